Context: an optimization exercise on an open-source flow, tuned for small area. The choices shown serve that exercise and are no tape-out recipe.
RTL that was checked went through simulation tests only; none was proved equivalent to the original.
Order is by start time. A run may have started before the one above it ended, and the first run may already hold edits.
Some runs may be left out. An edit can pass the tests and still lose a function that they never use.
No functional check of the RTL was part of runs 2, 6, 10 and 14.
Power and IR drop assume default switching activity.

<file path="design.v">
package rv_regfile_pkg;
  localparam int DEF_DATA_W = 32;
  localparam int DEF_DEPTH  = 32;
  localparam int REG_ZERO   = 0;
  function automatic int calc_aw(input int depth);
    if (depth < 2) calc_aw = 1;
    else calc_aw = $clog2(depth);
  endfunction
endpackage
module regfile_sb_pend
#(
  parameter int DEPTH = rv_regfile_pkg::DEF_DEPTH,
  parameter int AW    = rv_regfile_pkg::calc_aw(DEPTH)
) (
  input  logic             clk,
  input  logic             reset,
  input  logic             we,
  input  logic [AW-1:0]    wr_addr,
  input  logic             iss_valid,
  input  logic [AW-1:0]    iss_addr,
  output logic [DEPTH-1:0] pend,
  output logic [AW:0]      pend_cnt
);
  localparam int CW = AW + 1;
  logic             set_en, clr_en, inc, dec;
  logic [DEPTH-1:0] pend_nxt;
  logic [CW-1:0]    cnt_nxt;
  always_comb begin
    set_en   = iss_valid && (iss_addr != AW'(rv_regfile_pkg::REG_ZERO));
    clr_en   = we && (wr_addr != AW'(rv_regfile_pkg::REG_ZERO));
    pend_nxt = pend;
    if (clr_en) pend_nxt[wr_addr] = 1'b0;
    if (set_en) pend_nxt[iss_addr] = 1'b1;
    inc      = set_en && !pend[iss_addr];
    dec      = clr_en && pend[wr_addr] && !(set_en && (iss_addr == wr_addr));
    cnt_nxt  = pend_cnt + CW'(inc) - CW'(dec);
  end
  always_ff @(posedge clk) begin
    if (reset) begin
      pend     <= '0;
      pend_cnt <= '0;
    end else begin
      pend     <= pend_nxt;
      pend_cnt <= cnt_nxt;
    end
  end
endmodule
module regfile_sb
#(
  parameter  int DATA_W = rv_regfile_pkg::DEF_DATA_W,
  parameter  int DEPTH  = rv_regfile_pkg::DEF_DEPTH,
  parameter  int NUM_RD = 2,
  localparam int AW     = rv_regfile_pkg::calc_aw(DEPTH)
) (
  input  logic                     clk,
  input  logic                     reset,
  input  logic                     we,
  input  logic [AW-1:0]            wr_addr,
  input  logic [DATA_W-1:0]        wr_data,
  input  logic [NUM_RD*AW-1:0]     rd_addr,
  output logic [NUM_RD*DATA_W-1:0] rd_data,
  output logic [NUM_RD-1:0]        rd_busy,
  input  logic                     iss_valid,
  input  logic [AW-1:0]            iss_addr,
  output logic [AW:0]              pend_cnt,
  output logic                     all_clear
);
  logic [DEPTH-1:0][DATA_W-1:0] mem;
  logic [DEPTH-1:0]             pend;
  logic [AW:0]                  cnt_q;
  regfile_sb_pend #(.DEPTH(DEPTH), .AW(AW)) u_pend (
    .clk       (clk),
    .reset     (reset),
    .we        (we),
    .wr_addr   (wr_addr),
    .iss_valid (iss_valid),
    .iss_addr  (iss_addr),
    .pend      (pend),
    .pend_cnt  (cnt_q)
  );
  always_ff @(posedge clk) begin
    if (reset)
      mem <= '0;
    else if (we && (wr_addr != AW'(rv_regfile_pkg::REG_ZERO)))
      mem[wr_addr] <= wr_data;
  end
  assign pend_cnt  = reset ? '0 : cnt_q;
  assign all_clear = (pend_cnt == '0);
  for (genvar i = 0; i < NUM_RD; i++) begin : g_rd
    logic [AW-1:0]     a;
    logic [DATA_W-1:0] d;
    logic              b;
    assign a = rd_addr[i*AW +: AW];
    always_comb begin
      d = mem[a];
      b = pend[a];
      if (reset || (a == AW'(rv_regfile_pkg::REG_ZERO))) begin
        d = '0;
        b = 1'b0;
      end
    end
    assign rd_data[i*DATA_W +: DATA_W] = d;
    assign rd_busy[i]                  = b;
  end
endmodule
</file>
<file path="run.sh">
#!/bin/bash
# synth_recipe.tcl (not shown) runs the flow's synth.tcl, then flattens the netlist and writes it again
# the make line also repeats each setting of config.mk as NAME=value (left out here)
make -C /OpenROAD-flow-scripts/flow DESIGN_CONFIG=/design/flow/config.mk WORK_HOME=/design/flow/orfs CLKGATE_MAP_FILE= SYNTH_SCRIPT=/design/flow/synth_recipe.tcl finish
</file>
<file path="config.mk">
export PLATFORM = sky130hd
export DESIGN_NAME = regfile_sb
export DESIGN_NICKNAME = regfile_sb
export VERILOG_FILES = /design/flow/design.v
export SDC_FILE = /design/flow/constraint.sdc
export NUM_CORES = 4
export LEC_CHECK = 0
export CAP_MARGIN = 20
export CORE_MARGIN = 2
export CORE_UTILIZATION = 40
export SLEW_MARGIN = 20
</file>
<file path="constraint.sdc">
create_clock -name core_clock -period 4.7 [get_ports {clk}]
set_input_delay 0.9400 -clock core_clock [delete_from_list [all_inputs] [get_ports {clk}]]
set_output_delay 0.9400 -clock core_clock [all_outputs]
set_load 0.01 [all_outputs]
</file>
==> metrics.md, run 1 <==
| Metric | Value |
|---|---|
| R2R depth | 16 |
| Routed WL | 205300 µm |
| Post-route insts no fill | 7633 |
| Root Driver | clkbuf_16 |
| R2r endpoint | u_pend.pend_cnt[4]$_SDFF_PP0_ |
| Post-Place Cells | 7423 |
| Final Core Density | 0.4636 |
| P&R area growth vs syn | 14.95% |
| H-tree depth | 3 |
| FF-to-FF Start | u_pend.pend[4]$_SDFF_PP0_ |
| Initial antenna violation count | 1 |
| Post-synth cell types | 69 |
| Total CTS buffers | 112 |
| Share of cells above drive strength 1 | 0.1873 |
| Starting Density | 0.4033 |
| Seq pwr share | 0.448 |
| Design Power | 20470 µW |
| Number of I/O port buffers | 128 |
| Fill count | 12518 |
| Final worst-path cycle share | 0.9579 |
| Pwr Density | 325.6 mW/mm² |
| Wire length per cell | 26.90 µm |
| Maximum vdd drop | 0.3136 mV |
| Comb power frac | 0.096 |
| Syn_nets | 5921 |
| Overflow after GRT | 0 |
| Final hold viol count | 0 |
| Hold_buf cts | 0 |
| CTS max path bufs | 3 |
| R2R setup slack | 1.55 ns |
| Internal power | 15280 µW |
| CTS Sinks | 1062 |
| Worst EP required | 3.76 ns |
| Worst clock skew | 0.005251 ns |
| 1st-iter DRT viols | 5611 |
| Die area | 0.1397 mm² |
| Clock share of power | 0.456 |
| Post-synth EDFFs | 0 |
| Die H | 373.8 µm |
| Arrival time worst endpoint | 3.56 ns |
| Slew Viols, Final | 0 |
| Residual DRC count | 0 |
| Startpoint class of the critical path | input port |
| Fmax | 222.1 MHz |
| Sw Share | 0.2537 |
| Clk Latency, worst-skew pair | 0.71 ns |
| Num ports | 129 |
| Dpl cell area | 0.05902 mm² |
| DR vias/cell | 6.142 |
| Antenna-violating nets left | 0 |
| Syn avg cell area | 9.347 µm² |
| Fin nets | 5826 |
| Multi-input gate area | 0.03117 mm² |
| CP Class | input port to output pin |
| Fin crit period | 4.502 ns |
| Largest net degree at the start of global routing | 191 |
| Final Cell Area | 0.06288 mm² |
| Asr flop ratio synth | 0 |
| Post-CTS Setup Inserts | 0 |
| Static Leak | 0.02110 µW |
| Vias | 46885 |
| Crit. End Element | output pin |
| Hold Crit Start | reset |
| Seq. cell area | 0.02126 mm² |
| Unrepaired setup endpoints after global routing | false |
| CTS tree | done |
| Number of synthesized register bits | 1062 |
| GP Congestion | 0.8423 |
| CP Launch Point | rd_addr[5] |
| CP max FO | 17 |
| Chip width | 373.8 µm |
| Seq/Total Area, Yosys | 0.3887 |
| Core area | 0.1356 mm² |
| Drt pass-1 iters | 6 |
| Hold Crit Endpoint | mem[849]$_SDFFE_PP0P_ |
| Row cnt | 135 |
| Switching power of the nets | 5194 µW |
| Ys Warns | 2 |
| Outcome | timing/DRC/antenna clean |
| Hold Path Cell Cnt | 2 |
| Post_cts resized | 0 |
| Final setup viols | 0 |
| Clk slew on worst S/H paths | 0.07 ns |
| Worst Tran Pin Value | 1.102 ns |
| Max_cap viols | 0 |
| Synth Instances | 5852 |
| Vias in the first global route | 45240 |
| Worst slew margin | 0.2651 |
| Total GRT Usage | 0.2870 |
| Hold Slack | 0.4308 ns |
| # diodes | 0 |
| Synth Cell Area | 0.05470 mm² |
| Dpl hpwl | 121200 µm |
| First-pass GRT wire length | 302400 µm |
| Top_reg_cell synth | dfxtp_1 |
| Hold WC Path Type | input port to flip-flop |
[critical path, cell delays in order]
cell             delay, ns
buf_8                 0.24
buf_4                 0.24
mux4_2                0.52
mux2i_1               0.44
o22a_1                0.23
o221ai_1              0.31
clkdlybuf4s50_1       0.59
[power groups by stage]
stage	Combinational, µW	Sequential, µW	Clock, µW
finish	1960	9170	9340
global route	2050	9180	9760
CTS	1930	9170	9400
detailed placement	1920	9370	0
global placement	1920	9360	0
floorplan	1200	9340	0
[layer usage]
layer  part of all wire  vias up  global-route usage
li1                   -    20496                   -
met1               0.39    23217              0.3838
met2               0.44     2635              0.4383
met3               0.11      537             0.05638
met4              0.057        0              0.1542
met5                  0        -                   0
[flip-flops by register name, summed over array words and instances, names as in the netlist]
signal           cells
mem               1024
u_pend.pend         32
u_pend.pend_cnt      6
[per-stage QoR]
step	setup TNS, ns	setup WS (ns)
after floorplan	0	0.4270
after global placement	-0.04696	-0.04696
after detailed placement	0	0.04311
after CTS	0	0.2674
after global routing	0	0.1494
final	0	0.1978
[area by class of cell]
| class | instances | share of cell area |
|---|---|---|
| multi-input combinational | 4166 | 0.4958 |
| sequential | 1062 | 0.3381 |
| timing repair buffer | 394 | 0.06810 |
| clock buffer | 176 | 0.05516 |
| tap | 1781 | 0.03544 |
| clock inverter | 33 | 0.006109 |
| inverter | 21 | 0.001254 |
[cells in the final DEF (no fill, tap or decap), types with 66 or more instances in the layout]
master	instances
a21oi_1	907
buf_12	80
buf_4	184
clkbuf_16	116
clkdlybuf4s50_1	109
dfxtp_1	1062
mux2i_1	363
mux4_2	544
nand2_1	1801
nor2_1	151
o221ai_1	66
o22a_1	66
[worst max-delay path by stage]
stage | endpoint | slack, ns
floorplan | u_pend.pend_cnt[4]$_SDFF_PP0_ | 0.43
finish | rd_data[63] | 0.20
CTS | rd_data[34] | 0.27
global route | rd_data[34] | 0.15
detailed placement | u_pend.pend_cnt[4]$_SDFF_PP0_ | 0.04
global placement | u_pend.pend_cnt[4]$_SDFF_PP0_ | -0.05
[kinds of logic (layout without fill, tap and decap cells)]
family / after synthesis / in the layout / share of synthesized area
simple gates: 2110 / 2110 / 0.1509
buf+inv: 624 / 624 / 0.04730
flops: 1062 / 1062 / 0.3887
xor+xnor: 15 / 15 / 0.002676
compound gates: 1120 / 1120 / 0.1168
mux: 908 / 908 / 0.2906
fa+ha+maj: 13 / 13 / 0.003111
[cells in the mapped netlist, types with 5 or more instances]
library cell,count,area [µm²]
buf_4,14,105.1
a22oi_1,23,172.7
buf_2,154,770.7
clkbuf_1,379,1423
nor3_1,13,65.06
nand2_1,1817,6820
mux2i_1,363,3633
and3_1,10,62.56
nand2b_1,5,31.28
and2_1,5,31.28
o22a_1,66,578.1
nand4_1,7,43.79
mux4_2,544,12250
nor2_1,162,608.1
buf_1,56,210.2
inv_1,20,75.07
dfxtp_1,1062,21260
nand3_1,25,125.1
nor2b_1,37,231.5
xnor2_1,5,43.79
a21oi_1,907,4539
o221ai_1,66,578.1
o31ai_1,6,45.04
ha_1,12,150.1
xor2_1,8,70.07
o21ai_0,11,55.05
==> inputs of run 2 (changes only) <==
==> design.v (replaced) <==
package rv_regfile_pkg;
  localparam int DEF_DATA_W = 32;
  localparam int DEF_DEPTH  = 32;
  localparam int REG_ZERO   = 0;
  function automatic int calc_aw(input int depth);
    if (depth < 2) calc_aw = 1;
    else calc_aw = $clog2(depth);
  endfunction
endpackage
module regfile_sb_pend
#(
  parameter int DEPTH = rv_regfile_pkg::DEF_DEPTH,
  parameter int AW    = rv_regfile_pkg::calc_aw(DEPTH)
) (
  input  logic             clk,
  input  logic             reset,
  input  logic [DEPTH-1:1] set,
  input  logic [DEPTH-1:1] clr,
  output logic [DEPTH-1:1] pend,
  output logic [AW:0]      pend_cnt
);
  localparam int CW = AW + 1;
  logic             inc, dec;
  logic [DEPTH-1:1] pend_nxt;
  logic [CW-1:0]    cnt_nxt;
  always_comb begin
    inc = 1'b0;
    dec = 1'b0;
    for (int r = 1; r < DEPTH; r++) begin
      pend_nxt[r] = set[r] || (pend[r] && !clr[r]);
      inc = inc || (set[r] && !pend[r]);
      dec = dec || (clr[r] && pend[r] && !set[r]);
    end
    cnt_nxt = pend_cnt + CW'(inc) - CW'(dec);
  end
  always_ff @(posedge clk) begin
    if (reset) begin
      pend     <= '0;
      pend_cnt <= '0;
    end else begin
      pend     <= pend_nxt;
      pend_cnt <= cnt_nxt;
    end
  end
endmodule
module regfile_sb
#(
  parameter  int DATA_W = rv_regfile_pkg::DEF_DATA_W,
  parameter  int DEPTH  = rv_regfile_pkg::DEF_DEPTH,
  parameter  int NUM_RD = 2,
  localparam int AW     = rv_regfile_pkg::calc_aw(DEPTH)
) (
  input  logic                     clk,
  input  logic                     reset,
  input  logic                     we,
  input  logic [AW-1:0]            wr_addr,
  input  logic [DATA_W-1:0]        wr_data,
  input  logic [NUM_RD*AW-1:0]     rd_addr,
  output logic [NUM_RD*DATA_W-1:0] rd_data,
  output logic [NUM_RD-1:0]        rd_busy,
  input  logic                     iss_valid,
  input  logic [AW-1:0]            iss_addr,
  output logic [AW:0]              pend_cnt,
  output logic                     all_clear
);
  logic [DEPTH-1:1][DATA_W-1:0] mem;
  logic [DEPTH-1:1]             pend;
  logic [DEPTH-1:1]             set, clr, wen;
  logic [AW:0]                  cnt_q;
  logic [DATA_W-1:0]            wd;
  always_comb begin
    for (int r = 1; r < DEPTH; r++) begin
      set[r] = iss_valid && (iss_addr == AW'(r));
      clr[r] = we && (wr_addr == AW'(r));
      wen[r] = reset || clr[r];
    end
  end
  regfile_sb_pend #(.DEPTH(DEPTH), .AW(AW)) u_pend (
    .clk      (clk),
    .reset    (reset),
    .set      (set),
    .clr      (clr),
    .pend     (pend),
    .pend_cnt (cnt_q)
  );
  assign wd = reset ? '0 : wr_data;
  for (genvar r = 1; r < DEPTH; r++) begin : g_reg
    always_ff @(posedge clk) begin
      if (wen[r])
        mem[r] <= wd;
    end
  end
  assign pend_cnt  = reset ? '0 : cnt_q;
  assign all_clear = (pend_cnt == '0);
  for (genvar i = 0; i < NUM_RD; i++) begin : g_rd
    logic [AW-1:0]    a;
    logic [DEPTH-1:1] sel;
    assign a = rd_addr[i*AW +: AW];
    always_comb begin
      for (int r = 1; r < DEPTH; r++)
        sel[r] = !reset && (a == AW'(r));
    end
    for (genvar k = 0; k <= DATA_W; k++) begin : g_bit
      logic [DEPTH-1:1] col;
      logic             y;
      for (genvar r = 1; r < DEPTH; r++) begin : g_col
        if (k < DATA_W) begin : g_d
          assign col[r] = mem[r][k];
        end else begin : g_b
          assign col[r] = pend[r];
        end
      end
      regfile_sb_ao31 u_ao (.d(col), .s(sel), .y(y));
      if (k < DATA_W) begin : g_od
        assign rd_data[i*DATA_W + k] = y;
      end else begin : g_ob
        assign rd_busy[i] = y;
      end
    end
  end
endmodule
module regfile_sb_ao31 (
  input  logic [30:0] d,
  input  logic [30:0] s,
  output logic        y
);
  logic [10:0] n;
  logic [2:0]  o;
  for (genvar g = 0; g < 10; g++) begin : g_aoi
    regfile_sb_aoi222 u (
      .a1(d[3*g]),   .a2(s[3*g]),
      .b1(d[3*g+1]), .b2(s[3*g+1]),
      .c1(d[3*g+2]), .c2(s[3*g+2]),
      .y (n[g])
    );
  end
  regfile_sb_nand2 u_n30 (.a(d[30]), .b(s[30]), .y(n[10]));
  regfile_sb_nand4 u_o0 (.a(n[0]), .b(n[1]), .c(n[2]),  .d(n[3]), .y(o[0]));
  regfile_sb_nand4 u_o1 (.a(n[4]), .b(n[5]), .c(n[6]),  .d(n[7]), .y(o[1]));
  regfile_sb_nand3 u_o2 (.a(n[8]), .b(n[9]), .c(n[10]), .y(o[2]));
  regfile_sb_or3   u_y  (.a(o[0]), .b(o[1]), .c(o[2]),  .y(y));
endmodule
module regfile_sb_aoi222 (
  input  logic a1, a2, b1, b2, c1, c2,
  output logic y
);
  assign y = !((a1 && a2) || (b1 && b2) || (c1 && c2));
endmodule
module regfile_sb_nand2 (
  input  logic a, b,
  output logic y
);
  assign y = !(a && b);
endmodule
module regfile_sb_nand3 (
  input  logic a, b, c,
  output logic y
);
  assign y = !(a && b && c);
endmodule
module regfile_sb_nand4 (
  input  logic a, b, c, d,
  output logic y
);
  assign y = !(a && b && c && d);
endmodule
module regfile_sb_or3 (
  input  logic a, b, c,
  output logic y
);
  assign y = a || b || c;
endmodule
--- a/config.mk
+++ b/config.mk
@@ -11 +11,3 @@
 export SLEW_MARGIN = 20
+export SYNTH_HIERARCHICAL = 1
+export SYNTH_MINIMUM_KEEP_SIZE = 0
==> run 2 against run 1 <==
Now fails the layout checks on negative setup slack. Worst hold slack better by 0.10 ns. Non-clock buffer count up 196. Power up 3.9%. Critical path depth up 4. Count of clock-buffer cells in the layout down 48. Area after synthesis down 23%. Largest power group is now registers.
==> metrics.md, run 2 <==
| Metric | Value |
|---|---|
| Hold Path Cell Cnt | 2 (unchanged) |
| Number of flip-flops in the largest register | 992 (was 1024) |
| Wire length per cell | 37.21 µm (was 26.90 µm) |
| Worst clock skew | 0.02047 ns (was 0.005251 ns) |
| Antenna-violating nets left | 0 (unchanged) |
| Final worst-path cycle share | 1.010 (was 0.9579) |
| Most common cell after layout, fill and taps aside | edfxtp_1 (was nand2_1) |
| Initial antenna violation count | 3 (was 1) |
| Slew Viols, Final | 0 (unchanged) |
| Die area | 0.1078 mm² (was 0.1397 mm²) |
| Total CTS buffers | 103 (was 112) |
| Fin nets | 3245 (was 5826) |
| Crit. End Element | output pin (unchanged) |
| Total GRT Usage | 0.3129 (was 0.2870) |
| Root Driver | clkbuf_16 (unchanged) |
| Arrival time worst endpoint | 3.81 ns (was 3.56 ns) |
| Most frequent cells in the layout | edfxtp_1, a222oi_1, buf_4, nand4_1, buf_12 (was nand2_1, dfxtp_1, a21oi_1, mux4_2, mux2i_1) |
| Comb power frac | 0.085 (was 0.096) |
| GP Congestion | 1.022 (was 0.8423) |
| CTS max path bufs | 3 (unchanged) |
| Asr flop ratio synth | 0 (unchanged) |
| Largest net degree at the start of global routing | 47 (was 191) |
| Seq/Total Area, Yosys | 0.7259 (was 0.3887) |
| H-tree depth | 3 (unchanged) |
| Num ports | 129 (unchanged) |
| Dpl cell area | 0.04989 mm² (was 0.05902 mm²) |
| Overflow after GRT | 0 (unchanged) |
| Sw Share | 0.2420 (was 0.2537) |
| Biggest regs | mem: 992 flops, u_pend.pend: 31 flops, u_pend.pend_cnt: 6 flops (was mem: 1024 flops, u_pend.pend: 32 flops, u_pend.pend_cnt: 6 flops) |
| Startpoint class of the critical path | input port (unchanged) |
| Max stage delay cell, worst path | a222oi_1 (was clkdlybuf4s50_1) |
| Fmax | 210.6 MHz (was 222.1 MHz) |
| CP Class | input port to output pin (unchanged) |
| Crit-path most repeated cell | buf_6 |
| Final setup viols | 3 (was 0) |
| R2R setup slack | 1.21 ns (was 1.55 ns) |
| Clk Latency, worst-skew pair | 0.68 ns (was 0.71 ns) |
| Clock share of power | 0.381 (was 0.456) |
| Failing Checks | negative setup slack |
| Clk slew on worst S/H paths | 0.06 ns (was 0.07 ns) |
| Residual DRC count | 0 (unchanged) |
| Post-synth EDFFs | 992 (was 0) |
| R2R depth | 13 (was 16) |
| Routed WL | 172800 µm (was 205300 µm) |
| Hold_buf cts | 0 (unchanged) |
| Vias | 33811 (was 46885) |
| R2r endpoint | u_pend.pend_cnt[4]$_SDFF_PP0_ (unchanged) |
| Core area | 0.1039 mm² (was 0.1356 mm²) |
| Seq pwr share | 0.534 (was 0.448) |
| Internal power | 16120 µW (was 15280 µW) |
| Row cnt | 118 (was 135) |
| Synth Cell Area | 0.04206 mm² (was 0.05470 mm²) |
| Synth Instances | 2565 (was 5852) |
| Dominant cell type by area after synthesis | edfxtp_1 (was dfxtp_1) |
| Worst Tran Pin Value | 1.117 ns (was 1.102 ns) |
| Number of synthesized register bits | 1029 (was 1062) |
| Vias in the first global route | 32821 (was 45240) |
| Final Cell Area | 0.05432 mm² (was 0.06288 mm²) |
| Switching power of the nets | 5145 µW (was 5194 µW) |
| Share of cells above drive strength 1 | 0.2557 (was 0.1873) |
| Chip width | 328.3 µm (was 373.8 µm) |
| Hold Crit Start | u_pend.pend[18]$_SDFF_PP0_ (was reset) |
| Syn avg cell area | 16.40 µm² (was 9.347 µm²) |
| Max_cap viols | 0 (unchanged) |
| Syn_nets | 2628 (was 5921) |
| Static Leak | 0.01843 µW (was 0.02110 µW) |
| CTS Sinks | 1029 (was 1062) |
| Ys Warns | 8 (was 2) |
| DR vias/cell | 7.281 (was 6.142) |
| Pwr Density | 391.4 mW/mm² (was 325.6 mW/mm²) |
| Largest Register | mem (unchanged) |
| Post-synth cell types | 41 (was 69) |
| Top_reg_cell synth | edfxtp_1 (was dfxtp_1) |
| Hold Crit Endpoint | u_pend.pend[18]$_SDFF_PP0_ (was mem[849]$_SDFFE_PP0P_) |
| CTS tree | done (unchanged) |
| Most frequent cell after synthesis | edfxtp_1 (was nand2_1) |
| Die H | 328.3 µm (was 373.8 µm) |
| P&R area growth vs syn | 29.16% (was 14.95%) |
| CP max FO | 15 (was 17) |
| Outcome | failed layout checks (was timing/DRC/antenna clean) |
| First-pass GRT wire length | 241200 µm (was 302400 µm) |
| FF-to-FF Start | u_pend.pend[20]$_SDFF_PP0_ (was u_pend.pend[4]$_SDFF_PP0_) |
| Worst EP required | 3.76 ns (about the same) |
| Top cells by area, synth | edfxtp_1, a222oi_1, nand4_1 (was dfxtp_1, mux4_2, nand2_1) |
| Crit-path max cell delay | 0.54 ns (was 0.59 ns) |
| Synth top area share | 0.7083 (was 0.3887) |
| Maximum vdd drop | 0.3547 mV (was 0.3136 mV) |
| Dpl ws | -0.4370 ns (was 0.04311 ns) |
| Final Core Density | 0.5226 (was 0.4636) |
| Dpl hpwl | 104400 µm (was 121200 µm) |
| Fin crit period | 4.747 ns (was 4.502 ns) |
| Worst slew margin | 0.2554 (was 0.2651) |
| Final worst setup slack | -0.04747 ns (was 0.1978 ns) |
| Hold WC Path Type | flip-flop to flip-flop (was input port to flip-flop) |
| 1st-iter DRT viols | 9334 (was 5611) |
| Starting Density | 0.4046 (was 0.4033) |
| Final hold viol count | 0 (unchanged) |
| Drt pass-1 iters | 11 (was 6) |
| Crit-path cells | clkdlybuf4s50_1, buf_6, or4b_1, buf_6, nor2_4, buf_12, buf_4, a222oi_1, nand4_1, or3_4, clkdlybuf4s15_1 (was buf_8, buf_4, mux4_2, mux2i_1, o22a_1, o221ai_1, clkdlybuf4s50_1) |
| Most frequent cells after synthesis | edfxtp_1, a222oi_1, nand4_1 (was nand2_1, dfxtp_1, a21oi_1) |
| Number of I/O port buffers | 128 (unchanged) |
run 2: per-module statistics from Yosys (local to each module, per instance), excerpt:
module | cell area (µm²) | cells inside | copies in the design
regfile_sb_aoi222 | 10.01 | 1 | 660
regfile_sb_nand3 | 5.005 | 1 | 66
regfile_sb_nand4 | 6.256 | 1 | 132
regfile_sb_or3 | 6.256 | 1 | 66
regfile_sb | 31790 | 1335 | 1
regfile_sb_nand2 | 3.754 | 1 | 66
run 2: what timing repair did:
| item | 4_1_cts | 5_1_grt |
|---|---|---|
| pin swaps | 213 | 87 |
| resized for setup | 167 | 47 |
| cloned | 26 | 0 |
| setup buffers | 36 | 12 |
| endpoints found under the setup margin | 66 | 49 |
| hold endpoints to repair | 0 | 0 |
run 2: critical path, delay by kind of cell:
kind | cells | cell delay [ns]
simple gates | 4 | 0.95
buf+inv | 6 | 1.34
compound gates | 1 | 0.54
run 2: worst max path at each step:
| stage | cells after the start | startpoint | slack, ns | to |
|---|---|---|---|---|
| after floorplan | 7 | reset | 0.52 | rd_busy[1] |
| after global placement | 11 | rd_addr[4] | -0.47 | rd_data[20] |
| after detailed placement | 11 | rd_addr[4] | -0.44 | rd_data[20] |
| after CTS | 10 | rd_addr[1] | -0.18 | rd_data[16] |
| after global routing | 11 | rd_addr[3] | -0.01 | rd_data[2] |
| final | 11 | rd_addr[2] | -0.05 | rd_data[20] |
run 2: cells by family (layout without fill, tap and decap cells):
kind of cell | Yosys count | count (layout) | share of synthesized area
flops | 1029 | 1029 | 0.7259
compound gates | 761 | 761 | 0.1722
simple gates | 623 | 648 | 0.07996
buf+inv | 141 | 813 | 0.01883
fa+ha+maj | 7 | 7 | 0.002261
xor+xnor | 4 | 4 | 0.0008331
other cells | 0 | 2 | 0
run 2: cell type report:
class	count	area (µm²)
diodes	2	5.005
clock buffers	128	2671
clock inverters	57	605.6
fillers	8387	49620
inverters	38	142.6
multi-input cells	1420	12360
flip-flops and latches	1029	30530
well taps	1380	1727
repair buffers	590	6286
run 2: routing by layer:
layer	wire length, µm	track usage
met4	11170	0.1713
met3	26910	0.08846
met2	74890	0.4662
met1	59850	0.4143
met5	0	0
run 2: power by group through the flow:
stage               clock [µW]  sequential [µW]  combinational, µW
floorplan                    0            11400                771
global placement             0            11400               1640
detailed placement           0            11500               1680
CTS                       8150            11300               1750
global route              8520            11400               1870
finish                    8090            11300               1820
run 2: per-stage QoR:
stage	hold WS, ns	cells	power [µW]	TNS, ns
4_1_cts	0.5322	4630	21230	-0.5817
2_1_floorplan	0.4864	2565	12180	0
5_1_grt	0.5686	4643	21810	-0.01340
3_5_place_dp	0.5231	4383	13200	-21.22
3_3_place_gp	0.5114	4382	13090	-20.21
6_report	0.5335	4644	21260	-0.08895
==> inputs of run 3 (changes only) <==
--- a/design.v
+++ b/design.v
@@ -18,3 +18,3 @@
   input  logic [DEPTH-1:1] clr,
-  output logic [DEPTH-1:1] pend,
+  output logic [DEPTH-1:1] pend_n,
   output logic [AW:0]      pend_cnt
@@ -23,3 +23,3 @@
   logic             inc, dec;
-  logic [DEPTH-1:1] pend_nxt;
+  logic [DEPTH-1:1] pend_n_nxt;
   logic [CW-1:0]    cnt_nxt;
@@ -29,5 +29,5 @@
     for (int r = 1; r < DEPTH; r++) begin
-      pend_nxt[r] = set[r] || (pend[r] && !clr[r]);
-      inc = inc || (set[r] && !pend[r]);
-      dec = dec || (clr[r] && pend[r] && !set[r]);
+      pend_n_nxt[r] = !(set[r] || (!pend_n[r] && !clr[r]));
+      inc = inc || (set[r] && pend_n[r]);
+      dec = dec || (clr[r] && !pend_n[r] && !set[r]);
     end
@@ -37,6 +37,6 @@
     if (reset) begin
-      pend     <= '0;
+      pend_n   <= '1;
       pend_cnt <= '0;
     end else begin
-      pend     <= pend_nxt;
+      pend_n   <= pend_n_nxt;
       pend_cnt <= cnt_nxt;
@@ -65,7 +65,7 @@
 );
-  logic [DEPTH-1:1][DATA_W-1:0] mem;
-  logic [DEPTH-1:1]             pend;
+  logic [DEPTH-1:1][DATA_W-1:0] mem_n;
+  logic [DEPTH-1:1]             pend_n;
   logic [DEPTH-1:1]             set, clr, wen;
   logic [AW:0]                  cnt_q;
-  logic [DATA_W-1:0]            wd;
+  logic [DATA_W-1:0]            wd_n;
   always_comb begin
@@ -82,6 +82,6 @@
     .clr      (clr),
-    .pend     (pend),
+    .pend_n   (pend_n),
     .pend_cnt (cnt_q)
   );
-  assign wd = reset ? '0 : wr_data;
+  assign wd_n = ~wr_data | {DATA_W{reset}};
   for (genvar r = 1; r < DEPTH; r++) begin : g_reg
@@ -89,3 +89,3 @@
       if (wen[r])
-        mem[r] <= wd;
+        mem_n[r] <= wd_n;
     end
@@ -96,3 +96,3 @@
     logic [AW-1:0]    a;
-    logic [DEPTH-1:1] sel;
+    logic [DEPTH-1:1] sel_n;
     assign a = rd_addr[i*AW +: AW];
@@ -100,3 +100,3 @@
       for (int r = 1; r < DEPTH; r++)
-        sel[r] = !reset && (a == AW'(r));
+        sel_n[r] = reset || (a != AW'(r));
     end
@@ -107,8 +107,8 @@
         if (k < DATA_W) begin : g_d
-          assign col[r] = mem[r][k];
+          assign col[r] = mem_n[r][k];
         end else begin : g_b
-          assign col[r] = pend[r];
+          assign col[r] = pend_n[r];
         end
       end
-      regfile_sb_ao31 u_ao (.d(col), .s(sel), .y(y));
+      regfile_sb_oa31 u_oa (.dn(col), .sn(sel_n), .y(y));
       if (k < DATA_W) begin : g_od
@@ -121,30 +121,33 @@
 endmodule
-module regfile_sb_ao31 (
-  input  logic [30:0] d,
-  input  logic [30:0] s,
+module regfile_sb_oa31 (
+  input  logic [30:0] dn,
+  input  logic [30:0] sn,
   output logic        y
 );
-  logic [10:0] n;
-  logic [2:0]  o;
-  for (genvar g = 0; g < 10; g++) begin : g_aoi
-    regfile_sb_aoi222 u (
-      .a1(d[3*g]),   .a2(s[3*g]),
-      .b1(d[3*g+1]), .b2(s[3*g+1]),
-      .c1(d[3*g+2]), .c2(s[3*g+2]),
-      .y (n[g])
+  logic [15:0] t;
+  logic [7:0]  u;
+  logic [1:0]  v;
+  for (genvar g = 0; g < 15; g++) begin : g_oai
+    regfile_sb_oai22 u_g (
+      .a1(dn[2*g]),   .a2(sn[2*g]),
+      .b1(dn[2*g+1]), .b2(sn[2*g+1]),
+      .y (t[g])
     );
   end
-  regfile_sb_nand2 u_n30 (.a(d[30]), .b(s[30]), .y(n[10]));
-  regfile_sb_nand4 u_o0 (.a(n[0]), .b(n[1]), .c(n[2]),  .d(n[3]), .y(o[0]));
-  regfile_sb_nand4 u_o1 (.a(n[4]), .b(n[5]), .c(n[6]),  .d(n[7]), .y(o[1]));
-  regfile_sb_nand3 u_o2 (.a(n[8]), .b(n[9]), .c(n[10]), .y(o[2]));
-  regfile_sb_or3   u_y  (.a(o[0]), .b(o[1]), .c(o[2]),  .y(y));
+  regfile_sb_nor2 u_t15 (.a(dn[30]), .b(sn[30]), .y(t[15]));
+  for (genvar g = 0; g < 8; g++) begin : g_nor
+    regfile_sb_nor2 u_g (.a(t[2*g]), .b(t[2*g+1]), .y(u[g]));
+  end
+  for (genvar g = 0; g < 2; g++) begin : g_nand
+    regfile_sb_nand4 u_g (.a(u[4*g]), .b(u[4*g+1]), .c(u[4*g+2]), .d(u[4*g+3]), .y(v[g]));
+  end
+  regfile_sb_or2 u_y (.a(v[0]), .b(v[1]), .y(y));
 endmodule
-module regfile_sb_aoi222 (
-  input  logic a1, a2, b1, b2, c1, c2,
+module regfile_sb_oai22 (
+  input  logic a1, a2, b1, b2,
   output logic y
 );
-  assign y = !((a1 && a2) || (b1 && b2) || (c1 && c2));
+  assign y = !((a1 || a2) && (b1 || b2));
 endmodule
-module regfile_sb_nand2 (
+module regfile_sb_nor2 (
   input  logic a, b,
@@ -152,9 +155,3 @@
 );
-  assign y = !(a && b);
-endmodule
-module regfile_sb_nand3 (
-  input  logic a, b, c,
-  output logic y
-);
-  assign y = !(a && b && c);
+  assign y = !(a || b);
 endmodule
@@ -166,7 +163,7 @@
 endmodule
-module regfile_sb_or3 (
-  input  logic a, b, c,
+module regfile_sb_or2 (
+  input  logic a, b,
   output logic y
 );
-  assign y = a || b || c;
+  assign y = a || b;
 endmodule
==> run 3 against run 2 <==
Still fails the layout checks on negative setup slack. Global-route usage shrank 1.2 points. Clock skew shrank 0.016 ns. Sequential share of layout area rose by 1.5 points. Flip-flop and latch count did not move. Sequential power about the same. Via count is 3.7% higher. Count of clock-buffer cells in the layout rose by 6. Non-clock buffer count down 166. Register-to-register slack better by 0.27 ns. Critical endpoint is now rd_data[39].
==> metrics.md, run 3 <==
| Metric | Value |
|---|---|
| Fmax | 212.4 MHz (was 210.6 MHz) |
| Syn_nets | 3387 (was 2628) |
| Die H | 333.0 µm (was 328.3 µm) |
| Dominant cell type by area after synthesis | edfxtp_1 (unchanged) |
| Crit. End Element | output pin (unchanged) |
| Worst slew margin | 0.1990 (was 0.2554) |
| Top_reg_cell synth | edfxtp_1 (unchanged) |
| Hold WC Path Type | flip-flop to flip-flop (unchanged) |
| Fin nets | 3815 (was 3245) |
| Largest Register | mem_n (was mem) |
| Wire length per cell | 32.73 µm (was 37.21 µm) |
| Maximum vdd drop | 0.2806 mV (was 0.3547 mV) |
| Switching power of the nets | 5014 µW (was 5145 µW) |
| Hold_buf cts | 0 (unchanged) |
| Worst clock skew | 0.004707 ns (was 0.02047 ns) |
| 1st-iter DRT viols | 5375 (was 9334) |
| Sw Share | 0.2392 (was 0.2420) |
| Critical Path Sink | rd_data[39] (was rd_data[20]) |
| Max stage delay cell, worst path | dlygate4sd2_1 (was a222oi_1) |
| Num ports | 129 (unchanged) |
| Seq pwr share | 0.540 (was 0.534) |
| Crit-path cells | dlygate4sd2_1, and4bb_1, nand2_2, buf_4, buf_12, o22ai_1, nor2_1, nand4_1, or2_1, clkdlybuf4s50_1 (was clkdlybuf4s50_1, buf_6, or4b_1, buf_6, nor2_4, buf_12, buf_4, a222oi_1, nand4_1, or3_4, clkdlybuf4s15_1) |
| Synth Cell Area | 0.04331 mm² (was 0.04206 mm²) |
| Final worst setup slack | -0.008360 ns (was -0.04747 ns) |
| CTS Sinks | 1029 (unchanged) |
| Arrival time worst endpoint | 3.77 ns (was 3.81 ns) |
| Ys Warns | 8 (unchanged) |
| R2r endpoint | u_pend.pend_cnt[4]$_SDFF_PP0_ (unchanged) |
| Most frequent cells in the layout | edfxtp_1, o22ai_1, nor2_1, buf_4, nand4_1 (was edfxtp_1, a222oi_1, buf_4, nand4_1, buf_12) |
| CTS tree | done (unchanged) |
| Dpl cell area | 0.04957 mm² (was 0.04989 mm²) |
| Dpl hpwl | 110100 µm (was 104400 µm) |
| Number of flip-flops in the largest register | 992 (unchanged) |
| CP Class | input port to output pin (unchanged) |
| Largest net degree at the start of global routing | 82 (was 47) |
| GP Congestion | 0.9423 (was 1.022) |
| Total GRT Usage | 0.3008 (was 0.3129) |
| Core area | 0.1072 mm² (was 0.1039 mm²) |
| Static Leak | 0.01845 µW (was 0.01843 µW) |
| Top cells by area, synth | edfxtp_1, o22ai_1, nor2_1 (was edfxtp_1, a222oi_1, nand4_1) |
| Clock share of power | 0.378 (was 0.381) |
| Asr flop ratio synth | 0 (unchanged) |
| Post-synth EDFFs | 992 (unchanged) |
| R2R setup slack | 1.48 ns (was 1.21 ns) |
| Post-Place Cells | 5045 (was 4383) |
| Failing Checks | negative setup slack (unchanged) |
| Synth top area share | 0.6879 (was 0.7083) |
| Pwr Density | 396.0 mW/mm² (was 391.4 mW/mm²) |
| Number of I/O port buffers | 128 (unchanged) |
| Final worst-path cycle share | 1.002 (was 1.010) |
| Seq/Total Area, Yosys | 0.7050 (was 0.7259) |
| Antenna-violating nets left | 0 (unchanged) |
| Worst EP required | 3.76 ns (about the same) |
| Final setup viols | 1 (was 3) |
| First-pass GRT wire length | 238100 µm (was 241200 µm) |
| Startpoint class of the critical path | input port (unchanged) |
| Vias | 35076 (was 33811) |
| Die area | 0.1109 mm² (was 0.1078 mm²) |
| Total CTS buffers | 105 (was 103) |
| Most frequent cell after synthesis | edfxtp_1 (unchanged) |
| Number of synthesized register bits | 1029 (unchanged) |
| R2R depth | 12 (was 13) |
| Comb power frac | 0.081 (was 0.085) |
| H-tree depth | 3 (unchanged) |
| Worst Tran Pin Value | 1.198 ns (was 1.117 ns) |
| Chip width | 333.0 µm (was 328.3 µm) |
| DR vias/cell | 6.693 (was 7.281) |
| Starting Density | 0.4040 (was 0.4046) |
| Clk Latency, worst-skew pair | 0.69 ns (was 0.68 ns) |
| Final hold viol count | 0 (unchanged) |
| Max_cap viols | 0 (unchanged) |
| Most frequent cells after synthesis | edfxtp_1, o22ai_1, nor2_1 (was edfxtp_1, a222oi_1, nand4_1) |
| Biggest regs | mem_n: 992 flops, u_pend.pend_n: 31 flops, u_pend.pend_cnt: 6 flops (was mem: 992 flops, u_pend.pend: 31 flops, u_pend.pend_cnt: 6 flops) |
| Outcome | failed layout checks (unchanged) |
| Overflow after GRT | 0 (unchanged) |
| Syn avg cell area | 13.03 µm² (was 16.40 µm²) |
| Unrepaired setup endpoints after global routing | false |
| CP Launch Point | rd_addr[7] (was rd_addr[2]) |
| Most common cell after layout, fill and taps aside | edfxtp_1 (unchanged) |
| Slew Viols, Final | 0 (unchanged) |
| Internal power | 15950 µW (was 16120 µW) |
| Drt pass-1 iters | 6 (was 11) |
| Residual DRC count | 0 (unchanged) |
| Post-synth cell types | 50 (was 41) |
| Root Driver | clkbuf_16 (unchanged) |
| Share of cells above drive strength 1 | 0.1463 (was 0.2557) |
| Post-route insts no fill | 5241 (was 4644) |
| P&R area growth vs syn | 22.23% (was 29.16%) |
| Crit-path max cell delay | 0.57 ns (was 0.54 ns) |
| Initial antenna violation count | 6 (was 3) |
| Clk slew on worst S/H paths | 0.06 ns (about the same) |
| Row cnt | 120 (was 118) |
| Final Cell Area | 0.05293 mm² (was 0.05432 mm²) |
| Vias in the first global route | 33233 (was 32821) |
| CP max FO | 13 (was 15) |
| Fill count | 9179 (was 8387) |
| Fin crit period | 4.708 ns (was 4.747 ns) |
| Routed WL | 171500 µm (was 172800 µm) |
| CTS max path bufs | 3 (unchanged) |
| Synth Instances | 3324 (was 2565) |
| FF-to-FF Start | u_pend.pend_n[25]$_SDFF_PP1_ (was u_pend.pend[20]$_SDFF_PP0_) |
run 3: what timing repair did:
item | CTS | global route
pin swaps | 0 | 0
cloned | 0 | 0
endpoints found under the hold margin | 0 | 0
setup buffers | 1 | 1
endpoints found under the setup margin | 66 | 60
gates resized for setup | 19 | 10
run 3: how the worst min path moves through the flow:
stage,from,end,slack [ns],cells after the start
2_1_floorplan,u_pend.pend_n[21]$_SDFF_PP1_,u_pend.pend_n[21]$_SDFF_PP1_,0.52,2
3_3_place_gp,u_pend.pend_n[10]$_SDFF_PP1_,u_pend.pend_n[10]$_SDFF_PP1_,0.55,2
3_5_place_dp,u_pend.pend_n[10]$_SDFF_PP1_,u_pend.pend_n[10]$_SDFF_PP1_,0.55,2
4_1_cts,u_pend.pend_n[10]$_SDFF_PP1_,u_pend.pend_n[10]$_SDFF_PP1_,0.56,2
5_1_grt,u_pend.pend_n[9]$_SDFF_PP1_,u_pend.pend_n[9]$_SDFF_PP1_,0.60,2
6_report,u_pend.pend_n[10]$_SDFF_PP1_,u_pend.pend_n[10]$_SDFF_PP1_,0.56,2
run 3: final cells by class:
type	count	area, µm²	share of cell area
Timing Repair Buffer	424	4726	0.08928
Tap cell	1403	1755	0.03316
Clock buffer	134	2779	0.05250
Clock inverter	56	409.1	0.007730
Antenna cell	3	7.507	0.0001418
Sequential cell	1029	30530	0.5768
Multi-Input combinational cell	2185	12700	0.2399
Inverter	7	26.28	0.0004964
run 3: power by group through the flow:
stage                     clock network [µW]  logic, µW  registers (µW)
final                                   7930       1700           11300
after global routing                    8340       1770           11400
after CTS                               7970       1670           11300
after detailed placement                   0       1660           11500
after global placement                     0       1640           11500
after floorplan                            0        863           11400
run 3: modules after synthesis, one instance, submodules excluded, excerpt:
module	cell area, µm²	cells inside
regfile_sb_nand4	6.256	1
regfile_sb	31870	1335
regfile_sb_nor2	3.754	1
regfile_sb_oai22	6.256	1
regfile_sb_or2	6.256	1
run 3: logic make-up (layout without fill, tap and decap cells):
group	count (synthesis)	count (layout)	share of synthesized area
AOI/OAI and AO/OA	1091	1091	0.1615
and+or+nand+nor	1083	1083	0.1148
DFF	1029	1029	0.7050
buffers and inverters	110	621	0.01578
adders and majority gates	7	7	0.002196
xor gates and xnor gates	4	4	0.0008091
other	0	3	0
run 3: through the flow:
step | power (µW) | hold slack [ns] | util | setup TNS [ns] | setup slack, ns
2_1_floorplan | 12280 | 0.5188 | - | 0 | 0.7404
3_3_place_gp | 13110 | 0.5462 | 0.4619 | -16.80 | -0.4583
3_5_place_dp | 13160 | 0.5503 | 0.4624 | -15.93 | -0.3598
4_1_cts | 20960 | 0.5552 | 0.4929 | 0 | 0.004117
5_1_grt | 21520 | 0.6000 | 0.4937 | 0 | 0.003116
6_report | 20960 | 0.5585 | 0.4938 | -0.008360 | -0.008360
run 3: worst max-delay path, delay by kind of cell:
kind | cells | cell delay, ns
and+or+nand+nor | 5 | 1.27
buffers and inverters | 4 | 1.44
AOI/OAI and AO/OA | 1 | 0.10
run 3: per-layer routing:
metal	global-route usage	routed length [µm]
met1	0.4013	63660
met2	0.4563	74960
met3	0.07582	23140
met4	0.1528	9706
met5	0	57
==> inputs of run 4 (changes only) <==
==> flow/run.sh (new file) <==
#!/bin/bash
set -e
export CTS_ARGS="-sink_clustering_enable -repair_clock_nets -dont_use_dummy_load"
export BUFFER_PORTS_ARGS="-buffer_cell sky130_fd_sc_hd__buf_2"
bash standard.sh > standard.log 2>&1
==> standard.sh (new file) <==
#!/bin/bash
# synth_recipe.tcl (not shown) runs the flow's synth.tcl, then flattens the netlist and writes it again
# the make line also repeats each setting of config.mk as NAME=value (left out here)
make -C /OpenROAD-flow-scripts/flow DESIGN_CONFIG=/design/flow/config.mk WORK_HOME=/design/flow/orfs CLKGATE_MAP_FILE= SYNTH_SCRIPT=/design/flow/synth_recipe.tcl "${@:-finish}"
--- a/config.mk
+++ b/config.mk
@@ -10,2 +10,3 @@
 export CORE_UTILIZATION = 40
+export SETUP_SLACK_MARGIN = 0.2
 export SLEW_MARGIN = 20
removed: run.sh
==> run 4 against run 3 <==
Now clean on timing, DRC and antenna. Core utilization fell by 2.5 points. Die area unchanged. Clock skew up 0.023 ns. Cell count shrank 3.8%. Via count shrank 2.4%. Critical path type unchanged. Critical endpoint is now rd_data[38].
==> metrics.md, run 4 <==
| Metric | Value |
|---|---|
| Outcome | timing/DRC/antenna clean (was failed layout checks) |
| Chip width | 333.0 µm (unchanged) |
| Crit. End Element | output pin (unchanged) |
| R2R depth | 12 (unchanged) |
| 1st-iter DRT viols | 5198 (was 5375) |
| Worst Tran Pin Value | 1.230 ns (was 1.198 ns) |
| Die H | 333.0 µm (unchanged) |
| Num ports | 129 (unchanged) |
| First-pass GRT wire length | 230400 µm (was 238100 µm) |
| Slew Viols, Final | 0 (unchanged) |
| P&R area growth vs syn | 16.05% (was 22.23%) |
| Routed WL | 166200 µm (was 171500 µm) |
| Top_reg_cell synth | edfxtp_1 (unchanged) |
| Clk slew on worst S/H paths | 0.06 ns (about the same) |
| R2r endpoint | u_pend.pend_cnt[4]$_SDFF_PP0_ (unchanged) |
| Most frequent cell after synthesis | edfxtp_1 (unchanged) |
| Share of cells above drive strength 1 | 0.1479 (was 0.1463) |
| Number of flip-flops in the largest register | 992 (unchanged) |
| H-tree depth | 3 (unchanged) |
| Dominant cell type by area after synthesis | edfxtp_1 (unchanged) |
| Most frequent cells after synthesis | edfxtp_1, o22ai_1, nor2_1 (unchanged) |
| Most common cell after layout, fill and taps aside | edfxtp_1 (unchanged) |
| Fin crit period | 4.414 ns (was 4.708 ns) |
| Starting Density | 0.4040 (unchanged) |
| Pwr Density | 397.1 mW/mm² (was 396.0 mW/mm²) |
| Post-route insts no fill | 5043 (was 5241) |
| Static Leak | 0.01744 µW (was 0.01845 µW) |
| Core area | 0.1072 mm² (unchanged) |
| Final hold viol count | 0 (unchanged) |
| CP max FO | 22 (was 13) |
| Top cells by area, synth | edfxtp_1, o22ai_1, nor2_1 (unchanged) |
| Most frequent cells in the layout | edfxtp_1, o22ai_1, nor2_1, nand4_1, buf_4 (was edfxtp_1, o22ai_1, nor2_1, buf_4, nand4_1) |
| Seq/Total Area, Yosys | 0.7050 (unchanged) |
| CTS tree | done (unchanged) |
| Unrepaired setup endpoints after global routing | false (unchanged) |
| Number of I/O port buffers | 128 (unchanged) |
| Synth top area share | 0.6879 (unchanged) |
| Asr flop ratio synth | 0 (unchanged) |
| Root Driver | clkbuf_16 (unchanged) |
| TNS Setup | 0 ns (was -0.008360 ns) |
| Hold_buf cts | 0 (unchanged) |
| Hold Crit Start | u_pend.pend_n[10]$_SDFF_PP1_ (unchanged) |
| Largest Register | mem_n (unchanged) |
| Final setup viols | 0 (was 1) |
| Die area | 0.1109 mm² (unchanged) |
| Startpoint class of the critical path | input port (unchanged) |
| Vias in the first global route | 32408 (was 33233) |
| CTS max path bufs | 3 (unchanged) |
| Ys Warns | 8 (unchanged) |
| Overflow after GRT | 0 (unchanged) |
| Hold Crit Endpoint | u_pend.pend_n[10]$_SDFF_PP1_ (unchanged) |
| Synth Cell Area | 0.04331 mm² (unchanged) |
| Worst slew margin | 0.1778 (was 0.1990) |
| Initial antenna violation count | 5 (was 6) |
| Post-CTS Setup Inserts | 0 (was 1) |
| Hold Path Cell Cnt | 2 (unchanged) |
| Final worst-path cycle share | 0.9392 (was 1.002) |
| Post-synth EDFFs | 992 (unchanged) |
| Fill count | 9375 (was 9179) |
| Wire length per cell | 32.96 µm (was 32.73 µm) |
| Clk Latency, worst-skew pair | 0.68 ns (was 0.69 ns) |
| Post_cts resized | 1 (was 19) |
| CP Class | input port to output pin (unchanged) |
| Syn_nets | 3387 (unchanged) |
| Fmax | 226.5 MHz (was 212.4 MHz) |
| Synth Instances | 3324 (unchanged) |
| GP Congestion | 0.9403 (was 0.9423) |
| Hold WC Path Type | flip-flop to flip-flop (unchanged) |
| Drt pass-1 iters | 5 (was 6) |
| Dpl hpwl | 104500 µm (was 110100 µm) |
| Design Power | 19960 µW (was 20960 µW) |
| Arrival time worst endpoint | 3.47 ns (was 3.77 ns) |
| Total GRT Usage | 0.2914 (was 0.3008) |
| Number of synthesized register bits | 1029 (unchanged) |
| Maximum vdd drop | 0.3037 mV (was 0.2806 mV) |
| Syn avg cell area | 13.03 µm² (unchanged) |
| Residual DRC count | 0 (unchanged) |
| FF-to-FF Start | u_pend.pend_n[25]$_SDFF_PP1_ (unchanged) |
| Worst EP required | 3.76 ns (about the same) |
| Total CTS buffers | 105 (unchanged) |
| Row cnt | 120 (unchanged) |
| CTS Sinks | 1029 (unchanged) |
| Biggest regs | mem_n: 992 flops, u_pend.pend_n: 31 flops, u_pend.pend_cnt: 6 flops (unchanged) |
| CP Launch Point | reset (was rd_addr[7]) |
| Largest net degree at the start of global routing | 60 (was 82) |
| Vias | 34238 (was 35076) |
| Max_cap viols | 0 (unchanged) |
| R2R setup slack | 1.58 ns (was 1.48 ns) |
| DR vias/cell | 6.789 (was 6.693) |
| Antenna-violating nets left | 0 (unchanged) |
| Post-synth cell types | 50 (unchanged) |
| Worst clock skew | 0.02816 ns (was 0.004707 ns) |
| Post-Place Cells | 4934 (was 5045) |
| Fin nets | 3703 (was 3815) |
run 4: changes by cell type in the layout (fill, tap and decap cells not counted), moves of 27 or more:
cell / change
buf_2: +127
clkdlybuf4s50_1: -121
buf_4: -65
buf_12: -46
clkbuf_1: -27
clkinv_1: -27
run 4: stage by stage:
stage | utilization | setup slack, ns | hold WS, ns | cell area (µm²)
2_1_floorplan | - | 0.7404 | 0.5188 | 43310
5_1_grt | 0.4687 | 0.2523 | 0.5996 | 50250
3_3_place_gp | 0.4427 | -0.01469 | 0.5435 | 47460
3_5_place_dp | 0.4434 | 0.003745 | 0.5462 | 47530
4_1_cts | 0.4679 | 0.2047 | 0.5543 | 50160
6_report | 0.4688 | 0.2857 | 0.5753 | 50260
run 4: Yosys stat by module (local to each module, per instance), excerpt:
module            cells inside  times used  flops+latches
regfile_sb_oai22             1         990              0
regfile_sb_nor2              1         594              0
regfile_sb_or2               1          66              0
regfile_sb_nand4             1         132              0
regfile_sb                1335           1            992
run 4: logic make-up after synthesis:
| kind of cell | count (synthesis) | share of synthesized area |
|---|---|---|
| buf+inv | 110 | 0.01578 |
| xor+xnor | 4 | 0.0008091 |
| compound gates | 1091 | 0.1615 |
| fa+ha+maj | 7 | 0.002196 |
| simple gates | 1083 | 0.1148 |
| flops | 1029 | 0.7050 |
run 4: critical path: stages:
cell     delay [ns]
buf_4          0.21
nor4b_2        0.67
nand2_2        0.50
buf_12         0.33
o22ai_1        0.18
nor2_1         0.06
nand4_1        0.22
or2_1          0.18
buf_2          0.14
run 4: worst max path at each step:
stage	endpoint	slack [ns]	depth (start not counted)
3_5_place_dp	rd_data[21]	0.004	9
6_report	rd_data[38]	0.29	9
2_1_floorplan	u_pend.pend_cnt[4]$_SDFF_PP0_	0.74	15
5_1_grt	rd_data[38]	0.25	9
4_1_cts	rd_data[9]	0.20	9
3_3_place_gp	rd_data[21]	-0.01	9
run 4: per-layer routing:
| layer | part of all wire | GRT usage | vias to the layer above |
|---|---|---|---|
| met3 | 0.14 | 0.07006 | 569 |
| met2 | 0.44 | 0.4426 | 2787 |
| met1 | 0.37 | 0.3915 | 16787 |
| met4 | 0.055 | 0.1456 | 4 |
| li1 | - | - | 14091 |
| met5 | 0.00017 | 0 | - |
run 4: area by class of cell:
type / instances / area (µm²) / area share
Inverter: 7 / 26.28 / 0.0005228
Sequential cell: 1029 / 30530 / 0.6075
Multi-Input combinational cell: 2185 / 12610 / 0.2510
Tap cell: 1403 / 1755 / 0.03493
Clock buffer: 105 / 2628 / 0.05228
Antenna cell: 2 / 5.005 / 0.00009959
Timing Repair Buffer: 312 / 2698 / 0.05368
run 4: power breakdown:
part           leakage [µW]  total (µW)  switching [µW]  internal (µW)
Combinational       0.00600        1540            1060            481
Sequential           0.0102       11300             385          10900
Clock               0.00129        7100            3210           3890
==> inputs of run 5 (changes only) <==
==> run.sh (new file) <==
#!/bin/bash
# synth_recipe.tcl (not shown) runs the flow's synth.tcl, then flattens the netlist and writes it again
# the make line also repeats each setting of config.mk as NAME=value (left out here)
make -C /OpenROAD-flow-scripts/flow DESIGN_CONFIG=/design/flow/config.mk WORK_HOME=/design/flow/orfs CLKGATE_MAP_FILE= SYNTH_SCRIPT=/design/flow/synth_recipe.tcl finish
removed: flow/run.sh
removed: standard.sh
==> run 5 against run 4 <==
Still clean on timing, DRC and antenna. Die area unchanged. Clock power up 12%. Synthesized cell count unchanged. Sequential power about the same. Core utilization rose by 2.6 points. Sequential share of layout area fell by 3.2 points. Maximum frequency is 0.22% higher. Clock skew shrank 0.022 ns. Area after synthesis is the same. Worst hold slack worse by 0.013 ns. Cell count grew 4.0%. Via count rose by 2.8%. Critical path type unchanged.
==> metrics.md, run 5 <==
| Metric | Value |
|---|---|
| Outcome | timing/DRC/antenna clean (unchanged) |
| Multi-input gate area | 0.01271 mm² (was 0.01261 mm²) |
| Synth top area share | 0.6879 (unchanged) |
| Crit-path max cell delay | 0.48 ns (was 0.67 ns) |
| Seq/Total Area, Yosys | 0.7050 (unchanged) |
| CTS max path bufs | 3 (unchanged) |
| Dpl hpwl | 110100 µm (was 104500 µm) |
| Total GRT Usage | 0.3009 (was 0.2914) |
| Seq pwr share | 0.540 (was 0.567) |
| Number of flip-flops in the largest register | 992 (unchanged) |
| Root Driver | clkbuf_16 (unchanged) |
| Final setup viols | 0 (unchanged) |
| Antenna-violating nets left | 0 (unchanged) |
| Die area | 0.1109 mm² (unchanged) |
| Wire length per cell | 32.75 µm (was 32.96 µm) |
| Clock share of power | 0.378 (was 0.356) |
| Top_reg_cell synth | edfxtp_1 (unchanged) |
| Max_cap viols | 0 (unchanged) |
| Clk slew on worst S/H paths | 0.06 ns (about the same) |
| Number of I/O port buffers | 128 (unchanged) |
| Fmax | 227.0 MHz (was 226.5 MHz) |
| Pwr Density | 395.4 mW/mm² (was 397.1 mW/mm²) |
| Worst Tran Pin Value | 1.163 ns (was 1.230 ns) |
| First-pass GRT wire length | 238200 µm (was 230400 µm) |
| CTS Sinks | 1029 (unchanged) |
| P&R area growth vs syn | 22.41% (was 16.05%) |
| CP max FO | 15 (was 22) |
| Design Power | 20960 µW (was 19960 µW) |
| Maximum vdd drop | 0.2779 mV (was 0.3037 mV) |
| Syn_nets | 3387 (unchanged) |
| Starting Density | 0.4040 (unchanged) |
| Syn avg cell area | 13.03 µm² (unchanged) |
| Seq. cell area | 0.03053 mm² (unchanged) |
| Top cells by area, synth | edfxtp_1, o22ai_1, nor2_1 (unchanged) |
| Static Leak | 0.01849 µW (was 0.01744 µW) |
| CTS tree | done (unchanged) |
| CP Class | input port to output pin (unchanged) |
| Most common cell after layout, fill and taps aside | edfxtp_1 (unchanged) |
| Startpoint class of the critical path | input port (unchanged) |
| Core area | 0.1072 mm² (unchanged) |
| H-tree depth | 3 (unchanged) |
| Die H | 333.0 µm (unchanged) |
| Switching power of the nets | 5008 µW (was 4655 µW) |
| Dominant cell type by area after synthesis | edfxtp_1 (unchanged) |
| Comb power frac | 0.082 (was 0.077) |
| Worst slew margin | 0.2224 (was 0.1778) |
| DR vias/cell | 6.712 (was 6.789) |
| Initial antenna violation count | 6 (was 5) |
| Most frequent cell after synthesis | edfxtp_1 (unchanged) |
| Sw Share | 0.2389 (was 0.2332) |
| Most frequent cells in the layout | edfxtp_1, o22ai_1, nor2_1, buf_4, nand4_1 (was edfxtp_1, o22ai_1, nor2_1, nand4_1, buf_4) |
| Slew Viols, Final | 0 (unchanged) |
| Fin nets | 3820 (was 3703) |
| Crit-path cells | clkdlybuf4s15_2, and4bb_2, nand2_2, buf_12, buf_12, o22ai_1, nor2_1, nand4_1, or2_1, clkdlybuf4s50_1 (was buf_4, nor4b_2, nand2_2, buf_12, o22ai_1, nor2_1, nand4_1, or2_1, buf_2) |
| Final Core Density | 0.4945 (was 0.4688) |
| Fin crit period | 4.405 ns (was 4.414 ns) |
| Post-synth EDFFs | 992 (unchanged) |
| Hold WC Path Type | flip-flop to flip-flop (unchanged) |
| Number of synthesized register bits | 1029 (unchanged) |
| Worst EP required | 3.76 ns (about the same) |
| Synth Cell Area | 0.04331 mm² (unchanged) |
| GP Congestion | 0.9423 (was 0.9403) |
| Hold Crit Start | u_pend.pend_n[10]$_SDFF_PP1_ (unchanged) |
| Largest net degree at the start of global routing | 82 (was 60) |
| Total CTS buffers | 105 (unchanged) |
| Final worst-path cycle share | 0.9372 (was 0.9392) |
| Asr flop ratio synth | 0 (unchanged) |
| Biggest regs | mem_n: 992 flops, u_pend.pend_n: 31 flops, u_pend.pend_cnt: 6 flops (unchanged) |
| Internal power | 15950 µW (was 15300 µW) |
| Max stage delay cell, worst path | clkdlybuf4s50_1 (was nor4b_2) |
| Crit. End Element | output pin (unchanged) |
| Worst clock skew | 0.005924 ns (was 0.02816 ns) |
| CP Launch Point | rd_addr[9] (was reset) |
| Worst path bufs/invs | 4 (was 3) |
| Chip width | 333.0 µm (unchanged) |
| Synth Instances | 3324 (unchanged) |
| Arrival time worst endpoint | 3.46 ns (was 3.47 ns) |
| FF-to-FF Start | u_pend.pend_n[25]$_SDFF_PP1_ (unchanged) |
| Final hold viol count | 0 (unchanged) |
| Crit-path most repeated cell | buf_12 |
| Num ports | 129 (unchanged) |
| 1st-iter DRT viols | 5299 (was 5198) |
| Most frequent cells after synthesis | edfxtp_1, o22ai_1, nor2_1 (unchanged) |
| Residual DRC count | 0 (unchanged) |
| Vias | 35197 (was 34238) |
| Share of cells above drive strength 1 | 0.1508 (was 0.1479) |
| Vias in the first global route | 33316 (was 32408) |
| Post-synth cell types | 50 (unchanged) |
| Largest delay share family, worst path | buffers and inverters (was simple AND/OR/NAND/NOR gates) |
| Fill count | 9177 (was 9375) |
| Clk Latency, worst-skew pair | 0.69 ns (was 0.68 ns) |
| Drt pass-1 iters | 6 (was 5) |
| Routed WL | 171800 µm (was 166200 µm) |
| Largest Register | mem_n (unchanged) |
| Overflow after GRT | 0 (unchanged) |
| Unrepaired setup endpoints after global routing | false (unchanged) |
| Row cnt | 120 (unchanged) |
| Ys Warns | 8 (unchanged) |
==> run 5: worst paths after layout <==
kind / end / slack (ns) / depth (start not counted)
max: rd_data[54] / 0.30 / 10
min: u_pend.pend_n[10]$_SDFF_PP1_ / 0.56 / 2
max reg2reg: u_pend.pend_cnt[4]$_SDFF_PP0_ / 1.42 / 12
min reg2reg: u_pend.pend_n[10]$_SDFF_PP1_ / 0.56 / 2
==> run 5: cell families (layout without fill, tap and decap cells) <==
| kind of cell | count (synthesis) | in the layout | synth area share |
|---|---|---|---|
| DFF | 1029 | 1029 | 0.7050 |
| AOI/OAI and AO/OA | 1091 | 1091 | 0.1615 |
| buffers and inverters | 110 | 626 | 0.01578 |
| adders and majority gates | 7 | 7 | 0.002196 |
| other | 0 | 1 | 0 |
| and+or+nand+nor | 1083 | 1083 | 0.1148 |
| xor gates and xnor gates | 4 | 4 | 0.0008091 |
==> run 5: per-module statistics from Yosys, one instance, submodules excluded, excerpt <==
| module | cells inside | copies in the design | flops+latches | cell area, µm² |
|---|---|---|---|---|
| regfile_sb | 1335 | 1 | 992 | 31870 |
| regfile_sb_nand4 | 1 | 132 | 0 | 6.256 |
| regfile_sb_nor2 | 1 | 594 | 0 | 3.754 |
| regfile_sb_oai22 | 1 | 990 | 0 | 6.256 |
| regfile_sb_or2 | 1 | 66 | 0 | 6.256 |
==> run 5: area by class of cell <==
type	count	area share
Antenna cell	1	0.00004721
Clock buffer	134	0.05242
Clock inverter	56	0.007718
Inverter	7	0.0004957
Multi-Input combinational cell	2185	0.2398
Sequential cell	1029	0.5759
Tap cell	1403	0.03311
Timing Repair Buffer	429	0.09052
==> run 5: what timing repair did <==
item,in CTS,in global routing
hold buffers,0,0
pin swaps,1,2
endpoints found under the setup margin,66,46
gates resized for setup,45,14
setup buffers,7,0
==> run 5: metal layers <==
metal	vias up	routed length [µm]	global-route usage
li1	14436	-	-
met1	17318	63280	0.4009
met2	2811	75330	0.4566
met3	624	23310	0.07535
met4	8	9771	0.1549
met5	-	63	0
==> run 5: through the flow <==
stage	setup TNS, ns	setup slack, ns	cell area (µm²)	std cells	hold WS, ns
after floorplan	0	0.7404	43310	3324	0.5188
after global placement	-16.80	-0.4583	49520	5043	0.5462
after detailed placement	-15.93	-0.3598	49570	5045	0.5503
after CTS	0	0.1960	52970	5242	0.5552
after global routing	0	0.2586	53010	5243	0.6000
final	0	0.2954	53010	5244	0.5626
==> run 5: power by group through the flow <==
stage                     registers [µW]  clock network [µW]  logic (µW)
final                              11300                7920        1710
after global routing               11400                8340        1780
after CTS                          11300                7970        1680
after detailed placement           11500                   0        1660
after global placement             11500                   0        1640
after floorplan                    11400                   0         863
==> run 5: tightest hold or removal path: stages (launching register included) <==
cell      delay (ns)
dfxtp_1         0.34
nor2_1          0.11
o21bai_1        0.06
==> inputs of run 6 (changes only) <==
--- a/design.v
+++ b/design.v
@@ -137,9 +137,3 @@
   regfile_sb_nor2 u_t15 (.a(dn[30]), .b(sn[30]), .y(t[15]));
-  for (genvar g = 0; g < 8; g++) begin : g_nor
-    regfile_sb_nor2 u_g (.a(t[2*g]), .b(t[2*g+1]), .y(u[g]));
-  end
-  for (genvar g = 0; g < 2; g++) begin : g_nand
-    regfile_sb_nand4 u_g (.a(u[4*g]), .b(u[4*g+1]), .c(u[4*g+2]), .d(u[4*g+3]), .y(v[g]));
-  end
-  regfile_sb_or2 u_y (.a(v[0]), .b(v[1]), .y(y));
+  regfile_sb_or16 u_y (.t(t), .y(y));
 endmodule
@@ -169 +163,7 @@
 endmodule
+module regfile_sb_or16 (
+  input  logic [15:0] t,
+  output logic        y
+);
+  assign y = |t;
+endmodule
==> flow/run.sh (new file) <==
#!/bin/bash
set -e
export CTS_ARGS="-sink_clustering_enable -repair_clock_nets -dont_use_dummy_load -buf_list {sky130_fd_sc_hd__clkbuf_4 sky130_fd_sc_hd__clkbuf_8} -sink_clustering_size 20"
export BUFFER_PORTS_ARGS="-buffer_cell sky130_fd_sc_hd__buf_2"
bash standard.sh > standard.log 2>&1
==> standard.sh (new file) <==
#!/bin/bash
# synth_recipe.tcl (not shown) runs the flow's synth.tcl, then flattens the netlist and writes it again
# the make line also repeats each setting of config.mk as NAME=value (left out here)
make -C /OpenROAD-flow-scripts/flow DESIGN_CONFIG=/design/flow/config.mk WORK_HOME=/design/flow/orfs CLKGATE_MAP_FILE= SYNTH_SCRIPT=/design/flow/synth_recipe.tcl "${@:-finish}"
--- a/config.mk
+++ b/config.mk
@@ -10,3 +10,3 @@
 export CORE_UTILIZATION = 40
-export SETUP_SLACK_MARGIN = 0.2
+export SETUP_SLACK_MARGIN = 0.1
 export SLEW_MARGIN = 20
removed: run.sh
==> run 6 against run 5 <==
Die area down 2.6%. Critical path type unchanged. First-iteration DRC count about the same. Critical path depth down 2. Still clean. Cell area down 7.3%. Largest power group unchanged. Power down 8.6%. Non-clock buffer count down 82.
==> metrics.md, run 6 <==
| Metric | Value |
|---|---|
| Vias in the first global route | 32012 (was 33316) |
| XOR/XNOR Fraction of Synth Area | 0.0008312 (was 0.0008090) |
| Most frequent cell after synthesis | edfxtp_1 (unchanged) |
| Maximum vdd drop | 0.2890 mV (was 0.2779 mV) |
| Row cnt | 119 (was 120) |
| Synth Cell Area | 0.04215 mm² (was 0.04331 mm²) |
| Syn avg cell area | 14.40 µm² (was 13.03 µm²) |
| CTS tree | done (unchanged) |
| Largest net degree at the start of global routing | 55 (was 82) |
| Total GRT Usage | 0.3097 (was 0.3009) |
| Clk Latency, worst-skew pair | 0.83 ns (was 0.69 ns) |
| Syn_nets | 2991 (was 3387) |
| Number of flip-flops in the largest register | 992 (unchanged) |
| Mux cell area share after synthesis | 0 (unchanged) |
| R2r endpoint | u_pend.pend_cnt[4]$_SDFF_PP0_ (unchanged) |
| Core area | 0.1050 mm² (was 0.1072 mm²) |
| Share of cells above drive strength 1 | 0.1911 (was 0.1508) |
| Die area | 0.1080 mm² (was 0.1109 mm²) |
| Arrival time worst endpoint | 3.49 ns (was 3.46 ns) |
| Design Power | 19150 µW (was 20960 µW) |
| Fill count | 9078 (was 9177) |
| Fin nets | 3403 (was 3820) |
| Residual DRC count | 0 (unchanged) |
| CTS Sinks | 1029 (unchanged) |
| Final Cell Area | 0.04916 mm² (was 0.05301 mm²) |
| H-tree depth | 4 (was 3) |
| Fmax | 225.5 MHz (was 227.0 MHz) |
| Largest family of logic cells by synthesized area | compound AO/OA/AOI/OAI gates (unchanged) |
| Synth Instances | 2928 (was 3324) |
| Ys Warns | 8 (unchanged) |
| Total CTS buffers | 166 (was 105) |
| Final worst-path cycle share | 0.9435 (was 0.9372) |
| Post-synth EDFFs | 992 (unchanged) |
| Hold Crit Endpoint | u_pend.pend_n[14]$_SDFF_PP1_ (was u_pend.pend_n[10]$_SDFF_PP1_) |
| Root Driver | clkbuf_8 (was clkbuf_16) |
| Dominant cell type by area after synthesis | edfxtp_1 (unchanged) |
| Biggest regs | mem_n: 992 flops, u_pend.pend_n: 31 flops, u_pend.pend_cnt: 6 flops (unchanged) |
| Seq. cell area | 0.03053 mm² (unchanged) |
| Most frequent cells in the layout | edfxtp_1, o22ai_1, nor4_1, nor2_1, clkbuf_8 (was edfxtp_1, o22ai_1, nor2_1, buf_4, nand4_1) |
| Number of I/O port buffers | 128 (unchanged) |
| Most common cell after layout, fill and taps aside | edfxtp_1 (unchanged) |
| 1st-iter DRT viols | 5297 (was 5299) |
| TNS Setup | 0 ns (unchanged) |
| Top cells by area, synth | edfxtp_1, o22ai_1, nor4_1 (was edfxtp_1, o22ai_1, nor2_1) |
| Vias | 33773 (was 35197) |
| Most frequent cells after synthesis | edfxtp_1, o22ai_1, nor4_1 (was edfxtp_1, o22ai_1, nor2_1) |
| R2R setup slack | 1.52 ns (was 1.42 ns) |
| Routed WL | 171100 µm (was 171800 µm) |
| Number of synthesized register bits | 1029 (unchanged) |
| First-pass GRT wire length | 233600 µm (was 238200 µm) |
| Hold_buf cts | 0 (unchanged) |
| Post-route insts no fill | 4740 (was 5244) |
| Final hold viol count | 0 (unchanged) |
| Slew Viols, Final | 0 (unchanged) |
| P&R area growth vs syn | 16.63% (was 22.41%) |
| Worst Tran Pin Value | 1.271 ns (was 1.163 ns) |
| Initial antenna violation count | 16 (was 6) |
| Wire length per cell | 36.10 µm (was 32.75 µm) |
| Seq/Total Area, Yosys | 0.7243 (was 0.7050) |
| Hold Slack | 0.5639 ns (was 0.5626 ns) |
| FF-to-FF Start | u_pend.pend_n[12]$_SDFF_PP1_ (was u_pend.pend_n[25]$_SDFF_PP1_) |
| GP Congestion | 0.9613 (was 0.9423) |
| Static Leak | 0.01688 µW (was 0.01849 µW) |
| CP Class | input port to output pin (unchanged) |
| Outcome | timing/DRC/antenna clean (unchanged) |
| Fin crit period | 4.434 ns (was 4.405 ns) |
| Asr flop ratio synth | 0 (unchanged) |
| Antenna-violating nets left | 0 (unchanged) |
| Hold WC Path Type | flip-flop to flip-flop (unchanged) |
| Drt pass-1 iters | 6 (unchanged) |
| Dpl hpwl | 106900 µm (was 110100 µm) |
| Num ports | 129 (unchanged) |
| CP max FO | 23 (was 15) |
| Compound-cell area share of the yosys netlist | 0.1659 (was 0.1615) |
| Unrepaired setup endpoints after global routing | false (unchanged) |
| CTS max path bufs | 3 (unchanged) |
| Chip width | 328.6 µm (was 333.0 µm) |
| Pwr Density | 389.5 mW/mm² (was 395.4 mW/mm²) |
| Hold Path Cell Cnt | 2 (unchanged) |
| Starting Density | 0.4015 (was 0.4040) |
| Largest Register | mem_n (unchanged) |
| Top_reg_cell synth | edfxtp_1 (unchanged) |
| Post-synth cell types | 49 (was 50) |
| Die H | 328.6 µm (was 333.0 µm) |
| Multi-input gate area | 0.01146 mm² (was 0.01271 mm²) |
| Simple logic cell fraction of the synthesized area | 0.09048 (was 0.1148) |
| Startpoint class of the critical path | input port (unchanged) |
| Post_cts resized | 0 (was 45) |
| R2R depth | 13 (was 12) |
| Synth top area share | 0.7067 (was 0.6879) |
| Max_cap viols | 0 (unchanged) |
| Worst EP required | 3.76 ns (about the same) |
| Worst clock skew | 0.06316 ns (was 0.005924 ns) |
| Post-Place Cells | 4560 (was 5045) |
| Post-CTS Setup Inserts | 0 (was 7) |
| DR vias/cell | 7.125 (was 6.712) |
| Crit. End Element | output pin (unchanged) |
| Final setup viols | 0 (unchanged) |
| Clk slew on worst S/H paths | 0.06 ns (about the same) |
| Dpl cell area | 0.04673 mm² (was 0.04957 mm²) |
| Adder-Cell Fraction of Synth Area | 0.002256 (was 0.002196) |
| Worst slew margin | 0.1503 (was 0.2224) |
| Hold Crit Start | u_pend.pend_n[14]$_SDFF_PP1_ (was u_pend.pend_n[10]$_SDFF_PP1_) |
| Overflow after GRT | 0 (unchanged) |
run 6: metrics by stage:
| stage | util | setup WS (ns) |
|---|---|---|
| floorplan | - | 0.7404 |
| global placement | 0.4451 | 0.2284 |
| detailed placement | 0.4451 | 0.2358 |
| CTS | 0.4669 | 0.3508 |
| global route | 0.4682 | 0.2847 |
| finish | 0.4683 | 0.2655 |
run 6: kinds of logic after synthesis:
kind of cell,after synthesis
compound gates,1091
simple gates,687
flops,1029
buf+inv,110
xor+xnor,4
fa+ha+maj,7
run 6: worst max path at each step:
stage | slack (ns) | cells past startpoint | startpoint | end
2_1_floorplan | 0.74 | 15 | iss_addr[2] | u_pend.pend_cnt[4]$_SDFF_PP0_
3_3_place_gp | 0.23 | 16 | iss_addr[2] | u_pend.pend_cnt[4]$_SDFF_PP0_
3_5_place_dp | 0.24 | 16 | iss_addr[2] | u_pend.pend_cnt[4]$_SDFF_PP0_
4_1_cts | 0.35 | 8 | reset | rd_data[20]
5_1_grt | 0.28 | 9 | rd_addr[1] | rd_data[24]
6_report | 0.27 | 8 | reset | rd_data[3]
run 6: cell type report:
| cell class | instances | share of cell area |
|---|---|---|
| diodes | 11 | 0.0005600 |
| clock buffers | 166 | 0.04648 |
| inverters | 7 | 0.0005345 |
| repair buffers | 347 | 0.06287 |
| well taps | 1391 | 0.03540 |
| multi-input cells | 1789 | 0.2331 |
| flip-flops and latches | 1029 | 0.6210 |
run 6: power breakdown:
part / switching, µW / internal (µW)
combinational: 1050 / 454
clock: 3210 / 3100
sequential: 393 / 10900
total: 4650 / 14500
run 6: routing by layer:
layer,wire (µm),track usage,part of all wire
met3,22700,0.08575,0.13
met2,75030,0.4657,0.44
met1,61610,0.3975,0.36
met4,11730,0.1931,0.069
met5,18,0,0.00011
run 6: worst max-delay path, stage by stage:
cell and delay, ns:
buf_4 0.33, nor4b_2 0.17, nand2_2 0.11, buf_4 0.38, o22ai_1 0.16, nor4_1 0.82
nand4_1 0.30, buf_2 0.23
run 6: per-module statistics from Yosys, one instance, submodules excluded, a selection:
module,times used,flip-flops and latches,cells inside
regfile_sb,1,992,1335
regfile_sb_or16,66,0,5
regfile_sb_oai22,990,0,1
regfile_sb_nor2,66,0,1
==> inputs of run 7 (changes only) <==
--- a/design.v
+++ b/design.v
@@ -16,4 +16,8 @@
   input  logic             reset,
-  input  logic [DEPTH-1:1] set,
-  input  logic [DEPTH-1:1] clr,
+  input  logic [DEPTH-1:1] setr,
+  input  logic [DEPTH-1:1] clr_n,
+  input  logic [DEPTH-1:1] wen,
+  input  logic             iss_valid,
+  input  logic [AW-1:0]    iss_addr,
+  input  logic [AW-1:0]    wr_addr,
   output logic [DEPTH-1:1] pend_n,
@@ -22,13 +26,12 @@
   localparam int CW = AW + 1;
-  logic             inc, dec;
-  logic [DEPTH-1:1] pend_n_nxt;
+  logic             inc, dec, hit_w;
   logic [CW-1:0]    cnt_nxt;
+  for (genvar r = 1; r < DEPTH; r++) begin : g_pend
+    always_ff @(posedge clk)
+      pend_n[r] <= (pend_n[r] || wen[r]) && !setr[r];
+  end
+  regfile_sb_ao31 u_inc (.d(pend_n), .s(setr), .y(inc));
+  regfile_sb_oa31 u_hit (.dn(pend_n), .sn(clr_n), .y(hit_w));
   always_comb begin
-    inc = 1'b0;
-    dec = 1'b0;
-    for (int r = 1; r < DEPTH; r++) begin
-      pend_n_nxt[r] = !(set[r] || (!pend_n[r] && !clr[r]));
-      inc = inc || (set[r] && pend_n[r]);
-      dec = dec || (clr[r] && !pend_n[r] && !set[r]);
-    end
+    dec     = hit_w && !(iss_valid && (iss_addr == wr_addr));
     cnt_nxt = pend_cnt + CW'(inc) - CW'(dec);
@@ -36,9 +39,6 @@
   always_ff @(posedge clk) begin
-    if (reset) begin
-      pend_n   <= '1;
+    if (reset)
       pend_cnt <= '0;
-    end else begin
-      pend_n   <= pend_n_nxt;
+    else
       pend_cnt <= cnt_nxt;
-    end
   end
@@ -67,3 +67,3 @@
   logic [DEPTH-1:1]             pend_n;
-  logic [DEPTH-1:1]             set, clr, wen;
+  logic [DEPTH-1:1]             setr, clr_n, wen;
   logic [AW:0]                  cnt_q;
@@ -72,5 +72,5 @@
     for (int r = 1; r < DEPTH; r++) begin
-      set[r] = iss_valid && (iss_addr == AW'(r));
-      clr[r] = we && (wr_addr == AW'(r));
-      wen[r] = reset || clr[r];
+      setr[r]  = !reset && iss_valid && (iss_addr == AW'(r));
+      clr_n[r] = !(we && (wr_addr == AW'(r)));
+      wen[r]   = reset || !clr_n[r];
     end
@@ -78,8 +78,12 @@
   regfile_sb_pend #(.DEPTH(DEPTH), .AW(AW)) u_pend (
-    .clk      (clk),
-    .reset    (reset),
-    .set      (set),
-    .clr      (clr),
-    .pend_n   (pend_n),
-    .pend_cnt (cnt_q)
+    .clk       (clk),
+    .reset     (reset),
+    .setr      (setr),
+    .clr_n     (clr_n),
+    .wen       (wen),
+    .iss_valid (iss_valid),
+    .iss_addr  (iss_addr),
+    .wr_addr   (wr_addr),
+    .pend_n    (pend_n),
+    .pend_cnt  (cnt_q)
   );
@@ -169 +173,46 @@
 endmodule
+module regfile_sb_ao31 (
+  input  logic [30:0] d,
+  input  logic [30:0] s,
+  output logic        y
+);
+  logic [10:0] n;
+  logic [2:0]  o;
+  for (genvar g = 0; g < 10; g++) begin : g_aoi
+    regfile_sb_aoi222 u_g (
+      .a1(d[3*g]),   .a2(s[3*g]),
+      .b1(d[3*g+1]), .b2(s[3*g+1]),
+      .c1(d[3*g+2]), .c2(s[3*g+2]),
+      .y (n[g])
+    );
+  end
+  regfile_sb_nand2 u_n30 (.a(d[30]), .b(s[30]), .y(n[10]));
+  regfile_sb_nand4 u_o0 (.a(n[0]), .b(n[1]), .c(n[2]),  .d(n[3]), .y(o[0]));
+  regfile_sb_nand4 u_o1 (.a(n[4]), .b(n[5]), .c(n[6]),  .d(n[7]), .y(o[1]));
+  regfile_sb_nand3 u_o2 (.a(n[8]), .b(n[9]), .c(n[10]), .y(o[2]));
+  regfile_sb_or3   u_y  (.a(o[0]), .b(o[1]), .c(o[2]),  .y(y));
+endmodule
+module regfile_sb_aoi222 (
+  input  logic a1, a2, b1, b2, c1, c2,
+  output logic y
+);
+  assign y = !((a1 && a2) || (b1 && b2) || (c1 && c2));
+endmodule
+module regfile_sb_nand2 (
+  input  logic a, b,
+  output logic y
+);
+  assign y = !(a && b);
+endmodule
+module regfile_sb_nand3 (
+  input  logic a, b, c,
+  output logic y
+);
+  assign y = !(a && b && c);
+endmodule
+module regfile_sb_or3 (
+  input  logic a, b, c,
+  output logic y
+);
+  assign y = a || b || c;
+endmodule
==> flow/run.sh (replaced) <==
#!/bin/bash
set -e
export CTS_ARGS="-sink_clustering_enable -repair_clock_nets -dont_use_dummy_load -buf_list {sky130_fd_sc_hd__clkbuf_8} -sink_clustering_size 12 -sink_clustering_max_diameter 100"
export BUFFER_PORTS_ARGS="-buffer_cell sky130_fd_sc_hd__buf_2"
bash standard.sh > standard.log 2>&1
==> run 7 against run 6 <==
Highest routed layer is now met4. First-iteration DRC count is 3.6% higher. Routed wire length is 4.5% lower. Sequential power hardly changed. Clock skew is 0.024 ns lower. Non-clock buffer count is 8 lower. Maximum frequency is 3.4% lower.
==> metrics.md, run 7 <==
| Metric | Value |
|---|---|
| Routed WL | 163300 µm (was 171100 µm) |
| Synth Instances | 2901 (was 2928) |
| Seq/Total Area, Yosys | 0.7281 (was 0.7243) |
| Die area | 0.1074 mm² (was 0.1080 mm²) |
| Syn_nets | 2964 (was 2991) |
| Die H | 327.8 µm (was 328.6 µm) |
| Biggest regs | mem_n: 992 flops, u_pend.pend_n: 31 flops, u_pend.pend_cnt: 6 flops (unchanged) |
| Synth Cell Area | 0.04193 mm² (was 0.04215 mm²) |
| Root Driver | clkbuf_8 (unchanged) |
| Worst Tran Pin Value | 1.134 ns (was 1.271 ns) |
| Final Core Density | 0.4593 (was 0.4683) |
| Final worst-path cycle share | 0.9767 (was 0.9435) |
| Most frequent cells after synthesis | o22ai_1, edfxtp_1, nor4_1 (was edfxtp_1, o22ai_1, nor4_1) |
| CP max FO | 24 (was 23) |
| Maximum vdd drop | 0.2083 mV (was 0.2890 mV) |
| Post-synth cell types | 41 (was 49) |
| First-pass GRT wire length | 225600 µm (was 233600 µm) |
| Clk slew on worst S/H paths | 0.09 ns (was 0.06 ns) |
| Post-synth EDFFs | 992 (unchanged) |
| CP Class | input port to output pin (unchanged) |
| Worst EP required | 3.76 ns (about the same) |
| Hold Crit Start | u_pend.pend_n[15]$_DFF_P_ (was u_pend.pend_n[14]$_SDFF_PP1_) |
| Ys Warns | 8 (unchanged) |
| Wire length per cell | 35.41 µm (was 36.10 µm) |
| Clk Latency, worst-skew pair | 0.78 ns (was 0.83 ns) |
| TNS Setup | 0 ns (unchanged) |
| Arrival time worst endpoint | 3.65 ns (was 3.49 ns) |
| Chip width | 327.8 µm (was 328.6 µm) |
| Vias in the first global route | 31275 (was 32012) |
| Drt pass-1 iters | 9 (was 6) |
| Hold_buf cts | 0 (unchanged) |
| Slew Viols, Final | 0 (unchanged) |
| Max_cap viols | 0 (unchanged) |
| Outcome | timing/DRC/antenna clean (unchanged) |
| H-tree depth | 3 (was 4) |
| Fmax | 217.8 MHz (was 225.5 MHz) |
| Num ports | 129 (unchanged) |
| Dominant cell type by area after synthesis | edfxtp_1 (unchanged) |
| Fin crit period | 4.590 ns (was 4.434 ns) |
| Static Leak | 0.01605 µW (was 0.01688 µW) |
| Worst slew margin | 0.2440 (was 0.1503) |
| Crit. End Element | output pin (unchanged) |
| GP Congestion | 0.9079 (was 0.9613) |
| Hold WC Path Type | flip-flop to flip-flop (unchanged) |
| Antenna-violating nets left | 0 (unchanged) |
| Largest net degree at the start of global routing | 34 (was 55) |
| Largest Register | mem_n (unchanged) |
| Initial antenna violation count | 4 (was 16) |
| 1st-iter DRT viols | 5486 (was 5297) |
| Fill count | 9045 (was 9078) |
| Overflow after GRT | 0 (unchanged) |
| Starting Density | 0.4040 (was 0.4015) |
| Most frequent cells in the layout | o22ai_1, edfxtp_1, nor4_1, buf_4, nor2_1 (was edfxtp_1, o22ai_1, nor4_1, nor2_1, clkbuf_8) |
| Number of I/O port buffers | 128 (unchanged) |
| Dpl cell area | 0.04630 mm² (was 0.04673 mm²) |
| Total CTS buffers | 96 (was 166) |
| Top cells by area, synth | edfxtp_1, o22ai_1, nor4_1 (unchanged) |
| Final hold viol count | 0 (unchanged) |
| FF-to-FF Start | u_pend.pend_n[23]$_DFF_P_ (was u_pend.pend_n[12]$_SDFF_PP1_) |
| Fin nets | 3295 (was 3403) |
| Most frequent cell after synthesis | o22ai_1 (was edfxtp_1) |
| Top_reg_cell synth | edfxtp_1 (unchanged) |
| CP Launch Point | reset (unchanged) |
| Final setup viols | 0 (unchanged) |
| CTS max path bufs | 3 (unchanged) |
| Residual DRC count | 0 (unchanged) |
| Final Cell Area | 0.04767 mm² (was 0.04916 mm²) |
| Synth top area share | 0.7104 (was 0.7067) |
| Vias | 32831 (was 33773) |
| Asr flop ratio synth | 0 (unchanged) |
| Startpoint class of the critical path | input port (unchanged) |
| Syn avg cell area | 14.45 µm² (was 14.40 µm²) |
| Row cnt | 118 (was 119) |
| DR vias/cell | 7.117 (was 7.125) |
| Number of synthesized register bits | 1029 (unchanged) |
| Unrepaired setup endpoints after global routing | true (was false) |
| Total GRT Usage | 0.2963 (was 0.3097) |
| Pwr Density | 366.7 mW/mm² (was 389.5 mW/mm²) |
| CTS tree | done (unchanged) |
| Dpl hpwl | 102100 µm (was 106900 µm) |
| Share of cells above drive strength 1 | 0.1721 (was 0.1911) |
| Number of flip-flops in the largest register | 992 (unchanged) |
| P&R area growth vs syn | 13.68% (was 16.63%) |
| CTS Sinks | 1029 (unchanged) |
| Core area | 0.1038 mm² (was 0.1050 mm²) |
| Most common cell after layout, fill and taps aside | o22ai_1 (was edfxtp_1) |
| Worst clock skew | 0.03926 ns (was 0.06316 ns) |
-- run 7: layout make-up --
| class | count | area [µm²] | area share |
|---|---|---|---|
| inverters | 8 | 30.03 | 0.0006300 |
| diodes | 3 | 7.507 | 0.0001575 |
| clock buffers | 96 | 1321 | 0.02772 |
| flip-flops and latches | 1029 | 30530 | 0.6405 |
| well taps | 1380 | 1727 | 0.03622 |
| repair buffers | 339 | 3132 | 0.06570 |
| multi-input cells | 1758 | 10920 | 0.2291 |
-- run 7: cells by family (layout without fill, tap and decap cells) --
group	after synthesis	count (layout)	synth area share
compound gates	1056	1056	0.1595
xor+xnor	9	9	0.001880
fa+ha+maj	7	7	0.002268
buf+inv	114	443	0.01677
flops	1029	1029	0.7281
other cells	0	3	0
simple gates	686	686	0.09154
-- run 7: path summary, 6_finish.rpt --
path	endpoint	slack, ns	depth (start not counted)
max	rd_data[26]	0.11	7
min	u_pend.pend_n[15]$_DFF_P_	0.53	2
max reg2reg	u_pend.pend_cnt[4]$_SDFF_PP0_	1.67	13
min reg2reg	u_pend.pend_n[15]$_DFF_P_	0.53	2
-- run 7: per-layer routing --
metal | share of wire | GRT usage | up-vias
met3 | 0.14 | 0.07868 | 620
met1 | 0.36 | 0.3937 | 16090
li1 | - | - | 13246
met4 | 0.061 | 0.1548 | 0
met2 | 0.44 | 0.4469 | 2875
met5 | 0 | 0 | -
-- run 7: what timing repair did --
item	CTS	global route
gates resized for setup	0	2
setup buffers	0	0
endpoints found under the setup margin	0	25
-- run 7: Yosys stat by module, one instance, submodules excluded, a selection --
| module | cells | flops+latches |
|---|---|---|
| regfile_sb_nand4 | 1 | 0 |
| regfile_sb_nand2 | 1 | 0 |
| regfile_sb_nand3 | 1 | 0 |
| regfile_sb_or16 | 5 | 0 |
| regfile_sb_nor2 | 1 | 0 |
| regfile_sb_aoi222 | 1 | 0 |
| regfile_sb_oai22 | 1 | 0 |
-- run 7: power by group --
| part | total, µW | internal, µW | switching (µW) |
|---|---|---|---|
| combinational | 1450 | 441 | 1010 |
| clock | 4730 | 1810 | 2920 |
| sequential | 11300 | 10900 | 388 |
| total | 17500 | 13200 | 4310 |
-- run 7: worst max-delay path, cell delays in order --
cell and delay [ns]:
buf_4 0.29, and4bb_2 0.33, nand2_2 0.60, o22ai_1 0.21, nor4_1 0.80, nand4_1 0.22
buf_2 0.21
-- run 7: through the flow --
step,hold slack [ns],worst slack [ns],total power (µW),instances
global route,0.5530,0.07688,17990,4612
global placement,0.5058,0.2190,12870,4513
finish,0.5299,0.1096,17480,4613
floorplan,0.4828,0.7833,12200,2901
detailed placement,0.5056,0.1724,12910,4513
CTS,0.5207,0.1515,17460,4609
==> inputs of run 8 (changes only) <==
==> flow/run.sh (replaced) <==
#!/bin/bash
set -e
export CTS_ARGS="-sink_clustering_enable -repair_clock_nets -dont_use_dummy_load -buf_list {sky130_fd_sc_hd__clkbuf_16} -sink_clustering_size 20 -sink_clustering_max_diameter 120"
export BUFFER_PORTS_ARGS="-buffer_cell sky130_fd_sc_hd__buf_2"
bash standard.sh > standard.log 2>&1
--- a/config.mk
+++ b/config.mk
@@ -9,3 +9,3 @@
 export CORE_MARGIN = 2
-export CORE_UTILIZATION = 40
+export CORE_UTILIZATION = 60
 export SETUP_SLACK_MARGIN = 0.1
==> run 8 against run 7 <==
Flip-flop and latch count unchanged. Critical path depth increased by 3. Setup slack lost 0.057 ns. Largest cell class unchanged. Synthesized cell count unchanged. Maximum frequency shrank 1.2%. Still clean on timing, DRC and antenna. Cell count shrank 10%. Clock skew fell by 0.012 ns. Combinational power about the same. Worst hold slack improved by 0.0044 ns.
==> metrics.md, run 8 <==
| Metric | Value |
|---|---|
| Outcome | timing/DRC/antenna clean (unchanged) |
| Die H | 268.4 µm (was 327.8 µm) |
| P&R area growth vs syn | 12.78% (was 13.68%) |
| H-tree depth | 2 (was 3) |
| Seq. cell area | 0.03053 mm² (unchanged) |
| Design Power | 17710 µW (was 17480 µW) |
| Number of synthesized register bits | 1029 (unchanged) |
| Simple logic cell fraction of the synthesized area | 0.09154 (unchanged) |
| Final worst-path cycle share | 0.9887 (was 0.9767) |
| Dpl hpwl | 102800 µm (was 102100 µm) |
| Crit. End Element | output pin (unchanged) |
| First-pass GRT wire length | 226400 µm (was 225600 µm) |
| Compound-cell area share of the yosys netlist | 0.1595 (unchanged) |
| Sw Share | 0.2378 (was 0.2467) |
| Comb power frac | 0.081 (was 0.083) |
| Overflow after GRT | 0 (unchanged) |
| DR vias/cell | 8.139 (was 7.117) |
| Post-route insts no fill | 4152 (was 4613) |
| Vias in the first global route | 32229 (was 31275) |
| Dpl cell area | 0.04580 mm² (was 0.04630 mm²) |
| Vias | 33792 (was 32831) |
| Residual DRC count | 0 (unchanged) |
| Root Driver | clkbuf_16 (was clkbuf_8) |
| Top_reg_cell synth | edfxtp_1 (unchanged) |
| Fin nets | 3283 (was 3295) |
| Initial antenna violation count | 5 (was 4) |
| Most frequent cell after synthesis | o22ai_1 (unchanged) |
| Num ports | 129 (unchanged) |
| TNS Setup | 0 ns (unchanged) |
| Number of I/O port buffers | 128 (unchanged) |
| Synth top area share | 0.7104 (unchanged) |
| Ys Warns | 8 (unchanged) |
| Total CTS buffers | 57 (was 96) |
| Crit-path cells | buf_4, buf_4, nor4b_1, buf_4, nand2_2, buf_12, o22ai_1, nor4_1, nand4_1, buf_2 (was buf_4, and4bb_2, nand2_2, o22ai_1, nor4_1, nand4_1, buf_2) |
| Internal power | 13500 µW (was 13170 µW) |
| Startpoint class of the critical path | input port (unchanged) |
| Post-synth cell types | 41 (unchanged) |
| Syn avg cell area | 14.45 µm² (unchanged) |
| Total GRT Usage | 0.4529 (was 0.2963) |
| Worst Tran Pin Value | 1.149 ns (was 1.134 ns) |
| Routed WL | 165000 µm (was 163300 µm) |
| Max_cap viols | 0 (unchanged) |
| Asr flop ratio synth | 0 (unchanged) |
| Seq pwr share | 0.639 (was 0.647) |
| Top cells by area, synth | edfxtp_1, o22ai_1, nor4_1 (unchanged) |
| Most frequent cells in the layout | o22ai_1, edfxtp_1, nor4_1, buf_4, nor2_1 (unchanged) |
| CTS Sinks | 1029 (unchanged) |
| Share of cells above drive strength 1 | 0.1694 (was 0.1721) |
| Arrival time worst endpoint | 3.71 ns (was 3.65 ns) |
| Mux cell area share after synthesis | 0 (unchanged) |
| Post-synth EDFFs | 992 (unchanged) |
| Worst EP required | 3.76 ns (about the same) |
| Largest net degree at the start of global routing | 34 (unchanged) |
| Worst path bufs/invs | 5 (was 2) |
| Row cnt | 96 (was 118) |
| Crit-path most repeated cell | buf_4 |
| Die area | 0.07202 mm² (was 0.1074 mm²) |
| 1st-iter DRT viols | 6107 (was 5486) |
| Maximum vdd drop | 0.3706 mV (was 0.2083 mV) |
| Clk slew on worst S/H paths | 0.09 ns (about the same) |
| Static Leak | 0.01614 µW (was 0.01605 µW) |
| Seq/Total Area, Yosys | 0.7281 (unchanged) |
| Max stage delay cell, worst path | nor4_1 (unchanged) |
| GP Congestion | 0.9735 (was 0.9079) |
| Post-Place Cells | 4090 (was 4513) |
| Biggest regs | mem_n: 992 flops, u_pend.pend_n: 31 flops, u_pend.pend_cnt: 6 flops (unchanged) |
| FF-to-FF Start | u_pend.pend_n[9]$_DFF_P_ (was u_pend.pend_n[23]$_DFF_P_) |
| CP max FO | 33 (was 24) |
| Chip width | 268.4 µm (was 327.8 µm) |
| Most frequent cells after synthesis | o22ai_1, edfxtp_1, nor4_1 (unchanged) |
| CTS tree | done (unchanged) |
| Switching power of the nets | 4212 µW (was 4312 µW) |
| Hold_buf cts | 0 (unchanged) |
| Final setup viols | 0 (unchanged) |
| CTS max path bufs | 3 (unchanged) |
| Final Cell Area | 0.04729 mm² (was 0.04767 mm²) |
| Clk Latency, worst-skew pair | 0.64 ns (was 0.78 ns) |
| Largest delay share family, worst path | simple AND/OR/NAND/NOR gates (unchanged) |
| Fill count | 4836 (was 9045) |
| Largest Register | mem_n (unchanged) |
| Synth Cell Area | 0.04193 mm² (unchanged) |
| CP Class | input port to output pin (unchanged) |
| CP Launch Point | reset (unchanged) |
| XOR/XNOR Fraction of Synth Area | 0.001880 (unchanged) |
| Number of flip-flops in the largest register | 992 (unchanged) |
| Dominant cell type by area after synthesis | edfxtp_1 (unchanged) |
| Largest family of logic cells by synthesized area | compound AO/OA/AOI/OAI gates (unchanged) |
| Pwr Density | 374.5 mW/mm² (was 366.7 mW/mm²) |
| Most common cell after layout, fill and taps aside | o22ai_1 (unchanged) |
| Worst clock skew | 0.02700 ns (was 0.03926 ns) |
| Syn_nets | 2964 (unchanged) |
| Clock share of power | 0.279 (was 0.271) |
| Multi-input gate area | 0.01092 mm² (about the same) |
| Worst slew margin | 0.2337 (was 0.2440) |
| Wire length per cell | 39.75 µm (was 35.41 µm) |
| Slew Viols, Final | 0 (unchanged) |
| Synth Instances | 2901 (unchanged) |
| Unrepaired setup endpoints after global routing | false (was true) |
| Adder-Cell Fraction of Synth Area | 0.002268 (unchanged) |
| Fin crit period | 4.647 ns (was 4.590 ns) |
| Drt pass-1 iters | 8 (was 9) |
| Hold Crit Start | u_pend.pend_n[31]$_DFF_P_ (was u_pend.pend_n[15]$_DFF_P_) |
| Core area | 0.06895 mm² (was 0.1038 mm²) |
| Hold WC Path Type | flip-flop to flip-flop (unchanged) |
| Starting Density | 0.6082 (was 0.4040) |
| Antenna-violating nets left | 0 (unchanged) |
| Crit-path max cell delay | 0.75 ns (was 0.80 ns) |
| Fmax | 215.2 MHz (was 217.8 MHz) |
| Final hold viol count | 0 (unchanged) |
-- run 8: cell types whose count changed in the layout (fill, tap and decap cells not counted) --
cell,change
buf_8,+1
clkbuf_8,-96
nand2b_1,-1
nand2b_2,+1
clkbuf_16,+57
buf_12,-11
buf_4,+36
buf_6,+1
-- run 8: worst paths after layout --
| kind | end | slack, ns | depth (start not counted) |
|---|---|---|---|
| min | u_pend.pend_n[31]$_DFF_P_ | 0.53 | 2 |
| max | rd_data[53] | 0.05 | 10 |
| max reg2reg | u_pend.pend_cnt[4]$_SDFF_PP0_ | 1.63 | 13 |
| min reg2reg | u_pend.pend_n[31]$_DFF_P_ | 0.53 | 2 |
-- run 8: cells by family after synthesis --
| logic type | after synthesis |
|---|---|
| buf+inv | 114 |
| compound gates | 1056 |
| flops | 1029 |
| xor+xnor | 9 |
| simple gates | 686 |
| fa+ha+maj | 7 |
-- run 8: final cells by class --
cell class              instances  area share
multi-input cells            1758      0.2310
well taps                     931     0.02463
diodes                          3   0.0001587
inverters                       8   0.0006350
flip-flops and latches       1029      0.6456
repair buffers                366     0.06784
clock buffers                  57     0.03016
-- run 8: what timing repair did --
item                                    4_1_cts  5_1_grt
endpoints found under the setup margin        0       25
resized for setup                             0        3
hold endpoints to repair                      0        0
setup buffers                                 0        0
-- run 8: per-stage QoR --
stage | util | worst slack (ns) | hold WS (ns)
after floorplan | - | 0.7833 | 0.4828
after global placement | 0.6642 | 0.2497 | 0.5149
after detailed placement | 0.6642 | 0.1585 | 0.5143
after CTS | 0.6849 | 0.1127 | 0.5269
after global routing | 0.6859 | 0.09884 | 0.5432
final | 0.6859 | 0.05311 | 0.5342
-- run 8: routing by layer --
layer	track usage	part of all wire	up-vias
li1	-	-	13215
met4	0.3089	0.087	4
met2	0.6665	0.43	3512
met1	0.5780	0.33	16163
met3	0.1436	0.16	898
met5	0.004054	0.00032	-
-- run 8: per-module statistics from Yosys, one instance, submodules excluded, excerpt --
module             cell area, µm²  copies in the design
regfile_sb                  31890                     1
regfile_sb_aoi222           10.01                    10
regfile_sb_nand2            3.754                     1
regfile_sb_nand3            5.005                     1
regfile_sb_nand4            6.256                     2
regfile_sb_nor2             3.754                    67
regfile_sb_oai22            6.256                  1005
regfile_sb_or16             31.28                    67
regfile_sb_or3              6.256                     1
-- run 8: power groups by stage --
stage / combinational (µW) / sequential (µW) / clock (µW)
3_3_place_gp: 1350 / 11500 / 0
3_5_place_dp: 1370 / 11500 / 0
5_1_grt: 1470 / 11400 / 5190
4_1_cts: 1370 / 11300 / 4890
2_1_floorplan: 804 / 11400 / 0
6_report: 1440 / 11300 / 4940
-- run 8: worst min-delay path, cell delays in order (launching register included) --
cell and delay [ns]:
dfxtp_1 0.36, nor2_1 0.10, nor2_1 0.04
==> inputs of run 9 (changes only) <==
--- a/config.mk
+++ b/config.mk
@@ -7,3 +7,3 @@
 export LEC_CHECK = 0
-export CAP_MARGIN = 20
+export CAP_MARGIN = 0
 export CORE_MARGIN = 2
@@ -11,3 +11,3 @@
 export SETUP_SLACK_MARGIN = 0.1
-export SLEW_MARGIN = 20
+export SLEW_MARGIN = 0
 export SYNTH_HIERARCHICAL = 1
==> run 9 against run 8 <==
Sequential share of layout area rose by 0.055 points. Via count fell by 0.37%. Global-route usage did not move. Critical path type unchanged. Cell area barely moved. Combinational power barely moved. Synthesized cell count did not move. Worst hold slack barely moved. Core utilization fell by 0.058 points. Flip-flop and latch count did not move. Sequential power barely moved. Clock power barely moved.
==> metrics.md, run 9 <==
| Metric | Value |
|---|---|
| Root Driver | clkbuf_16 (unchanged) |
| Residual DRC count | 0 (unchanged) |
| Final worst-path cycle share | 0.9642 (was 0.9887) |
| Synth Instances | 2901 (unchanged) |
| Total GRT Usage | 0.4529 (unchanged) |
| P&R area growth vs syn | 12.68% (was 12.78%) |
| Top_reg_cell synth | edfxtp_1 (unchanged) |
| Seq pwr share | 0.640 (was 0.639) |
| CTS max path bufs | 3 (unchanged) |
| Fill count | 4839 (was 4836) |
| R2R setup slack | 1.64 ns (was 1.63 ns) |
| Largest delay share family, worst path | simple AND/OR/NAND/NOR gates (unchanged) |
| Max_cap viols | 0 (unchanged) |
| Synth Cell Area | 0.04193 mm² (unchanged) |
| Fmax | 220.7 MHz (was 215.2 MHz) |
| Critical Path Sink | rd_data[53] (unchanged) |
| Worst EP required | 3.76 ns (about the same) |
| Worst clock skew | 0.02692 ns (was 0.02700 ns) |
| Clk Latency, worst-skew pair | 0.64 ns (about the same) |
| Number of synthesized register bits | 1029 (unchanged) |
| Startpoint class of the critical path | input port (unchanged) |
| Design Power | 17690 µW (was 17710 µW) |
| Ys Warns | 8 (unchanged) |
| Static Leak | 0.01613 µW (was 0.01614 µW) |
| Seq/Total Area, Yosys | 0.7281 (unchanged) |
| Max Used Layer | met5 (unchanged) |
| Sw Share | 0.2371 (was 0.2378) |
| DR vias/cell | 8.114 (was 8.139) |
| Row cnt | 96 (unchanged) |
| Met3 wire length | 27020 µm (was 26710 µm) |
| Antenna-violating nets left | 0 (unchanged) |
| Fin crit period | 4.532 ns (was 4.647 ns) |
| Most frequent cells after synthesis | o22ai_1, edfxtp_1, nor4_1 (unchanged) |
| Crit-path cells | buf_4, buf_4, and4bb_2, nand2_2, buf_12, o22ai_1, nor4_1, nand4_1, buf_2 (was buf_4, buf_4, nor4b_1, buf_4, nand2_2, buf_12, o22ai_1, nor4_1, nand4_1, buf_2) |
| Pwr Density | 374.4 mW/mm² (was 374.5 mW/mm²) |
| Crit. End Element | output pin (unchanged) |
| Most frequent cell after synthesis | o22ai_1 (unchanged) |
| Die area | 0.07202 mm² (unchanged) |
| Number of I/O port buffers | 128 (unchanged) |
| Largest Register | mem_n (unchanged) |
| Vias in the first global route | 32229 (unchanged) |
| Starting Density | 0.6082 (unchanged) |
| Switching power of the nets | 4194 µW (was 4212 µW) |
| Syn avg cell area | 14.45 µm² (unchanged) |
| Chip width | 268.4 µm (unchanged) |
| Largest net degree at the start of global routing | 34 (unchanged) |
| Hold WC Path Type | flip-flop to flip-flop (unchanged) |
| Dpl hpwl | 102800 µm (unchanged) |
| CP max FO | 23 (was 33) |
| CP Launch Point | reset (unchanged) |
| Post-route insts no fill | 4149 (was 4152) |
| GP Congestion | 0.9735 (unchanged) |
| CTS tree | done (unchanged) |
| Share of cells above drive strength 1 | 0.1670 (was 0.1694) |
| Post-CTS Setup Inserts | 0 (unchanged) |
| Overflow after GRT | 0 (unchanged) |
| Post_cts resized | 0 (unchanged) |
| Met2 wire length | 70670 µm (was 70340 µm) |
| Adder-Cell Fraction of Synth Area | 0.002268 (unchanged) |
| CP Depth | 9 (was 10) |
| Syn_nets | 2964 (unchanged) |
| Die H | 268.4 µm (unchanged) |
| H-tree depth | 2 (unchanged) |
| First-pass GRT wire length | 226400 µm (unchanged) |
| Wire length per cell | 39.74 µm (was 39.75 µm) |
| Max stage delay cell, worst path | nor4_1 (unchanged) |
| Comb power frac | 0.081 (about the same) |
| Post-synth EDFFs | 992 (unchanged) |
| Maximum vdd drop | 0.3766 mV (was 0.3706 mV) |
| Crit-path most repeated cell | buf_4 (unchanged) |
| Num ports | 129 (unchanged) |
| Top cells by area, synth | edfxtp_1, o22ai_1, nor4_1 (unchanged) |
| Dominant cell type by area after synthesis | edfxtp_1 (unchanged) |
| Unrepaired setup endpoints after global routing | false (unchanged) |
| Crit-path max cell delay | 0.42 ns (was 0.75 ns) |
| Initial antenna violation count | 5 (unchanged) |
| Worst Tran Pin Value | 1.199 ns (was 1.149 ns) |
| Slew Viols, Final | 0 (unchanged) |
| Clock share of power | 0.279 (about the same) |
| Biggest regs | mem_n: 992 flops, u_pend.pend_n: 31 flops, u_pend.pend_cnt: 6 flops (unchanged) |
| Total CTS buffers | 57 (unchanged) |
| 1st-iter DRT viols | 6275 (was 6107) |
| Drt pass-1 iters | 8 (unchanged) |
| Post-synth cell types | 41 (unchanged) |
| Clk slew on worst S/H paths | 0.08 ns (was 0.09 ns) |
| Synth top area share | 0.7104 (unchanged) |
| Final hold viol count | 0 (unchanged) |
| Worst slew margin | 0.2008 (was 0.2337) |
| Routed WL | 164900 µm (was 165000 µm) |
| Final setup viols | 0 (unchanged) |
| Most common cell after layout, fill and taps aside | o22ai_1 (unchanged) |
| Largest family of logic cells by synthesized area | compound AO/OA/AOI/OAI gates (unchanged) |
| Simple logic cell fraction of the synthesized area | 0.09154 (unchanged) |
| R2R depth | 12 (was 13) |
| Worst path bufs/invs | 4 (was 5) |
| Core area | 0.06895 mm² (unchanged) |
| Outcome | timing/DRC/antenna clean (unchanged) |
| Asr flop ratio synth | 0 (unchanged) |
| Compound-cell area share of the yosys netlist | 0.1595 (unchanged) |
| R2r endpoint | u_pend.pend_cnt[4]$_SDFF_PP0_ (unchanged) |
| Arrival time worst endpoint | 3.59 ns (was 3.71 ns) |
| Mux cell area share after synthesis | 0 (unchanged) |
| Met1 WL | 53260 µm (was 53660 µm) |
| CTS Sinks | 1029 (unchanged) |
| Hold Slack | 0.5340 ns (was 0.5342 ns) |
| CP Class | input port to output pin (unchanged) |
| TNS Setup | 0 ns (unchanged) |
| Hold_buf cts | 0 (unchanged) |
| Most frequent cells in the layout | o22ai_1, edfxtp_1, nor4_1, buf_4, nor2_1 (unchanged) |
| XOR/XNOR Fraction of Synth Area | 0.001880 (unchanged) |
| Post-Place Cells | 4090 (unchanged) |
| Internal power | 13500 µW (about the same) |
| FF-to-FF Start | u_pend.pend_n[19]$_DFF_P_ (was u_pend.pend_n[9]$_DFF_P_) |
| Vias | 33666 (was 33792) |
| Number of flip-flops in the largest register | 992 (unchanged) |
| Fin nets | 3281 (was 3283) |
run 9: cell count changes in the layout (fill, tap and decap cells not counted):
cell / previous run / this run
nor4_1: 278 / 277
nand2b_1: 29 / 36
buf_6: 2 / 1
nor4_2: 0 / 1
diode_2: 3 / 2
buf_8: 1 / 0
nand2b_2: 7 / 0
run 9: power by group through the flow:
stage	clock network, µW	logic (µW)	registers, µW
2_1_floorplan	0	804	11400
3_3_place_gp	0	1350	11500
3_5_place_dp	0	1370	11500
4_1_cts	4890	1370	11300
5_1_grt	5190	1470	11400
6_report	4930	1440	11300
run 9: layout make-up:
cell class | instances | area (µm²) | share of cell area
Clock buffer | 57 | 1426 | 0.03019
Sequential cell | 1029 | 30530 | 0.6461
Multi-Input combinational cell | 1758 | 10910 | 0.2310
Inverter | 8 | 30.03 | 0.0006355
Tap cell | 931 | 1165 | 0.02465
Timing Repair Buffer | 364 | 3182 | 0.06734
Antenna cell | 2 | 5.005 | 0.0001059
run 9: worst min path at each step:
stage                     slack (ns)                       from                         to  cells after the start
final                           0.53  u_pend.pend_n[19]$_DFF_P_  u_pend.pend_n[19]$_DFF_P_                      2
after floorplan                 0.48  u_pend.pend_n[11]$_DFF_P_  u_pend.pend_n[11]$_DFF_P_                      2
after CTS                       0.53  u_pend.pend_n[19]$_DFF_P_  u_pend.pend_n[19]$_DFF_P_                      2
after detailed placement        0.51  u_pend.pend_n[31]$_DFF_P_  u_pend.pend_n[31]$_DFF_P_                      2
after global routing            0.54  u_pend.pend_n[31]$_DFF_P_  u_pend.pend_n[31]$_DFF_P_                      2
after global placement          0.51  u_pend.pend_n[25]$_DFF_P_  u_pend.pend_n[25]$_DFF_P_                      2
run 9: Yosys stat by module (local to each module, per instance), excerpt:
module             times used  flip-flops and latches  area, µm²  cells
regfile_sb_or16            67                       0      31.28      5
regfile_sb_nand4            2                       0      6.256      1
regfile_sb_oai22         1005                       0      6.256      1
regfile_sb_aoi222          10                       0      10.01      1
regfile_sb_nand3            1                       0      5.005      1
regfile_sb                  1                     992      31890   1339
regfile_sb_or3              1                       0      6.256      1
regfile_sb_nor2            67                       0      3.754      1
regfile_sb_nand2            1                       0      3.754      1
run 9: metrics by stage:
step	worst slack (ns)	area, µm²	utilization
4_1_cts	0.1127	47220	0.6849
6_report	0.1684	47250	0.6853
5_1_grt	0.1038	47250	0.6853
3_5_place_dp	0.1585	45800	0.6642
3_3_place_gp	0.2497	45800	0.6642
2_1_floorplan	0.7833	41930	-
run 9: per-layer routing:
layer,track usage,vias up
met1,0.5780,16122
met4,0.3089,2
met5,0.004054,-
li1,-,13229
met2,0.6665,3456
met3,0.1436,857
run 9: logic make-up after synthesis:
| kind of cell | Yosys count |
|---|---|
| AO/OA/AOI/OAI | 1056 |
| flip-flops | 1029 |
| AND/OR/NAND/NOR | 686 |
| buffers and inverters | 114 |
| XOR/XNOR | 9 |
| adder cells (fa/ha/maj) | 7 |
run 9: worst register-to-register path, stage by stage (launching register included):
cell      delay [ns]
dfxtp_1         0.36
a222oi_1        0.49
nand4_1         0.19
or3_1           0.42
inv_1           0.07
ha_1            0.12
inv_1           0.04
ha_1            0.20
fa_1            0.41
a21o_1          0.20
a21oi_1         0.20
xor2_1          0.20
nor2_1          0.05
==> inputs of run 10 (changes only) <==
--- a/design.v
+++ b/design.v
@@ -67,3 +67,4 @@
   logic [DEPTH-1:1]             pend_n;
-  logic [DEPTH-1:1]             setr, clr_n, wen;
+  logic [DEPTH-1:1]             setr, clr_n;
+  logic [1:0][DEPTH-1:1]        wen;
   logic [AW:0]                  cnt_q;
@@ -74,4 +75,6 @@
       clr_n[r] = !(we && (wr_addr == AW'(r)));
-      wen[r]   = reset || !clr_n[r];
-    end
+    end
+  end
+  for (genvar h = 0; h < 2; h++) begin : g_wen
+    regfile_sb_wen #(.DEPTH(DEPTH)) u_wen (.clr_n(clr_n), .reset(reset), .wen(wen[h]));
   end
@@ -82,3 +85,3 @@
     .clr_n     (clr_n),
-    .wen       (wen),
+    .wen       (wen[1]),
     .iss_valid (iss_valid),
@@ -92,4 +95,6 @@
     always_ff @(posedge clk) begin
-      if (wen[r])
-        mem_n[r] <= wd_n;
+      if (wen[0][r])
+        mem_n[r][DATA_W/2-1:0] <= wd_n[DATA_W/2-1:0];
+      if (wen[1][r])
+        mem_n[r][DATA_W-1:DATA_W/2] <= wd_n[DATA_W-1:DATA_W/2];
     end
@@ -100,7 +105,6 @@
     logic [AW-1:0]    a;
-    logic [DEPTH-1:1] sel_n;
+    logic [1:0][DEPTH-1:1] sel_n;
     assign a = rd_addr[i*AW +: AW];
-    always_comb begin
-      for (int r = 1; r < DEPTH; r++)
-        sel_n[r] = reset || (a != AW'(r));
+    for (genvar h = 0; h < 2; h++) begin : g_sel
+      regfile_sb_rdec #(.DEPTH(DEPTH), .AW(AW)) u_dec (.a(a), .reset(reset), .sel_n(sel_n[h]));
     end
@@ -116,3 +120,3 @@
       end
-      regfile_sb_oa31 u_oa (.dn(col), .sn(sel_n), .y(y));
+      regfile_sb_oa31 u_oa (.dn(col), .sn(sel_n[k >= DATA_W/2]), .y(y));
       if (k < DATA_W) begin : g_od
@@ -218 +222,25 @@
 endmodule
+module regfile_sb_rdec
+#(
+  parameter int DEPTH = rv_regfile_pkg::DEF_DEPTH,
+  parameter int AW    = rv_regfile_pkg::calc_aw(DEPTH)
+) (
+  input  logic [AW-1:0]    a,
+  input  logic             reset,
+  output logic [DEPTH-1:1] sel_n
+);
+  always_comb begin
+    for (int r = 1; r < DEPTH; r++)
+      sel_n[r] = reset || (a != AW'(r));
+  end
+endmodule
+module regfile_sb_wen
+#(
+  parameter int DEPTH = rv_regfile_pkg::DEF_DEPTH
+) (
+  input  logic [DEPTH-1:1] clr_n,
+  input  logic             reset,
+  output logic [DEPTH-1:1] wen
+);
+  assign wen = ~clr_n | {(DEPTH-1){reset}};
+endmodule
--- a/config.mk
+++ b/config.mk
@@ -7,3 +7,3 @@
 export LEC_CHECK = 0
-export CAP_MARGIN = 0
+export CAP_MARGIN = 20
 export CORE_MARGIN = 2
@@ -11,3 +11,3 @@
 export SETUP_SLACK_MARGIN = 0.1
-export SLEW_MARGIN = 0
+export SLEW_MARGIN = 20
 export SYNTH_HIERARCHICAL = 1
==> run 10 against run 9 <==
Still clean. Non-clock buffer count up 144. Sequential share of layout area is 1.4 points lower. Largest power group unchanged. Cell area increased by 2.1%. Sequential power hardly changed. Critical endpoint is now rd_data[35]. Critical path type unchanged. Critical path depth did not move. First-iteration DRC count is 2.0% higher.
==> metrics.md, run 10 <==
| Metric | Value |
|---|---|
| Row cnt | 97 (was 96) |
| Starting Density | 0.6078 (was 0.6082) |
| Top_reg_cell synth | edfxtp_1 (unchanged) |
| 1st-iter DRT viols | 6398 (was 6275) |
| Post-CTS Setup Inserts | 0 (unchanged) |
| Antenna-violating nets left | 0 (unchanged) |
| Number of synthesized register bits | 1029 (unchanged) |
| Pwr Density | 368.3 mW/mm² (was 374.4 mW/mm²) |
| Crit-path cells | buf_4, buf_12, and4bb_2, nand2_1, o22ai_1, nor4_1, buf_4, nand4_1, buf_2 (was buf_4, buf_4, and4bb_2, nand2_2, buf_12, o22ai_1, nor4_1, nand4_1, buf_2) |
| CP Class | input port to output pin (unchanged) |
| Most frequent cells in the layout | o22ai_1, edfxtp_1, buf_4, nor4_1, nand2_1 (was o22ai_1, edfxtp_1, nor4_1, buf_4, nor2_1) |
| Die H | 270.6 µm (was 268.4 µm) |
| Overflow after GRT | 0 (unchanged) |
| Ys Warns | 9 (was 8) |
| FF-to-FF Start | u_pend.pend_n[25]$_DFF_P_ (was u_pend.pend_n[19]$_DFF_P_) |
| Largest Register | mem_n (unchanged) |
| Share of cells above drive strength 1 | 0.1829 (was 0.1670) |
| CTS max path bufs | 3 (unchanged) |
| Num ports | 129 (unchanged) |
| Synth top area share | 0.6987 (was 0.7104) |
| Worst Tran Pin Value | 1.247 ns (was 1.199 ns) |
| Worst clock skew | 0.04941 ns (was 0.02692 ns) |
| CP Depth | 9 (unchanged) |
| Final worst setup slack | 0.01298 ns (was 0.1684 ns) |
| Routed WL | 158200 µm (was 164900 µm) |
| Max Used Layer | met5 (unchanged) |
| Number of flip-flops in the largest register | 992 (unchanged) |
| R2R depth | 13 (was 12) |
| Hold_buf cts | 0 (unchanged) |
| R2R setup slack | 1.43 ns (was 1.64 ns) |
| Dpl hpwl | 104600 µm (was 102800 µm) |
| Most frequent cell after synthesis | o22ai_1 (unchanged) |
| Hold Crit Endpoint | u_pend.pend_n[12]$_DFF_P_ (was u_pend.pend_n[19]$_DFF_P_) |
| Top cells by area, synth | edfxtp_1, o22ai_1, nor4_1 (unchanged) |
| Worst slew margin | 0.1689 (was 0.2008) |
| Synth Instances | 3013 (was 2901) |
| DR vias/cell | 7.730 (was 8.114) |
| Dominant cell type by area after synthesis | edfxtp_1 (unchanged) |
| Chip width | 270.6 µm (was 268.4 µm) |
| Unrepaired setup endpoints after global routing | false (unchanged) |
| Initial antenna violation count | 5 (unchanged) |
| Fin nets | 3542 (was 3281) |
| Met1 WL | 50790 µm (was 53260 µm) |
| Biggest regs | mem_n: 992 flops, u_pend.pend_n: 31 flops, u_pend.pend_cnt: 6 flops (unchanged) |
| CTS Sinks | 1029 (unchanged) |
| Total GRT Usage | 0.4239 (was 0.4529) |
| Seq/Total Area, Yosys | 0.7161 (was 0.7281) |
| Slew Viols, Final | 0 (unchanged) |
| Worst EP required | 3.76 ns (about the same) |
| Final worst-path cycle share | 0.9972 (was 0.9642) |
| Outcome | timing/DRC/antenna clean (unchanged) |
| TNS Setup | 0 ns (unchanged) |
| Most frequent cells after synthesis | o22ai_1, edfxtp_1, nor4_1 (unchanged) |
| CP max FO | 36 (was 23) |
| P&R area growth vs syn | 13.19% (was 12.68%) |
| Largest delay share family, worst path | simple AND/OR/NAND/NOR gates (unchanged) |
| Fmax | 213.4 MHz (was 220.7 MHz) |
| Dpl ws | 0.02485 ns (was 0.1585 ns) |
| H-tree depth | 2 (unchanged) |
| Hold WC Path Type | flip-flop to flip-flop (unchanged) |
| Final setup viols | 0 (unchanged) |
| Final hold viol count | 0 (unchanged) |
| Total CTS buffers | 57 (unchanged) |
| Wire length per cell | 35.77 µm (was 39.74 µm) |
| First-pass GRT wire length | 223700 µm (was 226400 µm) |
| Synth Cell Area | 0.04263 mm² (was 0.04193 mm²) |
| Root Driver | clkbuf_16 (unchanged) |
| Maximum vdd drop | 0.3165 mV (was 0.3766 mV) |
| Die area | 0.07321 mm² (was 0.07202 mm²) |
| Crit. End Element | output pin (unchanged) |
| Met2 wire length | 72360 µm (was 70670 µm) |
| Max_cap viols | 0 (unchanged) |
| Post-synth cell types | 42 (was 41) |
| Vias | 34180 (was 33666) |
| Met3 wire length | 20510 µm (was 27020 µm) |
| Startpoint class of the critical path | input port (unchanged) |
| Fin crit period | 4.687 ns (was 4.532 ns) |
| Syn_nets | 3076 (was 2964) |
| Max stage delay cell, worst path | nor4_1 (unchanged) |
| Vias in the first global route | 32684 (was 32229) |
| Clk Latency, worst-skew pair | 0.67 ns (was 0.64 ns) |
| Most common cell after layout, fill and taps aside | o22ai_1 (unchanged) |
| Arrival time worst endpoint | 3.75 ns (was 3.59 ns) |
| Syn avg cell area | 14.15 µm² (was 14.45 µm²) |
| CTS tree | done (unchanged) |
| Crit-path max cell delay | 0.81 ns (was 0.42 ns) |
| Worst path bufs/invs | 4 (unchanged) |
| Static Leak | 0.01652 µW (was 0.01613 µW) |
| Number of I/O port buffers | 128 (unchanged) |
| Hold Crit Start | u_pend.pend_n[12]$_DFF_P_ (was u_pend.pend_n[19]$_DFF_P_) |
| Hold Path Cell Cnt | 2 (unchanged) |
| Post-synth EDFFs | 992 (unchanged) |
| Asr flop ratio synth | 0 (unchanged) |
| Drt pass-1 iters | 8 (unchanged) |
| Largest net degree at the start of global routing | 37 (was 34) |
| Core area | 0.07015 mm² (was 0.06895 mm²) |
| Clk slew on worst S/H paths | 0.09 ns (was 0.08 ns) |
| R2r endpoint | u_pend.pend_cnt[4]$_SDFF_PP0_ (unchanged) |
| Crit-path most repeated cell | buf_4 (unchanged) |
| GP Congestion | 1.077 (was 0.9735) |
| Residual DRC count | 0 (unchanged) |
==> run 10: layout make-up <==
cell class	instances	area, µm²
tap	940	1176
timing repair buffer	508	3587
inverter	8	30.03
sequential	1029	30530
multi-input combinational	1875	11500
antenna	5	12.51
clock buffer	57	1426
fill	4960	21890
==> run 10: cells by family after synthesis <==
family / count (synthesis) / synth area share
simple gates: 834 / 0.1123
fa+ha+maj: 7 / 0.002230
buf+inv: 109 / 0.01620
xor+xnor: 9 / 0.001849
flops: 1029 / 0.7161
compound gates: 1025 / 0.1514
==> run 10: what timing repair did <==
action | in CTS | in global routing
resized for setup | 1 | 2
setup endpoints to repair | 1 | 2
pin swaps | 0 | 0
==> run 10: worst reg2reg max path, delay by kind of cell, from the launching register on <==
kind                       cells  cell delay, ns
DFF                            1            0.47
and+or+nand+nor                3            0.87
adders and majority gates      3            0.90
AOI/OAI and AO/OA              4            0.55
buffers and inverters          2            0.14
xor gates and xnor gates       1            0.17
==> run 10: worst max-delay path by stage <==
stage / endpoint / slack (ns) / startpoint
finish: rd_data[35] / 0.01 / reset
global route: rd_data[35] / 0.12 / reset
CTS: rd_data[35] / 0.17 / reset
detailed placement: rd_data[58] / 0.02 / reset
global placement: rd_data[58] / 0.09 / reset
floorplan: u_pend.pend_cnt[4]$_SDFF_PP0_ / 0.90 / iss_addr[4]
==> run 10: through the flow <==
stage	cells	total power, µW	area [µm²]	util	hold slack (ns)
after floorplan	3013	12220	42630	-	0.4828
after global placement	4359	12920	46730	0.6661	0.5218
after detailed placement	4360	13000	46760	0.6666	0.5266
after CTS	4417	17690	48200	0.6870	0.5382
after global routing	4417	18200	48250	0.6878	0.5812
final	4422	17780	48260	0.6880	0.5440
==> run 10: routing by layer <==
| layer | vias to the layer above | global-route usage |
|---|---|---|
| met1 | 16523 | 0.5292 |
| met4 | 4 | 0.3052 |
| met3 | 677 | 0.08272 |
| met5 | - | 0 |
| li1 | 13861 | - |
| met2 | 3115 | 0.6682 |
==> run 10: power breakdown <==
group          switching [µW]  internal (µW)  total [µW]
Combinational            1060            482        1540
Clock                    2760           2140        4900
Sequential                415          10900       11300
Total                    4230          13500       17800
==> run 10: modules after synthesis (local to each module, per instance), a selection <==
module	copies in the design	flip-flops and latches
regfile_sb_or3	1	0
regfile_sb	1	992
regfile_sb_or16	67	0
regfile_sb_nor2	67	0
regfile_sb_oai22	1005	0
regfile_sb_nand4	2	0
regfile_sb_aoi222	10	0
regfile_sb_nand2	1	0
regfile_sb_nand3	1	0
==> inputs of run 11 (changes only) <==
--- a/design.v
+++ b/design.v
@@ -67,4 +67,3 @@
   logic [DEPTH-1:1]             pend_n;
-  logic [DEPTH-1:1]             setr, clr_n;
-  logic [1:0][DEPTH-1:1]        wen;
+  logic [DEPTH-1:1]             setr, clr_n, wen;
   logic [AW:0]                  cnt_q;
@@ -75,6 +74,4 @@
       clr_n[r] = !(we && (wr_addr == AW'(r)));
-    end
-  end
-  for (genvar h = 0; h < 2; h++) begin : g_wen
-    regfile_sb_wen #(.DEPTH(DEPTH)) u_wen (.clr_n(clr_n), .reset(reset), .wen(wen[h]));
+      wen[r]   = reset || !clr_n[r];
+    end
   end
@@ -85,3 +82,3 @@
     .clr_n     (clr_n),
-    .wen       (wen[1]),
+    .wen       (wen),
     .iss_valid (iss_valid),
@@ -95,6 +92,4 @@
     always_ff @(posedge clk) begin
-      if (wen[0][r])
-        mem_n[r][DATA_W/2-1:0] <= wd_n[DATA_W/2-1:0];
-      if (wen[1][r])
-        mem_n[r][DATA_W-1:DATA_W/2] <= wd_n[DATA_W-1:DATA_W/2];
+      if (wen[r])
+        mem_n[r] <= wd_n;
     end
@@ -105,6 +100,7 @@
     logic [AW-1:0]    a;
-    logic [1:0][DEPTH-1:1] sel_n;
+    logic [DEPTH-1:1] sel_n;
     assign a = rd_addr[i*AW +: AW];
-    for (genvar h = 0; h < 2; h++) begin : g_sel
-      regfile_sb_rdec #(.DEPTH(DEPTH), .AW(AW)) u_dec (.a(a), .reset(reset), .sel_n(sel_n[h]));
+    always_comb begin
+      for (int r = 1; r < DEPTH; r++)
+        sel_n[r] = reset || (a != AW'(r));
     end
@@ -120,3 +116,3 @@
       end
-      regfile_sb_oa31 u_oa (.dn(col), .sn(sel_n[k >= DATA_W/2]), .y(y));
+      regfile_sb_oa31 u_oa (.dn(col), .sn(sel_n), .y(y));
       if (k < DATA_W) begin : g_od
@@ -222,25 +218 @@
 endmodule
-module regfile_sb_rdec
-#(
-  parameter int DEPTH = rv_regfile_pkg::DEF_DEPTH,
-  parameter int AW    = rv_regfile_pkg::calc_aw(DEPTH)
-) (
-  input  logic [AW-1:0]    a,
-  input  logic             reset,
-  output logic [DEPTH-1:1] sel_n
-);
-  always_comb begin
-    for (int r = 1; r < DEPTH; r++)
-      sel_n[r] = reset || (a != AW'(r));
-  end
-endmodule
-module regfile_sb_wen
-#(
-  parameter int DEPTH = rv_regfile_pkg::DEF_DEPTH
-) (
-  input  logic [DEPTH-1:1] clr_n,
-  input  logic             reset,
-  output logic [DEPTH-1:1] wen
-);
-  assign wen = ~clr_n | {(DEPTH-1){reset}};
-endmodule
==> flow/run.sh (replaced) <==
#!/bin/bash
set -e
export CTS_ARGS="-sink_clustering_enable -repair_clock_nets -dont_use_dummy_load -buf_list {sky130_fd_sc_hd__clkbuf_16} -sink_clustering_size 25 -sink_clustering_max_diameter 150"
export BUFFER_PORTS_ARGS="-buffer_cell sky130_fd_sc_hd__buf_2"
bash standard.sh > standard.log 2>&1
--- a/config.mk
+++ b/config.mk
@@ -9,3 +9,4 @@
 export CORE_MARGIN = 2
-export CORE_UTILIZATION = 60
+export CORE_UTILIZATION = 40
+export GPL_TIMING_DRIVEN = 0
 export SETUP_SLACK_MARGIN = 0.1
==> run 11 against run 10 <==
The layout now fails its checks (negative setup slack). Core utilization down 22 points. Area after synthesis down 1.6%. Power down 1.3%. Combinational power up about 10%. Non-clock buffer count down 229. Global-route usage down 10 points. Worst hold slack worse by 0.029 ns. Maximum frequency down 1.5%. Routed wire length up 18%. Count of clock-buffer cells in the layout down 10. Largest cell class unchanged.
==> metrics.md, run 11 <==
| Metric | Value |
|---|---|
| Compound-cell area share of the yosys netlist | 0.1595 (was 0.1514) |
| Largest net degree at the start of global routing | 34 (was 37) |
| CP Launch Point | reset (unchanged) |
| Overflow after GRT | 0 (unchanged) |
| FF-to-FF Start | u_pend.pend_n[21]$_DFF_P_ (was u_pend.pend_n[25]$_DFF_P_) |
| Mux cell area share after synthesis | 0 (unchanged) |
| Drt pass-1 iters | 8 (unchanged) |
| H-tree depth | 2 (unchanged) |
| Starting Density | 0.4040 (was 0.6078) |
| XOR/XNOR Fraction of Synth Area | 0.001880 (was 0.001849) |
| Slew Viols, Final | 0 (unchanged) |
| R2R setup slack | 1.67 ns (was 1.43 ns) |
| Seq/Total Area, Yosys | 0.7281 (was 0.7161) |
| Post-synth EDFFs | 992 (unchanged) |
| Most common cell after layout, fill and taps aside | o22ai_1 (unchanged) |
| TNS Setup | -0.06042 ns (was 0 ns) |
| CP Class | input port to output pin (unchanged) |
| Vias | 34683 (was 34180) |
| Max_cap viols | 0 (unchanged) |
| Fill count | 8825 (was 4960) |
| P&R area growth vs syn | 15.03% (was 13.19%) |
| Pwr Density | 363.9 mW/mm² (was 368.3 mW/mm²) |
| 1st-iter DRT viols | 7035 (was 6398) |
| Fin crit period | 4.760 ns (was 4.687 ns) |
| Hold_buf cts | 0 (unchanged) |
| DR vias/cell | 7.618 (was 7.730) |
| Hold WC Path Type | flip-flop to flip-flop (unchanged) |
| Row cnt | 118 (was 97) |
| Switching power of the nets | 4319 µW (was 4232 µW) |
| Simple logic cell fraction of the synthesized area | 0.09154 (was 0.1123) |
| Dominant cell type by area after synthesis | edfxtp_1 (unchanged) |
| Most frequent cells after synthesis | o22ai_1, edfxtp_1, nor4_1 (unchanged) |
| Worst slew margin | 0.1280 (was 0.1689) |
| Post-Place Cells | 4426 (was 4360) |
| CTS max path bufs | 3 (unchanged) |
| Num ports | 129 (unchanged) |
| Post-route insts no fill | 4553 (was 4422) |
| Largest Register | mem_n (unchanged) |
| Seq pwr share | 0.644 (was 0.638) |
| CTS Sinks | 1029 (unchanged) |
| Syn avg cell area | 14.45 µm² (was 14.15 µm²) |
| Die H | 327.8 µm (was 270.6 µm) |
| Number of I/O port buffers | 128 (unchanged) |
| R2r endpoint | u_pend.pend_cnt[4]$_SDFF_PP0_ (unchanged) |
| Adder-Cell Fraction of Synth Area | 0.002268 (was 0.002230) |
| Top cells by area, synth | edfxtp_1, o22ai_1, nor4_1 (unchanged) |
| Crit. End Element | output pin (unchanged) |
| Number of flip-flops in the largest register | 992 (unchanged) |
| Asr flop ratio synth | 0 (unchanged) |
| Arrival time worst endpoint | 3.82 ns (was 3.75 ns) |
| Internal power | 13230 µW (was 13540 µW) |
| Hold Slack | 0.5149 ns (was 0.5440 ns) |
| Share of cells above drive strength 1 | 0.1549 (was 0.1829) |
| Ys Warns | 8 (was 9) |
| Clk slew on worst S/H paths | 0.04 ns (was 0.09 ns) |
| Hold Crit Endpoint | u_pend.pend_n[20]$_DFF_P_ (was u_pend.pend_n[12]$_DFF_P_) |
| Core area | 0.1038 mm² (was 0.07015 mm²) |
| Residual DRC count | 0 (unchanged) |
| Failing Checks | negative setup slack |
| Antenna-violating nets left | 0 (unchanged) |
| Worst Tran Pin Value | 1.308 ns (was 1.247 ns) |
| R2R depth | 13 (unchanged) |
| Hold Path Cell Cnt | 2 (unchanged) |
| Clk Latency, worst-skew pair | 0.64 ns (was 0.67 ns) |
| Initial antenna violation count | 7 (was 5) |
| Synth Cell Area | 0.04193 mm² (was 0.04263 mm²) |
| Total GRT Usage | 0.3189 (was 0.4239) |
| Most frequent cell after synthesis | o22ai_1 (unchanged) |
| Dpl hpwl | 82890 µm (was 104600 µm) |
| Comb power frac | 0.097 (was 0.087) |
| Hold Crit Start | u_pend.pend_n[20]$_DFF_P_ (was u_pend.pend_n[12]$_DFF_P_) |
| First-pass GRT wire length | 237400 µm (was 223700 µm) |
| Synth Instances | 2901 (was 3013) |
| Total CTS buffers | 47 (was 57) |
| Syn_nets | 2964 (was 3076) |
| Fmax | 210.1 MHz (was 213.4 MHz) |
| Largest family of logic cells by synthesized area | compound AO/OA/AOI/OAI gates (unchanged) |
| Vias in the first global route | 31450 (was 32684) |
| Outcome | failed layout checks (was timing/DRC/antenna clean) |
| Fin nets | 3228 (was 3542) |
| Die area | 0.1074 mm² (was 0.07321 mm²) |
| Biggest regs | mem_n: 992 flops, u_pend.pend_n: 31 flops, u_pend.pend_cnt: 6 flops (unchanged) |
| Number of synthesized register bits | 1029 (unchanged) |
| Final worst-path cycle share | 1.013 (was 0.9972) |
| Most frequent cells in the layout | o22ai_1, edfxtp_1, nor4_1, nor2_1, buf_2 (was o22ai_1, edfxtp_1, buf_4, nor4_1, nand2_1) |
| Maximum vdd drop | 0.2769 mV (was 0.3165 mV) |
| Worst EP required | 3.76 ns (about the same) |
| Final worst setup slack | -0.06042 ns (was 0.01298 ns) |
| Static Leak | 0.01598 µW (was 0.01652 µW) |
| Sw Share | 0.2461 (was 0.2381) |
| Top_reg_cell synth | edfxtp_1 (unchanged) |
| GP Congestion | 0.8506 (was 1.077) |
| Routed WL | 187300 µm (was 158200 µm) |
| Final hold viol count | 0 (unchanged) |
| Worst clock skew | 0.04887 ns (was 0.04941 ns) |
| Final setup viols | 1 (was 0) |
| Post-synth cell types | 41 (was 42) |
| Root Driver | clkbuf_16 (unchanged) |
| CTS tree | done (unchanged) |
| Chip width | 327.8 µm (was 270.6 µm) |
| Synth top area share | 0.7104 (was 0.6987) |
| Wire length per cell | 41.14 µm (was 35.77 µm) |
| Startpoint class of the critical path | input port (unchanged) |
| Clock share of power | 0.259 (was 0.276) |
| Unrepaired setup endpoints after global routing | true (was false) |
| CP max FO | 17 (was 36) |
## run 11: cell count changes in the layout (fill, tap and decap cells not counted), moves of 26 or more
cell      change
buf_4       -280
nand2_1     -124
nand2_8      +67
nand2b_1     -43
nand2_4      +37
a21o_4       +31
clkbuf_1     +26
## run 11: cells by family after synthesis
group / Yosys count
XOR/XNOR: 9
AO/OA/AOI/OAI: 1056
flip-flops: 1029
buffers and inverters: 114
AND/OR/NAND/NOR: 686
adder cells (fa/ha/maj): 7
## run 11: power by group through the flow
stage	Clock (µW)	Combinational, µW	Sequential, µW
3_3_place_gp	0	1410	11500
4_1_cts	4520	1590	11300
5_1_grt	4820	1730	11400
3_5_place_dp	0	1510	11500
2_1_floorplan	0	804	11400
6_report	4550	1700	11300
## run 11: how the worst max path moves through the flow
stage	endpoint
6_report	rd_data[62]
5_1_grt	rd_data[40]
4_1_cts	rd_data[20]
3_5_place_dp	rd_data[20]
3_3_place_gp	rd_data[14]
2_1_floorplan	u_pend.pend_cnt[4]$_SDFF_PP0_
## run 11: routing by layer
metal / wire length, µm / part of all wire / global-route usage / vias up
met5: 213 / 0.0011 / 0.001331 / -
met4: 14200 / 0.076 / 0.1805 / 12
met3: 33290 / 0.18 / 0.1255 / 926
met2: 77560 / 0.41 / 0.4702 / 3581
met1: 62050 / 0.33 / 0.4002 / 16983
li1: - / - / - / 13181
## run 11: metrics by stage
step | util | power (µW) | instance area, µm² | worst slack [ns]
floorplan | - | 12200 | 41930 | 0.7833
global route | 0.4645 | 17930 | 48210 | 0.07761
finish | 0.4647 | 17550 | 48230 | -0.06042
detailed placement | 0.4375 | 12990 | 45410 | -0.6561
CTS | 0.4594 | 17390 | 47680 | 0.05921
global placement | 0.4268 | 12880 | 44300 | -1.493
## run 11: repair_timing
item	CTS	global route
endpoints found under the setup margin	66	35
pin swaps	20	13
setup buffers	16	10
gates resized for setup	104	36
cloned	24	18
## run 11: modules after synthesis, one instance, submodules excluded, excerpt
module	area, µm²	flops+latches	cells inside	times used
regfile_sb	31890	992	1339	1
regfile_sb_or16	31.28	0	5	67
regfile_sb_aoi222	10.01	0	1	10
regfile_sb_nand4	6.256	0	1	2
regfile_sb_oai22	6.256	0	1	1005
regfile_sb_or3	6.256	0	1	1
regfile_sb_nand3	5.005	0	1	1
regfile_sb_nand2	3.754	0	1	1
regfile_sb_nor2	3.754	0	1	67
## run 11: critical path: stages
cell and delay (ns):
buf_2 0.18, buf_6 0.15, buf_4 0.28, and4bb_4 0.39, nand2_8 0.37, o22ai_1 0.14, nor4_1 0.61, nand4_1 0.34
buf_4 0.24, buf_2 0.13
## run 11: final cells by class
cell class                 count  area, µm²  area share
tap                         1380       1727     0.03580
sequential                  1029      30530      0.6329
timing repair buffer         173       1276     0.02646
clock buffer                  47       1176     0.02438
inverter                       8      30.03   0.0006226
multi-input combinational   1800      12770      0.2647
buffer                       106      704.4     0.01460
antenna                       10      25.02   0.0005188
==> inputs of run 12 (changes only) <==
--- a/config.mk
+++ b/config.mk
@@ -10,3 +10,2 @@
 export CORE_UTILIZATION = 40
-export GPL_TIMING_DRIVEN = 0
 export SETUP_SLACK_MARGIN = 0.1
==> run 12 against run 11 <==
Now clean on timing, DRC and antenna. Core utilization down 0.69 points. Routed wire length down 13%. Worst hold slack better by 0.0067 ns. Count of clock-buffer cells in the layout unchanged. Global-route usage down 2.6 points. Sequential power about the same. Flip-flop and latch count unchanged. Largest cell class unchanged.
==> metrics.md, run 12 <==
| Metric | Value |
|---|---|
| Outcome | timing/DRC/antenna clean (was failed layout checks) |
| Num ports | 129 (unchanged) |
| R2R setup slack | 1.64 ns (was 1.67 ns) |
| P&R area growth vs syn | 13.31% (was 15.03%) |
| CP Depth | 8 (was 10) |
| Unrepaired setup endpoints after global routing | true (unchanged) |
| Post-route insts no fill | 4561 (was 4553) |
| Wire length per cell | 35.58 µm (was 41.14 µm) |
| Most frequent cells after synthesis | o22ai_1, edfxtp_1, nor4_1 (unchanged) |
| Asr flop ratio synth | 0 (unchanged) |
| Crit-path cells | buf_4, and4bb_2, nand2_2, buf_4, o22ai_1, nor4_1, nand4_1, buf_2 (was buf_2, buf_6, buf_4, and4bb_4, nand2_8, o22ai_1, nor4_1, nand4_1, buf_4, buf_2) |
| Core area | 0.1038 mm² (unchanged) |
| CTS Sinks | 1029 (unchanged) |
| Ys Warns | 8 (unchanged) |
| Worst slew margin | 0.2394 (was 0.1280) |
| Chip width | 327.8 µm (unchanged) |
| Fmax | 219.7 MHz (was 210.1 MHz) |
| Biggest regs | mem_n: 992 flops, u_pend.pend_n: 31 flops, u_pend.pend_cnt: 6 flops (unchanged) |
| Static Leak | 0.01594 µW (was 0.01598 µW) |
| Final worst-path cycle share | 0.9685 (was 1.013) |
| Hold Crit Endpoint | u_pend.pend_n[15]$_DFF_P_ (was u_pend.pend_n[20]$_DFF_P_) |
| Most frequent cells in the layout | o22ai_1, edfxtp_1, nor4_1, buf_4, nor2_1 (was o22ai_1, edfxtp_1, nor4_1, nor2_1, buf_2) |
| R2R depth | 13 (unchanged) |
| H-tree depth | 2 (unchanged) |
| Number of synthesized register bits | 1029 (unchanged) |
| Most common cell after layout, fill and taps aside | o22ai_1 (unchanged) |
| Share of cells above drive strength 1 | 0.1594 (was 0.1549) |
| Maximum vdd drop | 0.2856 mV (was 0.2769 mV) |
| Initial antenna violation count | 1 (was 7) |
| Total CTS buffers | 47 (unchanged) |
| Hold Path Cell Cnt | 2 (unchanged) |
| Clk Latency, worst-skew pair | 0.65 ns (was 0.64 ns) |
| Vias in the first global route | 30802 (was 31450) |
| Top cells by area, synth | edfxtp_1, o22ai_1, nor4_1 (unchanged) |
| Total GRT Usage | 0.2934 (was 0.3189) |
| CP Class | input port to output pin (unchanged) |
| Post-synth EDFFs | 992 (unchanged) |
| Hold_buf cts | 0 (unchanged) |
| Most frequent cell after synthesis | o22ai_1 (unchanged) |
| Slew Viols, Final | 0 (unchanged) |
| Residual DRC count | 0 (unchanged) |
| Fin crit period | 4.552 ns (was 4.760 ns) |
| Number of flip-flops in the largest register | 992 (unchanged) |
| Final Cell Area | 0.04751 mm² (was 0.04823 mm²) |
| Die H | 327.8 µm (unchanged) |
| Final hold viol count | 0 (unchanged) |
| TNS Setup | 0 ns (was -0.06042 ns) |
| Synth Cell Area | 0.04193 mm² (unchanged) |
| Largest Register | mem_n (unchanged) |
| Hold WC Path Type | flip-flop to flip-flop (unchanged) |
| Row cnt | 118 (unchanged) |
| Top_reg_cell synth | edfxtp_1 (unchanged) |
| Fin nets | 3245 (was 3228) |
| Post_cts resized | 0 (was 104) |
| Post-CTS Setup Inserts | 0 (was 16) |
| Worst EP required | 3.76 ns (about the same) |
| Startpoint class of the critical path | input port (unchanged) |
| Syn avg cell area | 14.45 µm² (unchanged) |
| CTS max path bufs | 3 (unchanged) |
| Largest net degree at the start of global routing | 34 (unchanged) |
| DR vias/cell | 7.147 (was 7.618) |
| Post-Place Cells | 4513 (was 4426) |
| Post-synth cell types | 41 (unchanged) |
| CP max FO | 24 (was 17) |
| Vias | 32596 (was 34683) |
| Root Driver | clkbuf_16 (unchanged) |
| CTS tree | done (unchanged) |
| Max_cap viols | 0 (unchanged) |
| Crit. End Element | output pin (unchanged) |
| Final setup viols | 0 (was 1) |
| Pwr Density | 364.1 mW/mm² (was 363.9 mW/mm²) |
| Fill count | 9041 (was 8825) |
| Number of I/O port buffers | 128 (unchanged) |
| Die area | 0.1074 mm² (unchanged) |
| Overflow after GRT | 0 (unchanged) |
| Routed WL | 162300 µm (was 187300 µm) |
| Dpl cell area | 0.04630 mm² (was 0.04541 mm²) |
| Clk slew on worst S/H paths | 0.06 ns (was 0.04 ns) |
| Seq/Total Area, Yosys | 0.7281 (unchanged) |
| FF-to-FF Start | u_pend.pend_n[25]$_DFF_P_ (was u_pend.pend_n[21]$_DFF_P_) |
| Final Core Density | 0.4578 (was 0.4647) |
| 1st-iter DRT viols | 5800 (was 7035) |
| Drt pass-1 iters | 7 (was 8) |
| Largest delay share family, worst path | simple AND/OR/NAND/NOR gates (unchanged) |
| First-pass GRT wire length | 223900 µm (was 237400 µm) |
| Starting Density | 0.4040 (unchanged) |
| Worst clock skew | 0.04796 ns (was 0.04887 ns) |
| Design Power | 17300 µW (was 17550 µW) |
| Dpl hpwl | 102100 µm (was 82890 µm) |
| Syn_nets | 2964 (unchanged) |
| Synth Instances | 2901 (unchanged) |
| Worst Tran Pin Value | 1.141 ns (was 1.308 ns) |
| Hold Crit Start | u_pend.pend_n[15]$_DFF_P_ (was u_pend.pend_n[20]$_DFF_P_) |
| GP Congestion | 0.9079 (was 0.8506) |
| Worst path bufs/invs | 3 (was 5) |
| Crit-path most repeated cell | buf_4 |
| Antenna-violating nets left | 0 (unchanged) |
| Arrival time worst endpoint | 3.61 ns (was 3.82 ns) |
| Max stage delay cell, worst path | nand2_2 (was nor4_1) |
| Crit-path max cell delay | 0.59 ns (was 0.61 ns) |
| Synth top area share | 0.7104 (unchanged) |
| R2r endpoint | u_pend.pend_cnt[4]$_SDFF_PP0_ (unchanged) |
| Dominant cell type by area after synthesis | edfxtp_1 (unchanged) |
[run 12: cell types whose count changed in the layout (fill, tap and decap cells not counted), sizes merged]
cell | previous run | this run
nand2 | 138 | 96
clkbuf | 80 | 47
diode | 10 | 1
buf | 246 | 338
[run 12: where the power goes]
part           switching (µW)  leakage, µW  internal (µW)
registers                 387       0.0102          10900
clock network            2760     0.000579           1800
logic                    1000      0.00521            441
total                    4150       0.0159          13100
[run 12: how the worst max path moves through the flow]
stage	from	end
CTS	reset	rd_data[4]
global route	reset	rd_data[40]
finish	reset	rd_data[23]
global placement	reset	rd_data[4]
floorplan	iss_addr[4]	u_pend.pend_cnt[4]$_SDFF_PP0_
detailed placement	reset	rd_data[26]
[run 12: cell families (layout without fill, tap and decap cells)]
family,after synthesis,after routing,synth area share
adders and majority gates,7,7,0.002268
buffers and inverters,114,393,0.01677
other,0,1,0
and+or+nand+nor,686,686,0.09154
AOI/OAI and AO/OA,1056,1056,0.1595
DFF,1029,1029,0.7281
xor gates and xnor gates,9,9,0.001880
[run 12: modules after synthesis (local to each module, per instance), a selection]
module / cells inside / times used / flops+latches / area, µm²
regfile_sb_aoi222: 1 / 10 / 0 / 10.01
regfile_sb_or3: 1 / 1 / 0 / 6.256
regfile_sb_nand3: 1 / 1 / 0 / 5.005
regfile_sb_oai22: 1 / 1005 / 0 / 6.256
regfile_sb_nor2: 1 / 67 / 0 / 3.754
regfile_sb_nand2: 1 / 1 / 0 / 3.754
regfile_sb_or16: 5 / 67 / 0 / 31.28
regfile_sb: 1339 / 1 / 992 / 31890
regfile_sb_nand4: 1 / 2 / 0 / 6.256
[run 12: area by class of cell]
cell class	instances	area, µm²	area share
multi-input combinational	1758	10930	0.2300
timing repair buffer	338	3120	0.06568
clock buffer	47	1176	0.02475
tap	1380	1727	0.03634
sequential	1029	30530	0.6425
inverter	8	30.03	0.0006320
antenna	1	2.502	0.00005267
[run 12: metal layers]
layer | part of all wire | global-route usage | up-vias
li1 | - | - | 13142
met1 | 0.36 | 0.3934 | 15982
met2 | 0.44 | 0.4473 | 2888
met3 | 0.14 | 0.06884 | 584
met4 | 0.062 | 0.1489 | 0
met5 | 0 | 0 | -
[run 12: metrics by stage]
| step | hold slack, ns | worst slack (ns) |
|---|---|---|
| floorplan | 0.4828 | 0.7833 |
| global placement | 0.5058 | 0.2190 |
| detailed placement | 0.5056 | 0.1724 |
| CTS | 0.5164 | 0.1515 |
| global route | 0.5478 | 0.06865 |
| finish | 0.5215 | 0.1482 |
[run 12: worst register-to-register path: cells and delay by family, from the launching register on]
kind | cells | cell delay [ns]
adders and majority gates | 3 | 0.88
and+or+nand+nor | 3 | 0.77
AOI/OAI and AO/OA | 4 | 0.51
DFF | 1 | 0.45
xor gates and xnor gates | 1 | 0.16
buffers and inverters | 2 | 0.14
==> inputs of run 13 (changes only) <==
--- a/flow/run.sh
+++ b/flow/run.sh
@@ -3,2 +3,3 @@
 export CTS_ARGS="-sink_clustering_enable -repair_clock_nets -dont_use_dummy_load -buf_list {sky130_fd_sc_hd__clkbuf_16} -sink_clustering_size 25 -sink_clustering_max_diameter 150"
+export GPL_KEEP_OVERFLOW=0
 export BUFFER_PORTS_ARGS="-buffer_cell sky130_fd_sc_hd__buf_2"
==> run 13 against run 12 <==
The layout now fails its checks (negative setup slack). Combinational power grew 7%. Via count grew 2.4%. Global-route usage rose by 2.0 points. Critical path type unchanged. Flip-flop and latch count is the same. Largest cell class unchanged. Worst hold slack improved by 0.021 ns.
==> metrics.md, run 13 <==
| Metric | Value |
|---|---|
| Max stage delay cell, worst path | nor4b_4 (was nand2_2) |
| Total CTS buffers | 47 (unchanged) |
| Final worst setup slack | -0.008764 ns (was 0.1482 ns) |
| Worst EP required | 3.76 ns (about the same) |
| Overflow after GRT | 0 (unchanged) |
| Number of I/O port buffers | 128 (unchanged) |
| Final worst-path cycle share | 1.002 (was 0.9685) |
| Hold WC Path Type | flip-flop to flip-flop (unchanged) |
| DR vias/cell | 7.557 (was 7.147) |
| CTS Sinks | 1029 (unchanged) |
| Share of cells above drive strength 1 | 0.1266 (was 0.1594) |
| Vias | 33393 (was 32596) |
| Worst Tran Pin Value | 1.120 ns (was 1.141 ns) |
| GP Congestion | 0.8417 (was 0.9079) |
| Starting Density | 0.4040 (unchanged) |
| Static Leak | 0.01558 µW (was 0.01594 µW) |
| Wire length per cell | 39.79 µm (was 35.58 µm) |
| Post-synth EDFFs | 992 (unchanged) |
| Seq. cell area | 0.03053 mm² (unchanged) |
| Dpl hpwl | 83650 µm (was 102100 µm) |
| Synth Instances | 2901 (unchanged) |
| Crit-path max cell delay | 0.66 ns (was 0.59 ns) |
| Largest net degree at the start of global routing | 79 (was 34) |
| CTS tree | done (unchanged) |
| Clk slew on worst S/H paths | 0.12 ns (was 0.06 ns) |
| Final setup viols | 1 (was 0) |
| Vias in the first global route | 31039 (was 30802) |
| Most frequent cells after synthesis | o22ai_1, edfxtp_1, nor4_1 (unchanged) |
| P&R area growth vs syn | 12.34% (was 13.31%) |
| H-tree depth | 2 (unchanged) |
| Crit. End Element | output pin (unchanged) |
| Final hold viol count | 0 (unchanged) |
| Maximum vdd drop | 0.3147 mV (was 0.2856 mV) |
| TNS Setup | -0.008764 ns (was 0 ns) |
| Die H | 327.8 µm (unchanged) |
| Total GRT Usage | 0.3131 (was 0.2934) |
| Slew Viols, Final | 0 (unchanged) |
| Biggest regs | mem_n: 992 flops, u_pend.pend_n: 31 flops, u_pend.pend_cnt: 6 flops (unchanged) |
| Most frequent cells in the layout | o22ai_1, edfxtp_1, nor4_1, nor2_1, buf_2 (was o22ai_1, edfxtp_1, nor4_1, buf_4, nor2_1) |
| Pwr Density | 368.9 mW/mm² (was 364.1 mW/mm²) |
| Worst slew margin | 0.2535 (was 0.2394) |
| Multi-input gate area | 0.01221 mm² (was 0.01093 mm²) |
| Die area | 0.1074 mm² (unchanged) |
| Fin nets | 3097 (was 3245) |
| Most frequent cell after synthesis | o22ai_1 (unchanged) |
| Most common cell after layout, fill and taps aside | o22ai_1 (unchanged) |
| CP Class | input port to output pin (unchanged) |
| Drt pass-1 iters | 9 (was 7) |
| 1st-iter DRT viols | 6908 (was 5800) |
| Post-route insts no fill | 4419 (was 4561) |
| Fill count | 8949 (was 9041) |
| Num ports | 129 (unchanged) |
| R2R setup slack | 1.77 ns (was 1.64 ns) |
| Core area | 0.1038 mm² (unchanged) |
| Post-Place Cells | 4332 (was 4513) |
| Largest Register | mem_n (unchanged) |
| Clk Latency, worst-skew pair | 0.65 ns (about the same) |
| Root Driver | clkbuf_16 (unchanged) |
| Number of synthesized register bits | 1029 (unchanged) |
| Worst clock skew | 0.02332 ns (was 0.04796 ns) |
| Outcome | failed layout checks (was timing/DRC/antenna clean) |
| Initial antenna violation count | 7 (was 1) |
| Syn avg cell area | 14.45 µm² (unchanged) |
| Final Core Density | 0.4539 (was 0.4578) |
| Dominant cell type by area after synthesis | edfxtp_1 (unchanged) |
| Post-synth cell types | 41 (unchanged) |
| Number of flip-flops in the largest register | 992 (unchanged) |
| Top cells by area, synth | edfxtp_1, o22ai_1, nor4_1 (unchanged) |
| Synth Cell Area | 0.04193 mm² (unchanged) |
| Dpl ws | -0.4743 ns (was 0.1724 ns) |
| CP max FO | 39 (was 24) |
| Seq/Total Area, Yosys | 0.7281 (unchanged) |
| Top_reg_cell synth | edfxtp_1 (unchanged) |
| Startpoint class of the critical path | input port (unchanged) |
| Failing Checks | negative setup slack |
| Synth top area share | 0.7104 (unchanged) |
| Syn_nets | 2964 (unchanged) |
| Unrepaired setup endpoints after global routing | true (unchanged) |
| Crit-path cells | buf_6, buf_16, nor4b_4, nand2_2, buf_12, o22ai_1, nor4_1, nand4_1, buf_2 (was buf_4, and4bb_2, nand2_2, buf_4, o22ai_1, nor4_1, nand4_1, buf_2) |
| Ys Warns | 8 (unchanged) |
| First-pass GRT wire length | 235100 µm (was 223900 µm) |
| Arrival time worst endpoint | 3.77 ns (was 3.61 ns) |
| Antenna-violating nets left | 0 (unchanged) |
| Fmax | 212.4 MHz (was 219.7 MHz) |
| Routed WL | 175900 µm (was 162300 µm) |
| Fin crit period | 4.709 ns (was 4.552 ns) |
| Row cnt | 118 (unchanged) |
| Asr flop ratio synth | 0 (unchanged) |
| Chip width | 327.8 µm (unchanged) |
| CTS max path bufs | 3 (unchanged) |
| Worst path bufs/invs | 4 (was 3) |
| Largest delay share family, worst path | simple AND/OR/NAND/NOR gates (unchanged) |
| Max_cap viols | 0 (unchanged) |
| Residual DRC count | 0 (unchanged) |
[run 13: cell counts after synthesis]
No cell type changed its count.
[run 13: logic make-up after synthesis]
logic type | synth area share
AOI/OAI and AO/OA | 0.1595
DFF | 0.7281
and+or+nand+nor | 0.09154
buffers and inverters | 0.01677
xor gates and xnor gates | 0.001880
adders and majority gates | 0.002268
[run 13: modules after synthesis (local to each module, per instance), a selection]
module             cells  times used
regfile_sb_or16        5          67
regfile_sb_nand3       1           1
regfile_sb_or3         1           1
regfile_sb_aoi222      1          10
regfile_sb          1339           1
regfile_sb_nand2       1           1
regfile_sb_oai22       1        1005
regfile_sb_nor2        1          67
regfile_sb_nand4       1           2
[run 13: timing repair]
item,CTS,global route
pin swaps,7,6
resized for setup,65,7
hold buffers,0,0
setup buffers,10,2
gates cloned,16,4
endpoints found under the setup margin,66,52
[run 13: stage by stage]
stage          power [µW]  area, µm²  hold WS [ns]
6_report            17380      47110        0.5423
5_1_grt             17800      47090        0.5691
4_1_cts             17280      46940        0.5426
3_5_place_dp        12900      45030        0.5245
3_3_place_gp        12780      43630        0.5192
2_1_floorplan       12200      41930        0.4828
[run 13: report_power, final]
group | internal (µW) | switching, µW
logic | 430 | 1110
registers | 10900 | 385
clock network | 1790 | 2740
total | 13100 | 4240
[run 13: cell type report]
class	count	area share
sequential	1029	0.6481
inverter	8	0.0006374
timing repair buffer	171	0.03009
antenna	7	0.0003718
clock buffer	47	0.02497
multi-input combinational	1777	0.2592
tap	1380	0.03665
[run 13: tightest hold or removal path, stage by stage, from the launching register on]
cell	delay [ns]
dfxtp_1	0.37
nor2_1	0.10
nor2_1	0.04
[run 13: layer usage]
layer	track usage	part of all wire
met1	0.3886	0.33
met2	0.4754	0.44
met3	0.1090	0.16
met4	0.1816	0.070
met5	0	0.00016
[run 13: final timing paths]
kind                              from                            end  cells past startpoint
max                              reset                    rd_data[32]                      9
min          u_pend.pend_n[13]$_DFF_P_      u_pend.pend_n[13]$_DFF_P_                      2
max reg2reg  u_pend.pend_n[25]$_DFF_P_  u_pend.pend_cnt[4]$_SDFF_PP0_                     13
min reg2reg  u_pend.pend_n[13]$_DFF_P_      u_pend.pend_n[13]$_DFF_P_                      2
==> inputs of run 14 (changes only) <==
--- a/design.v
+++ b/design.v
@@ -67,3 +67,4 @@
   logic [DEPTH-1:1]             pend_n;
-  logic [DEPTH-1:1]             setr, clr_n, wen;
+  logic [DEPTH-1:1]             setr, clr_n;
+  logic [1:0][DEPTH-1:1]        wen;
   logic [AW:0]                  cnt_q;
@@ -74,4 +75,6 @@
       clr_n[r] = !(we && (wr_addr == AW'(r)));
-      wen[r]   = reset || !clr_n[r];
-    end
+    end
+  end
+  for (genvar h = 0; h < 2; h++) begin : g_wen
+    regfile_sb_wen #(.DEPTH(DEPTH)) u_wen (.clr_n(clr_n), .reset(reset), .wen(wen[h]));
   end
@@ -82,3 +85,3 @@
     .clr_n     (clr_n),
-    .wen       (wen),
+    .wen       (wen[1]),
     .iss_valid (iss_valid),
@@ -92,4 +95,6 @@
     always_ff @(posedge clk) begin
-      if (wen[r])
-        mem_n[r] <= wd_n;
+      if (wen[0][r])
+        mem_n[r][DATA_W/2-1:0] <= wd_n[DATA_W/2-1:0];
+      if (wen[1][r])
+        mem_n[r][DATA_W-1:DATA_W/2] <= wd_n[DATA_W-1:DATA_W/2];
     end
@@ -100,7 +105,6 @@
     logic [AW-1:0]    a;
-    logic [DEPTH-1:1] sel_n;
+    logic [1:0][DEPTH-1:1] sel_n;
     assign a = rd_addr[i*AW +: AW];
-    always_comb begin
-      for (int r = 1; r < DEPTH; r++)
-        sel_n[r] = reset || (a != AW'(r));
+    for (genvar h = 0; h < 2; h++) begin : g_sel
+      regfile_sb_rdec #(.DEPTH(DEPTH), .AW(AW)) u_dec (.a(a), .reset(reset), .sel_n(sel_n[h]));
     end
@@ -116,3 +120,3 @@
       end
-      regfile_sb_oa31 u_oa (.dn(col), .sn(sel_n), .y(y));
+      regfile_sb_oa31 u_oa (.dn(col), .sn(sel_n[k >= DATA_W/2]), .y(y));
       if (k < DATA_W) begin : g_od
@@ -218 +222,25 @@
 endmodule
+module regfile_sb_rdec
+#(
+  parameter int DEPTH = rv_regfile_pkg::DEF_DEPTH,
+  parameter int AW    = rv_regfile_pkg::calc_aw(DEPTH)
+) (
+  input  logic [AW-1:0]    a,
+  input  logic             reset,
+  output logic [DEPTH-1:1] sel_n
+);
+  always_comb begin
+    for (int r = 1; r < DEPTH; r++)
+      sel_n[r] = reset || (a != AW'(r));
+  end
+endmodule
+module regfile_sb_wen
+#(
+  parameter int DEPTH = rv_regfile_pkg::DEF_DEPTH
+) (
+  input  logic [DEPTH-1:1] clr_n,
+  input  logic             reset,
+  output logic [DEPTH-1:1] wen
+);
+  assign wen = ~clr_n | {(DEPTH-1){reset}};
+endmodule
--- a/config.mk
+++ b/config.mk
@@ -10,3 +10,3 @@
 export CORE_UTILIZATION = 40
-export SETUP_SLACK_MARGIN = 0.1
+export SETUP_SLACK_MARGIN = 0.3
 export SLEW_MARGIN = 20
==> run 14 against run 13 <==
The run now finishes clean. Combinational power down 3%. Critical path type unchanged. Global-route usage down 3.5 points. Register-to-register slack worse by 0.08 ns. Maximum frequency up 4.6%. Sequential power about the same.
==> metrics.md, run 14 <==
| Metric | Value |
|---|---|
| Worst Tran Pin Value | 1.203 ns (was 1.120 ns) |
| Routed WL | 157300 µm (was 175900 µm) |
| Wire length per cell | 34.98 µm (was 39.79 µm) |
| Maximum vdd drop | 0.3098 mV (was 0.3147 mV) |
| Overflow after GRT | 0 (unchanged) |
| First-pass GRT wire length | 218100 µm (was 235100 µm) |
| Most common cell after layout, fill and taps aside | o22ai_1 (unchanged) |
| Slew Viols, Final | 0 (unchanged) |
| Syn avg cell area | 14.15 µm² (was 14.45 µm²) |
| Synth Cell Area | 0.04263 mm² (was 0.04193 mm²) |
| Max_cap viols | 0 (unchanged) |
| Core area | 0.1056 mm² (was 0.1038 mm²) |
| Asr flop ratio synth | 0 (unchanged) |
| Worst slew margin | 0.1982 (was 0.2535) |
| Initial antenna violation count | 14 (was 7) |
| Vias | 32353 (was 33393) |
| CTS max path bufs | 3 (unchanged) |
| Worst EP required | 3.76 ns (about the same) |
| Synth Instances | 3013 (was 2901) |
| Biggest regs | mem_n: 992 flops, u_pend.pend_n: 31 flops, u_pend.pend_cnt: 6 flops (unchanged) |
| Worst clock skew | 0.03116 ns (was 0.02332 ns) |
| Root Driver | clkbuf_16 (unchanged) |
| Die H | 330.5 µm (was 327.8 µm) |
| Static Leak | 0.01595 µW (was 0.01558 µW) |
| P&R area growth vs syn | 11.97% (was 12.34%) |
| Largest net degree at the start of global routing | 62 (was 79) |
| 1st-iter DRT viols | 5628 (was 6908) |
| Final worst-path cycle share | 0.9579 (was 1.002) |
| Multi-input gate area | 0.01343 mm² (was 0.01221 mm²) |
| Fin nets | 3161 (was 3097) |
| Startpoint class of the critical path | input port (unchanged) |
| Share of cells above drive strength 1 | 0.1789 (was 0.1266) |
| Outcome | timing/DRC/antenna clean (was failed layout checks) |
| Top cells by area, synth | edfxtp_1, o22ai_1, nor4_1 (unchanged) |
| Die area | 0.1092 mm² (was 0.1074 mm²) |
| Final setup viols | 0 (was 1) |
| Hold WC Path Type | flip-flop to flip-flop (unchanged) |
| Most frequent cells in the layout | o22ai_1, edfxtp_1, nor4_1, nor2_1, buf_2 (unchanged) |
| Final Cell Area | 0.04774 mm² (was 0.04711 mm²) |
| Crit. End Element | output pin (unchanged) |
| Vias in the first global route | 29934 (was 31039) |
| Pwr Density | 362.7 mW/mm² (was 368.9 mW/mm²) |
| Drt pass-1 iters | 8 (was 9) |
| DR vias/cell | 7.194 (was 7.557) |
| CTS Sinks | 1029 (unchanged) |
| TNS Setup | 0 ns (was -0.008764 ns) |
| Total CTS buffers | 47 (unchanged) |
| Antenna-violating nets left | 0 (unchanged) |
| Clk Latency, worst-skew pair | 0.65 ns (about the same) |
| Top_reg_cell synth | edfxtp_1 (unchanged) |
| Syn_nets | 3076 (was 2964) |
| Num ports | 129 (unchanged) |
| Total GRT Usage | 0.2785 (was 0.3131) |
| H-tree depth | 2 (unchanged) |
| GP Congestion | 0.9247 (was 0.8417) |
| Fmax | 222.1 MHz (was 212.4 MHz) |
| Fill count | 9267 (was 8949) |
| Unrepaired setup endpoints after global routing | true (unchanged) |
| Synth top area share | 0.6987 (was 0.7104) |
| Most frequent cells after synthesis | o22ai_1, edfxtp_1, nor4_1 (unchanged) |
| Hold_buf cts | 0 (unchanged) |
| Ys Warns | 9 (was 8) |
| Residual DRC count | 0 (unchanged) |
| Dominant cell type by area after synthesis | edfxtp_1 (unchanged) |
| Most frequent cell after synthesis | o22ai_1 (unchanged) |
| Final hold viol count | 0 (unchanged) |
| Largest Register | mem_n (unchanged) |
| Number of synthesized register bits | 1029 (unchanged) |
| Seq/Total Area, Yosys | 0.7161 (was 0.7281) |
| Row cnt | 119 (was 118) |
| Fin crit period | 4.502 ns (was 4.709 ns) |
| Starting Density | 0.4039 (was 0.4040) |
| Number of flip-flops in the largest register | 992 (unchanged) |
| Chip width | 330.5 µm (was 327.8 µm) |
| Number of I/O port buffers | 128 (unchanged) |
| Post-synth EDFFs | 992 (unchanged) |
| Seq. cell area | 0.03053 mm² (unchanged) |
| Dpl hpwl | 96380 µm (was 83650 µm) |
| CP Class | input port to output pin (unchanged) |
| CTS tree | done (unchanged) |
| CP max FO | 17 (was 39) |
| Arrival time worst endpoint | 3.56 ns (was 3.77 ns) |
| Clk slew on worst S/H paths | 0.10 ns (was 0.12 ns) |
| Post-synth cell types | 42 (was 41) |
| Dpl cell area | 0.04464 mm² (was 0.04503 mm²) |
==> run 14: changes by cell type after synthesis, moves of 6 or more <==
cell,before,now
a21o_1,34,3
nor4b_2,1,8
and4bb_2,6,16
nand2b_1,36,98
nand2_1,96,158
clkbuf_1,31,25
buf_2,1,8
==> run 14: power by group <==
group / leakage, µW / total, µW / switching (µW) / internal [µW]
combinational: 0.00522 / 1500 / 1080 / 418
clock: 0.000579 / 4500 / 2710 / 1790
sequential: 0.0102 / 11300 / 397 / 10900
total: 0.0159 / 17300 / 4190 / 13100
==> run 14: worst max-delay path, cell delays in order <==
cell,delay (ns)
buf_2,0.51
and4bb_2,0.46
nand2_8,0.23
o22ai_1,0.13
nor4_2,0.55
nand4_1,0.43
buf_2,0.27
==> run 14: cells by family (layout without fill, tap and decap cells) <==
kind of cell	count (synthesis)	after routing	share of synthesized area
flops	1029	1029	0.7161
compound gates	1025	1025	0.1514
simple gates	834	834	0.1123
buf+inv	109	192	0.01620
xor+xnor	9	9	0.001849
fa+ha+maj	7	7	0.002230
other cells	0	10	0
==> run 14: repair_timing <==
action                                  in CTS  in global routing
endpoints found under the setup margin      66                 54
resized for setup                          299                 61
gates cloned                                 1                  1
pin swaps                                    4                  9
setup buffers                                0                  2
==> run 14: cell type report <==
cell class / instances / area share
well taps: 1391 / 0.03646
clock buffers: 47 / 0.02464
multi-input cells: 1875 / 0.2812
flip-flops and latches: 1029 / 0.6395
inverters: 8 / 0.0006290
repair buffers: 137 / 0.01698
diodes: 10 / 0.0005242
==> run 14: final timing paths <==
path | startpoint | end | slack (ns) | depth (start not counted)
setup / recovery | rd_addr[2] | rd_data[16] | 0.20 | 7
hold / removal | u_pend.pend_n[26]$_DFF_P_ | u_pend.pend_n[26]$_DFF_P_ | 0.55 | 2
setup reg to reg | u_pend.pend_n[9]$_DFF_P_ | u_pend.pend_cnt[4]$_SDFF_PP0_ | 1.69 | 13
hold reg to reg | u_pend.pend_n[26]$_DFF_P_ | u_pend.pend_n[26]$_DFF_P_ | 0.55 | 2
==> run 14: per-module statistics from Yosys, one instance, submodules excluded, a selection <==
module | flops+latches | cells | area, µm²
regfile_sb_nor2 | 0 | 1 | 3.754
regfile_sb | 992 | 1199 | 31130
regfile_sb_or3 | 0 | 1 | 6.256
regfile_sb_aoi222 | 0 | 1 | 10.01
regfile_sb_nand2 | 0 | 1 | 3.754
regfile_sb_oai22 | 0 | 1 | 6.256
==> run 14: routing by layer <==
layer / wire length [µm] / track usage / share of wire / vias up
met5: 78 / 0.005652 / 0.00050 / -
met3: 19910 / 0.05887 / 0.13 / 415
li1: - / - / - / 13087
met4: 7947 / 0.1184 / 0.051 / 2
met2: 71880 / 0.4395 / 0.46 / 2624
met1: 57480 / 0.3736 / 0.37 / 16225
==> run 14: metrics by stage <==
step	total power [µW]	hold WS, ns	setup slack, ns	cells	util
after floorplan	12220	0.4828	0.9023	3013	-
after global placement	12820	0.5227	-2.019	4431	0.4202
after detailed placement	12870	0.5186	-0.8224	4436	0.4229
after CTS	17270	0.5318	0.2568	4484	0.4477
after global routing	17790	0.5735	0.1904	4487	0.4520
final	17320	0.5476	0.1979	4497	0.4522
==> inputs of run 15 (changes only) <==
--- a/design.v
+++ b/design.v
@@ -67,4 +67,3 @@
   logic [DEPTH-1:1]             pend_n;
-  logic [DEPTH-1:1]             setr, clr_n;
-  logic [1:0][DEPTH-1:1]        wen;
+  logic [DEPTH-1:1]             setr, clr_n, wen;
   logic [AW:0]                  cnt_q;
@@ -75,6 +74,4 @@
       clr_n[r] = !(we && (wr_addr == AW'(r)));
-    end
-  end
-  for (genvar h = 0; h < 2; h++) begin : g_wen
-    regfile_sb_wen #(.DEPTH(DEPTH)) u_wen (.clr_n(clr_n), .reset(reset), .wen(wen[h]));
+      wen[r]   = reset || !clr_n[r];
+    end
   end
@@ -85,3 +82,3 @@
     .clr_n     (clr_n),
-    .wen       (wen[1]),
+    .wen       (wen),
     .iss_valid (iss_valid),
@@ -95,6 +92,4 @@
     always_ff @(posedge clk) begin
-      if (wen[0][r])
-        mem_n[r][DATA_W/2-1:0] <= wd_n[DATA_W/2-1:0];
-      if (wen[1][r])
-        mem_n[r][DATA_W-1:DATA_W/2] <= wd_n[DATA_W-1:DATA_W/2];
+      if (wen[r])
+        mem_n[r] <= wd_n;
     end
@@ -105,6 +100,7 @@
     logic [AW-1:0]    a;
-    logic [1:0][DEPTH-1:1] sel_n;
+    logic [DEPTH-1:1] sel_n;
     assign a = rd_addr[i*AW +: AW];
-    for (genvar h = 0; h < 2; h++) begin : g_sel
-      regfile_sb_rdec #(.DEPTH(DEPTH), .AW(AW)) u_dec (.a(a), .reset(reset), .sel_n(sel_n[h]));
+    always_comb begin
+      for (int r = 1; r < DEPTH; r++)
+        sel_n[r] = reset || (a != AW'(r));
     end
@@ -120,3 +116,3 @@
       end
-      regfile_sb_oa31 u_oa (.dn(col), .sn(sel_n[k >= DATA_W/2]), .y(y));
+      regfile_sb_oa31 u_oa (.dn(col), .sn(sel_n), .y(y));
       if (k < DATA_W) begin : g_od
@@ -222,25 +218 @@
 endmodule
-module regfile_sb_rdec
-#(
-  parameter int DEPTH = rv_regfile_pkg::DEF_DEPTH,
-  parameter int AW    = rv_regfile_pkg::calc_aw(DEPTH)
-) (
-  input  logic [AW-1:0]    a,
-  input  logic             reset,
-  output logic [DEPTH-1:1] sel_n
-);
-  always_comb begin
-    for (int r = 1; r < DEPTH; r++)
-      sel_n[r] = reset || (a != AW'(r));
-  end
-endmodule
-module regfile_sb_wen
-#(
-  parameter int DEPTH = rv_regfile_pkg::DEF_DEPTH
-) (
-  input  logic [DEPTH-1:1] clr_n,
-  input  logic             reset,
-  output logic [DEPTH-1:1] wen
-);
-  assign wen = ~clr_n | {(DEPTH-1){reset}};
-endmodule
==> run 15 against run 14 <==
Sequential share of layout area decreased by 0.085 points. Area after synthesis is 1.6% lower. Routed wire length rose by 16%. Worst hold slack improved by 0.00077 ns. Core utilization is 0.83 points higher. First-iteration DRC count grew 25%. Setup slack got worse by 0.071 ns. Count of clock-buffer cells in the layout is the same. Clock power is 1% higher. Largest cell class unchanged. Largest power group unchanged.
==> metrics.md, run 15 <==
| Metric | Value |
|---|---|
| 1st-iter DRT viols | 7050 (was 5628) |
| Dpl cell area | 0.04503 mm² (was 0.04464 mm²) |
| Number of I/O port buffers | 128 (unchanged) |
| Residual DRC count | 0 (unchanged) |
| Top_reg_cell synth | edfxtp_1 (unchanged) |
| Fill count | 8863 (was 9267) |
| Largest Register | mem_n (unchanged) |
| Dpl hpwl | 83650 µm (was 96380 µm) |
| Row cnt | 118 (was 119) |
| Worst clock skew | 0.02264 ns (was 0.03116 ns) |
| Most frequent cell after synthesis | o22ai_1 (unchanged) |
| Maximum vdd drop | 0.3205 mV (was 0.3098 mV) |
| Drt pass-1 iters | 7 (was 8) |
| Largest net degree at the start of global routing | 40 (was 62) |
| First-pass GRT wire length | 243600 µm (was 218100 µm) |
| TNS Setup | 0 ns (unchanged) |
| CP max FO | 33 (was 17) |
| Clk slew on worst S/H paths | 0.12 ns (was 0.10 ns) |
| Worst Tran Pin Value | 1.117 ns (was 1.203 ns) |
| Antenna-violating nets left | 0 (unchanged) |
| Arrival time worst endpoint | 3.63 ns (was 3.56 ns) |
| Sw Share | 0.2463 (was 0.2418) |
| Pwr Density | 365.5 mW/mm² (was 362.7 mW/mm²) |
| Number of synthesized register bits | 1029 (unchanged) |
| Wire length per cell | 40.79 µm (was 34.98 µm) |
| Vias | 34253 (was 32353) |
| Fin crit period | 4.573 ns (was 4.502 ns) |
| Hold WC Path Type | flip-flop to flip-flop (unchanged) |
| CTS max path bufs | 3 (unchanged) |
| Final worst setup slack | 0.1272 ns (was 0.1979 ns) |
| H-tree depth | 2 (unchanged) |
| Fin nets | 3134 (was 3161) |
| Crit. End Element | output pin (unchanged) |
| Multi-input gate area | 0.01258 mm² (was 0.01343 mm²) |
| Final Cell Area | 0.04780 mm² (was 0.04774 mm²) |
| Post-synth EDFFs | 992 (unchanged) |
| Final hold viol count | 0 (unchanged) |
| Initial antenna violation count | 7 (was 14) |
| Root Driver | clkbuf_16 (unchanged) |
| Crit-path cells | buf_6, buf_16, nor4b_4, buf_4, nand2_4, o22ai_1, nor4_1, nand4_1, buf_2 (was buf_2, and4bb_2, nand2_8, o22ai_1, nor4_2, nand4_1, buf_2) |
| DR vias/cell | 7.680 (was 7.194) |
| CTS tree | done (unchanged) |
| Asr flop ratio synth | 0 (unchanged) |
| Worst slew margin | 0.2556 (was 0.1982) |
| Starting Density | 0.4040 (was 0.4039) |
| Seq/Total Area, Yosys | 0.7281 (was 0.7161) |
| Routed WL | 181900 µm (was 157300 µm) |
| Max_cap viols | 0 (unchanged) |
| Most common cell after layout, fill and taps aside | o22ai_1 (unchanged) |
| Static Leak | 0.01574 µW (was 0.01595 µW) |
| P&R area growth vs syn | 13.99% (was 11.97%) |
| Comb power frac | 0.092 (was 0.087) |
| Max stage delay cell, worst path | nand2_4 (was nor4_2) |
| Outcome | timing/DRC/antenna clean (unchanged) |
| Hold_buf cts | 0 (unchanged) |
| Syn avg cell area | 14.45 µm² (was 14.15 µm²) |
| Total CTS buffers | 47 (unchanged) |
| Post-synth cell types | 41 (was 42) |
| Final setup viols | 0 (unchanged) |
| Total GRT Usage | 0.3273 (was 0.2785) |
| Post-route insts no fill | 4460 (was 4497) |
| Crit-path max cell delay | 0.59 ns (was 0.55 ns) |
| Fmax | 218.7 MHz (was 222.1 MHz) |
| Top cells by area, synth | edfxtp_1, o22ai_1, nor4_1 (unchanged) |
| Unrepaired setup endpoints after global routing | true (unchanged) |
| Worst EP required | 3.76 ns (about the same) |
| Num ports | 129 (unchanged) |
| Most frequent cells in the layout | o22ai_1, edfxtp_1, nor4_1, nor2_1, buf_2 (unchanged) |
| Syn_nets | 2964 (was 3076) |
| Slew Viols, Final | 0 (unchanged) |
| Overflow after GRT | 0 (unchanged) |
| Die H | 327.8 µm (was 330.5 µm) |
| Clk Latency, worst-skew pair | 0.65 ns (about the same) |
| Synth Cell Area | 0.04193 mm² (was 0.04263 mm²) |
| Chip width | 327.8 µm (was 330.5 µm) |
| Final worst-path cycle share | 0.9729 (was 0.9579) |
| Startpoint class of the critical path | input port (unchanged) |
| Die area | 0.1074 mm² (was 0.1092 mm²) |
| Switching power of the nets | 4302 µW (was 4187 µW) |
| Synth top area share | 0.7104 (was 0.6987) |
| Vias in the first global route | 31445 (was 29934) |
| Synth Instances | 2901 (was 3013) |
| Biggest regs | mem_n: 992 flops, u_pend.pend_n: 31 flops, u_pend.pend_cnt: 6 flops (unchanged) |
| Seq. cell area | 0.03053 mm² (unchanged) |
| Ys Warns | 8 (was 9) |
| GP Congestion | 0.8417 (was 0.9247) |
| Dominant cell type by area after synthesis | edfxtp_1 (unchanged) |
| Seq pwr share | 0.647 (was 0.654) |
| CTS Sinks | 1029 (unchanged) |
| Internal power | 13170 µW (was 13130 µW) |
| Most frequent cells after synthesis | o22ai_1, edfxtp_1, nor4_1 (unchanged) |
| Core area | 0.1038 mm² (was 0.1056 mm²) |
| CP Class | input port to output pin (unchanged) |
| Share of cells above drive strength 1 | 0.1404 (was 0.1789) |
| Number of flip-flops in the largest register | 992 (unchanged) |
| Clock share of power | 0.261 (was 0.260) |
| Post-Place Cells | 4332 (was 4436) |
| Dpl ws | -0.4743 ns (was -0.8224 ns) |
==> run 15: changes by cell type after synthesis, sizes merged, moves of 6 or more <==
cell,previous run,this run
nand2b,98,36
and4bb,16,6
nor4b,13,7
nand2,158,96
a21o,3,34
clkbuf,25,31
==> run 15: cell type report <==
cell class / count / share of cell area
clock buffers: 47 / 0.02460
repair buffers: 199 / 0.03623
inverters: 8 / 0.0006282
multi-input cells: 1786 / 0.2632
diodes: 11 / 0.0005759
well taps: 1380 / 0.03612
flip-flops and latches: 1029 / 0.6387
==> run 15: cell families after synthesis <==
kind of cell	count (synthesis)	share of synthesized area
AO/OA/AOI/OAI	1056	0.1595
flip-flops	1029	0.7281
AND/OR/NAND/NOR	686	0.09154
buffers and inverters	114	0.01677
XOR/XNOR	9	0.001880
adder cells (fa/ha/maj)	7	0.002268
==> run 15: metrics by stage <==
step / utilization / hold WS [ns] / total power (µW)
after floorplan: - / 0.4828 / 12200
after global placement: 0.4203 / 0.5192 / 12780
after detailed placement: 0.4338 / 0.5245 / 12900
after CTS: 0.4570 / 0.5426 / 17320
after global routing: 0.4603 / 0.5691 / 17860
final: 0.4605 / 0.5483 / 17470
==> run 15: final timing paths <==
path                             start                       endpoint  slack (ns)  depth (start not counted)
min          u_pend.pend_n[13]$_DFF_P_      u_pend.pend_n[13]$_DFF_P_        0.55                          2
max                              reset                    rd_data[32]        0.13                          9
max reg2reg  u_pend.pend_n[26]$_DFF_P_  u_pend.pend_cnt[4]$_SDFF_PP0_        1.79                         13
min reg2reg  u_pend.pend_n[13]$_DFF_P_      u_pend.pend_n[13]$_DFF_P_        0.55                          2
==> run 15: timing repair <==
item	in CTS	in global routing
cloned	28	2
setup buffers	25	13
pin swaps	14	8
endpoints found under the setup margin	66	41
resized for setup	92	21
==> run 15: worst max-delay path, delay by kind of cell <==
family	cells	cell delay (ns)
buffers and inverters	4	0.97
and+or+nand+nor	4	1.45
AOI/OAI and AO/OA	1	0.19
==> run 15: metal layers <==
layer	up-vias	GRT usage	part of all wire
met3	967	0.1290	0.17
met1	16779	0.4005	0.33
li1	12957	-	-
met2	3544	0.4899	0.42
met4	6	0.1943	0.077
met5	-	0.003106	0.00034
==> run 15: modules after synthesis (local to each module, per instance), excerpt <==
module | cells | flops+latches
regfile_sb_nand4 | 1 | 0
regfile_sb_nor2 | 1 | 0
regfile_sb | 1339 | 992
regfile_sb_nand3 | 1 | 0
regfile_sb_or16 | 5 | 0
regfile_sb_or3 | 1 | 0
regfile_sb_nand2 | 1 | 0
regfile_sb_aoi222 | 1 | 0
regfile_sb_oai22 | 1 | 0
==> run 15: power groups by stage <==
stage               clock network, µW  registers (µW)  logic (µW)
floorplan                           0           11400         804
global placement                    0           11500        1280
detailed placement                  0           11500        1400
CTS                              4520           11300        1520
global route                     4840           11400        1630
finish                           4560           11300        1610
==> inputs of run 16 (changes only) <==
--- a/config.mk
+++ b/config.mk
@@ -10,3 +10,3 @@
 export CORE_UTILIZATION = 40
-export SETUP_SLACK_MARGIN = 0.3
+export SETUP_SLACK_MARGIN = 0.2
 export SLEW_MARGIN = 20
==> run 16 against run 15 <==
Cell area fell by 0.40%. Sequential share of layout area rose by 0.26 points. Power fell by 0.19%. Clock power barely moved. Die area did not move. Non-clock buffer count fell by 8. Routed wire length fell by 0.96%. Clock skew barely moved. Cell count fell by 0.25%. Highest routed layer unchanged. Still clean. Flip-flop and latch count did not move.
==> metrics.md, run 16 <==
| Metric | Value |
|---|---|
| XOR/XNOR Fraction of Synth Area | 0.001880 (unchanged) |
| Die area | 0.1074 mm² (unchanged) |
| Antenna-violating nets left | 0 (unchanged) |
| Drt pass-1 iters | 9 (was 7) |
| P&R area growth vs syn | 13.53% (was 13.99%) |
| Slew Viols, Final | 0 (unchanged) |
| R2R depth | 13 (unchanged) |
| Worst clock skew | 0.02297 ns (was 0.02264 ns) |
| Adder-Cell Fraction of Synth Area | 0.002268 (unchanged) |
| Starting Density | 0.4040 (unchanged) |
| Final Cell Area | 0.04761 mm² (was 0.04780 mm²) |
| Initial antenna violation count | 9 (was 7) |
| Clk slew on worst S/H paths | 0.12 ns (about the same) |
| GP Congestion | 0.8417 (unchanged) |
| Max Used Layer | met5 (unchanged) |
| Syn avg cell area | 14.45 µm² (unchanged) |
| Num ports | 129 (unchanged) |
| Biggest regs | mem_n: 992 flops, u_pend.pend_n: 31 flops, u_pend.pend_cnt: 6 flops (unchanged) |
| DR vias/cell | 7.613 (was 7.680) |
| Ys Warns | 8 (unchanged) |
| Row cnt | 118 (unchanged) |
| Final hold viol count | 0 (unchanged) |
| Clk Latency, worst-skew pair | 0.65 ns (about the same) |
| Met3 wire length | 29670 µm (was 30530 µm) |
| Asr flop ratio synth | 0 (unchanged) |
| Design Power | 17440 µW (was 17470 µW) |
| Unrepaired setup endpoints after global routing | true (unchanged) |
| Number of synthesized register bits | 1029 (unchanged) |
| Pwr Density | 366.3 mW/mm² (was 365.5 mW/mm²) |
| Crit. End Element | output pin (unchanged) |
| Final worst-path cycle share | 0.9751 (was 0.9729) |
| Outcome | timing/DRC/antenna clean (unchanged) |
| Worst slew margin | 0.2319 (was 0.2556) |
| Syn_nets | 2964 (unchanged) |
| Crit-path cells | buf_6, buf_16, nor4b_4, nand2_4, o22ai_1, nor4_1, nand4_1, buf_2 (was buf_6, buf_16, nor4b_4, buf_4, nand2_4, o22ai_1, nor4_1, nand4_1, buf_2) |
| Mux cell area share after synthesis | 0 (unchanged) |
| Synth top area share | 0.7104 (unchanged) |
| Total CTS buffers | 47 (unchanged) |
| CTS tree | done (unchanged) |
| Compound-cell area share of the yosys netlist | 0.1595 (unchanged) |
| CP max FO | 39 (was 33) |
| Hold WC Path Type | flip-flop to flip-flop (unchanged) |
| Most common cell after layout, fill and taps aside | o22ai_1 (unchanged) |
| Top cells by area, synth | edfxtp_1, o22ai_1, nor4_1 (unchanged) |
| Hold Slack | 0.5482 ns (was 0.5483 ns) |
| Vias | 33870 (was 34253) |
| H-tree depth | 2 (unchanged) |
| Routed WL | 180200 µm (was 181900 µm) |
| Residual DRC count | 0 (unchanged) |
| Dominant cell type by area after synthesis | edfxtp_1 (unchanged) |
| Final setup viols | 0 (unchanged) |
| Number of I/O port buffers | 128 (unchanged) |
| First-pass GRT wire length | 241000 µm (was 243600 µm) |
| Share of cells above drive strength 1 | 0.1359 (was 0.1404) |
| Overflow after GRT | 0 (unchanged) |
| Met1 WL | 59930 µm (was 60210 µm) |
| Die H | 327.8 µm (unchanged) |
| Arrival time worst endpoint | 3.64 ns (was 3.63 ns) |
| Top_reg_cell synth | edfxtp_1 (unchanged) |
| Fin nets | 3125 (was 3134) |
| Post-synth cell types | 41 (unchanged) |
| Max_cap viols | 0 (unchanged) |
| Startpoint class of the critical path | input port (unchanged) |
| Largest family of logic cells by synthesized area | compound AO/OA/AOI/OAI gates (unchanged) |
| CTS Sinks | 1029 (unchanged) |
| Static Leak | 0.01573 µW (was 0.01574 µW) |
| 1st-iter DRT viols | 6912 (was 7050) |
| Post-synth EDFFs | 992 (unchanged) |
| CP Class | input port to output pin (unchanged) |
| Fin crit period | 4.583 ns (was 4.573 ns) |
| Met2 wire length | 77280 µm (was 77010 µm) |
| Dpl cell area | 0.04503 mm² (unchanged) |
| Crit-path max cell delay | 0.65 ns (was 0.59 ns) |
| Simple logic cell fraction of the synthesized area | 0.09154 (unchanged) |
| Worst Tran Pin Value | 1.152 ns (was 1.117 ns) |
| Synth Instances | 2901 (unchanged) |
| CTS max path bufs | 3 (unchanged) |
| Root Driver | clkbuf_16 (unchanged) |
| Worst EP required | 3.76 ns (about the same) |
| Number of flip-flops in the largest register | 992 (unchanged) |
| Most frequent cells in the layout | o22ai_1, edfxtp_1, nor4_1, nor2_1, buf_2 (unchanged) |
| Most frequent cell after synthesis | o22ai_1 (unchanged) |
| Maximum vdd drop | 0.3167 mV (was 0.3205 mV) |
| Core area | 0.1038 mm² (unchanged) |
| Dpl hpwl | 83650 µm (unchanged) |
| Wire length per cell | 40.49 µm (was 40.79 µm) |
| Hold Path Cell Cnt | 2 (unchanged) |
| Seq/Total Area, Yosys | 0.7281 (unchanged) |
| Fmax | 218.2 MHz (was 218.7 MHz) |
| Total GRT Usage | 0.3230 (was 0.3273) |
| Synth Cell Area | 0.04193 mm² (unchanged) |
| Most frequent cells after synthesis | o22ai_1, edfxtp_1, nor4_1 (unchanged) |
| Max stage delay cell, worst path | nor4b_4 (was nand2_4) |
| Vias in the first global route | 31275 (was 31445) |
| Chip width | 327.8 µm (unchanged) |
| Largest net degree at the start of global routing | 40 (unchanged) |
| Largest Register | mem_n (unchanged) |
==> run 16: per-layer routing <==
metal	vias up	GRT usage
li1	12943	-
met4	10	0.1904
met1	16686	0.3953
met3	872	0.1303
met5	-	0.006211
met2	3359	0.4813
==> run 16: worst paths after layout <==
kind	start	to	slack (ns)
max	reset	rd_data[23]	0.12
min	u_pend.pend_n[13]$_DFF_P_	u_pend.pend_n[13]$_DFF_P_	0.55
max reg2reg	u_pend.pend_n[26]$_DFF_P_	u_pend.pend_cnt[4]$_SDFF_PP0_	1.78
min reg2reg	u_pend.pend_n[13]$_DFF_P_	u_pend.pend_n[13]$_DFF_P_	0.55
==> run 16: cell type report <==
| type | count | area (µm²) |
|---|---|---|
| multi-input cells | 1785 | 12480 |
| inverters | 8 | 30.03 |
| diodes | 9 | 22.52 |
| repair buffers | 191 | 1645 |
| flip-flops and latches | 1029 | 30530 |
| well taps | 1380 | 1727 |
| clock buffers | 47 | 1176 |
| fillers | 8882 | 56180 |
==> run 16: cell families (layout without fill, tap and decap cells) <==
logic type      count (synthesis)  count (layout)
compound gates               1056            1056
flops                        1029            1029
other cells                     0               9
buf+inv                       114             246
simple gates                  686             713
xor+xnor                        9               9
fa+ha+maj                       7               7
==> run 16: power by group <==
| group | switching (µW) | internal (µW) | total, µW | leakage (µW) |
|---|---|---|---|---|
| combinational | 1140 | 448 | 1590 | 0.00500 |
| sequential | 387 | 10900 | 11300 | 0.0102 |
| clock | 2750 | 1790 | 4550 | 0.000579 |
==> run 16: what timing repair did <==
item / CTS / global route
cloned: 26 / 2
hold buffers: 0 / 0
pin swaps: 7 / 14
setup endpoints to repair: 66 / 50
gates resized for setup: 73 / 28
setup buffers: 11 / 20
==> run 16: modules after synthesis, one instance, submodules excluded, a selection <==
| module | flip-flops and latches | cells inside |
|---|---|---|
| regfile_sb | 992 | 1339 |
| regfile_sb_or16 | 0 | 5 |
| regfile_sb_aoi222 | 0 | 1 |
| regfile_sb_nand4 | 0 | 1 |
| regfile_sb_oai22 | 0 | 1 |
| regfile_sb_or3 | 0 | 1 |
| regfile_sb_nand3 | 0 | 1 |
| regfile_sb_nand2 | 0 | 1 |
| regfile_sb_nor2 | 0 | 1 |
==> run 16: stage by stage <==
stage                     setup slack (ns)  utilization  TNS [ns]  std cells
final                               0.1172       0.4587         0       4449
after global routing                0.1173       0.4585         0       4440
after CTS                           0.1329       0.4541         0       4416
after detailed placement           -0.4743       0.4338    -17.23       4332
after global placement              -2.100       0.4203   -145.81       4303
after floorplan                     0.7833            -         0       2901
==> run 16: critical path, delay by kind of cell <==
family | cells | cell delay (ns)
buf+inv | 3 | 0.58
compound gates | 1 | 0.36
simple gates | 4 | 1.69
==> inputs of run 17 (changes only) <==
==> flow/run.sh (replaced) <==
#!/bin/bash
set -e
export CTS_ARGS="-sink_clustering_enable -repair_clock_nets -dont_use_dummy_load -buf_list {sky130_fd_sc_hd__clkbuf_16} -sink_clustering_size 25 -sink_clustering_max_diameter 150"
export BUFFER_PORTS_ARGS="-buffer_cell sky130_fd_sc_hd__buf_2"
bash standard.sh > standard.log 2>&1
--- a/config.mk
+++ b/config.mk
@@ -9,4 +9,4 @@
 export CORE_MARGIN = 2
-export CORE_UTILIZATION = 40
-export SETUP_SLACK_MARGIN = 0.2
+export CORE_UTILIZATION = 50
+export SETUP_SLACK_MARGIN = 0.1
 export SLEW_MARGIN = 20
==> run 17 against run 16 <==
Setup slack got worse by 0.018 ns. Synthesized cell count is the same. Global-route usage increased by 5.3 points. Critical path type unchanged. Highest routed layer unchanged. Sequential share of layout area increased by 0.81 points.
==> metrics.md, run 17 <==
| Metric | Value |
|---|---|
| Outcome | timing/DRC/antenna clean (unchanged) |
| Hold WC Path Type | flip-flop to flip-flop (unchanged) |
| Synth Instances | 2901 (unchanged) |
| Worst Tran Pin Value | 1.211 ns (was 1.152 ns) |
| H-tree depth | 2 (unchanged) |
| Final setup viols | 0 (unchanged) |
| P&R area growth vs syn | 12.12% (was 13.53%) |
| Post-route insts no fill | 4255 (was 4449) |
| R2R depth | 12 (was 13) |
| Top cells by area, synth | edfxtp_1, o22ai_1, nor4_1 (unchanged) |
| Crit-path cells | buf_2, nor2b_1, nand2_2, buf_12, o22ai_1, nor4_1, nand4_1, buf_2 (was buf_6, buf_16, nor4b_4, nand2_4, o22ai_1, nor4_1, nand4_1, buf_2) |
| Crit-path max cell delay | 0.79 ns (was 0.65 ns) |
| Post-synth EDFFs | 992 (unchanged) |
| Top_reg_cell synth | edfxtp_1 (unchanged) |
| Number of flip-flops in the largest register | 992 (unchanged) |
| Most frequent cells in the layout | o22ai_1, edfxtp_1, nor4_1, buf_4, nor2_1 (was o22ai_1, edfxtp_1, nor4_1, nor2_1, buf_2) |
| Seq. cell area | 0.03053 mm² (unchanged) |
| Row cnt | 106 (was 118) |
| Post-CTS Setup Inserts | 0 (was 11) |
| Syn avg cell area | 14.45 µm² (unchanged) |
| Final hold viol count | 0 (unchanged) |
| Post-synth cell types | 41 (unchanged) |
| Seq/Total Area, Yosys | 0.7281 (unchanged) |
| Largest delay share family, worst path | simple AND/OR/NAND/NOR gates (unchanged) |
| Starting Density | 0.5035 (was 0.4040) |
| Hold Crit Endpoint | u_pend.pend_n[19]$_DFF_P_ (was u_pend.pend_n[13]$_DFF_P_) |
| Unrepaired setup endpoints after global routing | true (unchanged) |
| Hold Crit Start | u_pend.pend_n[19]$_DFF_P_ (was u_pend.pend_n[13]$_DFF_P_) |
| Fill count | 6539 (was 8882) |
| Residual DRC count | 0 (unchanged) |
| Hold Path Cell Cnt | 2 (unchanged) |
| Synth Cell Area | 0.04193 mm² (unchanged) |
| Drt pass-1 iters | 6 (was 9) |
| CTS tree | done (unchanged) |
| Dominant cell type by area after synthesis | edfxtp_1 (unchanged) |
| Biggest regs | mem_n: 992 flops, u_pend.pend_n: 31 flops, u_pend.pend_cnt: 6 flops (unchanged) |
| Max_cap viols | 0 (unchanged) |
| Number of synthesized register bits | 1029 (unchanged) |
| Multi-input gate area | 0.01105 mm² (was 0.01248 mm²) |
| Max stage delay cell, worst path | nor2b_1 (was nor4b_4) |
| Crit. End Element | output pin (unchanged) |
| Wire length per cell | 39.02 µm (was 40.49 µm) |
| Final worst-path cycle share | 0.9788 (was 0.9751) |
| Share of cells above drive strength 1 | 0.1641 (was 0.1359) |
| Worst path bufs/invs | 3 (unchanged) |
| CTS max path bufs | 3 (unchanged) |
| 1st-iter DRT viols | 5657 (was 6912) |
| CTS Sinks | 1029 (unchanged) |
| Vias | 33143 (was 33870) |
| Hold_buf cts | 0 (unchanged) |
| Root Driver | clkbuf_16 (unchanged) |
| Fin crit period | 4.600 ns (was 4.583 ns) |
| First-pass GRT wire length | 227900 µm (was 241000 µm) |
| GP Congestion | 0.9408 (was 0.8417) |
| Arrival time worst endpoint | 3.66 ns (was 3.64 ns) |
| Dpl ws | -0.05470 ns (was -0.4743 ns) |
| Static Leak | 0.01588 µW (was 0.01573 µW) |
| Largest Register | mem_n (unchanged) |
| Pwr Density | 368.2 mW/mm² (was 366.3 mW/mm²) |
| Most frequent cells after synthesis | o22ai_1, edfxtp_1, nor4_1 (unchanged) |
| Chip width | 293.6 µm (was 327.8 µm) |
| Routed WL | 166000 µm (was 180200 µm) |
| Asr flop ratio synth | 0 (unchanged) |
| R2R setup slack | 1.54 ns (was 1.78 ns) |
| Crit-path most repeated cell | buf_2 |
| Synth top area share | 0.7104 (unchanged) |
| Maximum vdd drop | 0.2751 mV (was 0.3167 mV) |
| Total CTS buffers | 47 (unchanged) |
| Core area | 0.08329 mm² (was 0.1038 mm²) |
| Total GRT Usage | 0.3761 (was 0.3230) |
| Antenna-violating nets left | 0 (unchanged) |
| Clk Latency, worst-skew pair | 0.63 ns (was 0.65 ns) |
| Largest net degree at the start of global routing | 34 (was 40) |
| Worst EP required | 3.76 ns (about the same) |
| Most common cell after layout, fill and taps aside | o22ai_1 (unchanged) |
| DR vias/cell | 7.789 (was 7.613) |
| Fin nets | 3239 (was 3125) |
| Worst slew margin | 0.1907 (was 0.2319) |
| Post-Place Cells | 4207 (was 4332) |
| Worst clock skew | 0.06975 ns (was 0.02297 ns) |
| Final worst setup slack | 0.09954 ns (was 0.1172 ns) |
| Ys Warns | 8 (unchanged) |
| Vias in the first global route | 31564 (was 31275) |
| Num ports | 129 (unchanged) |
| Slew Viols, Final | 0 (unchanged) |
| Dpl hpwl | 101000 µm (was 83650 µm) |
| R2r endpoint | u_pend.pend_cnt[4]$_SDFF_PP0_ (unchanged) |
| Clk slew on worst S/H paths | 0.10 ns (was 0.12 ns) |
| Syn_nets | 2964 (unchanged) |
| Initial antenna violation count | 5 (was 9) |
| Most frequent cell after synthesis | o22ai_1 (unchanged) |
| Die H | 293.6 µm (was 327.8 µm) |
| Startpoint class of the critical path | input port (unchanged) |
| Fmax | 217.4 MHz (was 218.2 MHz) |
| CP Class | input port to output pin (unchanged) |
| Overflow after GRT | 0 (unchanged) |
| Die area | 0.08620 mm² (was 0.1074 mm²) |
| Number of I/O port buffers | 128 (unchanged) |
| FF-to-FF Start | u_pend.pend_n[22]$_DFF_P_ (was u_pend.pend_n[26]$_DFF_P_) |
| CP max FO | 14 (was 39) |
-- run 17: report_power, final --
group          switching (µW)  internal, µW
registers                 400         10900
clock network            2760          1790
logic                    1010           424
-- run 17: how the worst max path moves through the flow --
stage / startpoint / to / slack, ns / cells past startpoint
5_1_grt: reset / rd_data[50] / 0.08 / 7
3_5_place_dp: reset / rd_data[49] / -0.05 / 8
3_3_place_gp: reset / rd_data[49] / 0.008 / 8
2_1_floorplan: iss_addr[4] / u_pend.pend_cnt[4]$_SDFF_PP0_ / 0.78 / 16
6_report: rd_addr[5] / rd_data[46] / 0.1 / 8
4_1_cts: reset / rd_data[17] / 0.11 / 9
-- run 17: worst register-to-register path: stages, from the launching register on --
cell and delay (ns):
dfxtp_1 0.38, a222oi_1 0.60, nand4_1 0.18, or3_1 0.44, inv_1 0.08, ha_1 0.13
inv_1 0.04, ha_1 0.20, fa_1 0.42, a21o_1 0.20, a21oi_1 0.17, xor2_1 0.16
nor2_1 0.05
-- run 17: cell families after synthesis --
kind of cell | Yosys count | synth area share
compound gates | 1056 | 0.1595
xor+xnor | 9 | 0.001880
buf+inv | 114 | 0.01677
simple gates | 686 | 0.09154
flops | 1029 | 0.7281
fa+ha+maj | 7 | 0.002268
-- run 17: layout make-up --
cell class / count / area share
Multi-Input combinational cell: 1758 / 0.2349
Tap cell: 1080 / 0.02874
Clock buffer: 47 / 0.02502
Antenna cell: 1 / 0.00005323
Sequential cell: 1029 / 0.6494
Inverter: 8 / 0.0006387
Timing Repair Buffer: 332 / 0.06124
-- run 17: metal layers --
metal,GRT usage,routed length [µm],vias up
met5,0.005672,64,-
met2,0.5463,70620,3184
met4,0.1735,8761,2
met3,0.1350,27360,608
met1,0.5071,59230,16220
li1,-,-,13129
-- run 17: repair_timing --
action,CTS,global route
resized for setup,2,14
cloned,0,0
endpoints found under the setup margin,26,18
-- run 17: through the flow --
step | power (µW) | cell area [µm²] | utilization | hold WS (ns) | setup TNS [ns]
2_1_floorplan | 12200 | 41930 | - | 0.4828 | 0
5_1_grt | 17710 | 47010 | 0.5644 | 0.5615 | 0
4_1_cts | 17240 | 46890 | 0.5629 | 0.5279 | 0
3_5_place_dp | 12890 | 45700 | 0.5487 | 0.5121 | -0.2492
6_report | 17310 | 47010 | 0.5645 | 0.5274 | 0
3_3_place_gp | 12810 | 45680 | 0.5484 | 0.5046 | 0
-- run 17: Yosys stat by module, one instance, submodules excluded, a selection --
module	area [µm²]	cells inside
regfile_sb	31890	1339
regfile_sb_or16	31.28	5
regfile_sb_nand4	6.256	1
regfile_sb_nand3	5.005	1
regfile_sb_nor2	3.754	1
regfile_sb_oai22	6.256	1
regfile_sb_aoi222	10.01	1
regfile_sb_nand2	3.754	1
regfile_sb_or3	6.256	1
==> inputs of run 18 (changes only) <==
==> run.sh (new file) <==
#!/bin/bash
# synth_recipe.tcl (not shown) runs the flow's synth.tcl, then flattens the netlist and writes it again
# the make line also repeats each setting of config.mk as NAME=value (left out here)
make -C /OpenROAD-flow-scripts/flow DESIGN_CONFIG=/design/flow/config.mk WORK_HOME=/design/flow/orfs CLKGATE_MAP_FILE= SYNTH_SCRIPT=/design/flow/synth_recipe.tcl finish
--- a/config.mk
+++ b/config.mk
@@ -9,4 +9,7 @@
 export CORE_MARGIN = 2
-export CORE_UTILIZATION = 50
-export SETUP_SLACK_MARGIN = 0.1
+export CORE_UTILIZATION = 40
+export CTS_BUF_LIST = sky130_fd_sc_hd__clkbuf_16
+export CTS_CLUSTER_DIAMETER = 150
+export CTS_CLUSTER_SIZE = 25
+export SETUP_SLACK_MARGIN = 0.2
 export SLEW_MARGIN = 20
removed: flow/run.sh
removed: standard.sh
==> run 18 against run 17 <==
Sequential share of layout area shrank 4.6 points. Count of clock-buffer cells in the layout is the same. Synthesized cell count is the same. Highest routed layer is now met4. Maximum frequency grew 2.8%. Cell count grew 11%. Still clean on timing, DRC and antenna.
==> metrics.md, run 18 <==
| Metric | Value |
|---|---|
| Synth Cell Area | 0.04193 mm² (unchanged) |
| Hold Path Cell Cnt | 2 (unchanged) |
| Worst EP required | 3.76 ns (about the same) |
| Number of flip-flops in the largest register | 992 (unchanged) |
| Fin nets | 3383 (was 3239) |
| Hold Crit Endpoint | u_pend.pend_n[29]$_DFF_P_ (was u_pend.pend_n[19]$_DFF_P_) |
| Outcome | timing/DRC/antenna clean (unchanged) |
| R2R depth | 13 (was 12) |
| Dominant cell type by area after synthesis | edfxtp_1 (unchanged) |
| Hold Slack | 0.5388 ns (was 0.5274 ns) |
| Most frequent cells in the layout | o22ai_1, edfxtp_1, nor4_1, buf_4, nor2_1 (unchanged) |
| Startpoint class of the critical path | input port (unchanged) |
| Met1 usage | 0.4041 (was 0.5071) |
| Wire length per cell | 35.65 µm (was 39.02 µm) |
| Number of I/O port buffers | 128 (unchanged) |
| Fill count | 8789 (was 6539) |
| GP Congestion | 0.9634 (was 0.9408) |
| Fmax | 223.4 MHz (was 217.4 MHz) |
| Post-synth cell types | 41 (unchanged) |
| CTS tree | done (unchanged) |
| Design Power | 17640 µW (was 17310 µW) |
| Number of synthesized register bits | 1029 (unchanged) |
| Share of cells above drive strength 1 | 0.1787 (was 0.1641) |
| Maximum vdd drop | 0.3088 mV (was 0.2751 mV) |
| Final worst-path cycle share | 0.9525 (was 0.9788) |
| Chip width | 327.8 µm (was 293.6 µm) |
| Pwr Density | 348.9 mW/mm² (was 368.2 mW/mm²) |
| Vias in the first global route | 31944 (was 31564) |
| Post-synth EDFFs | 992 (unchanged) |
| Hold WC Path Type | flip-flop to flip-flop (unchanged) |
| Seq/Total Area, Yosys | 0.7281 (unchanged) |
| Syn avg cell area | 14.45 µm² (unchanged) |
| Slew Viols, Final | 0 (unchanged) |
| Most frequent cell after synthesis | o22ai_1 (unchanged) |
| Num ports | 129 (unchanged) |
| Crit. End Element | output pin (unchanged) |
| Largest net degree at the start of global routing | 38 (was 34) |
| Max_cap viols | 0 (unchanged) |
| CTS max path bufs | 3 (unchanged) |
| Arrival time worst endpoint | 3.54 ns (was 3.66 ns) |
| Largest Register | mem_n (unchanged) |
| Starting Density | 0.4040 (was 0.5035) |
| Syn_nets | 2964 (unchanged) |
| CP max FO | 19 (was 14) |
| Total CTS buffers | 47 (unchanged) |
| Hold_buf cts | 0 (unchanged) |
| FF-to-FF Start | u_pend.pend_n[26]$_DFF_P_ (was u_pend.pend_n[22]$_DFF_P_) |
| Vias | 33598 (was 33143) |
| Max stage delay cell, worst path | nor4_1 (was nor2b_1) |
| Top_reg_cell synth | edfxtp_1 (unchanged) |
| Fin crit period | 4.477 ns (was 4.600 ns) |
| CTS Sinks | 1029 (unchanged) |
| Hold Crit Start | u_pend.pend_n[29]$_DFF_P_ (was u_pend.pend_n[19]$_DFF_P_) |
| Top cells by area, synth | edfxtp_1, o22ai_1, nor4_1 (unchanged) |
| Ys Warns | 8 (unchanged) |
| Static Leak | 0.01717 µW (was 0.01588 µW) |
| Unrepaired setup endpoints after global routing | false (was true) |
| Most common cell after layout, fill and taps aside | o22ai_1 (unchanged) |
| Biggest regs | mem_n: 992 flops, u_pend.pend_n: 31 flops, u_pend.pend_cnt: 6 flops (unchanged) |
| Largest delay share family, worst path | simple AND/OR/NAND/NOR gates (unchanged) |
| H-tree depth | 2 (unchanged) |
| Most frequent cells after synthesis | o22ai_1, edfxtp_1, nor4_1 (unchanged) |
| R2R setup slack | 1.76 ns (was 1.54 ns) |
| CP Class | input port to output pin (unchanged) |
| Routed WL | 168000 µm (was 166000 µm) |
| Crit-path cells | clkdlybuf4s15_2, and4bb_2, nand2_2, buf_12, o22ai_1, nor4_1, nand4_1, buf_4, clkdlybuf4s50_1 (was buf_2, nor2b_1, nand2_2, buf_12, o22ai_1, nor4_1, nand4_1, buf_2) |
| DR vias/cell | 7.132 (was 7.789) |
| Final setup viols | 0 (unchanged) |
| Die area | 0.1074 mm² (was 0.08620 mm²) |
| Final Cell Area | 0.05056 mm² (was 0.04701 mm²) |
| R2r endpoint | u_pend.pend_cnt[4]$_SDFF_PP0_ (unchanged) |
| Final hold viol count | 0 (unchanged) |
| Overflow after GRT | 0 (unchanged) |
| Row cnt | 118 (was 106) |
| CP Launch Point | rd_addr[2] (was rd_addr[5]) |
| Dpl hpwl | 107200 µm (was 101000 µm) |
| Busiest layer in global routing | met2 (unchanged) |
| Worst slew margin | 0.2292 (was 0.1907) |
| Asr flop ratio synth | 0 (unchanged) |
| 1st-iter DRT viols | 5666 (was 5657) |
| Total GRT Usage | 0.3033 (was 0.3761) |
| Initial antenna violation count | 0 (was 5) |
| GR Util met2 | 0.4712 (was 0.5463) |
| Core area | 0.1038 mm² (was 0.08329 mm²) |
| Worst path bufs/invs | 4 (was 3) |
| Clk Latency, worst-skew pair | 0.65 ns (was 0.63 ns) |
| Dpl cell area | 0.04868 mm² (was 0.04570 mm²) |
| GRT met3 Usage | 0.06250 (was 0.1350) |
| First-pass GRT wire length | 231900 µm (was 227900 µm) |
| Synth Instances | 2901 (unchanged) |
| Worst clock skew | 0.02664 ns (was 0.06975 ns) |
| Multi-input gate area | 0.01138 mm² (was 0.01105 mm²) |
| Clk slew on worst S/H paths | 0.10 ns (about the same) |
| Root Driver | clkbuf_16 (unchanged) |
| Die H | 327.8 µm (was 293.6 µm) |
| Residual DRC count | 0 (unchanged) |
| P&R area growth vs syn | 20.57% (was 12.12%) |
| Drt pass-1 iters | 6 (unchanged) |
| Seq. cell area | 0.03053 mm² (unchanged) |
| Antenna-violating nets left | 0 (unchanged) |
| Crit-path max cell delay | 0.51 ns (was 0.79 ns) |
| Worst Tran Pin Value | 1.156 ns (was 1.211 ns) |
| Synth top area share | 0.7104 (unchanged) |
## run 18: cells by family after synthesis
group / synth area share
DFF: 0.7281
xor gates and xnor gates: 0.001880
buffers and inverters: 0.01677
adders and majority gates: 0.002268
AOI/OAI and AO/OA: 0.1595
and+or+nand+nor: 0.09154
## run 18: layout make-up
type | instances | area share
sequential | 1029 | 0.6039
clock inverter | 12 | 0.001708
tap | 1380 | 0.03415
antenna | 1 | 0.00004950
inverter | 8 | 0.0005940
timing repair buffer | 476 | 0.1112
clock buffer | 47 | 0.02326
multi-input combinational | 1758 | 0.2252
## run 18: report_power, final
part	switching (µW)	internal (µW)	total (µW)
sequential	389	10900	11300
clock	2820	1830	4650
combinational	1050	634	1690
## run 18: worst max-delay path by stage
stage	to	slack, ns	cells past startpoint
after floorplan	u_pend.pend_cnt[4]$_SDFF_PP0_	0.78	16
after global placement	rd_data[23]	-0.82	10
after detailed placement	rd_data[37]	-0.47	9
after CTS	rd_data[37]	0.10	11
after global routing	rd_data[34]	0.20	10
final	rd_data[12]	0.22	9
## run 18: tightest hold or removal path, delay by kind of cell (launching register included)
family	cells	cell delay [ns]
DFF	1	0.37
and+or+nand+nor	2	0.14
## run 18: per-module statistics from Yosys (local to each module, per instance), excerpt
module             flip-flops and latches  cells inside  cell area (µm²)
regfile_sb_nand3                        0             1            5.005
regfile_sb_oai22                        0             1            6.256
regfile_sb_or3                          0             1            6.256
regfile_sb_nand4                        0             1            6.256
regfile_sb                            992          1339            31890
regfile_sb_nand2                        0             1            3.754
regfile_sb_aoi222                       0             1            10.01
regfile_sb_nor2                         0             1            3.754
regfile_sb_or16                         0             5            31.28
## run 18: per-stage QoR
step,setup slack [ns],util,setup TNS [ns],cells
6_report,0.2234,0.4871,0,4711
5_1_grt,0.2019,0.4871,0,4710
4_1_cts,0.1049,0.4849,0,4704
3_5_place_dp,-0.4730,0.4690,-19.81,4642
3_3_place_gp,-0.8232,0.4688,-34.61,4642
2_1_floorplan,0.7833,-,0,2901
## run 18: timing repair
item,in CTS,in global routing
setup endpoints to repair,66,34
pin swaps,9,3
setup buffers,2,4
gates resized for setup,84,21
cloned,1,1
## run 18: per-layer routing
metal	vias up	wire length [µm]
met5	-	0
met4	0	10300
met3	572	22620
met2	3025	74940
met1	16563	60100
li1	13438	-
==> inputs of run 19 (changes only) <==
==> flow/run.sh (new file) <==
#!/bin/bash
set -e
export CTS_ARGS="-sink_clustering_enable -repair_clock_nets -dont_use_dummy_load -buf_list {sky130_fd_sc_hd__clkbuf_16} -sink_clustering_size 25 -sink_clustering_max_diameter 150"
export BUFFER_PORTS_ARGS="-buffer_cell sky130_fd_sc_hd__buf_1"
bash standard.sh > standard.log 2>&1
==> standard.sh (new file) <==
#!/bin/bash
# synth_recipe.tcl (not shown) runs the flow's synth.tcl, then flattens the netlist and writes it again
# the make line also repeats each setting of config.mk as NAME=value (left out here)
make -C /OpenROAD-flow-scripts/flow DESIGN_CONFIG=/design/flow/config.mk WORK_HOME=/design/flow/orfs CLKGATE_MAP_FILE= SYNTH_SCRIPT=/design/flow/synth_recipe.tcl "${@:-finish}"
--- a/config.mk
+++ b/config.mk
@@ -9,7 +9,4 @@
 export CORE_MARGIN = 2
-export CORE_UTILIZATION = 40
-export CTS_BUF_LIST = sky130_fd_sc_hd__clkbuf_16
-export CTS_CLUSTER_DIAMETER = 150
-export CTS_CLUSTER_SIZE = 25
-export SETUP_SLACK_MARGIN = 0.2
+export CORE_UTILIZATION = 50
+export SETUP_SLACK_MARGIN = 0.1
 export SLEW_MARGIN = 20
removed: run.sh
==> run 19 against run 18 <==
The layout now fails its checks (negative setup slack). First-iteration DRC count is 9.5% higher. Setup slack worse by 0.23 ns. Core utilization is 7.2 points higher. Register-to-register slack worse by 0.17 ns. Worst hold slack worse by 0.00081 ns. Sequential power hardly changed. Die area is 20% lower. Non-clock buffer count is 157 lower. Global-route usage is 6.7 points higher. Flip-flop and latch count stayed put. Critical path type unchanged. Critical endpoint is now rd_data[58].
==> metrics.md, run 19 <==
| Metric | Value |
|---|---|
| Mux cell area share after synthesis | 0 (unchanged) |
| Number of synthesized register bits | 1029 (unchanged) |
| Wire length per cell | 38.71 µm (was 35.65 µm) |
| Routed WL | 164200 µm (was 168000 µm) |
| Hold_buf cts | 0 (unchanged) |
| Failing Checks | negative setup slack |
| Fin crit period | 4.708 ns (was 4.477 ns) |
| Drt pass-1 iters | 8 (was 6) |
| CTS max path bufs | 3 (unchanged) |
| Seq/Total Area, Yosys | 0.7281 (unchanged) |
| Fin nets | 3226 (was 3383) |
| Antenna-violating nets left | 0 (unchanged) |
| Pwr Density | 369.9 mW/mm² (was 348.9 mW/mm²) |
| Worst clock skew | 0.05181 ns (was 0.02664 ns) |
| Die area | 0.08620 mm² (was 0.1074 mm²) |
| Crit-path cells | clkbuf_4, buf_4, and4bb_2, nand2_2, buf_4, o22ai_1, nor4_2, nand4_1, buf_4, buf_1 (was clkdlybuf4s15_2, and4bb_2, nand2_2, buf_12, o22ai_1, nor4_1, nand4_1, buf_4, clkdlybuf4s50_1) |
| Most common cell after layout, fill and taps aside | o22ai_1 (unchanged) |
| Syn avg cell area | 14.45 µm² (unchanged) |
| Number of flip-flops in the largest register | 992 (unchanged) |
| Share of cells above drive strength 1 | 0.1189 (was 0.1787) |
| First-pass GRT wire length | 226400 µm (was 231900 µm) |
| Number of I/O port buffers | 128 (unchanged) |
| Post-Place Cells | 4193 (was 4642) |
| Total CTS buffers | 47 (unchanged) |
| Ys Warns | 8 (unchanged) |
| Synth Instances | 2901 (unchanged) |
| Arrival time worst endpoint | 3.77 ns (was 3.54 ns) |
| CP Class | input port to output pin (unchanged) |
| Die H | 293.6 µm (was 327.8 µm) |
| Final worst setup slack | -0.008370 ns (was 0.2234 ns) |
| Crit. End Element | output pin (unchanged) |
| Final setup viols | 1 (was 0) |
| Post-synth cell types | 41 (unchanged) |
| Maximum vdd drop | 0.2762 mV (was 0.3088 mV) |
| Largest Register | mem_n (unchanged) |
| Most frequent cell after synthesis | o22ai_1 (unchanged) |
| Hold WC Path Type | flip-flop to flip-flop (unchanged) |
| Dpl hpwl | 99670 µm (was 107200 µm) |
| Largest net degree at the start of global routing | 34 (was 38) |
| Root Driver | clkbuf_16 (unchanged) |
| Vias | 33409 (was 33598) |
| Max_cap viols | 0 (unchanged) |
| Compound-cell area share of the yosys netlist | 0.1595 (unchanged) |
| Unrepaired setup endpoints after global routing | true (was false) |
| Residual DRC count | 0 (unchanged) |
| Worst Tran Pin Value | 1.264 ns (was 1.156 ns) |
| Largest family of logic cells by synthesized area | compound AO/OA/AOI/OAI gates (unchanged) |
| R2R setup slack | 1.59 ns (was 1.76 ns) |
| Fmax | 212.4 MHz (was 223.4 MHz) |
| Synth Cell Area | 0.04193 mm² (unchanged) |
| Starting Density | 0.5035 (was 0.4040) |
| 1st-iter DRT viols | 6203 (was 5666) |
| XOR/XNOR Fraction of Synth Area | 0.001880 (unchanged) |
| Top_reg_cell synth | edfxtp_1 (unchanged) |
| # diodes | 0 (was 1) |
| Crit-path max cell delay | 0.53 ns (was 0.51 ns) |
| Final hold viol count | 0 (unchanged) |
| Final worst-path cycle share | 1.002 (was 0.9525) |
| Most frequent cells in the layout | o22ai_1, edfxtp_1, nor4_1, buf_4, nor2_1 (unchanged) |
| Crit-path most repeated cell | buf_4 |
| Post-route insts no fill | 4241 (was 4711) |
| Final Cell Area | 0.04659 mm² (was 0.05056 mm²) |
| Synth top area share | 0.7104 (unchanged) |
| Asr flop ratio synth | 0 (unchanged) |
| Worst EP required | 3.76 ns (about the same) |
| Biggest regs | mem_n: 992 flops, u_pend.pend_n: 31 flops, u_pend.pend_cnt: 6 flops (unchanged) |
| Clk slew on worst S/H paths | 0.10 ns (about the same) |
| CTS Sinks | 1029 (unchanged) |
| Vias in the first global route | 31989 (was 31944) |
| Startpoint class of the critical path | input port (unchanged) |
| Largest delay share family, worst path | simple AND/OR/NAND/NOR gates (unchanged) |
| Simple logic cell fraction of the synthesized area | 0.09154 (unchanged) |
| P&R area growth vs syn | 11.10% (was 20.57%) |
| Top cells by area, synth | edfxtp_1, o22ai_1, nor4_1 (unchanged) |
| GP Congestion | 0.9278 (was 0.9634) |
| Worst path bufs/invs | 5 (was 4) |
| DR vias/cell | 7.878 (was 7.132) |
| Static Leak | 0.01533 µW (was 0.01717 µW) |
| Adder-Cell Fraction of Synth Area | 0.002268 (unchanged) |
| Dpl cell area | 0.04530 mm² (was 0.04868 mm²) |
| Max stage delay cell, worst path | nor4_2 (was nor4_1) |
| Worst slew margin | 0.1573 (was 0.2292) |
| CTS tree | done (unchanged) |
| Row cnt | 106 (was 118) |
| Core area | 0.08329 mm² (was 0.1038 mm²) |
| Dominant cell type by area after synthesis | edfxtp_1 (unchanged) |
| Syn_nets | 2964 (unchanged) |
| Outcome | failed layout checks (was timing/DRC/antenna clean) |
| Chip width | 293.6 µm (was 327.8 µm) |
| CP max FO | 18 (was 19) |
| Slew Viols, Final | 0 (unchanged) |
| H-tree depth | 2 (unchanged) |
| Hold Slack | 0.5380 ns (was 0.5388 ns) |
| Overflow after GRT | 0 (unchanged) |
| Post-synth EDFFs | 992 (unchanged) |
| Clk Latency, worst-skew pair | 0.65 ns (about the same) |
| Total GRT Usage | 0.3706 (was 0.3033) |
| Initial antenna violation count | 1 (was 0) |
| Most frequent cells after synthesis | o22ai_1, edfxtp_1, nor4_1 (unchanged) |
| Num ports | 129 (unchanged) |
==> run 19: worst min-delay path, cell delays in order, from the launching register on <==
cell and delay [ns]:
dfxtp_1 0.37, nor2_1 0.10, nor2_1 0.04
==> run 19: power by group <==
group / internal (µW) / switching (µW) / leakage (µW)
clock: 1790 / 2730 / 0.000579
sequential: 10900 / 401 / 0.0102
combinational: 388 / 1010 / 0.00460
==> run 19: cells by family after synthesis <==
logic type      count (synthesis)
xor+xnor                        9
buf+inv                       114
flops                        1029
compound gates               1056
fa+ha+maj                       7
simple gates                  686
==> run 19: per-module statistics from Yosys, one instance, submodules excluded, a selection <==
| module | flops+latches | cells | copies in the design |
|---|---|---|---|
| regfile_sb | 992 | 1339 | 1 |
| regfile_sb_nand4 | 0 | 1 | 2 |
| regfile_sb_nand2 | 0 | 1 | 1 |
| regfile_sb_oai22 | 0 | 1 | 1005 |
| regfile_sb_nor2 | 0 | 1 | 67 |
| regfile_sb_or3 | 0 | 1 | 1 |
| regfile_sb_or16 | 0 | 5 | 67 |
| regfile_sb_nand3 | 0 | 1 | 1 |
==> run 19: metrics by stage <==
step           power, µW    TNS, ns  setup WS (ns)  utilization
6_report           17230  -0.008370      -0.008370       0.5593
5_1_grt            17650          0        0.06511       0.5593
4_1_cts            17190          0        0.07549       0.5583
3_5_place_dp       12850          0       0.004498       0.5439
3_3_place_gp       12780    -0.2226        -0.1022       0.5438
2_1_floorplan      12200          0         0.7833            -
==> run 19: path summary, 6_finish.rpt <==
check	start	end	cells after the start
worst max-delay path	reset	rd_data[58]	10
worst min-delay path	u_pend.pend_n[28]$_DFF_P_	u_pend.pend_n[28]$_DFF_P_	2
worst max register to register	u_pend.pend_n[18]$_DFF_P_	u_pend.pend_cnt[4]$_SDFF_PP0_	12
worst min register to register	u_pend.pend_n[28]$_DFF_P_	u_pend.pend_n[28]$_DFF_P_	2
==> run 19: area by class of cell <==
class                           instances  area, µm²
Timing Repair Buffer                  319       2501
Clock buffer                           47       1176
Inverter                                8      30.03
Fill cell                            6641      36700
Multi-Input combinational cell       1758      11000
Tap cell                             1080       1351
Sequential cell                      1029      30530
==> run 19: what timing repair did <==
item | 4_1_cts | 5_1_grt
resized for setup | 4 | 7
setup buffers | 0 | 0
endpoints found under the setup margin | 13 | 40
==> run 19: routing by layer <==
metal  vias up  global-route usage  wire length [µm]
met4         0              0.1784              9892
met1     16392              0.5022             57550
met3       645              0.1212             27020
met2      3265              0.5417             69720
li1      13107                   -                 -
met5         -                   0                 0
==> inputs of run 20 (changes only) <==
==> flow/run.sh (replaced) <==
#!/bin/bash
set -e
export CTS_ARGS="-sink_clustering_enable -repair_clock_nets -dont_use_dummy_load -buf_list {sky130_fd_sc_hd__clkbuf_8} -sink_clustering_size 14 -sink_clustering_max_diameter 120"
export BUFFER_PORTS_ARGS="-buffer_cell sky130_fd_sc_hd__buf_2"
bash standard.sh > standard.log 2>&1
==> run 20 against run 19 <==
The run now finishes clean. Via count is essentially flat. Die area is the same. Cell count grew 1.2%. Clock power shrank 2%. Power shrank 0.19%. Register-to-register slack lost 0.03 ns. Setup slack gained 0.091 ns. Critical path depth shrank 3. Sequential share of layout area shrank 0.57 points. Largest power group unchanged.
==> metrics.md, run 20 <==
| Metric | Value |
|---|---|
| Biggest regs | mem_n: 992 flops, u_pend.pend_n: 31 flops, u_pend.pend_cnt: 6 flops (unchanged) |
| Number of I/O port buffers | 128 (unchanged) |
| Wire length per cell | 38.87 µm (was 38.71 µm) |
| Startpoint class of the critical path | input port (unchanged) |
| Most frequent cells after synthesis | o22ai_1, edfxtp_1, nor4_1 (unchanged) |
| Post_cts resized | 2 (was 4) |
| Vias | 33431 (was 33409) |
| Dpl ws | -0.05470 ns (was 0.004498 ns) |
| Post-CTS Setup Inserts | 0 (unchanged) |
| Synth top area share | 0.7104 (unchanged) |
| Synth Instances | 2901 (unchanged) |
| Unrepaired setup endpoints after global routing | true (unchanged) |
| Post-route insts no fill | 4292 (was 4241) |
| Share of cells above drive strength 1 | 0.1741 (was 0.1189) |
| Hold WC Path Type | flip-flop to flip-flop (unchanged) |
| P&R area growth vs syn | 12.08% (was 11.10%) |
| Number of flip-flops in the largest register | 992 (unchanged) |
| Final setup viols | 0 (was 1) |
| Die H | 293.6 µm (unchanged) |
| Maximum vdd drop | 0.2651 mV (was 0.2762 mV) |
| Syn_nets | 2964 (unchanged) |
| Overflow after GRT | 0 (unchanged) |
| Routed WL | 166800 µm (was 164200 µm) |
| Final hold viol count | 0 (unchanged) |
| Total CTS buffers | 83 (was 47) |
| Most frequent cells in the layout | o22ai_1, edfxtp_1, nor4_1, buf_4, nor2_1 (unchanged) |
| Worst Tran Pin Value | 1.196 ns (was 1.264 ns) |
| H-tree depth | 3 (was 2) |
| Dpl hpwl | 101000 µm (was 99670 µm) |
| Fin crit period | 4.617 ns (was 4.708 ns) |
| Asr flop ratio synth | 0 (unchanged) |
| Ys Warns | 8 (unchanged) |
| Row cnt | 106 (unchanged) |
| First-pass GRT wire length | 229200 µm (was 226400 µm) |
| Max_cap viols | 0 (unchanged) |
| Largest net degree at the start of global routing | 34 (unchanged) |
| Largest Register | mem_n (unchanged) |
| R2r endpoint | u_pend.pend_cnt[4]$_SDFF_PP0_ (unchanged) |
| Num ports | 129 (unchanged) |
| DR vias/cell | 7.789 (was 7.878) |
| Fin nets | 3275 (was 3226) |
| Hold Crit Endpoint | u_pend.pend_n[19]$_DFF_P_ (was u_pend.pend_n[28]$_DFF_P_) |
| Final Cell Area | 0.04700 mm² (was 0.04659 mm²) |
| GP Congestion | 0.9408 (was 0.9278) |
| Clk Latency, worst-skew pair | 0.71 ns (was 0.65 ns) |
| Drt pass-1 iters | 6 (was 8) |
| Crit. End Element | output pin (unchanged) |
| CTS max path bufs | 3 (unchanged) |
| Vias in the first global route | 31878 (was 31989) |
| Number of synthesized register bits | 1029 (unchanged) |
| Total GRT Usage | 0.3788 (was 0.3706) |
| Most common cell after layout, fill and taps aside | o22ai_1 (unchanged) |
| Slew Viols, Final | 0 (unchanged) |
| FF-to-FF Start | u_pend.pend_n[22]$_DFF_P_ (was u_pend.pend_n[18]$_DFF_P_) |
| 1st-iter DRT viols | 6033 (was 6203) |
| Worst slew margin | 0.2026 (was 0.1573) |
| Worst EP required | 3.76 ns (about the same) |
| Top cells by area, synth | edfxtp_1, o22ai_1, nor4_1 (unchanged) |
| Post-synth EDFFs | 992 (unchanged) |
| CTS Sinks | 1029 (unchanged) |
| Post-Place Cells | 4207 (was 4193) |
| Chip width | 293.6 µm (unchanged) |
| Clk slew on worst S/H paths | 0.11 ns (was 0.10 ns) |
| Worst clock skew | 0.04095 ns (was 0.05181 ns) |
| Most frequent cell after synthesis | o22ai_1 (unchanged) |
| Arrival time worst endpoint | 3.68 ns (was 3.77 ns) |
| CTS tree | done (unchanged) |
| Seq/Total Area, Yosys | 0.7281 (unchanged) |
| Core area | 0.08329 mm² (unchanged) |
| Fill count | 6564 (was 6641) |
| Starting Density | 0.5035 (unchanged) |
| R2R depth | 12 (unchanged) |
| Static Leak | 0.01590 µW (was 0.01533 µW) |
| Outcome | timing/DRC/antenna clean (was failed layout checks) |
| Root Driver | clkbuf_8 (was clkbuf_16) |
| Pwr Density | 366.0 mW/mm² (was 369.9 mW/mm²) |
| Die area | 0.08620 mm² (unchanged) |
| Hold Crit Start | u_pend.pend_n[19]$_DFF_P_ (was u_pend.pend_n[28]$_DFF_P_) |
| Hold Path Cell Cnt | 2 (unchanged) |
| Syn avg cell area | 14.45 µm² (unchanged) |
| Top_reg_cell synth | edfxtp_1 (unchanged) |
| Dominant cell type by area after synthesis | edfxtp_1 (unchanged) |
| Hold Slack | 0.5266 ns (was 0.5380 ns) |
| Residual DRC count | 0 (unchanged) |
| Synth Cell Area | 0.04193 mm² (unchanged) |
| Initial antenna violation count | 4 (was 1) |
| Hold_buf cts | 0 (unchanged) |
| Post-synth cell types | 41 (unchanged) |
| CP max FO | 26 (was 18) |
| Antenna-violating nets left | 0 (unchanged) |
| Final worst setup slack | 0.08265 ns (was -0.008370 ns) |
| Final worst-path cycle share | 0.9824 (was 1.002) |
| Fmax | 216.6 MHz (was 212.4 MHz) |
| Dpl cell area | 0.04570 mm² (was 0.04530 mm²) |
| R2R setup slack | 1.56 ns (was 1.59 ns) |
| CP Class | input port to output pin (unchanged) |
## run 20: worst max-delay path by stage
stage	end	slack (ns)	cells after the start	start
global placement	rd_data[49]	0.008	8	reset
CTS	rd_data[17]	0.11	9	reset
detailed placement	rd_data[49]	-0.05	8	reset
finish	rd_data[50]	0.08	7	reset
global route	rd_data[50]	0.08	7	reset
floorplan	u_pend.pend_cnt[4]$_SDFF_PP0_	0.78	16	iss_addr[4]
## run 20: critical path, cell delays in order
cell and delay (ns):
buf_4 0.31, and4bb_2 0.34, nand2_2 0.63, o22ai_1 0.19
nor4_1 0.81, nand4_1 0.22, buf_2 0.20
## run 20: where the power goes
| group | switching (µW) | total [µW] | internal [µW] |
|---|---|---|---|
| registers | 401 | 11300 | 10900 |
| clock network | 2870 | 4450 | 1580 |
| logic | 1010 | 1440 | 424 |
| total | 4280 | 17200 | 12900 |
## run 20: layer usage
| metal | up-vias | routed length (µm) | track usage |
|---|---|---|---|
| met5 | - | 132 | 0.005672 |
| met3 | 637 | 27780 | 0.1366 |
| li1 | 13174 | - | - |
| met2 | 3224 | 70420 | 0.5462 |
| met4 | 4 | 9215 | 0.1828 |
| met1 | 16392 | 59300 | 0.5105 |
## run 20: modules after synthesis (local to each module, per instance), excerpt
module             flops+latches  cell area, µm²  cells  copies in the design
regfile_sb_or16                0           31.28      5                    67
regfile_sb_or3                 0           6.256      1                     1
regfile_sb_oai22               0           6.256      1                  1005
regfile_sb_nand3               0           5.005      1                     1
regfile_sb_nor2                0           3.754      1                    67
regfile_sb_nand2               0           3.754      1                     1
regfile_sb_aoi222              0           10.01      1                    10
regfile_sb                   992           31890   1339                     1
regfile_sb_nand4               0           6.256      1                     2
## run 20: cell type report
| cell class | instances | area [µm²] | share of cell area |
|---|---|---|---|
| Clock buffer | 83 | 1142 | 0.02431 |
| Multi-Input combinational cell | 1758 | 11060 | 0.2353 |
| Inverter | 8 | 30.03 | 0.0006389 |
| Tap cell | 1080 | 1351 | 0.02875 |
| Antenna cell | 2 | 5.005 | 0.0001065 |
| Timing Repair Buffer | 332 | 2883 | 0.06134 |
| Sequential cell | 1029 | 30530 | 0.6496 |
## run 20: stage by stage
step | TNS (ns) | util | power (µW)
4_1_cts | 0 | 0.5625 | 17140
5_1_grt | 0 | 0.5643 | 17640
2_1_floorplan | 0 | - | 12200
6_report | 0 | 0.5643 | 17200
3_3_place_gp | 0 | 0.5484 | 12810
3_5_place_dp | -0.2492 | 0.5487 | 12890
## run 20: cells by family after synthesis
kind of cell | after synthesis | synth area share
xor gates and xnor gates | 9 | 0.001880
adders and majority gates | 7 | 0.002268
and+or+nand+nor | 686 | 0.09154
AOI/OAI and AO/OA | 1056 | 0.1595
DFF | 1029 | 0.7281
buffers and inverters | 114 | 0.01677
==> inputs of run 21 (changes only) <==
==> flow/run.sh (replaced) <==
#!/bin/bash
set -e
export CTS_ARGS="-sink_clustering_enable -repair_clock_nets -dont_use_dummy_load -buf_list {sky130_fd_sc_hd__clkbuf_16} -sink_clustering_size 25 -sink_clustering_max_diameter 150"
export BUFFER_PORTS_ARGS="-buffer_cell sky130_fd_sc_hd__buf_1"
bash standard.sh > standard.log 2>&1
--- a/config.mk
+++ b/config.mk
@@ -10,3 +10,3 @@
 export CORE_UTILIZATION = 50
-export SETUP_SLACK_MARGIN = 0.1
+export SETUP_SLACK_MARGIN = 0.25
 export SLEW_MARGIN = 20
==> run 21 against run 20 <==
Via count hardly changed. Global-route usage is 0.82 points lower. Maximum frequency is 3.1% higher. Routed wire length is 1.5% lower. Setup slack better by 0.14 ns. Register-to-register slack better by 0.10 ns. Combinational power is 3% lower. First-iteration DRC count is 0.23% lower. Cell area is 0.62% lower. Core utilization is 0.35 points lower. Critical endpoint is now rd_data[58]. Largest cell class unchanged. Largest power group unchanged.
==> metrics.md, run 21 <==
| Metric | Value |
|---|---|
| Outcome | timing/DRC/antenna clean (unchanged) |
| Dominant cell type by area after synthesis | edfxtp_1 (unchanged) |
| Post-Place Cells | 4193 (was 4207) |
| Ys Warns | 8 (unchanged) |
| Most common cell after layout, fill and taps aside | o22ai_1 (unchanged) |
| R2R depth | 12 (unchanged) |
| R2R setup slack | 1.66 ns (was 1.56 ns) |
| Static Leak | 0.01540 µW (was 0.01590 µW) |
| Asr flop ratio synth | 0 (unchanged) |
| Pwr Density | 369.3 mW/mm² (was 366.0 mW/mm²) |
| Hold Crit Endpoint | u_pend.pend_n[28]$_DFF_P_ (was u_pend.pend_n[19]$_DFF_P_) |
| Clk slew on worst S/H paths | 0.10 ns (was 0.11 ns) |
| First-pass GRT wire length | 226400 µm (was 229200 µm) |
| Root Driver | clkbuf_16 (was clkbuf_8) |
| Row cnt | 106 (unchanged) |
| Hold WC Path Type | flip-flop to flip-flop (unchanged) |
| Post-synth EDFFs | 992 (unchanged) |
| Number of I/O port buffers | 128 (unchanged) |
| DR vias/cell | 7.885 (was 7.789) |
| Num ports | 129 (unchanged) |
| CP Class | input port to output pin (unchanged) |
| Final hold viol count | 0 (unchanged) |
| Most frequent cells after synthesis | o22ai_1, edfxtp_1, nor4_1 (unchanged) |
| Most frequent cell after synthesis | o22ai_1 (unchanged) |
| Largest Register | mem_n (unchanged) |
| Core area | 0.08329 mm² (unchanged) |
| # diodes | 0 (was 2) |
| Total GRT Usage | 0.3705 (was 0.3788) |
| Synth top area share | 0.7104 (unchanged) |
| Overflow after GRT | 0 (unchanged) |
| Final setup viols | 0 (unchanged) |
| Drt pass-1 iters | 6 (unchanged) |
| Worst EP required | 3.76 ns (about the same) |
| Antenna-violating nets left | 0 (unchanged) |
| Worst Tran Pin Value | 1.242 ns (was 1.196 ns) |
| FF-to-FF Start | u_pend.pend_n[18]$_DFF_P_ (was u_pend.pend_n[22]$_DFF_P_) |
| Wire length per cell | 38.74 µm (was 38.87 µm) |
| Hold Slack | 0.5365 ns (was 0.5266 ns) |
| Post-CTS Setup Inserts | 0 (unchanged) |
| Worst clock skew | 0.05387 ns (was 0.04095 ns) |
| Syn avg cell area | 14.45 µm² (unchanged) |
| Dpl hpwl | 99670 µm (was 101000 µm) |
| Die H | 293.6 µm (unchanged) |
| Starting Density | 0.5035 (unchanged) |
| Fin nets | 3226 (was 3275) |
| Hold Path Cell Cnt | 2 (unchanged) |
| CTS tree | done (unchanged) |
| Final Core Density | 0.5608 (was 0.5643) |
| Number of synthesized register bits | 1029 (unchanged) |
| R2r endpoint | u_pend.pend_cnt[4]$_SDFF_PP0_ (unchanged) |
| Arrival time worst endpoint | 3.54 ns (was 3.68 ns) |
| P&R area growth vs syn | 11.38% (was 12.08%) |
| Hold_buf cts | 0 (unchanged) |
| Synth Cell Area | 0.04193 mm² (unchanged) |
| Top cells by area, synth | edfxtp_1, o22ai_1, nor4_1 (unchanged) |
| Vias | 33439 (was 33431) |
| Biggest regs | mem_n: 992 flops, u_pend.pend_n: 31 flops, u_pend.pend_cnt: 6 flops (unchanged) |
| Maximum vdd drop | 0.2770 mV (was 0.2651 mV) |
| Fmax | 223.3 MHz (was 216.6 MHz) |
| Post-route insts no fill | 4241 (was 4292) |
| CTS Sinks | 1029 (unchanged) |
| Residual DRC count | 0 (unchanged) |
| Slew Viols, Final | 0 (unchanged) |
| H-tree depth | 2 (was 3) |
| Die area | 0.08620 mm² (unchanged) |
| CP max FO | 33 (was 26) |
| Final worst-path cycle share | 0.9528 (was 0.9824) |
| Syn_nets | 2964 (unchanged) |
| Hold Crit Start | u_pend.pend_n[28]$_DFF_P_ (was u_pend.pend_n[19]$_DFF_P_) |
| Worst slew margin | 0.1720 (was 0.2026) |
| CTS max path bufs | 3 (unchanged) |
| Seq/Total Area, Yosys | 0.7281 (unchanged) |
| Most frequent cells in the layout | o22ai_1, edfxtp_1, nor4_1, buf_4, nor2_1 (unchanged) |
| Post-synth cell types | 41 (unchanged) |
| Max_cap viols | 0 (unchanged) |
| Startpoint class of the critical path | input port (unchanged) |
| Largest net degree at the start of global routing | 34 (unchanged) |
| Chip width | 293.6 µm (unchanged) |
| Design Power | 17250 µW (was 17200 µW) |
| Total CTS buffers | 47 (was 83) |
| Clk Latency, worst-skew pair | 0.65 ns (was 0.71 ns) |
| GP Congestion | 0.9278 (was 0.9408) |
| Number of flip-flops in the largest register | 992 (unchanged) |
| Top_reg_cell synth | edfxtp_1 (unchanged) |
| Synth Instances | 2901 (unchanged) |
| Crit. End Element | output pin (unchanged) |
| Share of cells above drive strength 1 | 0.1237 (was 0.1741) |
| Unrepaired setup endpoints after global routing | false (was true) |
| 1st-iter DRT viols | 6019 (was 6033) |
| Routed WL | 164300 µm (was 166800 µm) |
| Fin crit period | 4.478 ns (was 4.617 ns) |
| Initial antenna violation count | 1 (was 4) |
| Vias in the first global route | 32029 (was 31878) |
run 21: metrics by stage:
| step | instance area (µm²) | setup WS [ns] | setup TNS [ns] |
|---|---|---|---|
| 4_1_cts | 46560 | 0.1253 | 0 |
| 3_5_place_dp | 45300 | 0.004498 | 0 |
| 6_report | 46710 | 0.2220 | 0 |
| 5_1_grt | 46710 | 0.2339 | 0 |
| 2_1_floorplan | 41930 | 0.7833 | 0 |
| 3_3_place_gp | 45290 | -0.1022 | -0.2226 |
run 21: cell families after synthesis:
group	count (synthesis)	synth area share
adder cells (fa/ha/maj)	7	0.002268
flip-flops	1029	0.7281
buffers and inverters	114	0.01677
AO/OA/AOI/OAI	1056	0.1595
XOR/XNOR	9	0.001880
AND/OR/NAND/NOR	686	0.09154
run 21: worst max-delay path, stage by stage:
cell and delay, ns:
clkbuf_4 0.31, and4bb_2 0.36, nand2_2 0.10, buf_6 0.43, o22ai_1 0.17, nor4_1 0.62
nand4_1 0.27, buf_4 0.20, buf_1 0.11
run 21: routing by layer:
layer / up-vias / GRT usage / wire length (µm) / part of all wire
met5: - / 0 / 0 / 0
met4: 0 / 0.1788 / 10290 / 0.063
met3: 662 / 0.1236 / 26780 / 0.16
met2: 3279 / 0.5414 / 69040 / 0.42
met1: 16390 / 0.5005 / 58190 / 0.35
li1: 13108 / - / - / -
run 21: worst max-delay path by stage:
stage                start                       endpoint  slack [ns]
2_1_floorplan  iss_addr[4]  u_pend.pend_cnt[4]$_SDFF_PP0_        0.78
3_3_place_gp         reset                    rd_data[58]       -0.10
3_5_place_dp         reset                    rd_data[58]       0.004
4_1_cts              reset                    rd_data[25]        0.13
5_1_grt              reset                    rd_data[16]        0.23
6_report             reset                    rd_data[58]        0.22
run 21: timing repair:
| item | in CTS | in global routing |
|---|---|---|
| endpoints found under the setup margin | 63 | 26 |
| pin swaps | 1 | 0 |
| gates resized for setup | 15 | 18 |
run 21: area by class of cell:
| type | count | area (µm²) |
|---|---|---|
| inverters | 8 | 30.03 |
| repair buffers | 319 | 2512 |
| well taps | 1080 | 1351 |
| fillers | 6629 | 36580 |
| flip-flops and latches | 1029 | 30530 |
| multi-input cells | 1758 | 11110 |
| clock buffers | 47 | 1176 |
run 21: power by group:
| group | internal (µW) | switching, µW | leakage, µW |
|---|---|---|---|
| Clock | 1790 | 2740 | 0.000579 |
| Combinational | 391 | 1010 | 0.00467 |
| Sequential | 10900 | 402 | 0.0102 |
| Total | 13100 | 4150 | 0.0154 |
run 21: Yosys stat by module, one instance, submodules excluded, excerpt:
module | area [µm²] | flip-flops and latches | copies in the design | cells inside
regfile_sb_nand3 | 5.005 | 0 | 1 | 1
regfile_sb_aoi222 | 10.01 | 0 | 10 | 1
regfile_sb_or16 | 31.28 | 0 | 67 | 5
regfile_sb_or3 | 6.256 | 0 | 1 | 1
regfile_sb_nor2 | 3.754 | 0 | 67 | 1
regfile_sb_nand4 | 6.256 | 0 | 2 | 1
regfile_sb_nand2 | 3.754 | 0 | 1 | 1
regfile_sb_oai22 | 6.256 | 0 | 1005 | 1
regfile_sb | 31890 | 992 | 1 | 1339
==> inputs of run 22 (changes only) <==
--- a/config.mk
+++ b/config.mk
@@ -10,3 +10,3 @@
 export CORE_UTILIZATION = 50
-export SETUP_SLACK_MARGIN = 0.25
+export SETUP_SLACK_MARGIN = 0.18
 export SLEW_MARGIN = 20
==> run 22 against run 21 <==
Sequential share of layout area increased by 0.088 points. Flip-flop and latch count unchanged. Cell count did not move. Synthesized cell count stayed put. Power about the same. Count of clock-buffer cells in the layout unchanged. Cell area fell by 0.13%. Worst hold slack about the same. Critical path type unchanged. Core utilization is 0.075 points lower. Critical path depth stayed put.
==> metrics.md, run 22 <==
| Metric | Value |
|---|---|
| # diodes | 0 (unchanged) |
| Die area | 0.08620 mm² (unchanged) |
| Crit. End Element | output pin (unchanged) |
| Fin crit period | 4.599 ns (was 4.478 ns) |
| Number of synthesized register bits | 1029 (unchanged) |
| Num ports | 129 (unchanged) |
| Drt pass-1 iters | 9 (was 6) |
| Post-synth cell types | 41 (unchanged) |
| CP Class | input port to output pin (unchanged) |
| Initial antenna violation count | 1 (unchanged) |
| Synth Instances | 2901 (unchanged) |
| Post-Place Cells | 4193 (unchanged) |
| Ys Warns | 8 (unchanged) |
| Starting Density | 0.5035 (unchanged) |
| Dpl hpwl | 99670 µm (unchanged) |
| Wire length per cell | 38.74 µm (about the same) |
| Post-CTS Setup Inserts | 0 (unchanged) |
| Max stage delay cell, worst path | nor4_1 (unchanged) |
| Biggest regs | mem_n: 992 flops, u_pend.pend_n: 31 flops, u_pend.pend_cnt: 6 flops (unchanged) |
| Total GRT Usage | 0.3706 (was 0.3705) |
| Dpl ws | 0.004498 ns (unchanged) |
| Slew Viols, Final | 0 (unchanged) |
| Startpoint class of the critical path | input port (unchanged) |
| Syn_nets | 2964 (unchanged) |
| Routed WL | 164300 µm (about the same) |
| Met1 WL | 58130 µm (was 58190 µm) |
| First-pass GRT wire length | 226400 µm (about the same) |
| CP max FO | 18 (was 33) |
| H-tree depth | 2 (unchanged) |
| Row cnt | 106 (unchanged) |
| Chip width | 293.6 µm (unchanged) |
| Top cells by area, synth | edfxtp_1, o22ai_1, nor4_1 (unchanged) |
| Fin nets | 3226 (unchanged) |
| Final worst-path cycle share | 0.9785 (was 0.9528) |
| Worst Tran Pin Value | 1.260 ns (was 1.242 ns) |
| Vias | 33416 (was 33439) |
| Asr flop ratio synth | 0 (unchanged) |
| Crit-path max cell delay | 0.74 ns (was 0.62 ns) |
| Most frequent cell after synthesis | o22ai_1 (unchanged) |
| Largest net degree at the start of global routing | 34 (unchanged) |
| Seq/Total Area, Yosys | 0.7281 (unchanged) |
| Max Used Layer | met4 (unchanged) |
| Overflow after GRT | 0 (unchanged) |
| Most frequent cells after synthesis | o22ai_1, edfxtp_1, nor4_1 (unchanged) |
| Total CTS buffers | 47 (unchanged) |
| Crit-path most repeated cell | buf_4 |
| Synth Cell Area | 0.04193 mm² (unchanged) |
| Vias in the first global route | 31989 (was 32029) |
| Max_cap viols | 0 (unchanged) |
| Outcome | timing/DRC/antenna clean (unchanged) |
| Worst EP required | 3.76 ns (about the same) |
| Post-route insts no fill | 4241 (unchanged) |
| Maximum vdd drop | 0.2794 mV (was 0.2770 mV) |
| Unrepaired setup endpoints after global routing | true (was false) |
| Most frequent cells in the layout | o22ai_1, edfxtp_1, nor4_1, buf_4, nor2_1 (unchanged) |
| Share of cells above drive strength 1 | 0.1218 (was 0.1237) |
| Root Driver | clkbuf_16 (unchanged) |
| Top_reg_cell synth | edfxtp_1 (unchanged) |
| Final Core Density | 0.5600 (was 0.5608) |
| Worst slew margin | 0.1603 (was 0.1720) |
| Syn avg cell area | 14.45 µm² (unchanged) |
| Crit-path cells | clkbuf_4, buf_4, and4bb_2, nand2_2, buf_4, o22ai_1, nor4_1, nand4_1, buf_1 (was clkbuf_4, and4bb_2, nand2_2, buf_6, o22ai_1, nor4_1, nand4_1, buf_4, buf_1) |
| Core area | 0.08329 mm² (unchanged) |
| Synth top area share | 0.7104 (unchanged) |
| CTS max path bufs | 3 (unchanged) |
| Static Leak | 0.01534 µW (was 0.01540 µW) |
| Residual DRC count | 0 (unchanged) |
| Number of I/O port buffers | 128 (unchanged) |
| Clk slew on worst S/H paths | 0.10 ns (about the same) |
| Dominant cell type by area after synthesis | edfxtp_1 (unchanged) |
| GP Congestion | 0.9278 (unchanged) |
| Final setup viols | 0 (unchanged) |
| Largest Register | mem_n (unchanged) |
| Clk Latency, worst-skew pair | 0.65 ns (about the same) |
| Met2 wire length | 69670 µm (was 69040 µm) |
| Fmax | 217.4 MHz (was 223.3 MHz) |
| Met3 wire length | 26810 µm (was 26780 µm) |
| Fill count | 6632 (was 6629) |
| 1st-iter DRT viols | 6071 (was 6019) |
| Final hold viol count | 0 (unchanged) |
| Number of flip-flops in the largest register | 992 (unchanged) |
| Worst clock skew | 0.05271 ns (was 0.05387 ns) |
| Most common cell after layout, fill and taps aside | o22ai_1 (unchanged) |
| Antenna-violating nets left | 0 (unchanged) |
| Post-synth EDFFs | 992 (unchanged) |
| Arrival time worst endpoint | 3.66 ns (was 3.54 ns) |
| Hold WC Path Type | flip-flop to flip-flop (unchanged) |
| Pwr Density | 369.8 mW/mm² (was 369.3 mW/mm²) |
| Final worst setup slack | 0.1011 ns (was 0.2220 ns) |
| DR vias/cell | 7.879 (was 7.885) |
| Die H | 293.6 µm (unchanged) |
| Hold_buf cts | 0 (unchanged) |
| CTS Sinks | 1029 (unchanged) |
| P&R area growth vs syn | 11.23% (was 11.38%) |
| CTS tree | done (unchanged) |
-- run 22: cell types whose count changed in the layout (fill, tap and decap cells not counted) --
cell / change
nand2b_1: +1
nor2b_1: +2
nand2_2: +4
nor4_1: +3
nand2_4: -4
nor2b_2: -2
nand2b_2: -1
nor4_2: -2
buf_6: -2
nor4_4: -1
buf_4: +2
-- run 22: timing repair --
item	in CTS	in global routing
endpoints found under the setup margin	48	60
resized for setup	5	16
pin swaps	0	2
endpoints found under the hold margin	0	0
cloned	0	0
-- run 22: layout make-up --
| class | instances | area, µm² | share of cell area |
|---|---|---|---|
| Inverter | 8 | 30.03 | 0.0006438 |
| Sequential cell | 1029 | 30530 | 0.6545 |
| Timing Repair Buffer | 319 | 2505 | 0.05370 |
| Clock buffer | 47 | 1176 | 0.02522 |
| Multi-Input combinational cell | 1758 | 11050 | 0.2369 |
| Tap cell | 1080 | 1351 | 0.02897 |
-- run 22: critical path: cells and delay by family --
family / cells / cell delay, ns
AO/OA/AOI/OAI: 1 / 0.16
buffers and inverters: 4 / 1.17
AND/OR/NAND/NOR: 4 / 1.34
-- run 22: metrics by stage --
step / instance area (µm²) / hold slack, ns / setup TNS (ns) / power [µW]
after global placement: 45290 / 0.5123 / -0.2226 / 12780
final: 46640 / 0.5367 / 0 / 17250
after global routing: 46640 / 0.5550 / 0 / 17650
after detailed placement: 45300 / 0.5187 / 0 / 12850
after CTS: 46500 / 0.5315 / 0 / 17190
after floorplan: 41930 / 0.4828 / 0 / 12200
-- run 22: cell families after synthesis --
group / after synthesis / share of synthesized area
flip-flops: 1029 / 0.7281
buffers and inverters: 114 / 0.01677
AO/OA/AOI/OAI: 1056 / 0.1595
adder cells (fa/ha/maj): 7 / 0.002268
XOR/XNOR: 9 / 0.001880
AND/OR/NAND/NOR: 686 / 0.09154
-- run 22: per-layer routing --
metal | up-vias | global-route usage
li1 | 13097 | -
met1 | 16360 | 0.5022
met2 | 3302 | 0.5417
met3 | 657 | 0.1212
met4 | 0 | 0.1784
met5 | - | 0
-- run 22: power by group --
| group | total, µW | internal, µW | leakage, µW | switching [µW] |
|---|---|---|---|---|
| combinational | 1400 | 389 | 0.00461 | 1010 |
| clock | 4530 | 1790 | 0.000579 | 2740 |
| sequential | 11300 | 10900 | 0.0102 | 402 |
-- run 22: path summary, 6_finish.rpt --
path                                           startpoint                            end  slack, ns  cells past startpoint
worst max-delay path                                reset                    rd_data[17]       0.10                      9
worst min-delay path            u_pend.pend_n[28]$_DFF_P_      u_pend.pend_n[28]$_DFF_P_       0.54                      2
worst max register to register   u_pend.pend_n[3]$_DFF_P_  u_pend.pend_cnt[4]$_SDFF_PP0_       1.68                     12
worst min register to register  u_pend.pend_n[28]$_DFF_P_      u_pend.pend_n[28]$_DFF_P_       0.54                      2
-- run 22: Yosys stat by module (local to each module, per instance), a selection --
| module | cells inside | flops+latches | area [µm²] | times used |
|---|---|---|---|---|
| regfile_sb_nor2 | 1 | 0 | 3.754 | 67 |
| regfile_sb_nand2 | 1 | 0 | 3.754 | 1 |
| regfile_sb_oai22 | 1 | 0 | 6.256 | 1005 |
| regfile_sb_aoi222 | 1 | 0 | 10.01 | 10 |
| regfile_sb_or3 | 1 | 0 | 6.256 | 1 |
| regfile_sb | 1339 | 992 | 31890 | 1 |
| regfile_sb_nand4 | 1 | 0 | 6.256 | 2 |
| regfile_sb_or16 | 5 | 0 | 31.28 | 67 |
| regfile_sb_nand3 | 1 | 0 | 5.005 | 1 |
==> inputs of run 23 (changes only) <==
--- a/config.mk
+++ b/config.mk
@@ -9,4 +9,4 @@
 export CORE_MARGIN = 2
-export CORE_UTILIZATION = 50
-export SETUP_SLACK_MARGIN = 0.18
+export CORE_UTILIZATION = 55
+export SETUP_SLACK_MARGIN = 0.25
 export SLEW_MARGIN = 20
==> run 23 against run 22 <==
Synthesized cell count stayed put. Non-clock buffer count is 4 higher. Register-to-register slack worse by 0.10 ns. Cell area is 0.16% lower.
==> metrics.md, run 23 <==
| Metric | Value |
|---|---|
| Pwr Density | 370.5 mW/mm² (was 369.8 mW/mm²) |
| Residual DRC count | 0 (unchanged) |
| Startpoint class of the critical path | input port (unchanged) |
| Total CTS buffers | 47 (unchanged) |
| Worst clock skew | 0.05920 ns (was 0.05271 ns) |
| Largest Register | mem_n (unchanged) |
| Synth top area share | 0.7104 (unchanged) |
| Most frequent cells in the layout | o22ai_1, edfxtp_1, nor4_1, buf_4, nor2_1 (unchanged) |
| Final Cell Area | 0.04657 mm² (was 0.04664 mm²) |
| Hold Crit Start | u_pend.pend_n[31]$_DFF_P_ (was u_pend.pend_n[28]$_DFF_P_) |
| Initial antenna violation count | 1 (unchanged) |
| Die area | 0.07847 mm² (was 0.08620 mm²) |
| Clk slew on worst S/H paths | 0.10 ns (about the same) |
| Post-synth EDFFs | 992 (unchanged) |
| Vias | 33591 (was 33416) |
| Overflow after GRT | 0 (unchanged) |
| Dpl cell area | 0.04529 mm² (was 0.04530 mm²) |
| Crit. End Element | output pin (unchanged) |
| Most common cell after layout, fill and taps aside | o22ai_1 (unchanged) |
| Unrepaired setup endpoints after global routing | true (unchanged) |
| Hold Slack | 0.5387 ns (was 0.5367 ns) |
| Seq/Total Area, Yosys | 0.7281 (unchanged) |
| Worst Tran Pin Value | 1.162 ns (was 1.260 ns) |
| Number of synthesized register bits | 1029 (unchanged) |
| 1st-iter DRT viols | 5570 (was 6071) |
| P&R area growth vs syn | 11.06% (was 11.23%) |
| Clock share of power | 0.262 (was 0.263) |
| Share of cells above drive strength 1 | 0.1194 (was 0.1218) |
| Ys Warns | 8 (unchanged) |
| Num ports | 129 (unchanged) |
| CTS Sinks | 1029 (unchanged) |
| Maximum vdd drop | 0.3123 mV (was 0.2794 mV) |
| Hold WC Path Type | flip-flop to flip-flop (unchanged) |
| Largest net degree at the start of global routing | 69 (was 34) |
| Final worst-path cycle share | 0.9563 (was 0.9785) |
| Worst EP required | 3.76 ns (about the same) |
| GP Congestion | 0.9709 (was 0.9278) |
| Biggest regs | mem_n: 992 flops, u_pend.pend_n: 31 flops, u_pend.pend_cnt: 6 flops (unchanged) |
| Routed WL | 169200 µm (was 164300 µm) |
| Worst slew margin | 0.2254 (was 0.1603) |
| Die H | 280.1 µm (was 293.6 µm) |
| Synth Instances | 2901 (unchanged) |
| Wire length per cell | 40.82 µm (was 38.74 µm) |
| CP Launch Point | reset (unchanged) |
| Post-synth cell types | 41 (unchanged) |
| Asr flop ratio synth | 0 (unchanged) |
| CP Class | input port to output pin (unchanged) |
| Design Power | 17260 µW (was 17250 µW) |
| Fill count | 5731 (was 6632) |
| Drt pass-1 iters | 8 (was 9) |
| Syn avg cell area | 14.45 µm² (unchanged) |
| Final worst setup slack | 0.2056 ns (was 0.1011 ns) |
| Vias in the first global route | 31800 (was 31989) |
| Dpl hpwl | 102400 µm (was 99670 µm) |
| Internal power | 13100 µW (about the same) |
| Fin nets | 3230 (was 3226) |
| Top cells by area, synth | edfxtp_1, o22ai_1, nor4_1 (unchanged) |
| Number of flip-flops in the largest register | 992 (unchanged) |
| Clk Latency, worst-skew pair | 0.62 ns (was 0.65 ns) |
| Most frequent cells after synthesis | o22ai_1, edfxtp_1, nor4_1 (unchanged) |
| Dominant cell type by area after synthesis | edfxtp_1 (unchanged) |
| First-pass GRT wire length | 231200 µm (was 226400 µm) |
| Most frequent cell after synthesis | o22ai_1 (unchanged) |
| Final hold viol count | 0 (unchanged) |
| CTS tree | done (unchanged) |
| Switching power of the nets | 4154 µW (was 4149 µW) |
| Root Driver | clkbuf_16 (unchanged) |
| Starting Density | 0.5540 (was 0.5035) |
| Fin crit period | 4.494 ns (was 4.599 ns) |
| Outcome | timing/DRC/antenna clean (unchanged) |
| Fmax | 222.5 MHz (was 217.4 MHz) |
| H-tree depth | 2 (unchanged) |
| TNS Setup | 0 ns (unchanged) |
| Top_reg_cell synth | edfxtp_1 (unchanged) |
| Sw Share | 0.2407 (was 0.2405) |
| Dpl ws | 0.04082 ns (was 0.004498 ns) |
| FF-to-FF Start | u_pend.pend_n[13]$_DFF_P_ (was u_pend.pend_n[3]$_DFF_P_) |
| Total GRT Usage | 0.4249 (was 0.3706) |
| Seq pwr share | 0.656 (about the same) |
| Synth Cell Area | 0.04193 mm² (unchanged) |
| Final setup viols | 0 (unchanged) |
| Max_cap viols | 0 (unchanged) |
| Slew Viols, Final | 0 (unchanged) |
| CTS max path bufs | 3 (unchanged) |
| DR vias/cell | 8.104 (was 7.879) |
| Chip width | 280.1 µm (was 293.6 µm) |
| Core area | 0.07570 mm² (was 0.08329 mm²) |
| Static Leak | 0.01541 µW (was 0.01534 µW) |
| Number of I/O port buffers | 128 (unchanged) |
| Comb power frac | 0.082 (was 0.081) |
| Antenna-violating nets left | 0 (unchanged) |
| Row cnt | 101 (was 106) |
| CP max FO | 20 (was 18) |
| Arrival time worst endpoint | 3.55 ns (was 3.66 ns) |
| Syn_nets | 2964 (unchanged) |
-- run 23: cell counts after synthesis --
No cell type changed its count.
-- run 23: logic make-up after synthesis --
logic type | Yosys count | share of synthesized area
and+or+nand+nor | 686 | 0.09154
buffers and inverters | 114 | 0.01677
xor gates and xnor gates | 9 | 0.001880
DFF | 1029 | 0.7281
adders and majority gates | 7 | 0.002268
AOI/OAI and AO/OA | 1056 | 0.1595
-- run 23: power groups by stage --
stage | Sequential, µW | Combinational (µW) | Clock [µW]
5_1_grt | 11400 | 1460 | 4800
3_3_place_gp | 11500 | 1340 | 0
4_1_cts | 11300 | 1370 | 4510
3_5_place_dp | 11500 | 1360 | 0
6_report | 11300 | 1420 | 4510
2_1_floorplan | 11400 | 804 | 0
-- run 23: metal layers --
| metal | routed length, µm | GRT usage |
|---|---|---|
| met1 | 55740 | 0.5281 |
| met2 | 74530 | 0.6515 |
| met3 | 25310 | 0.1262 |
| met4 | 13610 | 0.2763 |
| met5 | 0 | 0 |
-- run 23: per-module statistics from Yosys, one instance, submodules excluded, excerpt --
module	times used	cell area [µm²]
regfile_sb_aoi222	10	10.01
regfile_sb	1	31890
regfile_sb_or16	67	31.28
regfile_sb_nor2	67	3.754
regfile_sb_or3	1	6.256
regfile_sb_oai22	1005	6.256
regfile_sb_nand4	2	6.256
regfile_sb_nand2	1	3.754
regfile_sb_nand3	1	5.005
-- run 23: final cells by class --
class / instances / area (µm²) / area share
Timing Repair Buffer: 323 / 2611 / 0.05607
Clock buffer: 47 / 1176 / 0.02526
Multi-Input combinational cell: 1758 / 10990 / 0.2361
Tap cell: 978 / 1224 / 0.02628
Sequential cell: 1029 / 30530 / 0.6556
Antenna cell: 2 / 5.005 / 0.0001075
Inverter: 8 / 30.03 / 0.0006448
-- run 23: worst paths after layout --
kind,end,slack [ns],cells after the start
worst min register to register,u_pend.pend_n[31]$_DFF_P_,0.54,2
worst max-delay path,rd_data[31],0.21,9
worst max register to register,u_pend.pend_cnt[4]$_SDFF_PP0_,1.58,12
worst min-delay path,u_pend.pend_n[31]$_DFF_P_,0.54,2
-- run 23: metrics by stage --
| step | std cells | util |
|---|---|---|
| floorplan | 2901 | - |
| global placement | 4096 | 0.5983 |
| detailed placement | 4096 | 0.5983 |
| CTS | 4143 | 0.6142 |
| global route | 4143 | 0.6152 |
| finish | 4145 | 0.6152 |
-- run 23: timing repair --
item | CTS | global route
setup buffers | 0 | 0
pin swaps | 0 | 1
gates resized for setup | 7 | 8
hold buffers | 0 | 0
hold endpoints to repair | 0 | 0
setup endpoints to repair | 57 | 26
-- run 23: critical path, cell delays in order --
cell and delay, ns:
clkbuf_4 0.27, buf_4 0.24, and4bb_2 0.34, nand2_2 0.18
buf_12 0.26, o22ai_1 0.14, nor4_1 0.53, nand4_1 0.38
buf_1 0.23
==> inputs of run 24 (changes only) <==
--- a/design.v
+++ b/design.v
@@ -70,2 +70,3 @@
   logic [DATA_W-1:0]            wd_n;
+  logic                         rst_n;
   always_comb begin
@@ -74,4 +75,7 @@
       clr_n[r] = !(we && (wr_addr == AW'(r)));
-      wen[r]   = reset || !clr_n[r];
-    end
+    end
+  end
+  regfile_sb_inv u_rst_n (.a(reset), .y(rst_n));
+  for (genvar r = 1; r < DEPTH; r++) begin : g_wen
+    regfile_sb_nand2 u_wen (.a(clr_n[r]), .b(rst_n), .y(wen[r]));
   end
@@ -89,3 +93,5 @@
   );
-  assign wd_n = ~wr_data | {DATA_W{reset}};
+  for (genvar k = 0; k < DATA_W; k++) begin : g_wd
+    regfile_sb_nand2 u_wd (.a(wr_data[k]), .b(rst_n), .y(wd_n[k]));
+  end
   for (genvar r = 1; r < DEPTH; r++) begin : g_reg
@@ -218 +224,7 @@
 endmodule
+module regfile_sb_inv (
+  input  logic a,
+  output logic y
+);
+  assign y = !a;
+endmodule
--- a/config.mk
+++ b/config.mk
@@ -9,3 +9,3 @@
 export CORE_MARGIN = 2
-export CORE_UTILIZATION = 55
+export CORE_UTILIZATION = 50
 export SETUP_SLACK_MARGIN = 0.25
==> run 24 against run 23 <==
Maximum frequency decreased by 0.72%. Setup slack lost 0.033 ns. Synthesized cell count down 0.62%. Critical path depth did not move. Count of clock-buffer cells in the layout did not move. Critical endpoint is now rd_data[21]. Largest power group unchanged. Highest routed layer is now met5.
==> metrics.md, run 24 <==
| Metric | Value |
|---|---|
| Outcome | timing/DRC/antenna clean (unchanged) |
| Busiest layer in global routing | met2 (unchanged) |
| Top_reg_cell synth | edfxtp_1 (unchanged) |
| CP Class | input port to output pin (unchanged) |
| Most frequent cells in the layout | o22ai_1, edfxtp_1, nor4_1, buf_4, nor2_1 (unchanged) |
| Seq/Total Area, Yosys | 0.7325 (was 0.7281) |
| Synth top area share | 0.7147 (was 0.7104) |
| Worst Tran Pin Value | 1.029 ns (was 1.162 ns) |
| Routed WL | 162800 µm (was 169200 µm) |
| Syn_nets | 2946 (was 2964) |
| CTS Sinks | 1029 (unchanged) |
| Hold WC Path Type | flip-flop to flip-flop (unchanged) |
| First-pass GRT wire length | 226500 µm (was 231200 µm) |
| CTS tree | done (unchanged) |
| Starting Density | 0.5060 (was 0.5540) |
| Largest Register | mem_n (unchanged) |
| Synth Cell Area | 0.04168 mm² (was 0.04193 mm²) |
| Worst clock skew | 0.06898 ns (was 0.05920 ns) |
| 1st-iter DRT viols | 4961 (was 5570) |
| Maximum vdd drop | 0.3979 mV (was 0.3123 mV) |
| Initial antenna violation count | 5 (was 1) |
| CP max FO | 14 (was 20) |
| Top cells by area, synth | edfxtp_1, o22ai_1, nor4_1 (unchanged) |
| Fin crit period | 4.527 ns (was 4.494 ns) |
| Max_cap viols | 0 (unchanged) |
| Final setup viols | 0 (unchanged) |
| Static Leak | 0.01543 µW (was 0.01541 µW) |
| Hold Path Cell Cnt | 2 (unchanged) |
| Fill count | 6546 (was 5731) |
| Dominant cell type by area after synthesis | edfxtp_1 (unchanged) |
| Vias | 32913 (was 33591) |
| Number of I/O port buffers | 128 (unchanged) |
| Post-synth EDFFs | 992 (unchanged) |
| P&R area growth vs syn | 11.82% (was 11.06%) |
| Startpoint class of the critical path | input port (unchanged) |
| Most common cell after layout, fill and taps aside | o22ai_1 (unchanged) |
| Pwr Density | 368.4 mW/mm² (was 370.5 mW/mm²) |
| Clk Latency, worst-skew pair | 0.64 ns (was 0.62 ns) |
| Root Driver | clkbuf_16 (unchanged) |
| Die area | 0.08569 mm² (was 0.07847 mm²) |
| DR vias/cell | 7.730 (was 8.104) |
| GRT met3 Usage | 0.08506 (was 0.1262) |
| Most frequent cells after synthesis | o22ai_1, edfxtp_1, nor4_1 (unchanged) |
| Dpl hpwl | 99530 µm (was 102400 µm) |
| Worst EP required | 3.76 ns (about the same) |
| Clk slew on worst S/H paths | 0.10 ns (about the same) |
| Share of cells above drive strength 1 | 0.1221 (was 0.1194) |
| Crit. End Element | output pin (unchanged) |
| GR Util met2 | 0.5784 (was 0.6515) |
| Drt pass-1 iters | 7 (was 8) |
| Total CTS buffers | 47 (unchanged) |
| Overflow after GRT | 0 (unchanged) |
| Final hold viol count | 0 (unchanged) |
| Number of flip-flops in the largest register | 992 (unchanged) |
| Residual DRC count | 0 (unchanged) |
| Largest net degree at the start of global routing | 42 (was 69) |
| Final Core Density | 0.5658 (was 0.6152) |
| Final worst-path cycle share | 0.9632 (was 0.9563) |
| TNS Setup | 0 ns (unchanged) |
| Unrepaired setup endpoints after global routing | false (was true) |
| Antenna-violating nets left | 0 (unchanged) |
| Wire length per cell | 38.23 µm (was 40.82 µm) |
| Synth Instances | 2883 (was 2901) |
| Chip width | 292.7 µm (was 280.1 µm) |
| Slew Viols, Final | 0 (unchanged) |
| Asr flop ratio synth | 0 (unchanged) |
| Syn avg cell area | 14.46 µm² (was 14.45 µm²) |
| Most frequent cell after synthesis | o22ai_1 (unchanged) |
| Fin nets | 3250 (was 3230) |
| Biggest regs | mem_n: 992 flops, u_pend.pend_n: 31 flops, u_pend.pend_cnt: 6 flops (unchanged) |
| Row cnt | 105 (was 101) |
| Total GRT Usage | 0.3726 (was 0.4249) |
| H-tree depth | 2 (unchanged) |
| Core area | 0.08237 mm² (was 0.07570 mm²) |
| Vias in the first global route | 32030 (was 31800) |
| Worst slew margin | 0.3126 (was 0.2254) |
| Number of synthesized register bits | 1029 (unchanged) |
| Arrival time worst endpoint | 3.59 ns (was 3.55 ns) |
| Hold_buf cts | 0 (unchanged) |
| Fmax | 220.9 MHz (was 222.5 MHz) |
| GP Congestion | 0.9255 (was 0.9709) |
| Met1 usage | 0.4822 (was 0.5281) |
| R2R depth | 13 (was 12) |
| Die H | 292.7 µm (was 280.1 µm) |
| Post-synth cell types | 41 (unchanged) |
| CTS max path bufs | 3 (unchanged) |
| Ys Warns | 8 (unchanged) |
| Num ports | 129 (unchanged) |
==> run 24: changes by cell type after synthesis, moves of 2 or more <==
cell | before | now
and4bb_2 | 6 | 9
nand2b_1 | 36 | 4
buf_1 | 5 | 2
a21o_1 | 34 | 3
nor4b_2 | 1 | 4
buf_2 | 1 | 3
nand2_1 | 96 | 159
nor4bb_1 | 4 | 1
nor4b_1 | 6 | 3
clkbuf_1 | 31 | 14
==> run 24: per-layer routing <==
metal	routed length, µm	part of all wire	up-vias
li1	-	-	13114
met1	57050	0.35	16180
met2	72580	0.45	2917
met3	21710	0.13	700
met4	11430	0.070	2
met5	14	0.000086	-
==> run 24: path summary, 6_finish.rpt <==
| kind | start | end | slack (ns) |
|---|---|---|---|
| setup / recovery | reset | rd_data[21] | 0.17 |
| hold / removal | u_pend.pend_n[16]$_DFF_P_ | u_pend.pend_n[16]$_DFF_P_ | 0.54 |
| setup reg to reg | u_pend.pend_n[25]$_DFF_P_ | u_pend.pend_cnt[4]$_SDFF_PP0_ | 1.59 |
| hold reg to reg | u_pend.pend_n[16]$_DFF_P_ | u_pend.pend_n[16]$_DFF_P_ | 0.54 |
==> run 24: layout make-up <==
cell class / count / area, µm² / area share
antenna: 3 / 7.507 / 0.0001611
clock buffer: 47 / 1176 / 0.02524
inverter: 9 / 35.03 / 0.0007517
timing repair buffer: 342 / 2675 / 0.05740
multi-input combinational: 1758 / 10840 / 0.2327
sequential: 1029 / 30530 / 0.6551
tap: 1070 / 1339 / 0.02873
==> run 24: through the flow <==
stage / setup slack [ns] / instances / power [µW] / hold WS, ns / area [µm²]
global placement: 0.1720 / 4208 / 12750 / 0.5206 / 45340
detailed placement: 0.1419 / 4208 / 12820 / 0.5234 / 45340
global route: 0.2515 / 4258 / 17610 / 0.5630 / 46610
floorplan: 0.8166 / 2883 / 12190 / 0.4828 / 41680
finish: 0.1728 / 4258 / 17170 / 0.5433 / 46610
CTS: 0.2679 / 4255 / 17140 / 0.5390 / 46540
==> run 24: per-module statistics from Yosys, one instance, submodules excluded, a selection <==
module	flip-flops and latches	cells	copies in the design	cell area, µm²
regfile_sb_nand2	0	1	64	3.754
regfile_sb	992	1257	1	31390
regfile_sb_aoi222	0	1	10	10.01
regfile_sb_nand3	0	1	1	5.005
regfile_sb_or16	0	5	67	31.28
regfile_sb_nor2	0	1	67	3.754
regfile_sb_or3	0	1	1	6.256
regfile_sb_inv	0	1	1	3.754
regfile_sb_nand4	0	1	2	6.256
regfile_sb_oai22	0	1	1005	6.256
==> run 24: critical path, stage by stage <==
cell	delay [ns]
buf_1	0.07
buf_4	0.17
buf_4	0.23
and4b_1	0.30
nand2_2	0.46
o22ai_1	0.20
nor4_1	0.53
nand4_1	0.43
buf_1	0.24
==> run 24: repair_timing <==
action,4_1_cts,5_1_grt
setup buffers,0,0
gates resized for setup,4,11
endpoints found under the setup margin,12,26
==> run 24: kinds of logic after synthesis <==
| kind of cell | after synthesis | share of synthesized area |
|---|---|---|
| flops | 1029 | 0.7325 |
| compound gates | 1025 | 0.1549 |
| simple gates | 717 | 0.09360 |
| buf+inv | 96 | 0.01489 |
| xor+xnor | 9 | 0.001891 |
| fa+ha+maj | 7 | 0.002281 |
==> run 24: where the power goes <==
part / total, µW / switching, µW / leakage (µW) / internal [µW]
Clock: 4500 / 2710 / 0.000579 / 1790
Combinational: 1350 / 977 / 0.00470 / 369
Sequential: 11300 / 404 / 0.0102 / 10900
Total: 17200 / 4090 / 0.0154 / 13100

what the ideal ports hide:
The results above use ideal ports. As a check the final layouts listed here were re-extracted and re-timed, cells and wires unchanged. Step 1 (the two cells are an assumption about what drives the block):
set clk [get_ports {clk}]
set_driving_cell -lib_cell sky130_fd_sc_hd__clkbuf_16 $clk
set_driving_cell -lib_cell sky130_fd_sc_hd__buf_2 [delete_from_list [all_inputs] $clk]
Step 2 also shifts input and output timing later by t, the mid clock arrival at the registers, as if the neighbouring blocks saw the same clock. Slacks: ideal ports / drivers / drivers and shift; pairs: ideal ports / drivers.
run | t, ns | setup WS [ns] | worst setup path after step 2
run 1 | 0.793 | 0.198 / 0.125 / 0.045 | input to register
run 2 | 0.754 | -0.047 / -0.073 / -0.456 | input to register
run 3 | 0.764 | -0.008 / -0.032 / -0.120 | input to register
run 4 | 0.746 | 0.286 / 0.261 / 0.187 | input to register
run 5 | 0.764 | 0.295 / 0.262 / -0.158 | input to register
run 6 | 0.888 | 0.266 / 0.158 / 0.151 | input to register
run 7 | 0.805 | 0.110 / 0.082 / 0.082 | input to output
run 8 | 0.709 | 0.053 / 0.028 / 0.028 | input to output
run 9 | 0.709 | 0.168 / 0.143 / 0.143 | input to output
run 10 | 0.711 | 0.013 / -0.015 / -0.015 | input to output
run 11 | 0.691 | -0.060 / -0.080 / -0.159 | input to register
run 12 | 0.697 | 0.148 / 0.120 / 0.120 | input to output
run 13 | 0.678 | -0.009 / -0.040 / -0.072 | input to register
run 14 | 0.689 | 0.198 / 0.174 / 0.084 | input to register
run 15 | 0.683 | 0.127 / 0.089 / -0.027 | input to register
run 16 | 0.681 | 0.117 / 0.085 / -0.036 | input to register
run 17 | 0.676 | 0.100 / 0.073 / 0.073 | input to output
run 18 | 0.710 | 0.223 / 0.182 / 0.104 | input to register
run 19 | 0.698 | -0.008 / -0.035 / -0.035 | input to output
run 20 | 0.768 | 0.083 / 0.059 / 0.059 | input to output
run 21 | 0.700 | 0.222 / 0.195 / 0.120 | input to register
run 22 | 0.699 | 0.101 / 0.074 / 0.074 | input to output
run 23 | 0.674 | 0.206 / 0.178 / 0.178 | input to output
run 24 | 0.674 | 0.173 / 0.152 / 0.152 | input to output
With both steps, setup timing fails in run 5, run 10, run 15 and run 16, where it was met with ideal ports. The setup slack of run 5, which loses most, moves by -0.033 ns with the drivers and by -0.453 ns with both steps.
